This is an optimization exercise on Yosys and OpenROAD, whose aim is small area and a short achievable clock period, not a production implementation. At most, simulation tests tie the RTL to the original design; equivalence was not proved. Order is by start time. A run may have started before the one above it ended, and the first run may already hold edits. Some runs may be left out. An edit can pass the tests and still lose a function that they never use. For runs 3, 4, 7, 9 to 11, 14 and 16, only the layout was checked, not whether the RTL still works.

===== design.v =====
`timescale 1ns/1ns
`default_nettype none
module enigma_ctrl (
    input  wire        clk,
    input  wire        srstn,
    input  wire        load_i,
    input  wire        encrypt_i,
    input  wire  [5:0] code_i,
    output logic [5:0] stage_code_o,
    output logic       stage_load_o,
    output logic       stage_crypt_o
);
    localparam logic [1:0] IDLE  = 2'd0;
    localparam logic [1:0] LOAD  = 2'd1;
    localparam logic [1:0] READY = 2'd2;
    logic [1:0] state_q;
    logic [1:0] state_d;
    logic       load_ok;
    logic       crypt_ok;
    assign load_ok = (state_q == IDLE) || (state_q == LOAD);
    assign crypt_ok = (state_q == READY);
    always_comb begin
        state_d = state_q;
        case (state_q)
            IDLE: begin
                if (load_i) begin
                    state_d = LOAD;
                end
            end
            LOAD: begin
                if (!load_i) begin
                    state_d = READY;
                end
            end
            READY: begin
                state_d = READY;
            end
            default: begin
                state_d = IDLE;
            end
        endcase
    end
    always_ff @(posedge clk) begin
        if (!srstn) begin
            state_q <= IDLE;
        end else begin
            state_q <= state_d;
        end
    end
    always_ff @(posedge clk) begin
        if (!srstn) begin
            stage_code_o  <= '0;
            stage_load_o  <= 1'b0;
            stage_crypt_o <= 1'b0;
        end else begin
            stage_code_o  <= code_i;
            stage_load_o  <= load_i & load_ok;
            stage_crypt_o <= encrypt_i & crypt_ok;
        end
    end
endmodule
`default_nettype wire
`timescale 1ns/1ns
`default_nettype none
module rotor_table (
    input  wire          clk,
    input  wire          srstn,
    input  wire  [5:0]   stage_code_i,
    input  wire          stage_load_i,
    input  wire          stage_crypt_i,
    output logic [383:0] rotor_o,
    output logic [5:0]   fwd_o
);
    localparam int ROTOR_DEPTH = 64;
    logic [ROTOR_DEPTH-1:0][5:0] rotor_q;
    logic [ROTOR_DEPTH-1:0][5:0] rotor_d;
    always_comb begin
        rotor_d = rotor_q;
        if (stage_load_i) begin
            for (int k = 0; k < ROTOR_DEPTH - 1; k++) begin
                rotor_d[k] = rotor_q[k + 1];
            end
            rotor_d[ROTOR_DEPTH - 1] = stage_code_i;
        end else if (stage_crypt_i) begin
            for (int k = 1; k < ROTOR_DEPTH; k++) begin
                rotor_d[k] = rotor_q[k - 1];
            end
            rotor_d[0] = rotor_q[ROTOR_DEPTH - 1];
        end
    end
    always_ff @(posedge clk) begin
        if (!srstn) begin
            rotor_q <= '0;
        end else begin
            rotor_q <= rotor_d;
        end
    end
    assign rotor_o = rotor_q;
    assign fwd_o = rotor_q[stage_code_i];
endmodule
`default_nettype wire
`timescale 1ns/1ns
`default_nettype none
module return_path (
    input  wire          clk,
    input  wire          srstn,
    input  wire          stage_crypt_i,
    input  wire  [5:0]   fwd_i,
    input  wire  [383:0] rotor_i,
    output logic [5:0]   code_o,
    output logic         code_valid_o
);
    localparam int ROTOR_DEPTH = 64;
    logic [5:0] refl;
    logic [5:0] inv;
    assign refl = 6'(ROTOR_DEPTH - 1) - fwd_i;
    always_comb begin
        inv = '0;
        for (int j = ROTOR_DEPTH - 1; j >= 0; j--) begin
            if (rotor_i[6*j +: 6] == refl) begin
                inv = 6'(j);
            end
        end
    end
    always_ff @(posedge clk) begin
        if (!srstn) begin
            code_valid_o <= 1'b0;
        end else begin
            code_valid_o <= stage_crypt_i;
        end
    end
    always_ff @(posedge clk) begin
        if (!srstn) begin
            code_o <= '0;
        end else if (stage_crypt_i) begin
            code_o <= inv;
        end
    end
endmodule
`default_nettype wire
`timescale 1ns/1ns
`default_nettype none
module enigma_top (
    input  wire       clk,
    input  wire       srstn,
    input  wire       load_i,
    input  wire       encrypt_i,
    input  wire [5:0] code_i,
    output wire [5:0] code_o,
    output wire       code_valid_o
);
    wire [5:0]   stage_code;
    wire         stage_load;
    wire         stage_crypt;
    wire [383:0] rotor;
    wire [5:0]   fwd;
    enigma_ctrl u_ctrl (
        .clk           (clk),
        .srstn         (srstn),
        .load_i        (load_i),
        .encrypt_i     (encrypt_i),
        .code_i        (code_i),
        .stage_code_o  (stage_code),
        .stage_load_o  (stage_load),
        .stage_crypt_o (stage_crypt)
    );
    rotor_table u_rotor (
        .clk           (clk),
        .srstn         (srstn),
        .stage_code_i  (stage_code),
        .stage_load_i  (stage_load),
        .stage_crypt_i (stage_crypt),
        .rotor_o       (rotor),
        .fwd_o         (fwd)
    );
    return_path u_return (
        .clk           (clk),
        .srstn         (srstn),
        .stage_crypt_i (stage_crypt),
        .fwd_i         (fwd),
        .rotor_i       (rotor),
        .code_o        (code_o),
        .code_valid_o  (code_valid_o)
    );
endmodule
`default_nettype wire

===== run.sh =====
#!/bin/bash
# synth_recipe.tcl (not shown) runs the flow's synth.tcl, then flattens the netlist and writes it again
# the make line also repeats each setting of config.mk as NAME=value (left out here)
make -C /OpenROAD-flow-scripts/flow DESIGN_CONFIG=/design/flow/config.mk WORK_HOME=/design/flow/orfs CLKGATE_MAP_FILE= SYNTH_SCRIPT=/design/flow/synth_recipe.tcl finish

===== config.mk =====
export PLATFORM = sky130hd
export DESIGN_NAME = enigma_top
export DESIGN_NICKNAME = enigma_top
export VERILOG_FILES = /design/flow/design.v
export SDC_FILE = /design/flow/constraint.sdc
export NUM_CORES = 4
export LEC_CHECK = 0
export CAP_MARGIN = 20
export CORE_MARGIN = 2
export CORE_UTILIZATION = 40
export SLEW_MARGIN = 20

===== constraint.sdc =====
create_clock -name core_clock -period 6.0 [get_ports {clk}]
set_input_delay 1.2000 -clock core_clock [delete_from_list [all_inputs] [get_ports {clk}]]
set_output_delay 1.2000 -clock core_clock [all_outputs]
set_load 0.01 [all_outputs]

==> impl_metrics.json, run 1 <==
{
  "ctsHoldBuffers": 0,
  "first_global_vias": 23177,
  "seq_area_frac_synth": 0.276,
  "setup_viol_count_final": 0,
  "antenna_cells": 0,
  "dieHeight_um": 274,
  "worstPathRequired_ns": 6.50,
  "period_needed_ns": 5.56,
  "critical_path_class": "reg2reg",
  "grt_pass1_wl_um": 149000,
  "max_cap_violations": 0,
  "multiInputGateArea_um2": 19300,
  "synth_top_area_cell": "dfxtp_1",
  "register_area_um2": 8040,
  "worstPathMaxFanout": 37,
  "fillers": 7270,
  "path_clk_slew_ns": 0.06,
  "final_hold_viol_count": 0,
  "ys_ff_latch": 401,
  "tightest_slew_ns": 1.14,
  "synth-edff-count": 0,
  "max_slew_margin": 0.238,
  "drc": 0,
  "dp_hpwl_um": 68100,
  "drt-wirelength-per-cell_um": 22.3,
  "grt_max_degree": 224,
  "reg2regPathDepth": 14,
  "synth_area_um2": 29100,
  "grt_overflow_total": 0,
  "place_congestion": 1.01,
  "cts_tree": "done",
  "tns_ns": 0,
  "ios": 17,
  "status": "finished clean",
  "synth_most_common_cell": "nor2_1",
  "cts_sinks": 401,
  "holdCritStartpoint": "u_rotor.rotor_q[12]$_SDFFE_PN0P_",
  "cts_root_buf": "clkbuf_16",
  "synthDistinctLibCells": 89,
  "rr_startpoint": "u_ctrl.stage_code_o[3]$_SDFF_PN0_",
  "drv_slew": 0,
  "avgSynthCellArea_um2": 7.96,
  "core_area_um2": 71700,
  "final_net_count": 3458,
  "post_cts_buffers": 0,
  "utilization": 0.435,
  "startpoint_type": "flip-flop",
  "cts.htree.levels": 2,
  "drive_gt1_frac": 0.0586,
  "synthesis.nets": 3668,
  "postRouteWirelength_um": 98700,
  "period_share": 0.927,
  "end_kind": "flip-flop",
  "hold_end": "u_rotor.rotor_q[6]$_SDFFE_PN0P_",
  "synth_cells": 3654,
  "synth_warnings": 3,
  "fmax_mhz": 180,
  "synthTopCellsByArea": "dfxtp_1 (28%), mux2i_1 (19%), nor2_1 (10%)",
  "drt_iter0_markers": 2755,
  "antenna_found_initial": 1,
  "finalInstanceArea_um2": 31200,
  "placed_cell_area_um2": 29500,
  "drt_pass1_iterations": 5,
  "vias": 25535,
  "finClkSkew_ns": 0.0301,
  "dieArea_um2": 74900,
  "synth_ff_type": "dfxtp_1",
  "ys_top_cells_by_count": "nor2_1 (794), mux2i_1 (563), a21oi_1 (412), dfxtp_1 (401), xor2_1 (275)",
  "r2r_slack_ns": 0.44,
  "via_per_inst": 5.76,
  "track_usage": 0.257,
  "holdPathStages": 2,
  "reg2reg_to": "u_return.code_o[0]$_SDFFE_PN0P_",
  "port_buffers": 16,
  "area_growth_pct": 7.29,
  "ctsResizeCount": 0,
  "whs_ns": 0.568,
  "fp.dieW_um": 274,
  "cts_buffer_depth": 3,
  "postRouteAntennaNets": 0,
  "crit_arrival_ns": 6.06,
  "ys_async_sr_fraction": 0,
  "num_rows": 98,
  "yosys.area.top_type_share": 0.276,
  "start_util": 0.405,
  "hold_class": "reg2reg",
  "clkLatencyLatePin_ns": 0.62,
  "rsz0062_at_grt": "no",
  "cts_inserted_buffers": 47
}
-- worst max-delay path by stage --
stage	start	end	slack [ns]	cells after the start
6_report	u_ctrl.stage_code_o[3]$_SDFF_PN0_	u_return.code_o[0]$_SDFFE_PN0P_	0.44	14
3_3_place_gp	u_ctrl.stage_code_o[2]$_SDFF_PN0_	u_return.code_o[0]$_SDFFE_PN0P_	0.84	15
4_1_cts	u_ctrl.stage_code_o[3]$_SDFF_PN0_	u_return.code_o[0]$_SDFFE_PN0P_	0.53	14
3_5_place_dp	u_ctrl.stage_code_o[3]$_SDFF_PN0_	u_return.code_o[0]$_SDFFE_PN0P_	0.57	14
5_1_grt	u_ctrl.stage_code_o[3]$_SDFF_PN0_	u_return.code_o[0]$_SDFFE_PN0P_	0.32	14
2_1_floorplan	u_ctrl.stage_code_o[2]$_SDFF_PN0_	u_return.code_o[1]$_SDFFE_PN0P_	2.25	15
-- metrics by stage --
stage / setup WS, ns / cells
floorplan: 2.25 / 3654
global route: 0.323 / 4433
finish: 0.438 / 4433
global placement: 0.845 / 4345
CTS: 0.526 / 4433
detailed placement: 0.571 / 4345
-- critical path, stage by stage, from the launching register on --
cell	delay, ns
dfxtp_1	0.58
and2_2	0.85
buf_4	0.35
a22oi_1	0.11
nand2_1	0.31
o2111ai_2	0.39
mux2i_4	0.33
buf_4	0.52
xor2_1	0.21
nor3_1	0.12
nor3_1	0.34
nand4b_1	0.15
a2111oi_0	0.64
a211oi_1	0.27
o21a_1	0.22
-- layer usage --
metal	wire length, um	track usage	share of wire	vias to the layer above
met5	0	0	0	-
met3	7080	0.0370	0.072	207
met1	44800	0.367	0.45	12107
met4	3590	0.0919	0.036	0
li1	-	-	-	12201
met2	43200	0.393	0.44	1020
-- logic make-up after synthesis --
logic type                 synth area share
xor gates and xnor gates              0.140
AOI/OAI and AO/OA                     0.138
and+or+nand+nor                       0.177
buffers and inverters                0.0613
muxes                                 0.206
DFF                                   0.276
adders and majority gates           0.00172
-- final cells by class --
class,count,area share
timing repair buffer,90,0.0282
clock buffer,70,0.0450
multi-input combinational,2883,0.619
tap,950,0.0381
sequential,401,0.258
inverter,21,0.00277
clock inverter,18,0.00919
-- sequential cells by signal, summed over array words and instances, names as in the netlist --
signal / cells
u_ctrl.stage_code_o: 6
u_ctrl.stage_crypt_o: 1
u_ctrl.stage_load_o: 1
u_ctrl.state_q: 2
u_return.code_o: 6
u_return.code_valid_o: 1
u_rotor.rotor_q: 384
-- placed cells by master, fill, tap and decap left out, drive strengths merged, types with 11 or more instances in the layout --
cell / count
nor2: 795
mux2i: 568
a21oi: 412
dfxtp: 401
xor2: 275
xnor2: 191
nand3: 105
a22oi: 93
buf: 74
clkbuf: 70
nand2: 65
nor3: 48
nand4: 39
nor4: 39
a211oi: 28
o21ai: 25
inv: 21
nor2b: 17
clkdlybuf4s50: 16
and2: 14
a31oi: 11
clkinv: 11
Power of run 1 is not shown: the default activity estimate is doubtful for this run.
==> inputs of run 2 (changes only) <==
==> design.v (replaced) <==
`timescale 1ns/1ns
`default_nettype none
module enigma_top (
    input  wire       clk,
    input  wire       srstn,
    input  wire       load_i,
    input  wire       encrypt_i,
    input  wire [5:0] code_i,
    output wire [5:0] code_o,
    output wire       code_valid_o
);
    logic             loading_q;
    logic             ready_q;
    logic [63:0][5:0] ring_q;
    logic [63:0]      vld_q;
    logic [5:0]       q_q;
    logic [5:0]       r_q;
    logic             pend_q;
    logic [5:0]       y_q;
    logic             valid_q;
    wire ld_acc  = load_i & ~ready_q;
    wire enc_acc = encrypt_i & ready_q;
    always_ff @(posedge clk) begin
        if (!srstn) begin
            loading_q <= 1'b0;
            ready_q   <= 1'b0;
        end else begin
            loading_q <= load_i & ~ready_q;
            ready_q   <= ready_q | (loading_q & ~load_i);
        end
    end
    always_ff @(posedge clk) begin
        ring_q <= {ring_q[62:0], ld_acc ? code_i : ring_q[63]};
    end
    always_ff @(posedge clk) begin
        if (!srstn) begin
            vld_q <= '0;
        end else begin
            vld_q <= {vld_q[62:0], ld_acc | vld_q[63]};
        end
    end
    always_ff @(posedge clk) begin
        if (ld_acc) begin
            q_q <= 6'd0;
        end else begin
            q_q <= q_q + 6'd1 + {5'd0, enc_acc};
        end
    end
    wire [5:0] ia = q_q + ~code_i;
    wire [5:0] fa = ring_q[ia];
    wire       va = vld_q[ia];
    wire [5:0] ra = va ? ~fa : 6'h3f;
    always_ff @(posedge clk) begin
        r_q    <= ra;
        pend_q <= srstn & enc_acc;
    end
    wire [5:0] u  = q_q - 6'd2;
    wire       rz = (r_q == 6'd0);
    logic [63:0] w;
    logic [63:0] hm;
    always_comb begin
        for (int j = 0; j < 64; j++) begin
            w[j]  = vld_q[j] ? (ring_q[j] == r_q) : rz;
            hm[j] = w[j] & (6'(j) <= u);
        end
    end
    function automatic logic [5:0] msb64(input logic [63:0] v);
        logic [31:0] v5;
        logic [15:0] v4;
        logic [7:0]  v3;
        logic [3:0]  v2;
        logic [1:0]  v1;
        logic [5:0]  idx;
        idx[5] = |v[63:32];
        v5     = idx[5] ? v[63:32] : v[31:0];
        idx[4] = |v5[31:16];
        v4     = idx[4] ? v5[31:16] : v5[15:0];
        idx[3] = |v4[15:8];
        v3     = idx[3] ? v4[15:8] : v4[7:0];
        idx[2] = |v3[7:4];
        v2     = idx[2] ? v3[7:4] : v3[3:0];
        idx[1] = |v2[3:2];
        v1     = idx[1] ? v2[3:2] : v2[1:0];
        idx[0] = v1[1];
        msb64 = idx;
    endfunction
    wire [5:0] jstar = (|hm) ? msb64(hm) : msb64(w);
    wire [5:0] y     = (|w) ? (u - jstar) : 6'd0;
    always_ff @(posedge clk) begin
        y_q     <= y;
        valid_q <= srstn & pend_q;
    end
    assign code_o       = y_q;
    assign code_valid_o = valid_q;
endmodule
`default_nettype wire
==> run 2 against run 1 <==
  * Cell area shrank 18%
  * Routed wire length shrank 29%
  * Non-clock buffer count grew 127
  * Sequential cell count grew 69
  * Fmax shrank 2.8%
  * Synthesized cell count shrank 48%
  * Cell count shrank 37%
  * Sequential share of layout area grew 11 points
  * First-iteration DRC count shrank 46%
  * Core utilization grew 4.2 points
  * Die area shrank 25%
  * Global-route usage shrank 0.79 points
==> impl_metrics.json, run 2 <==
{
  "clkLatencyLatePin_ns": 0.62,
  "grt_overflow_total": 0,
  "yosys.area.top_type_share": 0.436,
  "whs_ns": 0.359,
  "path_cells": "buf_12 > xnor2_1 > nand4_1 > o22ai_1 > buf_4 > nor4_1 > nand4_1 > or4b_4 > a211oi_4 > or4bb_1 > a221oi_2 > or4_1 > a21o_1 > o2111ai_2 > buf_4 > o22a_1 > ha_1 > inv_1 > a21o_1 > a21o_1 > a21o_1 > maj3_1 > xnor2_1 > nor2_1",
  "crit_top_cell": "a21o_1",
  "synth_cells": 1900,
  "core_area_um2": 53600,
  "status": "finished clean",
  "synth_top_area_cell": "dfxtp_1",
  "regMostFlops": "ring_q",
  "ys_ff_latch": 470,
  "antenna_found_initial": 1,
  "dp_hpwl_um": 53000,
  "critical_path_class": "reg2reg",
  "largest_reg_flops": 384,
  "hold_class": "reg2reg",
  "max_cap_violations": 0,
  "place_congestion": 0.971,
  "ys_top_cells_by_count": "dfxtp_1 (470), xnor2_1 (400), mux4_2 (140), nand3_1 (83), nand4_1 (72)",
  "tns_ns": 0,
  "reg_top3": "ring_q x384, vld_q x64",
  "cp_slowest_cell": "or4b_4",
  "layout_commonest_cell": "dfxtp_1",
  "drv_slew": 0,
  "final_cell_mix": "dfxtp_1 (464), xnor2_1 (394), buf_4 (184)",
  "drt_iter0_markers": 1482,
  "start_util": 0.402,
  "fmax_mhz": 175,
  "area_growth_pct": 18.5,
  "startpoint_type": "flip-flop",
  "dieArea_um2": 55800,
  "period_needed_ns": 5.72,
  "vias": 15889,
  "crit_start": "r_q[3]$_SDFF_PN1_",
  "antenna_cells": 0,
  "finalWorstSetupSlack_ns": 0.278,
  "synthesis.nets": 1927,
  "postRouteWirelength_um": 70200,
  "period_share": 0.954,
  "drt-wirelength-per-cell_um": 25.2,
  "max_slew_margin": 0.244,
  "cts.htree.levels": 2,
  "via_per_inst": 5.70,
  "ios": 17,
  "seq_area_frac_synth": 0.436,
  "cts_inserted_buffers": 49,
  "cts_tree": "done",
  "finClkSkew_ns": 0.0390,
  "synth_ff_type": "dfxtp_1",
  "final_hold_viol_count": 0,
  "path_clk_slew_ns": 0.06,
  "worstPathRequired_ns": 6.46,
  "synth-edff-count": 0,
  "rsz0062_at_grt": "no",
  "multiInputGateArea_um2": 11500,
  "setup_viol_count_final": 0,
  "avgSynthCellArea_um2": 11.4,
  "worstPathMaxFanout": 36,
  "synth_area_um2": 21600,
  "synthTopCellsByArea": "dfxtp_1 (44%), xnor2_1 (16%), mux4_2 (15%)",
  "final_net_count": 2081,
  "post-place-ws_ns": 0.158,
  "synthDistinctLibCells": 71,
  "cts_root_buf": "clkbuf_16",
  "crit_arrival_ns": 6.18,
  "ys_async_sr_fraction": 0,
  "fp.dieW_um": 236,
  "ctsHoldBuffers": 0,
  "port_buffers": 16,
  "grt_pass1_wl_um": 105000,
  "grt_max_degree": 69,
  "num_rows": 85,
  "drt_pass1_iterations": 6,
  "end_kind": "flip-flop",
  "rr_startpoint": "r_q[3]$_SDFF_PN1_",
  "tightest_slew_ns": 1.13,
  "drc": 0,
  "fillers": 4930,
  "drive_gt1_frac": 0.228,
  "cts_sinks": 470,
  "register_area_um2": 9430,
  "dieHeight_um": 236,
  "synth_most_common_cell": "dfxtp_1",
  "holdCritStartpoint": "ring_q[362]$_DFF_P_",
  "first_global_vias": 16081,
  "postRouteAntennaNets": 0,
  "cts_buffer_depth": 3,
  "synth_warnings": 1,
  "critPathMaxStageDelay_ns": 0.59,
  "track_usage": 0.249
}
[run 2: cell types whose count changed after synthesis, moves of 26 or more]
cell and delta:
dfxtp_1 +69, mux2i_1 -553, and2_1 +53, nor2_1 -744, buf_1 -45, a21oi_1 -361, o22ai_1 +61, a22oi_1 -79
mux4_2 +130, clkbuf_1 -156, xnor2_1 +209, nand4_1 +36, nor3_1 -26, xor2_1 -270
[run 2: layer usage]
layer  routed length, um  global-route usage  share of wire
met2               33000               0.408           0.47
met4                3060               0.100          0.044
met1               30800               0.335           0.44
met3                3390              0.0323          0.048
met5                  13                   0        0.00019
[run 2: layout make-up]
class	count	share of cell area
multi-input combinational	1287	0.449
sequential	470	0.369
timing repair buffer	217	0.0737
clock buffer	71	0.0567
tap	696	0.0341
clock inverter	18	0.0133
inverter	29	0.00426
[run 2: final timing paths]
| kind | to | slack, ns | cells past startpoint |
|---|---|---|---|
| setup reg to reg | y_q[5]$_SDFF_PN0_ | 0.28 | 24 |
| setup / recovery | y_q[5]$_SDFF_PN0_ | 0.28 | 24 |
| hold / removal | ring_q[368]$_DFF_P_ | 0.36 | 0 |
| hold reg to reg | ring_q[368]$_DFF_P_ | 0.36 | 0 |
[run 2: through the flow]
step                instance area [um^2]  instances  utilization
floorplan                          21600       1900            -
global placement                   23600       2695        0.441
detailed placement                 23600       2695        0.441
CTS                                25400       2784        0.474
global route                       25600       2788        0.477
finish                             25600       2788        0.477
[run 2: kinds of logic after synthesis]
| family | after synthesis | share of synthesized area |
|---|---|---|
| AO/OA/AOI/OAI | 292 | 0.0912 |
| buffers and inverters | 143 | 0.0371 |
| multiplexers | 163 | 0.158 |
| adder cells (fa/ha/maj) | 18 | 0.0110 |
| AND/OR/NAND/NOR | 409 | 0.102 |
| XOR/XNOR | 405 | 0.164 |
| flip-flops | 470 | 0.436 |
[run 2: what timing repair did]
| item | in CTS | in global routing |
|---|---|---|
| setup buffers | 0 | 2 |
| resized for setup | 0 | 17 |
| endpoints found under the setup margin | 0 | 2 |
[run 2: critical path, delay by kind of cell, from the launching register on]
kind            cells  cell delay [ns]
compound gates      9             1.59
fa+ha+maj           2             0.51
buf+inv             4             0.68
flops               1             0.36
xor+xnor            2             0.27
simple gates        7             2.09
Power of run 2 is not shown: the default activity estimate is doubtful for this run.
==> inputs of run 3 (changes only) <==
--- a/design.v
+++ b/design.v
@@ -47,8 +47,16 @@
         end
     end
     wire [5:0] ia = q_q + ~code_i;
-    wire [5:0] fa = ring_q[ia];
-    wire       va = vld_q[ia];
+    logic [5:0] fa;
+    logic       va;
+    always_comb begin
+        fa = '0;
+        va = 1'b0;
+        for (int j = 0; j < 64; j++) begin
+            fa = fa | (ring_q[j] & {6{ia == 6'(j)}});
+            va = va | (vld_q[j] & (ia == 6'(j)));
+        end
+    end
     wire [5:0] ra = va ? ~fa : 6'h3f;
     always_ff @(posedge clk) begin
         r_q    <= ra;
@@ -65,24 +73,37 @@
         end
     end
     function automatic logic [5:0] msb64(input logic [63:0] v);
-        logic [31:0] v5;
-        logic [15:0] v4;
-        logic [7:0]  v3;
-        logic [3:0]  v2;
-        logic [1:0]  v1;
-        logic [5:0]  idx;
-        idx[5] = |v[63:32];
-        v5     = idx[5] ? v[63:32] : v[31:0];
-        idx[4] = |v5[31:16];
-        v4     = idx[4] ? v5[31:16] : v5[15:0];
-        idx[3] = |v4[15:8];
-        v3     = idx[3] ? v4[15:8] : v4[7:0];
-        idx[2] = |v3[7:4];
-        v2     = idx[2] ? v3[7:4] : v3[3:0];
-        idx[1] = |v2[3:2];
-        v1     = idx[1] ? v2[3:2] : v2[1:0];
-        idx[0] = v1[1];
-        msb64 = idx;
+        logic [31:0]      a1;
+        logic [15:0]      a2;
+        logic [7:0]       a3;
+        logic [3:0]       a4;
+        logic [1:0]       a5;
+        logic [31:0]      i1;
+        logic [15:0][1:0] i2;
+        logic [7:0][2:0]  i3;
+        logic [3:0][3:0]  i4;
+        logic [1:0][4:0]  i5;
+        for (int n = 0; n < 32; n++) begin
+            a1[n] = v[2*n+1] | v[2*n];
+            i1[n] = v[2*n+1];
+        end
+        for (int n = 0; n < 16; n++) begin
+            a2[n] = a1[2*n+1] | a1[2*n];
+            i2[n] = a1[2*n+1] ? {1'b1, i1[2*n+1]} : {1'b0, i1[2*n]};
+        end
+        for (int n = 0; n < 8; n++) begin
+            a3[n] = a2[2*n+1] | a2[2*n];
+            i3[n] = a2[2*n+1] ? {1'b1, i2[2*n+1]} : {1'b0, i2[2*n]};
+        end
+        for (int n = 0; n < 4; n++) begin
+            a4[n] = a3[2*n+1] | a3[2*n];
+            i4[n] = a3[2*n+1] ? {1'b1, i3[2*n+1]} : {1'b0, i3[2*n]};
+        end
+        for (int n = 0; n < 2; n++) begin
+            a5[n] = a4[2*n+1] | a4[2*n];
+            i5[n] = a4[2*n+1] ? {1'b1, i4[2*n+1]} : {1'b0, i4[2*n]};
+        end
+        msb64 = a5[1] ? {1'b1, i5[1]} : {1'b0, i5[0]};
     endfunction
     wire [5:0] jstar = (|hm) ? msb64(hm) : msb64(w);
     wire [5:0] y     = (|w) ? (u - jstar) : 6'd0;
--- a/config.mk
+++ b/config.mk
@@ -8,4 +8,5 @@
 export CAP_MARGIN = 20
 export CORE_MARGIN = 2
 export CORE_UTILIZATION = 40
+export SETUP_SLACK_MARGIN = 2.5
 export SLEW_MARGIN = 20
==> run 3 against run 2 <==
  * Still clean on timing, DRC and antenna
  * Sequential share of layout area shrank 2.8 points
  * Synthesized area shrank 0.37%
  * First-iteration DRC count rose by 93%
  * Via count is 30% higher
  * Cell count up 14%
  * Clock skew is 0.012 ns lower
  * Die area is 0.36% lower
  * Routed wire length grew 74%
==> impl_metrics.json, run 3 <==
{
  "critical_path_class": "reg2reg",
  "first_global_vias": 19777,
  "ys_ff_latch": 470,
  "synth_compound_area_frac": 0.181,
  "cp_slowest_cell": "or4_4",
  "synth_ff_type": "dfxtp_1",
  "finClkSkew_ns": 0.0265,
  "vias": 20622,
  "setup_viol_count_final": 0,
  "path_clk_slew_ns": 0.06,
  "synthXorXnorAreaFrac": 0.168,
  "place_congestion": 1.02,
  "largest_reg_flops": 384,
  "final_hold_viol_count": 0,
  "avgSynthCellArea_um2": 9.72,
  "synth_top_area_cell": "dfxtp_1",
  "synth-simple-area-share": 0.159,
  "cts_root_buf": "clkbuf_16",
  "dieHeight_um": 236,
  "status": "finished clean",
  "drt_iter0_markers": 2864,
  "cts_tree": "done",
  "reg_top3": "ring_q x384, vld_q x64",
  "cts.htree.levels": 2,
  "topRoutingLayerUsed": "met4",
  "max_cap_violations": 0,
  "area_growth_pct": 28.9,
  "track_usage": 0.428,
  "wl_met2_um": 52200,
  "worstPathMaxFanout": 25,
  "num_rows": 84,
  "path_cells": "or4_4 > or2_4 > buf_12 > o22ai_1 > a32o_2 > nor2_4 > o2111ai_4 > buf_12 > o21ai_0 > a31o_1 > a31o_1 > o22ai_1 > ha_1 > o21ai_1 > nand2b_1 > a21o_1 > a21oi_2 > xnor2_1 > and3_1 > nor3_2",
  "drt-wirelength-per-cell_um": 38.4,
  "synth_cells": 2212,
  "synthAdderAreaFrac": 0.0118,
  "clkLatencyLatePin_ns": 0.63,
  "grt_pass1_wl_um": 164000,
  "crit_arrival_ns": 5.18,
  "ys_top_cells_by_count": "dfxtp_1 (470), xnor2_1 (380), a22oi_1 (226), nand2_1 (132), nor2_1 (132)",
  "wl_met3_um": 12100,
  "synth_most_common_cell": "dfxtp_1",
  "dieArea_um2": 55600,
  "synth-edff-count": 0,
  "startpoint_type": "flip-flop",
  "ios": 17,
  "hold_class": "reg2reg",
  "multiInputGateArea_um2": 12700,
  "drv_slew": 0,
  "grt_max_degree": 69,
  "final_net_count": 2476,
  "tightest_slew_ns": 0.911,
  "period_needed_ns": 4.68,
  "final_cell_mix": "dfxtp_1 (461), xnor2_1 (376), a22oi_1 (194)",
  "cts_inserted_buffers": 51,
  "tns_ns": 0,
  "core_area_um2": 52900,
  "critPathMaxStageDelay_ns": 0.59,
  "drt_pass1_iterations": 7,
  "synth_comb_area_leader": "compound AO/OA/AOI/OAI gates",
  "synth_area_um2": 21500,
  "register_area_um2": 9440,
  "rsz0062_at_grt": "yes",
  "synthDistinctLibCells": 93,
  "postRouteAntennaNets": 0,
  "ctsHoldBuffers": 0,
  "cts_sinks": 470,
  "yosys.area.top_type_share": 0.438,
  "synth_warnings": 1,
  "worstPathRequired_ns": 6.50,
  "dp_hpwl_um": 92000,
  "drc": 0,
  "fmax_mhz": 214,
  "fp.dieW_um": 236,
  "ys_async_sr_fraction": 0,
  "port_buffers": 16,
  "cts_buffer_depth": 3,
  "postRouteWirelength_um": 122000,
  "grt_overflow_total": 0,
  "max_slew_margin": 0.393,
  "period_share": 0.780,
  "wl_met1_um": 45300,
  "fillers": 4903,
  "via_per_inst": 6.49,
  "synthesis.nets": 2241,
  "drive_gt1_frac": 0.243,
  "regMostFlops": "ring_q",
  "synthTopCellsByArea": "dfxtp_1 (44%), xnor2_1 (15%), a22oi_1 (7.9%)",
  "synthMuxAreaShare": 0.00605,
  "layout_commonest_cell": "dfxtp_1",
  "antenna_found_initial": 0,
  "seq_area_frac_synth": 0.438,
  "start_util": 0.407,
  "end_kind": "flip-flop"
}
run 3: changes by cell type in the layout (fill, tap and decap cells not counted), moves of 21 or more:
cell | before | now
a21oi_1 | 51 | 30
a22oi_1 | 11 | 194
a22oi_2 | 0 | 32
buf_6 | 2 | 40
mux4_2 | 140 | 0
nand2_1 | 56 | 121
nand4_1 | 72 | 100
nor2_1 | 50 | 101
o22ai_1 | 65 | 24
run 3: worst max-delay path, delay by kind of cell, from the launching register on:
| kind | cells | cell delay (ns) |
|---|---|---|
| fa+ha+maj | 1 | 0.32 |
| xor+xnor | 1 | 0.14 |
| buf+inv | 2 | 0.34 |
| compound gates | 10 | 2.06 |
| flops | 1 | 0.37 |
| simple gates | 6 | 1.31 |
run 3: final timing paths:
| kind | start | to | slack (ns) | depth (start not counted) |
|---|---|---|---|---|
| worst max-delay path | r_q[1]$_SDFF_PN1_ | y_q[5]$_SDFF_PN0_ | 1.32 | 20 |
| worst min-delay path | ring_q[40]$_DFF_P_ | ring_q[46]$_DFF_P_ | 0.38 | 0 |
| worst max register to register | r_q[1]$_SDFF_PN1_ | y_q[5]$_SDFF_PN0_ | 1.32 | 20 |
| worst min register to register | ring_q[40]$_DFF_P_ | ring_q[46]$_DFF_P_ | 0.38 | 0 |
run 3: layout make-up:
cell class                 instances  area share
clock inverter                    20      0.0104
antenna                            2    0.000181
inverter                          30     0.00470
sequential                       470       0.341
timing repair buffer             269      0.0992
clock buffer                      75      0.0544
multi-input combinational       1625       0.459
tap                              688      0.0311
run 3: kinds of logic (layout without fill, tap and decap cells):
group,Yosys count,count (layout)
mux,12,12
fa+ha+maj,19,19
other cells,0,2
flops,470,470
xor+xnor,404,404
compound gates,529,529
buf+inv,118,394
simple gates,660,661
run 3: what timing repair did:
item | CTS | global route
endpoints found under the hold margin | 0 | 0
setup buffers | 72 | 42
setup endpoints to repair | 12 | 12
pin swaps | 64 | 70
gates cloned | 8 | 1
gates resized for setup | 243 | 107
run 3: through the flow:
| step | instances | instance area [um^2] | worst slack [ns] | utilization | hold WS, ns |
|---|---|---|---|---|---|
| 4_1_cts | 3134 | 26800 | 1.45 | 0.507 | 0.379 |
| 3_5_place_dp | 2959 | 23100 | 0.531 | 0.436 | 0.372 |
| 2_1_floorplan | 2212 | 21600 | 1.45 | - | 0.362 |
| 5_1_grt | 3177 | 27700 | 1.17 | 0.524 | 0.383 |
| 6_report | 3179 | 27700 | 1.32 | 0.524 | 0.376 |
| 3_3_place_gp | 2959 | 23100 | 0.475 | 0.436 | 0.367 |
run 3: metal layers:
layer / vias up / GRT usage
li1: 8557 / -
met1: 10158 / 0.520
met2: 1461 / 0.655
met3: 446 / 0.0962
met4: 0 / 0.339
met5: - / 0.00866
Power of run 3 is not shown: the default activity estimate is doubtful for this run.
==> inputs of run 4 (changes only) <==
--- a/config.mk
+++ b/config.mk
@@ -8,5 +8,5 @@
 export CAP_MARGIN = 20
 export CORE_MARGIN = 2
 export CORE_UTILIZATION = 40
-export SETUP_SLACK_MARGIN = 2.5
+export SETUP_SLACK_MARGIN = 3.5
 export SLEW_MARGIN = 20
==> run 4 against run 3 <==
  * Synthesized area unchanged
  * Hold slack got worse by 0.0011 ns
  * Still clean on timing, DRC and antenna
  * Cell area increased by 1.4%
  * Register-to-register slack got worse by 0.04 ns
  * Global-route usage decreased by 0.17 points
  * Sequential cell count unchanged
  * Routed wire length increased by 0.77%
  * Core utilization increased by 0.72 points
==> impl_metrics.json, run 4 <==
{
  "drt-wirelength-per-cell_um": 38.5,
  "fmax_mhz": 212,
  "cts_tree": "done",
  "core_area_um2": 52900,
  "cts_buffer_depth": 3,
  "period_needed_ns": 4.71,
  "hold_class": "reg2reg",
  "drt_pass1_iterations": 6,
  "holdCritStartpoint": "ring_q[105]$_DFF_P_",
  "path_clk_slew_ns": 0.07,
  "ys_async_sr_fraction": 0,
  "grt_pass1_wl_um": 163000,
  "final_hold_viol_count": 0,
  "start_util": 0.407,
  "layout_commonest_cell": "dfxtp_1",
  "postRouteAntennaNets": 0,
  "final_net_count": 2491,
  "ys_top_cells_by_count": "dfxtp_1 (470), xnor2_1 (380), a22oi_1 (226), nand2_1 (132), nor2_1 (132)",
  "cts_sinks": 470,
  "setup_viol_count_final": 0,
  "cts_inserted_buffers": 51,
  "finClkSkew_ns": 0.0464,
  "synthesis.nets": 2241,
  "period_share": 0.786,
  "hold_end": "ring_q[111]$_DFF_P_",
  "antenna_found_initial": 1,
  "tns_ns": 0,
  "synth_ff_type": "dfxtp_1",
  "startpoint_type": "flip-flop",
  "synthTopCellsByArea": "dfxtp_1 (44%), xnor2_1 (15%), a22oi_1 (7.9%)",
  "status": "finished clean",
  "place_congestion": 1.03,
  "dieArea_um2": 55600,
  "max_slew_margin": 0.222,
  "antenna_cells": 0,
  "grt_overflow_total": 0,
  "area_growth_pct": 30.7,
  "reg_top3": "ring_q x384, vld_q x64",
  "num_rows": 84,
  "synth-edff-count": 0,
  "regMostFlops": "ring_q",
  "rsz0062_at_grt": "yes",
  "critical_path_class": "reg2reg",
  "fp.dieW_um": 236,
  "reg2reg_to": "y_q[5]$_SDFF_PN0_",
  "synth_most_common_cell": "dfxtp_1",
  "postRouteWirelength_um": 123000,
  "end_kind": "flip-flop",
  "drv_slew": 0,
  "largest_reg_flops": 384,
  "drc": 0,
  "yosys.area.top_type_share": 0.438,
  "vias": 20847,
  "ios": 17,
  "rr_startpoint": "r_q[0]$_SDFF_PN1_",
  "max_cap_violations": 0,
  "avgSynthCellArea_um2": 9.72,
  "clkLatencyLatePin_ns": 0.64,
  "worstPathMaxFanout": 6,
  "seq_area_frac_synth": 0.438,
  "track_usage": 0.427,
  "cts.htree.levels": 2,
  "reg2regPathDepth": 22,
  "grt_max_degree": 69,
  "tightest_slew_ns": 1.16,
  "synthDistinctLibCells": 93,
  "ys_ff_latch": 470,
  "final_cell_mix": "dfxtp_1 (458), xnor2_1 (377), buf_4 (193)",
  "crit_arrival_ns": 5.20,
  "first_global_vias": 19657,
  "holdPathStages": 0,
  "via_per_inst": 6.53,
  "ctsHoldBuffers": 0,
  "worstPathRequired_ns": 6.49,
  "dieHeight_um": 236,
  "synth_warnings": 1,
  "synth_top_area_cell": "dfxtp_1",
  "port_buffers": 16,
  "drt_iter0_markers": 2981,
  "drive_gt1_frac": 0.263,
  "cts_root_buf": "clkbuf_16",
  "whs_ns": 0.375,
  "synth_cells": 2212,
  "r2r_slack_ns": 1.29,
  "synth_area_um2": 21500,
  "crit_start": "r_q[0]$_SDFF_PN1_",
  "dp_hpwl_um": 92300
}
## run 4: cell type report
class | count | area, um^2
clock buffer | 69 | 1510
multi-input combinational | 1627 | 12900
clock inverter | 25 | 383
sequential | 470 | 9450
tap | 688 | 861
fill | 4819 | 24800
inverter | 30 | 136
timing repair buffer | 282 | 2810
## run 4: critical path: stages, from the launching register on
cell and delay [ns]:
dfxtp_4 0.37, or4_4 0.64, or2_4 0.36, buf_12 0.18, o22ai_4 0.17, buf_6 0.17, o211ai_1 0.15, nand4_1 0.24
buf_4 0.15, buf_4 0.11, nor2b_4 0.04, a21o_1 0.16, a31o_1 0.23, a31o_1 0.23, o22ai_2 0.25, ha_4 0.24
o21ai_1 0.07, nand2b_1 0.09, a21o_1 0.17, a21oi_2 0.13, xnor2_1 0.15, and3_1 0.20, nor3_2 0.04
## run 4: worst max path at each step
stage	to	slack, ns	depth (start not counted)
global route	y_q[5]$_SDFF_PN0_	1.18	22
finish	y_q[5]$_SDFF_PN0_	1.29	22
detailed placement	r_q[4]$_SDFF_PN1_	0.42	15
floorplan	y_q[5]$_SDFF_PN0_	1.45	25
global placement	r_q[1]$_SDFF_PN1_	0.41	15
CTS	y_q[5]$_SDFF_PN0_	1.33	22
## run 4: what timing repair did
action / in CTS / in global routing
endpoints found under the setup margin: 19 / 12
cloned: 8 / 4
pin swaps: 52 / 108
setup buffers: 52 / 65
gates resized for setup: 162 / 235
## run 4: cells by family after synthesis
logic type,Yosys count,share of synthesized area
compound gates,529,0.181
xor+xnor,404,0.168
fa+ha+maj,19,0.0118
buf+inv,118,0.0372
flops,470,0.438
mux,12,0.00605
simple gates,660,0.159
## run 4: per-stage QoR
stage	util	cells	setup WS [ns]	area, um^2
2_1_floorplan	-	2212	1.45	21600
3_3_place_gp	0.437	2968	0.405	23100
3_5_place_dp	0.437	2968	0.417	23100
4_1_cts	0.500	3122	1.33	26400
5_1_grt	0.531	3191	1.18	28100
6_report	0.531	3191	1.29	28100
## run 4: routing by layer
layer,share of wire,global-route usage,wire (um)
met1,0.37,0.520,45200
met2,0.43,0.645,52500
met3,0.10,0.0921,12300
met4,0.10,0.359,12800
met5,0,0,0
Power of run 4 is not shown: the default activity estimate is doubtful for this run.
==> inputs of run 5 (changes only) <==
--- a/design.v
+++ b/design.v
@@ -16,7 +16,10 @@
     logic [5:0]       q_q;
     logic [5:0]       r_q;
     logic             pend_q;
-    logic [5:0]       y_q;
+    logic [5:0]       u_q;
+    logic [5:0]       uc_q;
+    logic [5:0]       js_q;
+    logic             any_q;
     logic             valid_q;
     wire ld_acc  = load_i & ~ready_q;
     wire enc_acc = encrypt_i & ready_q;
@@ -46,23 +49,42 @@
             q_q <= q_q + 6'd1 + {5'd0, enc_acc};
         end
     end
-    wire [5:0] ia = q_q + ~code_i;
-    logic [5:0] fa;
-    logic       va;
+    wire [2:0] x_lo = code_i[2:0];
+    wire [2:0] x_hi = code_i[5:3];
+    wire [2:0] q_lo = q_q[2:0];
+    wire [2:0] q_hi = q_q[5:3];
+    wire       brw  = (x_lo >= q_lo);
+    logic [7:0]      sel_lo;
+    logic [7:0]      eq_hi;
+    logic [7:0]      sel_hi;
+    logic [7:0][6:0] grp;
+    logic [6:0]      fva;
     always_comb begin
-        fa = '0;
-        va = 1'b0;
-        for (int j = 0; j < 64; j++) begin
-            fa = fa | (ring_q[j] & {6{ia == 6'(j)}});
-            va = va | (vld_q[j] & (ia == 6'(j)));
+        for (int l = 0; l < 8; l++) begin
+            sel_lo[l] = (x_lo == 3'(q_lo - 3'(l) - 3'd1));
+            eq_hi[l]  = (x_hi == 3'(q_hi - 3'(l)));
+        end
+        for (int h = 0; h < 8; h++) begin
+            sel_hi[h] = brw ? eq_hi[(h + 1) % 8] : eq_hi[h];
+        end
+        fva = '0;
+        for (int h = 0; h < 8; h++) begin
+            grp[h] = '0;
+            for (int l = 0; l < 8; l++) begin
+                grp[h] = grp[h] | ({vld_q[8*h+l], ring_q[8*h+l]} & {7{sel_lo[l]}});
+            end
+            fva = fva | (grp[h] & {7{sel_hi[h]}});
         end
     end
+    wire [5:0] fa = fva[5:0];
+    wire       va = fva[6];
     wire [5:0] ra = va ? ~fa : 6'h3f;
     always_ff @(posedge clk) begin
+        u_q    <= q_q;
         r_q    <= ra;
         pend_q <= srstn & enc_acc;
     end
-    wire [5:0] u  = q_q - 6'd2;
+    wire [5:0] u  = u_q;
     wire       rz = (r_q == 6'd0);
     logic [63:0] w;
     logic [63:0] hm;
@@ -106,12 +128,13 @@
         msb64 = a5[1] ? {1'b1, i5[1]} : {1'b0, i5[0]};
     endfunction
     wire [5:0] jstar = (|hm) ? msb64(hm) : msb64(w);
-    wire [5:0] y     = (|w) ? (u - jstar) : 6'd0;
     always_ff @(posedge clk) begin
-        y_q     <= y;
+        uc_q    <= u;
+        js_q    <= jstar;
+        any_q   <= |w;
         valid_q <= srstn & pend_q;
     end
-    assign code_o       = y_q;
+    assign code_o       = any_q ? (uc_q - js_q) : 6'd0;
     assign code_valid_o = valid_q;
 endmodule
 `default_nettype wire
--- a/config.mk
+++ b/config.mk
@@ -7,6 +7,6 @@
 export LEC_CHECK = 0
 export CAP_MARGIN = 20
 export CORE_MARGIN = 2
-export CORE_UTILIZATION = 40
+export CORE_UTILIZATION = 60
 export SETUP_SLACK_MARGIN = 3.5
 export SLEW_MARGIN = 20
==> run 5 against run 4 <==
  * Still clean
  * Sequential cell count is 13 higher
  * Largest cell class unchanged
  * Clock skew up 0.0040 ns
  * Worst setup slack improved by 1.3 ns
  * Critical endpoint is now code_o[5]
==> impl_metrics.json, run 5 <==
{
  "largest_reg_flops": 384,
  "avgSynthCellArea_um2": 10.2,
  "status": "finished clean",
  "area_growth_pct": 32.0,
  "first_global_vias": 19440,
  "ctsHoldBuffers": 0,
  "fillers": 2030,
  "tns_ns": 0,
  "cts.htree.levels": 2,
  "synth_top_area_cell": "dfxtp_1",
  "grt_use_met2": 0.711,
  "path_cells": "inv_2 > ha_4 > a21o_1 > a21o_1 > a21o_1 > a21oi_2 > xnor2_2 > and2_4 > buf_6",
  "ios": 17,
  "dieArea_um2": 37400,
  "core_area_um2": 35500,
  "place_congestion": 1.01,
  "antenna_found_initial": 4,
  "synthTopCellsByArea": "dfxtp_1 (45%), xnor2_1 (15%), mux2_2 (3.2%)",
  "grt_overflow_total": 0,
  "cts_root_buf": "clkbuf_16",
  "hold_class": "reg2reg",
  "reg_top3": "ring_q x384, vld_q x64",
  "postRouteAntennaNets": 0,
  "busiest_layer": "met2",
  "crit_top_cell": "a21o_1",
  "use_met3": 0.146,
  "layout_commonest_cell": "dfxtp_1",
  "worstPathRequired_ns": 4.80,
  "setup_viol_count_final": 0,
  "via_per_inst": 7.39,
  "critPathTopFamily": "compound AO/OA/AOI/OAI gates",
  "synth_warnings": 1,
  "synthesis.nets": 2135,
  "critPathBufInv": 2,
  "drt_iter0_markers": 3516,
  "fmax_mhz": 290,
  "synthDistinctLibCells": 90,
  "clkLatencyLatePin_ns": 0.64,
  "period_share": 0.575,
  "critPathMaxStageDelay_ns": 0.34,
  "drt_pass1_iterations": 10,
  "critical_path_class": "reg2out",
  "max_slew_margin": 0.392,
  "regMostFlops": "ring_q",
  "dp_hpwl_um": 49800,
  "finClkSkew_ns": 0.0504,
  "postRouteWirelength_um": 99000,
  "synth-edff-count": 0,
  "path_clk_slew_ns": 0.06,
  "final_hold_viol_count": 0,
  "cts_inserted_buffers": 49,
  "cts_buffer_depth": 3,
  "synth_area_um2": 21500,
  "final_cell_mix": "dfxtp_1 (470), xnor2_1 (370), buf_4 (114)",
  "ys_async_sr_fraction": 0,
  "synth_ff_type": "dfxtp_1",
  "synth_cells": 2108,
  "fp.dieW_um": 193,
  "utilization": 0.800,
  "worstPathMaxFanout": 2,
  "port_buffers": 16,
  "cts_tree": "done",
  "use_met1": 0.579,
  "max_cap_violations": 0,
  "period_needed_ns": 3.45,
  "tightest_slew_ns": 0.910,
  "num_rows": 69,
  "final_net_count": 2295,
  "vias": 20523,
  "synth_most_common_cell": "dfxtp_1",
  "ys_top_cells_by_count": "dfxtp_1 (483), xnor2_1 (379), nand2_1 (115), and2_1 (75), clkbuf_1 (75)",
  "grt_max_degree": 69,
  "track_usage": 0.475,
  "cts_sinks": 483,
  "cp_slowest_cell": "dfxtp_2",
  "yosys.area.top_type_share": 0.449,
  "drt-wirelength-per-cell_um": 35.7,
  "seq_area_frac_synth": 0.449,
  "drive_gt1_frac": 0.298,
  "startpoint_type": "flip-flop",
  "dieHeight_um": 193,
  "drc": 0,
  "start_util": 0.607,
  "ys_ff_latch": 483,
  "rsz0062_at_grt": "yes",
  "grt_pass1_wl_um": 132000,
  "end_kind": "output pin",
  "r2r_slack_ns": 2.63,
  "drv_slew": 0,
  "crit_arrival_ns": 2.25
}
[run 5: cell count changes in the layout (fill, tap and decap cells not counted), sizes merged, moves of 22 or more]
cell / previous run / this run
buf: 262 / 213
nand4: 100 / 67
mux2: 8 / 62
a222oi: 0 / 56
a22oi: 226 / 59
nor2: 133 / 67
a221oi: 6 / 60
o21ai: 58 / 36
o22ai: 57 / 80
[run 5: per-layer routing]
| metal | vias to the layer above | wire, um |
|---|---|---|
| met1 | 9760 | 33100 |
| met5 | - | 62 |
| met4 | 2 | 10400 |
| li1 | 8083 | - |
| met2 | 1963 | 40600 |
| met3 | 715 | 14800 |
[run 5: cell families (layout without fill, tap and decap cells)]
group | count (synthesis) | count (layout) | share of synthesized area
buffers and inverters | 152 | 349 | 0.0455
XOR/XNOR | 405 | 406 | 0.165
flip-flops | 483 | 483 | 0.449
other | 0 | 6 | 0
adder cells (fa/ha/maj) | 17 | 17 | 0.0102
AO/OA/AOI/OAI | 472 | 473 | 0.167
multiplexers | 65 | 65 | 0.0338
AND/OR/NAND/NOR | 514 | 516 | 0.130
[run 5: stage by stage]
| step | std cells | cell area, um^2 | hold WS, ns | setup slack [ns] |
|---|---|---|---|---|
| 2_1_floorplan | 2108 | 22000 | 0.329 | 2.90 |
| 3_3_place_gp | 2489 | 22000 | 0.368 | 1.21 |
| 3_5_place_dp | 2489 | 22000 | 0.369 | 1.18 |
| 4_1_cts | 2725 | 27200 | 0.372 | 2.50 |
| 5_1_grt | 2771 | 28400 | 0.371 | 2.46 |
| 6_report | 2776 | 28400 | 0.370 | 2.55 |
[run 5: worst paths after layout]
kind | start | end | cells past startpoint
worst min-delay path | ring_q[142]$_DFF_P_ | ring_q[148]$_DFF_P_ | 0
worst max-delay path | js_q[1]$_DFF_P_ | code_o[5] | 9
worst min register to register | ring_q[142]$_DFF_P_ | ring_q[148]$_DFF_P_ | 0
worst max register to register | q_q[1]$_SDFF_PP0_ | r_q[1]$_SDFF_PN1_ | 11
[run 5: what timing repair did]
action | CTS | global route
gates cloned | 34 | 5
setup buffers | 110 | 40
pin swaps | 115 | 84
endpoints found under the setup margin | 20 | 19
gates resized for setup | 341 | 137
[run 5: cell type report]
cell class,instances,area (um^2),share of cell area
multi-input cells,1477,13100,0.460
flip-flops and latches,483,9700,0.342
repair buffers,231,3220,0.113
clock buffers,70,1460,0.0513
well taps,461,577,0.0203
clock inverters,22,258,0.00907
inverters,26,105,0.00370
diodes,6,15.0,0.000529
Power of run 5 is not shown: the default activity estimate is doubtful for this run.
==> inputs of run 6 (changes only) <==
--- a/config.mk
+++ b/config.mk
@@ -8,5 +8,5 @@
 export CAP_MARGIN = 20
 export CORE_MARGIN = 2
 export CORE_UTILIZATION = 60
-export SETUP_SLACK_MARGIN = 3.5
+export SETUP_SLACK_MARGIN = 2.5
 export SLEW_MARGIN = 20
==> run 6 against run 5 <==
  * Non-clock buffer count is 138 lower
  * Count of clock-buffer cells in the layout grew 1
  * Cell count down 5.4%
  * Clock skew down 0.027 ns
  * Sequential share of layout area up 5.1 points
  * Die area stayed put
  * Hold slack gained 0.0043 ns
  * Via count is 13% lower
  * Synthesized area unchanged
  * Routed wire length is 24% lower
  * Critical path depth stayed put
  * Core utilization fell by 11 points
  * Critical endpoint is now js_q[0]$_DFF_P_
==> impl_metrics.json, run 6 <==
{
  "status": "finished clean",
  "clkLatencyLatePin_ns": 0.61,
  "avgSynthCellArea_um2": 10.2,
  "place_congestion": 1.01,
  "path_clk_slew_ns": 0.06,
  "fmax_mhz": 282,
  "track_usage": 0.390,
  "layout_commonest_cell": "dfxtp_1",
  "critPathBufInv": 0,
  "fp.dieW_um": 193,
  "drive_gt1_frac": 0.167,
  "cts_tree": "done",
  "whs_ns": 0.375,
  "tightest_slew_ns": 0.920,
  "path_cells": "nor2_2 > nand2_1 > o21a_1 > nor3_1 > o2111ai_1 > or2_4 > nor2b_1 > o21ai_0 > o211ai_1",
  "synthDistinctLibCells": 90,
  "ys_top_cells_by_count": "dfxtp_1 (483), xnor2_1 (379), nand2_1 (115), and2_1 (75), clkbuf_1 (75)",
  "postRouteAntennaNets": 0,
  "antenna_found_initial": 0,
  "r2r_slack_ns": 2.45,
  "worstPathRequired_ns": 6.42,
  "period_share": 0.591,
  "first_global_vias": 16920,
  "reg_top3": "ring_q x384, vld_q x64",
  "end_kind": "flip-flop",
  "critPathTopFamily": "simple AND/OR/NAND/NOR gates",
  "cts_buffer_depth": 3,
  "critical_path_class": "reg2reg",
  "via_per_inst": 6.77,
  "synth_top_area_cell": "dfxtp_1",
  "dieHeight_um": 193,
  "synth-edff-count": 0,
  "largest_reg_flops": 384,
  "start_util": 0.607,
  "tns_ns": 0,
  "final_cell_mix": "dfxtp_1 (473), xnor2_1 (376), nand2_1 (114)",
  "max_cap_violations": 0,
  "synth_ff_type": "dfxtp_1",
  "hold_class": "reg2reg",
  "drc": 0,
  "critPathMaxStageDelay_ns": 0.58,
  "synth_cells": 2108,
  "dieArea_um2": 37400,
  "grt_overflow_total": 0,
  "crit_cells": 9,
  "seq_area_frac_synth": 0.449,
  "setup_viol_count_final": 0,
  "ys_async_sr_fraction": 0,
  "ys_ff_latch": 483,
  "cts_sinks": 483,
  "core_area_um2": 35500,
  "grt_max_degree": 69,
  "postRouteWirelength_um": 75700,
  "grt_pass1_wl_um": 111000,
  "yosys.area.top_type_share": 0.449,
  "worstPathMaxFanout": 22,
  "cts_root_buf": "clkbuf_16",
  "drv_slew": 0,
  "reg2regPathDepth": 9,
  "cp_slowest_cell": "dfxtp_1",
  "final_net_count": 2156,
  "startpoint_type": "flip-flop",
  "antenna_cells": 0,
  "crit_arrival_ns": 3.96,
  "area_growth_pct": 14.6,
  "drt_pass1_iterations": 9,
  "period_needed_ns": 3.55,
  "rsz0062_at_grt": "yes",
  "drt-wirelength-per-cell_um": 28.8,
  "num_rows": 69,
  "finClkSkew_ns": 0.0232,
  "drt_iter0_markers": 2365,
  "synth_warnings": 1,
  "vias": 17788,
  "ios": 17,
  "port_buffers": 16,
  "synthesis.nets": 2135,
  "holdPathStages": 0,
  "cts_inserted_buffers": 49,
  "regMostFlops": "ring_q",
  "cts.htree.levels": 2,
  "dp_hpwl_um": 49000,
  "max_slew_margin": 0.386,
  "final_hold_viol_count": 0,
  "synthTopCellsByArea": "dfxtp_1 (45%), xnor2_1 (15%), mux2_2 (3.2%)",
  "synth_area_um2": 21500,
  "synth_most_common_cell": "dfxtp_1"
}
-- run 6: cell counts after synthesis --
No cell type changed its count.
-- run 6: layout make-up --
class	count	area, um^2
inverter	26	101
multi-input combinational	1476	11600
timing repair buffer	93	1090
fill	2743	10800
clock buffer	71	1400
clock inverter	16	218
sequential	483	9700
tap	461	577
-- run 6: path summary, 6_finish.rpt --
check	startpoint	endpoint
max	u_q[3]$_DFF_P_	js_q[0]$_DFF_P_
min	ring_q[186]$_DFF_P_	ring_q[192]$_DFF_P_
max reg2reg	u_q[3]$_DFF_P_	js_q[0]$_DFF_P_
min reg2reg	ring_q[186]$_DFF_P_	ring_q[192]$_DFF_P_
-- run 6: metrics by stage --
step	instances	util	worst slack, ns	area [um^2]
6_report	2626	0.695	2.45	24700
4_1_cts	2613	0.681	2.46	24200
3_5_place_dp	2490	0.612	1.19	21700
2_1_floorplan	2108	-	2.51	21500
5_1_grt	2626	0.695	2.43	24700
3_3_place_gp	2490	0.612	1.31	21700
-- run 6: worst reg2reg max path, cell delays in order (launching register included) --
cell and delay, ns:
dfxtp_1 0.58, nor2_2 0.42, nand2_1 0.31, o21a_1 0.32
nor3_1 0.56, o2111ai_1 0.23, or2_4 0.33, nor2b_1 0.14
o21ai_0 0.20, o211ai_1 0.27
-- run 6: cells by family (layout without fill, tap and decap cells) --
group	after synthesis	after routing	share of synthesized area
XOR/XNOR	405	405	0.165
buffers and inverters	152	206	0.0455
flip-flops	483	483	0.449
multiplexers	65	65	0.0338
adder cells (fa/ha/maj)	17	17	0.0102
AND/OR/NAND/NOR	514	517	0.130
AO/OA/AOI/OAI	472	472	0.167
-- run 6: metal layers --
layer | GRT usage | part of all wire | vias up | routed length, um
met5 | 0 | 0 | - | 0
met4 | 0.173 | 0.045 | 0 | 3430
met3 | 0.0823 | 0.11 | 208 | 8110
met2 | 0.580 | 0.44 | 1145 | 33100
met1 | 0.545 | 0.41 | 8671 | 31100
li1 | - | - | 7764 | -
-- run 6: what timing repair did --
item / 4_1_cts / 5_1_grt
setup endpoints to repair: 17 / 15
gates cloned: 4 / 3
hold buffers: 0 / 0
resized for setup: 84 / 80
pin swaps: 10 / 21
setup buffers: 32 / 10
Power of run 6 is not shown: the default activity estimate is doubtful for this run.
==> inputs of run 7 (changes only) <==
--- a/design.v
+++ b/design.v
@@ -18,8 +18,10 @@
     logic             pend_q;
     logic [5:0]       u_q;
     logic [5:0]       uc_q;
-    logic [5:0]       js_q;
-    logic             any_q;
+    logic [5:0]       jh_q;
+    logic [5:0]       jw_q;
+    logic             anyh_q;
+    logic             anyw_q;
     logic             valid_q;
     wire ld_acc  = load_i & ~ready_q;
     wire enc_acc = encrypt_i & ready_q;
@@ -127,14 +129,30 @@
         end
         msb64 = a5[1] ? {1'b1, i5[1]} : {1'b0, i5[0]};
     endfunction
-    wire [5:0] jstar = (|hm) ? msb64(hm) : msb64(w);
     always_ff @(posedge clk) begin
         uc_q    <= u;
-        js_q    <= jstar;
-        any_q   <= |w;
+        jh_q    <= msb64(hm);
+        jw_q    <= msb64(w);
+        anyh_q  <= |hm;
+        anyw_q  <= |w;
         valid_q <= srstn & pend_q;
     end
-    assign code_o       = any_q ? (uc_q - js_q) : 6'd0;
+    wire [5:0] js = anyh_q ? jh_q : jw_q;
+    wire [5:0] sa = uc_q;
+    wire [5:0] sb = ~js;
+    wire [5:0] sg = sa & sb;
+    wire [5:0] st = sa | sb;
+    wire [5:0] sp = sa ^ sb;
+    wire [6:0] sc;
+    assign sc[0] = 1'b1;
+    assign sc[1] = st[0];
+    assign sc[2] = sg[1] | (st[1] & st[0]);
+    assign sc[3] = sg[2] | (st[2] & sg[1]) | (st[2] & st[1] & st[0]);
+    wire       g30 = sg[3] | (st[3] & sc[3]);
+    assign sc[4] = g30;
+    assign sc[5] = sg[4] | (st[4] & sg[3]) | (st[4] & st[3] & sc[3]);
+    assign sc[6] = 1'b0;
+    assign code_o       = (sp ^ sc[5:0]) & {6{anyw_q}};
     assign code_valid_o = valid_q;
 endmodule
 `default_nettype wire
==> flow/run.sh (new file) <==
#!/bin/bash
set -o pipefail
cp standard.sh standard_sh.log
export BUFFER_PORTS_ARGS="-buffer_cell sky130_fd_sc_hd__buf_4"
bash standard.sh > standard.log 2>&1
==> standard.sh (new file) <==
#!/bin/bash
# synth_recipe.tcl (not shown) runs the flow's synth.tcl, then flattens the netlist and writes it again
# the make line also repeats each setting of config.mk as NAME=value (left out here)
make -C /OpenROAD-flow-scripts/flow DESIGN_CONFIG=/design/flow/config.mk WORK_HOME=/design/flow/orfs CLKGATE_MAP_FILE= SYNTH_SCRIPT=/design/flow/synth_recipe.tcl "${@:-finish}"
--- a/config.mk
+++ b/config.mk
@@ -8,5 +8,8 @@
 export CAP_MARGIN = 20
 export CORE_MARGIN = 2
 export CORE_UTILIZATION = 60
+export CTS_BUF_LIST = sky130_fd_sc_hd__clkbuf_16
+export CTS_CLUSTER_DIAMETER = 100
+export CTS_CLUSTER_SIZE = 22
 export SETUP_SLACK_MARGIN = 2.5
 export SLEW_MARGIN = 20
removed: run.sh
==> run 7 against run 6 <==
  * Still clean
  * Via count down 1.7%
  * Count of clock-buffer cells in the layout down 45
  * Cell area down 7.3%
  * Core utilization down 3.3 points
  * Synthesized cell count up 1.1%
  * Largest cell class unchanged
  * Highest routed layer is now met5
==> impl_metrics.json, run 7 <==
{
  "grt_overflow_total": 0,
  "track_usage": 0.385,
  "ys_top_cells_by_count": "dfxtp_1 (490), xnor2_1 (384), a22oi_1 (99), nand2_1 (99), nand3_1 (99)",
  "cts_inserted_buffers": 26,
  "period_share": 0.619,
  "final_cell_mix": "dfxtp_1 (483), xnor2_1 (382), nand2_1 (99), nand3_1 (99), a22oi_1 (99)",
  "synthDistinctLibCells": 76,
  "path_clk_slew_ns": 0.10,
  "area_growth_pct": 8.75,
  "dieArea_um2": 36600,
  "status": "finished clean",
  "grt_pass1_wl_um": 106000,
  "synth_warnings": 1,
  "synth_ff_type": "dfxtp_1",
  "synth_most_common_cell": "dfxtp_1",
  "port_buffers": 16,
  "layout_commonest_cell": "dfxtp_1",
  "startpoint_type": "flip-flop",
  "synth_cells": 2131,
  "cts_root_buf": "clkbuf_16",
  "crit_start": "anyh_q$_DFF_P_",
  "largest_reg_flops": 384,
  "ys_async_sr_fraction": 0,
  "fmax_mhz": 269,
  "crit_end": "code_o[5]",
  "max_slew_margin": 0.362,
  "max_cap_violations": 0,
  "setup_viol_count_final": 0,
  "cts.htree.levels": 1,
  "place_congestion": 1.01,
  "regMostFlops": "ring_q",
  "avgSynthCellArea_um2": 9.87,
  "drv_slew": 0,
  "ios": 17,
  "critical_path_class": "reg2out",
  "hold_class": "reg2reg",
  "clkLatencyLatePin_ns": 0.60,
  "worstPathRequired_ns": 4.80,
  "drt_pass1_iterations": 6,
  "dp_hpwl_um": 48600,
  "synth_area_um2": 21000,
  "rsz0062_at_grt": "yes",
  "worstPathMaxFanout": 5,
  "ys_ff_latch": 490,
  "cts_buffer_depth": 3,
  "grt_max_degree": 69,
  "cts_sinks": 490,
  "finClkSkew_ns": 0.0376,
  "antenna_found_initial": 2,
  "final_net_count": 2136,
  "drt-wirelength-per-cell_um": 27.8,
  "end_kind": "output pin",
  "drt_iter0_markers": 2470,
  "synthesis.nets": 2163,
  "num_rows": 68,
  "final_hold_viol_count": 0,
  "postRouteWirelength_um": 71400,
  "dieHeight_um": 191,
  "drive_gt1_frac": 0.0901,
  "first_global_vias": 16729,
  "r2r_slack_ns": 2.50,
  "vias": 17483,
  "yosys.area.top_type_share": 0.466,
  "reg_top3": "ring_q x384, vld_q x64",
  "fp.dieW_um": 191,
  "reg2regPathDepth": 10,
  "synth-edff-count": 0,
  "period_needed_ns": 3.71,
  "crit_arrival_ns": 2.51,
  "reg2reg_to": "jh_q[1]$_DFF_P_",
  "drc": 0,
  "postRouteAntennaNets": 0,
  "start_util": 0.609,
  "synthTopCellsByArea": "dfxtp_1 (47%), xnor2_1 (16%), a22oi_1 (3.5%)",
  "rr_startpoint": "r_q[2]$_SDFF_PN1_",
  "via_per_inst": 6.82,
  "core_area_um2": 34500,
  "tightest_slew_ns": 0.955,
  "cts_tree": "done",
  "tns_ns": 0,
  "synth_top_area_cell": "dfxtp_1",
  "seq_area_frac_synth": 0.466
}
run 7: cell types whose count changed in the layout (fill, tap and decap cells not counted), sizes merged, moves of 27 or more:
cell | previous run | this run
a22oi | 59 | 99
mux2 | 62 | 1
a21oi | 52 | 91
clkbuf | 73 | 26
nand3 | 72 | 99
a221oi | 60 | 6
run 7: metrics by stage:
stage	cell area, um^2	setup WS [ns]	utilization	hold WS (ns)	instances
6_report	22900	2.29	0.662	0.365	2564
3_5_place_dp	21400	1.64	0.621	0.370	2502
2_1_floorplan	21000	2.53	-	0.329	2131
3_3_place_gp	21400	1.64	0.621	0.365	2502
4_1_cts	22600	2.23	0.653	0.357	2552
5_1_grt	22900	2.17	0.662	0.374	2563
run 7: final cells by class:
class,count,area (um^2)
Antenna cell,1,2.50
Clock buffer,26,651
Clock inverter,6,45.0
Fill cell,2863,11700
Inverter,33,124
Multi-Input combinational cell,1481,10900
Sequential cell,490,9840
Tap cell,455,569
Timing Repair Buffer,72,738
run 7: what timing repair did:
item / in CTS / in global routing
pin swaps: 5 / 7
endpoints found under the setup margin: 25 / 19
hold buffers: 0 / 0
gates cloned: 1 / 0
resized for setup: 51 / 43
setup buffers: 17 / 11
run 7: worst min path at each step:
| stage | from | endpoint | slack (ns) | cells past startpoint |
|---|---|---|---|---|
| 2_1_floorplan | u_q[1]$_DFF_P_ | uc_q[1]$_DFF_P_ | 0.33 | 0 |
| 3_3_place_gp | ring_q[223]$_DFF_P_ | ring_q[229]$_DFF_P_ | 0.37 | 0 |
| 3_5_place_dp | ring_q[206]$_DFF_P_ | ring_q[212]$_DFF_P_ | 0.37 | 0 |
| 4_1_cts | ring_q[111]$_DFF_P_ | ring_q[117]$_DFF_P_ | 0.36 | 0 |
| 5_1_grt | ring_q[111]$_DFF_P_ | ring_q[117]$_DFF_P_ | 0.37 | 0 |
| 6_report | ring_q[206]$_DFF_P_ | ring_q[212]$_DFF_P_ | 0.36 | 0 |
run 7: kinds of logic (layout without fill, tap and decap cells):
family | Yosys count | after routing | share of synthesized area
buf+inv | 161 | 137 | 0.0349
simple gates | 514 | 515 | 0.128
mux | 24 | 24 | 0.0115
flops | 490 | 490 | 0.466
fa+ha+maj | 22 | 22 | 0.0138
xor+xnor | 404 | 404 | 0.168
compound gates | 516 | 516 | 0.177
other cells | 0 | 1 | 0
run 7: per-layer routing:
metal / vias to the layer above / track usage / share of wire
met2: 1163 / 0.580 / 0.43
met4: 2 / 0.163 / 0.045
li1: 7651 / - / -
met1: 8467 / 0.538 / 0.41
met3: 200 / 0.0745 / 0.11
met5: - / 0 / 0.00018
run 7: worst max-delay path, cell delays in order, from the launching register on:
cell and delay, ns:
dfxtp_4 0.38, mux2i_4 0.20, inv_1 0.07, ha_2 0.16, nor2_2 0.03, nor2_2 0.12
o21bai_4 0.09, a21oi_1 0.13, nor2_1 0.06, or3_1 0.36, a21boi_2 0.17, buf_4 0.15
Power of run 7 is not shown: the default activity estimate is doubtful for this run.
==> inputs of run 8 (changes only) <==
--- a/design.v
+++ b/design.v
@@ -18,10 +18,8 @@
     logic             pend_q;
     logic [5:0]       u_q;
     logic [5:0]       uc_q;
-    logic [5:0]       jh_q;
-    logic [5:0]       jw_q;
-    logic             anyh_q;
-    logic             anyw_q;
+    logic [5:0]       js_q;
+    logic             any_q;
     logic             valid_q;
     wire ld_acc  = load_i & ~ready_q;
     wire enc_acc = encrypt_i & ready_q;
@@ -129,30 +127,14 @@
         end
         msb64 = a5[1] ? {1'b1, i5[1]} : {1'b0, i5[0]};
     endfunction
+    wire [5:0] jstar = (|hm) ? msb64(hm) : msb64(w);
     always_ff @(posedge clk) begin
         uc_q    <= u;
-        jh_q    <= msb64(hm);
-        jw_q    <= msb64(w);
-        anyh_q  <= |hm;
-        anyw_q  <= |w;
+        js_q    <= jstar;
+        any_q   <= |w;
         valid_q <= srstn & pend_q;
     end
-    wire [5:0] js = anyh_q ? jh_q : jw_q;
-    wire [5:0] sa = uc_q;
-    wire [5:0] sb = ~js;
-    wire [5:0] sg = sa & sb;
-    wire [5:0] st = sa | sb;
-    wire [5:0] sp = sa ^ sb;
-    wire [6:0] sc;
-    assign sc[0] = 1'b1;
-    assign sc[1] = st[0];
-    assign sc[2] = sg[1] | (st[1] & st[0]);
-    assign sc[3] = sg[2] | (st[2] & sg[1]) | (st[2] & st[1] & st[0]);
-    wire       g30 = sg[3] | (st[3] & sc[3]);
-    assign sc[4] = g30;
-    assign sc[5] = sg[4] | (st[4] & sg[3]) | (st[4] & st[3] & sc[3]);
-    assign sc[6] = 1'b0;
-    assign code_o       = (sp ^ sc[5:0]) & {6{anyw_q}};
+    assign code_o       = any_q ? (uc_q - js_q) : 6'd0;
     assign code_valid_o = valid_q;
 endmodule
 `default_nettype wire
==> run.sh (new file) <==
#!/bin/bash
# synth_recipe.tcl (not shown) runs the flow's synth.tcl, then flattens the netlist and writes it again
# the make line also repeats each setting of config.mk as NAME=value (left out here)
make -C /OpenROAD-flow-scripts/flow DESIGN_CONFIG=/design/flow/config.mk WORK_HOME=/design/flow/orfs CLKGATE_MAP_FILE= SYNTH_SCRIPT=/design/flow/synth_recipe.tcl finish
removed: flow/run.sh
removed: standard.sh
==> run 8 against run 7 <==
  * Via count increased by 0.63%
  * Cell area rose by 4.5%
  * Core utilization is 1.1 points higher
  * Critical path depth is 2 lower
  * Hold slack got worse by 0.0057 ns
  * Sequential cell count down 7
  * Synthesized cell count is 1.1% lower
  * Synthesized area increased by 2.4%
  * Non-clock buffer count increased by 23
  * Global-route usage down 0.46 points
==> impl_metrics.json, run 8 <==
{
  "status": "finished clean",
  "dieHeight_um": 193,
  "period_share": 0.574,
  "fillers": 2874,
  "synthDistinctLibCells": 90,
  "ys_ff_latch": 483,
  "grt_max_degree": 69,
  "drt-wirelength-per-cell_um": 29.2,
  "drt_pass1_iterations": 10,
  "first_global_vias": 16470,
  "drt_iter0_markers": 2358,
  "synth-edff-count": 0,
  "ios": 17,
  "rr_startpoint": "u_q[3]$_DFF_P_",
  "worstPathMaxFanout": 22,
  "tightest_slew_ns": 0.903,
  "synth_warnings": 1,
  "drv_slew": 0,
  "ys_top_cells_by_count": "dfxtp_1 (483), xnor2_1 (379), nand2_1 (115), and2_1 (75), clkbuf_1 (75)",
  "synth_top_area_cell": "dfxtp_1",
  "cts_inserted_buffers": 26,
  "port_buffers": 16,
  "worstPathRequired_ns": 6.41,
  "max_cap_violations": 0,
  "synth_area_um2": 21500,
  "critical_path_class": "reg2reg",
  "finClkSkew_ns": 0.0236,
  "postRouteAntennaNets": 0,
  "synth_cells": 2108,
  "fp.dieW_um": 193,
  "reg_top3": "ring_q x384, vld_q x64",
  "hold_class": "reg2reg",
  "cts_sinks": 483,
  "final_hold_viol_count": 0,
  "grt_pass1_wl_um": 109000,
  "crit_start": "u_q[3]$_DFF_P_",
  "path_cells": "nor2_2 > nand2_1 > o21a_1 > nor3_1 > o2111ai_1 > or2_4 > nor2b_1 > o21ai_1 > o211ai_1",
  "critPathMaxStageDelay_ns": 0.59,
  "fmax_mhz": 290,
  "max_slew_margin": 0.397,
  "end_kind": "flip-flop",
  "cp_slowest_cell": "dfxtp_1",
  "cts_buffer_depth": 3,
  "place_congestion": 1.01,
  "synth_ff_type": "dfxtp_1",
  "layout_commonest_cell": "dfxtp_1",
  "setup_viol_count_final": 0,
  "core_area_um2": 35500,
  "antenna_found_initial": 0,
  "vias": 17593,
  "startpoint_type": "flip-flop",
  "crit_arrival_ns": 3.85,
  "path_clk_slew_ns": 0.10,
  "synthTopCellsByArea": "dfxtp_1 (45%), xnor2_1 (15%), mux2_2 (3.2%)",
  "final_cell_mix": "dfxtp_1 (472), xnor2_1 (376), nand2_1 (114)",
  "seq_area_frac_synth": 0.449,
  "regMostFlops": "ring_q",
  "num_rows": 69,
  "period_needed_ns": 3.45,
  "ctsHoldBuffers": 0,
  "drive_gt1_frac": 0.156,
  "drc": 0,
  "start_util": 0.607,
  "postRouteWirelength_um": 75100,
  "rsz0062_at_grt": "yes",
  "cts_tree": "done",
  "avgSynthCellArea_um2": 10.2,
  "holdCritStartpoint": "ring_q[162]$_DFF_P_",
  "track_usage": 0.380,
  "synthesis.nets": 2135,
  "ys_async_sr_fraction": 0,
  "dieArea_um2": 37400,
  "yosys.area.top_type_share": 0.449,
  "antenna_cells": 0,
  "final_net_count": 2135,
  "via_per_inst": 6.83,
  "cts.htree.levels": 1,
  "tns_ns": 0,
  "largest_reg_flops": 384,
  "grt_overflow_total": 0,
  "synth_most_common_cell": "dfxtp_1",
  "cts_root_buf": "clkbuf_16",
  "dp_hpwl_um": 49000,
  "area_growth_pct": 11.0,
  "clkLatencyLatePin_ns": 0.59
}
-- run 8: cell types whose count changed after synthesis, sizes merged, moves of 10 or more --
cell,before,now
mux2i,23,3
nand4,91,67
nand3,99,72
nand2,99,116
o22ai,60,80
mux2,1,62
o21ai,54,36
a221oi,6,60
nor2b,11,21
a22oi,99,59
a21oi,91,52
-- run 8: final cells by class --
class / count / area, um^2 / area share
inverters: 26 / 101 / 0.00424
flip-flops and latches: 483 / 9700 / 0.406
well taps: 461 / 577 / 0.0241
clock inverters: 6 / 63.8 / 0.00267
repair buffers: 95 / 1130 / 0.0473
multi-input cells: 1476 / 11700 / 0.488
clock buffers: 27 / 676 / 0.0283
-- run 8: cells by family after synthesis --
group | after synthesis | synth area share
AOI/OAI and AO/OA | 472 | 0.167
xor gates and xnor gates | 405 | 0.165
adders and majority gates | 17 | 0.0102
buffers and inverters | 152 | 0.0455
DFF | 483 | 0.449
muxes | 65 | 0.0338
and+or+nand+nor | 514 | 0.130
-- run 8: final timing paths --
kind / to / slack, ns / cells past startpoint
min: ring_q[168]$_DFF_P_ / 0.36 / 0
max reg2reg: js_q[0]$_DFF_P_ / 2.55 / 9
max: js_q[0]$_DFF_P_ / 2.55 / 9
min reg2reg: ring_q[168]$_DFF_P_ / 0.36 / 0
-- run 8: per-stage QoR --
step	hold slack, ns	area [um^2]	util	setup WS [ns]	instances
after global routing	0.369	23900	0.673	2.47	2574
after detailed placement	0.367	21700	0.612	1.19	2490
after CTS	0.367	23300	0.656	2.47	2558
final	0.359	23900	0.673	2.55	2574
after floorplan	0.329	21500	-	2.51	2108
after global placement	0.367	21700	0.612	1.31	2490
-- run 8: critical path: cells and delay by family (launching register included) --
family          cells  cell delay, ns
simple gates        5            1.71
flops               1            0.59
compound gates      4            0.96
-- run 8: per-layer routing --
metal | track usage | vias to the layer above | share of wire
li1 | - | 7688 | -
met1 | 0.541 | 8652 | 0.41
met2 | 0.578 | 1082 | 0.44
met3 | 0.0730 | 171 | 0.11
met4 | 0.133 | 0 | 0.040
met5 | 0 | - | 0
-- run 8: what timing repair did --
item | in CTS | in global routing
cloned | 4 | 5
pin swaps | 8 | 26
endpoints found under the setup margin | 17 | 15
gates resized for setup | 82 | 100
endpoints found under the hold margin | 0 | 0
setup buffers | 31 | 11
Power of run 8 is not shown: the default activity estimate is doubtful for this run.
==> inputs of run 9 (changes only) <==
--- a/design.v
+++ b/design.v
@@ -15,6 +15,7 @@
     logic [63:0]      vld_q;
     logic [5:0]       q_q;
     logic [5:0]       r_q;
+    logic             rz_q;
     logic             pend_q;
     logic [5:0]       u_q;
     logic [5:0]       uc_q;
@@ -82,59 +83,63 @@
     always_ff @(posedge clk) begin
         u_q    <= q_q;
         r_q    <= ra;
+        rz_q   <= (ra == 6'd0);
         pend_q <= srstn & enc_acc;
     end
     wire [5:0] u  = u_q;
-    wire       rz = (r_q == 6'd0);
+    wire       rz = rz_q;
     logic [63:0] w;
-    logic [63:0] hm;
     always_comb begin
         for (int j = 0; j < 64; j++) begin
-            w[j]  = vld_q[j] ? (ring_q[j] == r_q) : rz;
-            hm[j] = w[j] & (6'(j) <= u);
+            w[j] = vld_q[j] ? (ring_q[j] == r_q) : rz;
         end
     end
-    function automatic logic [5:0] msb64(input logic [63:0] v);
-        logic [31:0]      a1;
-        logic [15:0]      a2;
-        logic [7:0]       a3;
-        logic [3:0]       a4;
-        logic [1:0]       a5;
-        logic [31:0]      i1;
-        logic [15:0][1:0] i2;
-        logic [7:0][2:0]  i3;
-        logic [3:0][3:0]  i4;
-        logic [1:0][4:0]  i5;
-        for (int n = 0; n < 32; n++) begin
-            a1[n] = v[2*n+1] | v[2*n];
-            i1[n] = v[2*n+1];
+    function automatic logic [2:0] msb8(input logic [7:0] v);
+        logic [2:0] idx;
+        idx[2] = |v[7:4];
+        idx[1] = idx[2] ? (|v[7:6]) : (|v[3:2]);
+        idx[0] = idx[2] ? (idx[1] ? v[7] : v[5]) : (idx[1] ? v[3] : v[1]);
+        msb8 = idx;
+    endfunction
+    wire [2:0] u_lo = u[2:0];
+    wire [2:0] u_hi = u[5:3];
+    logic [7:0]      tl;
+    logic [7:0]      gbelow;
+    logic [7:0]      gat;
+    logic [7:0]      aw;
+    logic [7:0]      am;
+    logic [7:0][2:0] iw;
+    logic [7:0][2:0] im;
+    logic [7:0]      hv;
+    logic [7:0][2:0] hi;
+    always_comb begin
+        for (int l = 0; l < 8; l++) begin
+            tl[l] = (3'(l) <= u_lo);
         end
-        for (int n = 0; n < 16; n++) begin
-            a2[n] = a1[2*n+1] | a1[2*n];
-            i2[n] = a1[2*n+1] ? {1'b1, i1[2*n+1]} : {1'b0, i1[2*n]};
+        for (int g = 0; g < 8; g++) begin
+            gbelow[g] = (3'(g) < u_hi);
+            gat[g]    = (3'(g) == u_hi);
+            aw[g]     = |w[8*g +: 8];
+            iw[g]     = msb8(w[8*g +: 8]);
+            am[g]     = |(w[8*g +: 8] & tl);
+            im[g]     = msb8(w[8*g +: 8] & tl);
+            hv[g]     = (gbelow[g] & aw[g]) | (gat[g] & am[g]);
+            hi[g]     = gat[g] ? im[g] : iw[g];
         end
-        for (int n = 0; n < 8; n++) begin
-            a3[n] = a2[2*n+1] | a2[2*n];
-            i3[n] = a2[2*n+1] ? {1'b1, i2[2*n+1]} : {1'b0, i2[2*n]};
-        end
-        for (int n = 0; n < 4; n++) begin
-            a4[n] = a3[2*n+1] | a3[2*n];
-            i4[n] = a3[2*n+1] ? {1'b1, i3[2*n+1]} : {1'b0, i3[2*n]};
-        end
-        for (int n = 0; n < 2; n++) begin
-            a5[n] = a4[2*n+1] | a4[2*n];
-            i5[n] = a4[2*n+1] ? {1'b1, i4[2*n+1]} : {1'b0, i4[2*n]};
-        end
-        msb64 = a5[1] ? {1'b1, i5[1]} : {1'b0, i5[0]};
-    endfunction
-    wire [5:0] jstar = (|hm) ? msb64(hm) : msb64(w);
+    end
+    wire       anyh = |hv;
+    wire       anyw = |aw;
+    wire [2:0] gh   = msb8(hv);
+    wire [2:0] gw   = msb8(aw);
+    wire [5:0] jh   = {gh, hi[gh]};
+    wire [5:0] jw   = {gw, iw[gw]};
     always_ff @(posedge clk) begin
         uc_q    <= u;
-        js_q    <= jstar;
-        any_q   <= |w;
+        js_q    <= anyh ? jh : jw;
+        any_q   <= anyw;
         valid_q <= srstn & pend_q;
     end
-    assign code_o       = any_q ? (uc_q - js_q) : 6'd0;
+    assign code_o       = (uc_q - js_q) & {6{any_q}};
     assign code_valid_o = valid_q;
 endmodule
 `default_nettype wire
==> flow/run.sh (new file) <==
#!/bin/bash
set -o pipefail
cp standard.sh standard_sh.log
export BUFFER_PORTS_ARGS="-buffer_cell sky130_fd_sc_hd__buf_4"
bash standard.sh > standard.log 2>&1
==> standard.sh (new file) <==
#!/bin/bash
# synth_recipe.tcl (not shown) runs the flow's synth.tcl, then flattens the netlist and writes it again
# the make line also repeats each setting of config.mk as NAME=value (left out here)
make -C /OpenROAD-flow-scripts/flow DESIGN_CONFIG=/design/flow/config.mk WORK_HOME=/design/flow/orfs CLKGATE_MAP_FILE= SYNTH_SCRIPT=/design/flow/synth_recipe.tcl "${@:-finish}"
removed: run.sh
==> run 9 against run 8 <==
  * Count of clock-buffer cells in the layout fell by 2
  * Sequential share of layout area is 1.4 points lower
  * Still clean on timing, DRC and antenna
  * Routed wire length rose by 5.9%
  * Critical endpoint unchanged
  * Largest cell class unchanged
==> impl_metrics.json, run 9 <==
{
  "hold_class": "reg2reg",
  "critPathBufInv": 1,
  "regMostFlops": "ring_q",
  "synth-edff-count": 0,
  "antenna_found_initial": 1,
  "period_needed_ns": 3.52,
  "status": "finished clean",
  "cts_inserted_buffers": 25,
  "reg_top3": "ring_q x384, vld_q x64",
  "avgSynthCellArea_um2": 10.3,
  "end_kind": "flip-flop",
  "placed_cell_area_um2": 22300,
  "worstPathMaxFanout": 18,
  "vias": 18141,
  "drive_gt1_frac": 0.188,
  "dieHeight_um": 195,
  "grt_max_degree": 69,
  "rr_startpoint": "r_q[5]$_DFF_P_",
  "crit_arrival_ns": 3.98,
  "max_cap_violations": 0,
  "fmax_mhz": 284,
  "ys_ff_latch": 484,
  "cts_root_buf": "clkbuf_16",
  "postRouteAntennaNets": 0,
  "grt_overflow_total": 0,
  "synth_most_common_cell": "dfxtp_1",
  "path_cells": "buf_12 > xor2_2 > nor2_1 > a31o_4 > nor4_4 > nand2_2 > a221oi_4 > o311a_4 > o21ai_4 > o221ai_1 > o211ai_1 > a31o_1",
  "cp_slowest_cell": "dfxtp_4",
  "path_clk_slew_ns": 0.10,
  "crit_start": "r_q[5]$_DFF_P_",
  "dp_hpwl_um": 50500,
  "start_util": 0.604,
  "ios": 17,
  "synthTopCellsByArea": "dfxtp_1 (44%), xnor2_1 (14%), mux2_2 (3.2%)",
  "synth_warnings": 1,
  "worstPathRequired_ns": 6.45,
  "final_hold_viol_count": 0,
  "synth_cells": 2137,
  "largest_reg_flops": 384,
  "synthDistinctLibCells": 103,
  "final_net_count": 2209,
  "drt-wirelength-per-cell_um": 30.0,
  "synth_ff_type": "dfxtp_1",
  "critPathMaxStageDelay_ns": 0.50,
  "drt_iter0_markers": 2628,
  "finalInstanceArea_um2": 24800,
  "seq_area_frac_synth": 0.441,
  "postRouteWirelength_um": 79600,
  "max_slew_margin": 0.404,
  "layout_commonest_cell": "dfxtp_1",
  "critical_path_class": "reg2reg",
  "synth_top_area_cell": "dfxtp_1",
  "area_growth_pct": 12.9,
  "rsz0062_at_grt": "yes",
  "core_area_um2": 36300,
  "finClkSkew_ns": 0.0415,
  "fillers": 2888,
  "cts_sinks": 484,
  "grt_pass1_wl_um": 113000,
  "cts_tree": "done",
  "port_buffers": 16,
  "setup_viol_count_final": 0,
  "yosys.area.top_type_share": 0.441,
  "clkLatencyLatePin_ns": 0.59,
  "critPathTopFamily": "compound AO/OA/AOI/OAI gates",
  "final_cell_mix": "dfxtp_1 (473), xnor2_1 (342), nand2_1 (127)",
  "startpoint_type": "flip-flop",
  "place_congestion": 0.996,
  "cts_buffer_depth": 3,
  "first_global_vias": 17170,
  "ys_async_sr_fraction": 0,
  "holdCritStartpoint": "ring_q[209]$_DFF_P_",
  "ys_top_cells_by_count": "dfxtp_1 (484), xnor2_1 (344), nand2_1 (129), nor2_1 (76), and2_1 (75)",
  "period_share": 0.587,
  "cts.htree.levels": 1,
  "tightest_slew_ns": 0.890,
  "drv_slew": 0,
  "synthesis.nets": 2164,
  "num_rows": 70,
  "tns_ns": 0,
  "drc": 0,
  "drt_pass1_iterations": 9,
  "ctsHoldBuffers": 0,
  "via_per_inst": 6.84,
  "track_usage": 0.397,
  "dieArea_um2": 38200,
  "synth_area_um2": 22000,
  "fp.dieW_um": 195
}
run 9: cell types whose count changed after synthesis, sizes merged, moves of 9 or more:
cell   previous run  this run
nand4            67        58
o22a             19         4
nand2           116       131
a21oi            52        32
nor4             10        28
xnor2           379       344
mux2i             3        23
xor2             26        62
nor2             67        77
run 9: what timing repair did:
action | in CTS | in global routing
gates resized for setup | 83 | 81
gates cloned | 2 | 5
setup buffers | 50 | 35
endpoints found under the setup margin | 16 | 8
pin swaps | 11 | 23
run 9: kinds of logic after synthesis:
logic type,after synthesis,synth area share
XOR/XNOR,406,0.164
AND/OR/NAND/NOR,528,0.131
buffers and inverters,155,0.0459
multiplexers,86,0.0430
AO/OA/AOI/OAI,461,0.165
flip-flops,484,0.441
adder cells (fa/ha/maj),17,0.0100
run 9: cell type report:
class                           instances  area [um^2]  share of cell area
Inverter                               29          120             0.00484
Clock inverter                          1         3.75            0.000151
Tap cell                              468          586              0.0236
Sequential cell                       484         9720               0.392
Antenna cell                            2         5.00            0.000202
Multi-Input combinational cell       1500        12100               0.490
Clock buffer                           25          626              0.0252
Timing Repair Buffer                  142         1590              0.0641
run 9: per-layer routing:
layer | global-route usage | vias up | routed length, um
met5 | 0 | - | 0
met4 | 0.190 | 0 | 4830
met3 | 0.0798 | 277 | 8710
met2 | 0.601 | 1206 | 33900
met1 | 0.545 | 8783 | 32100
li1 | - | 7875 | -
run 9: path summary, 6_finish.rpt:
path              slack, ns  cells past startpoint             endpoint
setup reg to reg       2.48                     12      js_q[0]$_DFF_P_
hold reg to reg        0.34                      0  ring_q[215]$_DFF_P_
setup / recovery       2.48                     12      js_q[0]$_DFF_P_
hold / removal         0.34                      0  ring_q[215]$_DFF_P_
run 9: stage by stage:
stage / utilization / worst slack, ns / hold WS [ns] / std cells
2_1_floorplan: - / 2.50 / 0.329 / 2137
3_3_place_gp: 0.613 / 1.47 / 0.366 / 2531
3_5_place_dp: 0.613 / 1.48 / 0.370 / 2531
4_1_cts: 0.659 / 2.49 / 0.355 / 2609
5_1_grt: 0.682 / 2.42 / 0.358 / 2649
6_report: 0.682 / 2.48 / 0.345 / 2651
Power of run 9 is not shown: the default activity estimate is doubtful for this run.
==> inputs of run 10 (changes only) <==
--- a/design.v
+++ b/design.v
@@ -18,8 +18,10 @@
     logic             rz_q;
     logic             pend_q;
     logic [5:0]       u_q;
-    logic [5:0]       uc_q;
-    logic [5:0]       js_q;
+    logic [2:0]       ulo_q;
+    logic [2:0]       jlo_q;
+    logic [2:0]       d0_q;
+    logic [2:0]       d1_q;
     logic             any_q;
     logic             valid_q;
     wire ld_acc  = load_i & ~ready_q;
@@ -131,15 +133,19 @@
     wire       anyw = |aw;
     wire [2:0] gh   = msb8(hv);
     wire [2:0] gw   = msb8(aw);
-    wire [5:0] jh   = {gh, hi[gh]};
-    wire [5:0] jw   = {gw, iw[gw]};
+    wire [2:0] jhi  = anyh ? gh : gw;
+    wire [2:0] jlo  = anyh ? hi[gh] : iw[gw];
     always_ff @(posedge clk) begin
-        uc_q    <= u;
-        js_q    <= anyh ? jh : jw;
+        ulo_q   <= u_lo;
+        jlo_q   <= jlo;
+        d0_q    <= u_hi - jhi;
+        d1_q    <= u_hi - jhi - 3'd1;
         any_q   <= anyw;
         valid_q <= srstn & pend_q;
     end
-    assign code_o       = (uc_q - js_q) & {6{any_q}};
+    wire [2:0] klo = ulo_q - jlo_q;
+    wire [2:0] khi = (jlo_q > ulo_q) ? d1_q : d0_q;
+    assign code_o       = {khi, klo} & {6{any_q}};
     assign code_valid_o = valid_q;
 endmodule
 `default_nettype wire
==> run 10 against run 9 <==
  * Still clean
  * Via count increased by 2.2%
  * Critical path depth up 4
  * Hold slack gained 0.035 ns
  * Largest cell class unchanged
==> impl_metrics.json, run 10 <==
{
  "critPathTopFamily": "compound AO/OA/AOI/OAI gates",
  "synth_cells": 2110,
  "synthesis.nets": 2138,
  "drive_gt1_frac": 0.259,
  "finClkSkew_ns": 0.0190,
  "drc": 0,
  "drv_slew": 0,
  "synthDistinctLibCells": 95,
  "worstPathRequired_ns": 6.48,
  "postRouteAntennaNets": 0,
  "tns_ns": 0,
  "startpoint_type": "flip-flop",
  "fmax_mhz": 262,
  "dp_hpwl_um": 46700,
  "path_clk_slew_ns": 0.10,
  "critPathMaxStageDelay_ns": 0.47,
  "cp_slowest_cell": "dfxtp_4",
  "finalWorstSetupSlack_ns": 2.19,
  "ys_ff_latch": 484,
  "place_congestion": 1.02,
  "crit_arrival_ns": 4.29,
  "end_kind": "flip-flop",
  "dieHeight_um": 194,
  "cts_inserted_buffers": 25,
  "cts_buffer_depth": 3,
  "dp_cells": 2493,
  "synth-edff-count": 0,
  "tightest_slew_ns": 0.795,
  "postRouteWirelength_um": 80900,
  "drt-wirelength-per-cell_um": 30.1,
  "ctsHoldBuffers": 0,
  "clkLatencyLatePin_ns": 0.59,
  "final_hold_viol_count": 0,
  "regMostFlops": "ring_q",
  "critical_path_class": "reg2reg",
  "setup_viol_count_final": 0,
  "grt_pass1_wl_um": 117000,
  "largest_reg_flops": 384,
  "fillers": 2452,
  "avgSynthCellArea_um2": 10.3,
  "layout_commonest_cell": "dfxtp_1",
  "drt_pass1_iterations": 10,
  "synth_warnings": 1,
  "dieArea_um2": 37800,
  "synth_ff_type": "dfxtp_1",
  "final_cells": 2691,
  "first_global_vias": 17997,
  "path_cells": "buf_16 > buf_12 > xnor2_1 > nand4_1 > o22ai_4 > a311oi_2 > nand4b_1 > buf_4 > a211o_1 > a21o_1 > a21o_1 > ha_2 > fa_2 > xnor2_2 > xnor2_2 > xor2_1",
  "final_net_count": 2256,
  "antenna_found_initial": 2,
  "ios": 17,
  "cts_sinks": 484,
  "grt_overflow_total": 0,
  "rsz0062_at_grt": "yes",
  "synth_most_common_cell": "dfxtp_1",
  "worstPathMaxFanout": 8,
  "ys_async_sr_fraction": 0,
  "track_usage": 0.410,
  "area_growth_pct": 21.1,
  "port_buffers": 16,
  "critPathBufInv": 3,
  "cts_tree": "done",
  "seq_area_frac_synth": 0.445,
  "hold_class": "reg2reg",
  "reg_top3": "ring_q x384, vld_q x64",
  "max_cap_violations": 0,
  "yosys.area.top_type_share": 0.445,
  "num_rows": 69,
  "final_cell_mix": "dfxtp_1 (473), xnor2_1 (288), buf_4 (144)",
  "cts.htree.levels": 1,
  "via_per_inst": 6.89,
  "drt_iter0_markers": 2585,
  "period_needed_ns": 3.81,
  "core_area_um2": 35700,
  "post-place-ws_ns": 1.10,
  "period_share": 0.636,
  "synth_area_um2": 21800,
  "max_slew_margin": 0.470,
  "vias": 18540,
  "grt_max_degree": 69,
  "synth_top_area_cell": "dfxtp_1",
  "cts_root_buf": "clkbuf_16",
  "fp.dieW_um": 194,
  "synthTopCellsByArea": "dfxtp_1 (45%), xnor2_1 (12%), xor2_1 (4.0%)",
  "ys_top_cells_by_count": "dfxtp_1 (484), xnor2_1 (304), nand2_1 (119), xor2_1 (99), and2_1 (79)",
  "start_util": 0.610,
  "status": "finished clean"
}
[run 10: cell families after synthesis]
kind of cell / after synthesis / synth area share
simple gates: 514 / 0.129
xor+xnor: 406 / 0.164
compound gates: 453 / 0.162
mux: 82 / 0.0414
fa+ha+maj: 18 / 0.0110
flops: 484 / 0.445
buf+inv: 153 / 0.0468
[run 10: worst paths after layout]
| kind | startpoint | end | slack [ns] | depth (start not counted) |
|---|---|---|---|---|
| worst max register to register | r_q[5]$_DFF_P_ | d1_q[2]$_DFF_P_ | 2.19 | 16 |
| worst max-delay path | r_q[5]$_DFF_P_ | d1_q[2]$_DFF_P_ | 2.19 | 16 |
| worst min-delay path | ring_q[13]$_DFF_P_ | ring_q[19]$_DFF_P_ | 0.38 | 0 |
| worst min register to register | ring_q[13]$_DFF_P_ | ring_q[19]$_DFF_P_ | 0.38 | 0 |
[run 10: stage by stage]
| stage | hold slack (ns) | instance area (um^2) | util |
|---|---|---|---|
| final | 0.380 | 26300 | 0.739 |
| after global routing | 0.386 | 26300 | 0.739 |
| after floorplan | 0.330 | 21900 | - |
| after detailed placement | 0.369 | 22000 | 0.618 |
| after global placement | 0.364 | 22000 | 0.618 |
| after CTS | 0.379 | 25300 | 0.710 |
[run 10: cell type report]
class                           instances  area [um^2]  area share
Clock buffer                           25          626      0.0237
Inverter                               32          136     0.00518
Timing Repair inverter                  1         8.76    0.000332
Timing Repair Buffer                  207         2370      0.0899
Clock inverter                          2         12.5    0.000475
Tap cell                              461          577      0.0219
Multi-Input combinational cell       1477        12900       0.489
Antenna cell                            2         5.00    0.000190
Sequential cell                       484         9730       0.369
[run 10: routing by layer]
metal,track usage,part of all wire,vias to the layer above
met2,0.628,0.44,1250
li1,-,-,7910
met4,0.238,0.067,2
met1,0.527,0.38,9009
met3,0.105,0.11,369
met5,0,0.00040,-
[run 10: repair_timing]
action,in CTS,in global routing
endpoints found under the setup margin,19,12
resized for setup,206,115
setup buffers,119,37
pin swaps,67,42
gates cloned,12,1
[run 10: worst register-to-register path: stages (launching register included)]
cell,delay [ns]
dfxtp_4,0.47
buf_16,0.18
buf_12,0.17
xnor2_1,0.12
nand4_1,0.19
o22ai_4,0.12
a311oi_2,0.31
nand4b_1,0.25
buf_4,0.22
a211o_1,0.25
a21o_1,0.22
a21o_1,0.18
ha_2,0.18
fa_2,0.35
xnor2_2,0.15
xnor2_2,0.17
xor2_1,0.17
Power of run 10 is not shown: the default activity estimate is doubtful for this run.
==> inputs of run 11 (changes only) <==
--- a/design.v
+++ b/design.v
@@ -18,10 +18,8 @@
     logic             rz_q;
     logic             pend_q;
     logic [5:0]       u_q;
-    logic [2:0]       ulo_q;
-    logic [2:0]       jlo_q;
-    logic [2:0]       d0_q;
-    logic [2:0]       d1_q;
+    logic [5:0]       uc_q;
+    logic [5:0]       js_q;
     logic             any_q;
     logic             valid_q;
     wire ld_acc  = load_i & ~ready_q;
@@ -133,19 +131,15 @@
     wire       anyw = |aw;
     wire [2:0] gh   = msb8(hv);
     wire [2:0] gw   = msb8(aw);
-    wire [2:0] jhi  = anyh ? gh : gw;
-    wire [2:0] jlo  = anyh ? hi[gh] : iw[gw];
+    wire [5:0] jh   = {gh, hi[gh]};
+    wire [5:0] jw   = {gw, iw[gw]};
     always_ff @(posedge clk) begin
-        ulo_q   <= u_lo;
-        jlo_q   <= jlo;
-        d0_q    <= u_hi - jhi;
-        d1_q    <= u_hi - jhi - 3'd1;
+        uc_q    <= u;
+        js_q    <= anyh ? jh : jw;
         any_q   <= anyw;
         valid_q <= srstn & pend_q;
     end
-    wire [2:0] klo = ulo_q - jlo_q;
-    wire [2:0] khi = (jlo_q > ulo_q) ? d1_q : d0_q;
-    assign code_o       = {khi, klo} & {6{any_q}};
+    assign code_o       = (uc_q - js_q) & {6{any_q}};
     assign code_valid_o = valid_q;
 endmodule
 `default_nettype wire
--- a/config.mk
+++ b/config.mk
@@ -11,5 +11,5 @@
 export CTS_BUF_LIST = sky130_fd_sc_hd__clkbuf_16
 export CTS_CLUSTER_DIAMETER = 100
 export CTS_CLUSTER_SIZE = 22
-export SETUP_SLACK_MARGIN = 2.5
+export SETUP_SLACK_MARGIN = 3.0
 export SLEW_MARGIN = 20
==> run 11 against run 10 <==
  * Non-clock buffer count up 76
  * Core utilization up 2.3 points
  * Die area up 0.91%
  * Critical path type is now in2reg
  * Routed wire length up 11%
  * Critical path depth down 2
  * Clock skew up 0.026 ns
  * Largest cell class unchanged
  * Via count up 5.9%
==> impl_metrics.json, run 11 <==
{
  "num_rows": 70,
  "end_kind": "flip-flop",
  "grt_use_met2": 0.661,
  "grt_overflow_total": 0,
  "setup_viol_count_final": 0,
  "postRouteWirelength_um": 90000,
  "period_needed_ns": 3.51,
  "drt-wirelength-per-cell_um": 32.2,
  "synth_area_um2": 22000,
  "drive_gt1_frac": 0.283,
  "cts_inserted_buffers": 25,
  "first_global_vias": 18946,
  "synth-simple-area-share": 0.131,
  "startpoint_type": "input pin",
  "period_share": 0.586,
  "start_util": 0.604,
  "layout_commonest_cell": "dfxtp_1",
  "avgSynthCellArea_um2": 10.3,
  "ys_ff_latch": 484,
  "max_cap_violations": 0,
  "place_congestion": 0.958,
  "port_buffers": 16,
  "drt_pass1_iterations": 9,
  "critPathTopFamily": "simple AND/OR/NAND/NOR gates",
  "synthXorXnorAreaFrac": 0.164,
  "synthesis.nets": 2164,
  "regMostFlops": "ring_q",
  "cts_tree": "done",
  "synthDistinctLibCells": 103,
  "cp_slowest_cell": "or4_4",
  "reg_top3": "ring_q x384, vld_q x64",
  "busiest_layer": "met2",
  "synth_cells": 2137,
  "yosys.area.top_type_share": 0.441,
  "track_usage": 0.454,
  "rsz0062_at_grt": "yes",
  "status": "finished clean",
  "ys_async_sr_fraction": 0,
  "dieArea_um2": 38200,
  "fp.dieW_um": 195,
  "finalWorstSetupSlack_ns": 2.49,
  "use_met1": 0.586,
  "synth_warnings": 1,
  "finClkSkew_ns": 0.0455,
  "synth_most_common_cell": "dfxtp_1",
  "final_hold_viol_count": 0,
  "largest_reg_flops": 384,
  "final_cell_mix": "dfxtp_1 (469), xnor2_1 (334), buf_4 (177)",
  "antenna_found_initial": 4,
  "drc": 0,
  "cts_sinks": 484,
  "clkLatencyLatePin_ns": 0.60,
  "critical_path_class": "in2reg",
  "core_area_um2": 36300,
  "area_growth_pct": 26.2,
  "drt_iter0_markers": 3066,
  "vias": 19634,
  "final_net_count": 2351,
  "whs_ns": 0.365,
  "synth_top_area_cell": "dfxtp_1",
  "dieHeight_um": 195,
  "drv_slew": 0,
  "grt_pass1_wl_um": 127000,
  "utilization": 0.762,
  "postRouteAntennaNets": 0,
  "cts_buffer_depth": 3,
  "post-place-ws_ns": 1.35,
  "synth_ff_type": "dfxtp_1",
  "seq_area_frac_synth": 0.441,
  "synthMuxAreaShare": 0.0430,
  "fmax_mhz": 285,
  "ios": 17,
  "via_per_inst": 7.03,
  "hold_class": "reg2reg",
  "synth-edff-count": 0,
  "worstPathRequired_ns": 6.47,
  "crit_arrival_ns": 3.98,
  "ys_top_cells_by_count": "dfxtp_1 (484), xnor2_1 (344), nand2_1 (129), nor2_1 (76), and2_1 (75)",
  "tightest_slew_ns": 0.968,
  "critPathBufInv": 6,
  "synthTopCellsByArea": "dfxtp_1 (44%), xnor2_1 (14%), mux2_2 (3.2%)",
  "synth_comb_area_leader": "compound AO/OA/AOI/OAI gates",
  "max_slew_margin": 0.353,
  "synthAdderAreaFrac": 0.0100,
  "critPathMaxStageDelay_ns": 0.55,
  "path_cells": "buf_8 > inv_8 > ha_4 > nor3b_4 > buf_12 > buf_6 > buf_16 > buf_4 > a222oi_1 > nand2_1 > a221oi_2 > o22ai_2 > or4_4 > nor4bb_1",
  "use_met3": 0.131,
  "tns_ns": 0,
  "cts.htree.levels": 1,
  "grt_max_degree": 69,
  "worstPathMaxFanout": 11,
  "path_clk_slew_ns": 0.10,
  "synth_compound_area_frac": 0.165,
  "dp_hpwl_um": 50200,
  "cts_root_buf": "clkbuf_16"
}
## run 11: area by class of cell
type | instances | area [um^2]
Tap cell | 468 | 586
Antenna cell | 2 | 5.00
Timing Repair Buffer | 283 | 3300
Multi-Input combinational cell | 1500 | 13300
Clock buffer | 25 | 626
Inverter | 29 | 160
Clock inverter | 2 | 7.51
Sequential cell | 484 | 9730
Timing Repair inverter | 1 | 8.76
Fill cell | 2399 | 8640
## run 11: cell families (layout without fill, tap and decap cells)
group,Yosys count,in the layout
xor gates and xnor gates,406,406
and+or+nand+nor,528,530
AOI/OAI and AO/OA,461,461
DFF,484,484
muxes,86,86
other,0,2
buffers and inverters,155,340
adders and majority gates,17,17
## run 11: worst register-to-register path: stages, from the launching register on
cell      delay, ns
dfxtp_2        0.47
ha_1           0.30
xor2_1         0.26
nor3b_4        0.08
buf_12         0.15
buf_6          0.14
buf_16         0.16
buf_4          0.19
a222oi_1       0.28
nand2_1        0.15
a221oi_2       0.28
o22ai_2        0.19
or4_4          0.55
nor4bb_1       0.14
## run 11: worst paths after layout
check | depth (start not counted) | to | slack, ns | startpoint
setup / recovery | 14 | rz_q$_DFF_P_ | 2.49 | code_i[0]
hold / removal | 0 | ring_q[173]$_DFF_P_ | 0.37 | ring_q[167]$_DFF_P_
setup reg to reg | 13 | rz_q$_DFF_P_ | 2.58 | q_q[2]$_SDFF_PP0_
hold reg to reg | 0 | ring_q[173]$_DFF_P_ | 0.37 | ring_q[167]$_DFF_P_
## run 11: timing repair
item / 4_1_cts / 5_1_grt
hold buffers: 0 / 0
setup buffers: 165 / 53
gates resized for setup: 332 / 65
setup endpoints to repair: 19 / 18
cloned: 20 / 1
pin swaps: 124 / 55
## run 11: metal layers
layer  up-vias  share of wire
li1       8174              -
met2      1606           0.41
met4         2          0.084
met5         -        0.00011
met3       476           0.13
met1      9376           0.37
## run 11: metrics by stage
step | instance area [um^2] | cells
detailed placement | 22300 | 2526
global route | 27700 | 2792
floorplan | 22100 | 2137
CTS | 26900 | 2738
global placement | 22300 | 2526
finish | 27700 | 2794
Power of run 11 is not shown: the default activity estimate is doubtful for this run.
==> inputs of run 12 (changes only) <==
==> design.v: back to that of run 5 <==
==> run.sh (new file) <==
#!/bin/bash
# synth_recipe.tcl (not shown) runs the flow's synth.tcl, then flattens the netlist and writes it again
# the make line also repeats each setting of config.mk as NAME=value (left out here)
make -C /OpenROAD-flow-scripts/flow DESIGN_CONFIG=/design/flow/config.mk WORK_HOME=/design/flow/orfs CLKGATE_MAP_FILE= SYNTH_SCRIPT=/design/flow/synth_recipe.tcl finish
--- a/config.mk
+++ b/config.mk
@@ -5,6 +5,7 @@
 export SDC_FILE = /design/flow/constraint.sdc
 export NUM_CORES = 4
 export LEC_CHECK = 0
+export ABC_AREA = 1
 export CAP_MARGIN = 20
 export CORE_MARGIN = 2
 export CORE_UTILIZATION = 60
removed: flow/run.sh
removed: standard.sh
==> run 12 against run 11 <==
  * Critical path depth shrank 2
  * Cell area fell by 4.0%
  * Hold slack worse by 0.020 ns
  * Worst setup slack improved by 0.11 ns
  * Core utilization shrank 9.0 points
  * Fmax grew 3.2%
  * Global-route usage is 0.65 points lower
  * Synthesized cell count up 71%
  * First-iteration DRC count rose by 11%
  * Still clean
  * Synthesized area up 9.2%
==> impl_metrics.json, run 12 <==
{
  "synth_area_um2": 24000,
  "status": "finished clean",
  "reg_top3": "ring_q x384, vld_q x64",
  "setup_viol_count_final": 0,
  "vias": 24914,
  "synth_ff_type": "dfxtp_1",
  "postRouteAntennaNets": 0,
  "final_cell_mix": "nand2_1 (1342), dfxtp_1 (468), inv_1 (444)",
  "worstPathMaxFanout": 4,
  "cts_tree": "done",
  "dieHeight_um": 204,
  "area_growth_pct": 10.9,
  "max_slew_margin": 0.420,
  "final_hold_viol_count": 0,
  "synth_cells": 3659,
  "startpoint_type": "flip-flop",
  "register_area_um2": 9710,
  "period_needed_ns": 3.40,
  "tightest_slew_ns": 0.869,
  "first_global_vias": 23386,
  "synthTopCellsByArea": "dfxtp_1 (40%), nand2_1 (21%), inv_1 (7.1%)",
  "period_share": 0.567,
  "final_net_count": 3699,
  "multiInputGateArea_um2": 12200,
  "ios": 17,
  "synthDistinctLibCells": 49,
  "synth_top_area_cell": "dfxtp_1",
  "grt_pass1_wl_um": 140000,
  "cts_sinks": 483,
  "critPathMaxStageDelay_ns": 0.37,
  "finalWorstSetupSlack_ns": 2.60,
  "drt_pass1_iterations": 7,
  "dieArea_um2": 41600,
  "clkLatencyLatePin_ns": 0.60,
  "drt-wirelength-per-cell_um": 22.8,
  "grt_overflow_total": 0,
  "path_cells": "inv_2 > ha_4 > nand2_1 > nor2_1 > a211oi_2 > nor2_1 > inv_1 > nand2_1 > a21oi_2 > o21ai_1 > a21oi_1 > buf_2",
  "ctsHoldBuffers": 0,
  "cts_root_buf": "clkbuf_16",
  "end_kind": "output pin",
  "worstPathRequired_ns": 4.80,
  "final_cells": 4198,
  "cts_inserted_buffers": 25,
  "cts_buffer_depth": 3,
  "rsz0062_at_grt": "yes",
  "critical_path_class": "reg2out",
  "port_buffers": 16,
  "post-place-ws_ns": 1.43,
  "max_cap_violations": 0,
  "layout_commonest_cell": "nand2_1",
  "ys_top_cells_by_count": "nand2_1 (1353), dfxtp_1 (483), inv_1 (452), nor2_1 (414), o21ai_0 (134)",
  "crit_arrival_ns": 2.20,
  "regMostFlops": "ring_q",
  "ys_async_sr_fraction": 0,
  "synth_warnings": 1,
  "fillers": 3466,
  "hold_class": "reg2reg",
  "fp.dieW_um": 204,
  "synth_most_common_cell": "nand2_1",
  "yosys.area.top_type_share": 0.403,
  "drc": 0,
  "drt_iter0_markers": 3409,
  "critPathBufInv": 3,
  "start_util": 0.606,
  "path_clk_slew_ns": 0.10,
  "largest_reg_flops": 384,
  "place_congestion": 1.13,
  "tns_ns": 0,
  "fmax_mhz": 294,
  "postRouteWirelength_um": 95500,
  "drive_gt1_frac": 0.0727,
  "ys_ff_latch": 483,
  "finClkSkew_ns": 0.0221,
  "synth-edff-count": 0,
  "via_per_inst": 5.93,
  "synthesis.nets": 3686,
  "grt_max_degree": 67,
  "drv_slew": 0,
  "num_rows": 73,
  "track_usage": 0.447,
  "dp_hpwl_um": 60900,
  "dp_cells": 4098,
  "cts.htree.levels": 1,
  "critPathTopFamily": "compound AO/OA/AOI/OAI gates",
  "avgSynthCellArea_um2": 6.55,
  "core_area_um2": 39500,
  "cp_slowest_cell": "dfxtp_2",
  "seq_area_frac_synth": 0.403,
  "antenna_found_initial": 4
}
-- run 12: changes by cell type in the layout (fill, tap and decap cells not counted), moves of 27 or more --
cell | before | now
inv_1 | 23 | 444
buf_4 | 177 | 45
a22oi_1 | 63 | 9
o21ai_0 | 31 | 128
nand3_1 | 56 | 131
and2_1 | 72 | 0
xnor2_1 | 334 | 69
o22ai_2 | 27 | 0
mux2_2 | 61 | 0
nor2_1 | 71 | 407
nand2_1 | 124 | 1342
a21oi_1 | 25 | 114
a222oi_1 | 56 | 0
-- run 12: layout make-up --
type / instances / share of cell area
Inverter: 467 / 0.0682
Tap cell: 525 / 0.0247
Clock inverter: 2 / 0.000282
Multi-Input combinational cell: 2577 / 0.458
Sequential cell: 483 / 0.365
Clock buffer: 25 / 0.0235
Antenna cell: 1 / 0.0000941
Timing Repair Buffer: 118 / 0.0600
-- run 12: routing by layer --
layer,up-vias,share of wire,track usage
met4,4,0.077,0.295
met5,-,0.00036,0
met1,11406,0.37,0.559
met3,464,0.13,0.119
li1,11279,-,-
met2,1761,0.42,0.681
-- run 12: stage by stage --
stage,utilization,hold WS [ns],cell area (um^2)
2_1_floorplan,-,0.326,24000
3_3_place_gp,0.615,0.333,24300
3_5_place_dp,0.615,0.336,24300
4_1_cts,0.659,0.355,26100
5_1_grt,0.672,0.362,26600
6_report,0.672,0.345,26600
-- run 12: logic make-up after synthesis --
group / count (synthesis) / synth area share
AOI/OAI and AO/OA: 394 / 0.0938
xor gates and xnor gates: 118 / 0.0434
adders and majority gates: 17 / 0.00918
buffers and inverters: 600 / 0.105
DFF: 483 / 0.403
and+or+nand+nor: 2047 / 0.345
-- run 12: final timing paths --
path | startpoint | to | slack, ns | cells after the start
setup / recovery | js_q[2]$_DFF_P_ | code_o[5] | 2.60 | 12
hold / removal | ring_q[237]$_DFF_P_ | ring_q[243]$_DFF_P_ | 0.35 | 0
setup reg to reg | r_q[5]$_SDFF_PN1_ | any_q$_DFF_P_ | 2.99 | 14
hold reg to reg | ring_q[237]$_DFF_P_ | ring_q[243]$_DFF_P_ | 0.35 | 0
-- run 12: what timing repair did --
action	in CTS	in global routing
pin swaps	28	26
cloned	10	3
setup buffers	33	26
setup endpoints to repair	19	18
gates resized for setup	145	67
Power of run 12 is not shown: the default activity estimate is doubtful for this run.
==> inputs of run 13 (changes only) <==
==> flow/run.sh (new file) <==
#!/bin/bash
set -o pipefail
cp standard.sh standard_sh.log
export BUFFER_PORTS_ARGS="-buffer_cell sky130_fd_sc_hd__buf_4"
bash standard.sh > standard.log 2>&1
==> standard.sh (new file) <==
#!/bin/bash
# synth_recipe.tcl (not shown) runs the flow's synth.tcl, then flattens the netlist and writes it again
# the make line also repeats each setting of config.mk as NAME=value (left out here)
make -C /OpenROAD-flow-scripts/flow DESIGN_CONFIG=/design/flow/config.mk WORK_HOME=/design/flow/orfs CLKGATE_MAP_FILE= SYNTH_SCRIPT=/design/flow/synth_recipe.tcl "${@:-finish}"
--- a/config.mk
+++ b/config.mk
@@ -5,12 +5,11 @@
 export SDC_FILE = /design/flow/constraint.sdc
 export NUM_CORES = 4
 export LEC_CHECK = 0
-export ABC_AREA = 1
 export CAP_MARGIN = 20
 export CORE_MARGIN = 2
 export CORE_UTILIZATION = 60
 export CTS_BUF_LIST = sky130_fd_sc_hd__clkbuf_16
 export CTS_CLUSTER_DIAMETER = 100
 export CTS_CLUSTER_SIZE = 22
-export SETUP_SLACK_MARGIN = 3.0
+export SETUP_SLACK_MARGIN = 2.5
 export SLEW_MARGIN = 20
removed: run.sh
==> run 13 against run 12 <==
  * Still clean on timing, DRC and antenna
  * Register-to-register slack worse by 0.47 ns
  * First-iteration DRC count is 34% lower
  * Sequential share of layout area is 4.9 points higher
  * Critical path depth is 3 lower
  * Fmax is 2.2% lower
  * Worst setup slack worse by 0.075 ns
  * Critical endpoint is now js_q[0]$_DFF_P_
==> impl_metrics.json, run 13 <==
{
  "place_congestion": 0.983,
  "synth_top_area_cell": "dfxtp_1",
  "start_util": 0.607,
  "synthDistinctLibCells": 90,
  "dieHeight_um": 193,
  "critPathBufInv": 0,
  "antenna_found_initial": 0,
  "drt-wirelength-per-cell_um": 29.3,
  "via_per_inst": 6.85,
  "drive_gt1_frac": 0.133,
  "postRouteAntennaNets": 0,
  "dp_hpwl_um": 49700,
  "first_global_vias": 16510,
  "ctsHoldBuffers": 0,
  "synth_area_um2": 21500,
  "cts_root_buf": "clkbuf_16",
  "ys_async_sr_fraction": 0,
  "cts_inserted_buffers": 26,
  "r2r_slack_ns": 2.52,
  "cts_buffer_depth": 3,
  "vias": 17485,
  "seq_area_frac_synth": 0.449,
  "grt_overflow_total": 0,
  "fp.dieW_um": 193,
  "worstPathRequired_ns": 6.47,
  "postRouteWirelength_um": 74800,
  "holdPathStages": 0,
  "critPathTopFamily": "compound AO/OA/AOI/OAI gates",
  "ios": 17,
  "drc": 0,
  "end_kind": "flip-flop",
  "cts_sinks": 483,
  "crit_cells": 9,
  "grt_max_degree": 69,
  "hold_class": "reg2reg",
  "cts.htree.levels": 1,
  "fillers": 2931,
  "layout_commonest_cell": "dfxtp_1",
  "drt_iter0_markers": 2248,
  "regMostFlops": "ring_q",
  "dieArea_um2": 37400,
  "avgSynthCellArea_um2": 10.2,
  "critical_path_class": "reg2reg",
  "num_rows": 69,
  "crit_arrival_ns": 3.95,
  "whs_ns": 0.357,
  "synthTopCellsByArea": "dfxtp_1 (45%), xnor2_1 (15%), mux2_2 (3.2%)",
  "critPathMaxStageDelay_ns": 0.61,
  "synth_warnings": 1,
  "drt_pass1_iterations": 10,
  "rsz0062_at_grt": "yes",
  "reg2regPathDepth": 9,
  "period_needed_ns": 3.48,
  "port_buffers": 16,
  "reg_top3": "ring_q x384, vld_q x64",
  "startpoint_type": "flip-flop",
  "final_net_count": 2115,
  "fmax_mhz": 287,
  "ys_ff_latch": 483,
  "synth_most_common_cell": "dfxtp_1",
  "largest_reg_flops": 384,
  "finClkSkew_ns": 0.0337,
  "cp_slowest_cell": "dfxtp_1",
  "ys_top_cells_by_count": "dfxtp_1 (483), xnor2_1 (379), nand2_1 (115), and2_1 (75), clkbuf_1 (75)",
  "period_share": 0.580,
  "tightest_slew_ns": 0.931,
  "status": "finished clean",
  "grt_pass1_wl_um": 108000,
  "final_cell_mix": "dfxtp_1 (474), xnor2_1 (377), nand2_1 (115)",
  "tns_ns": 0,
  "track_usage": 0.380,
  "synthesis.nets": 2135,
  "yosys.area.top_type_share": 0.449,
  "path_cells": "or2_2 > nor2_1 > a2bb2o_1 > a22o_1 > nor3_2 > nand2_1 > a31oi_1 > a2111oi_4 > o211ai_1",
  "core_area_um2": 35500,
  "synth-edff-count": 0,
  "final_hold_viol_count": 0,
  "cts_tree": "done",
  "synth_cells": 2108,
  "synth_ff_type": "dfxtp_1",
  "clkLatencyLatePin_ns": 0.61,
  "path_clk_slew_ns": 0.09,
  "worstPathMaxFanout": 22,
  "max_slew_margin": 0.375,
  "max_cap_violations": 0,
  "setup_viol_count_final": 0,
  "area_growth_pct": 8.72,
  "drv_slew": 0
}
## run 13: cell count changes after synthesis, sizes merged, moves of 75 or more
cell | before | now
and2 | 1 | 76
inv | 466 | 26
nand2 | 1361 | 116
nor2 | 431 | 67
o21ai | 165 | 36
xnor2 | 70 | 379
## run 13: area by class of cell
cell class / count / area, um^2 / area share
Multi-Input combinational cell: 1474 / 11300 / 0.484
Sequential cell: 483 / 9700 / 0.414
Timing Repair Buffer: 77 / 1000 / 0.0428
Clock buffer: 26 / 651 / 0.0278
Tap cell: 461 / 577 / 0.0246
Inverter: 26 / 100 / 0.00428
Clock inverter: 6 / 52.6 / 0.00225
Antenna cell: 1 / 2.50 / 0.000107
## run 13: per-stage QoR
stage / worst slack (ns) / util / std cells / area [um^2]
floorplan: 2.51 / - / 2108 / 21500
global placement: 1.29 / 0.609 / 2485 / 21600
detailed placement: 1.48 / 0.610 / 2485 / 21600
CTS: 2.48 / 0.647 / 2539 / 22900
global route: 2.45 / 0.659 / 2553 / 23400
finish: 2.52 / 0.660 / 2554 / 23400
## run 13: path summary, 6_finish.rpt
path                      from                 to
max reg2reg     u_q[3]$_DFF_P_    js_q[0]$_DFF_P_
min reg2reg  ring_q[3]$_DFF_P_  ring_q[9]$_DFF_P_
min          ring_q[3]$_DFF_P_  ring_q[9]$_DFF_P_
max             u_q[3]$_DFF_P_    js_q[0]$_DFF_P_
## run 13: cells by family (layout without fill, tap and decap cells)
logic type	after synthesis	in the layout	synth area share
AO/OA/AOI/OAI	472	472	0.167
XOR/XNOR	405	405	0.165
adder cells (fa/ha/maj)	17	17	0.0102
buffers and inverters	152	135	0.0455
flip-flops	483	483	0.449
multiplexers	65	65	0.0338
other	0	1	0
AND/OR/NAND/NOR	514	515	0.130
## run 13: worst reg2reg max path, cell delays in order (launching register included)
cell,delay (ns)
dfxtp_1,0.61
or2_2,0.55
nor2_1,0.35
a2bb2o_1,0.34
a22o_1,0.26
nor3_2,0.30
nand2_1,0.15
a31oi_1,0.43
a2111oi_4,0.08
o211ai_1,0.31
## run 13: per-layer routing
layer  track usage  up-vias  wire [um]
met5             0        -          0
met4         0.120        0       2670
met3        0.0730      179       7720
met2         0.596     1030      33800
met1         0.531     8646      30600
li1              -     7630          -
## run 13: repair_timing
| item | in CTS | in global routing |
|---|---|---|
| endpoints found under the setup margin | 14 | 12 |
| setup buffers | 18 | 9 |
| pin swaps | 11 | 10 |
| gates cloned | 4 | 5 |
| gates resized for setup | 59 | 49 |
Power of run 13 is not shown: the default activity estimate is doubtful for this run.
==> inputs of run 14 (changes only) <==
--- a/design.v
+++ b/design.v
@@ -15,10 +15,13 @@
     logic [63:0]      vld_q;
     logic [5:0]       q_q;
     logic [5:0]       r_q;
+    logic             rz_q;
     logic             pend_q;
     logic [5:0]       u_q;
-    logic [5:0]       uc_q;
-    logic [5:0]       js_q;
+    logic [2:0]       ulo_q;
+    logic [2:0]       jlo_q;
+    logic [2:0]       h0_q;
+    logic [2:0]       h1_q;
     logic             any_q;
     logic             valid_q;
     wire ld_acc  = load_i & ~ready_q;
@@ -82,59 +85,75 @@
     always_ff @(posedge clk) begin
         u_q    <= q_q;
         r_q    <= ra;
+        rz_q   <= (ra == 6'd0);
         pend_q <= srstn & enc_acc;
     end
     wire [5:0] u  = u_q;
-    wire       rz = (r_q == 6'd0);
+    wire       rz = rz_q;
     logic [63:0] w;
-    logic [63:0] hm;
     always_comb begin
         for (int j = 0; j < 64; j++) begin
-            w[j]  = vld_q[j] ? (ring_q[j] == r_q) : rz;
-            hm[j] = w[j] & (6'(j) <= u);
+            w[j] = vld_q[j] ? (ring_q[j] == r_q) : rz;
         end
     end
-    function automatic logic [5:0] msb64(input logic [63:0] v);
-        logic [31:0]      a1;
-        logic [15:0]      a2;
-        logic [7:0]       a3;
-        logic [3:0]       a4;
-        logic [1:0]       a5;
-        logic [31:0]      i1;
-        logic [15:0][1:0] i2;
-        logic [7:0][2:0]  i3;
-        logic [3:0][3:0]  i4;
-        logic [1:0][4:0]  i5;
-        for (int n = 0; n < 32; n++) begin
-            a1[n] = v[2*n+1] | v[2*n];
-            i1[n] = v[2*n+1];
+    function automatic logic [2:0] msb8(input logic [7:0] v);
+        logic [2:0] idx;
+        idx[2] = |v[7:4];
+        idx[1] = idx[2] ? (|v[7:6]) : (|v[3:2]);
+        idx[0] = idx[2] ? (idx[1] ? v[7] : v[5]) : (idx[1] ? v[3] : v[1]);
+        msb8 = idx;
+    endfunction
+    wire [2:0] u_lo = u[2:0];
+    wire [2:0] u_hi = u[5:3];
+    logic [7:0]      tl;
+    logic [7:0]      gbelow;
+    logic [7:0]      gat;
+    logic [7:0]      aw;
+    logic [7:0]      am;
+    logic [7:0][2:0] iw;
+    logic [7:0][2:0] im;
+    logic [7:0]      hv;
+    logic [7:0][2:0] hi;
+    always_comb begin
+        for (int l = 0; l < 8; l++) begin
+            tl[l] = (3'(l) <= u_lo);
         end
-        for (int n = 0; n < 16; n++) begin
-            a2[n] = a1[2*n+1] | a1[2*n];
-            i2[n] = a1[2*n+1] ? {1'b1, i1[2*n+1]} : {1'b0, i1[2*n]};
+        for (int g = 0; g < 8; g++) begin
+            gbelow[g] = (3'(g) < u_hi);
+            gat[g]    = (3'(g) == u_hi);
+            aw[g]     = |w[8*g +: 8];
+            iw[g]     = msb8(w[8*g +: 8]);
+            am[g]     = |(w[8*g +: 8] & tl);
+            im[g]     = msb8(w[8*g +: 8] & tl);
+            hv[g]     = (gbelow[g] & aw[g]) | (gat[g] & am[g]);
+            hi[g]     = gat[g] ? im[g] : iw[g];
         end
-        for (int n = 0; n < 8; n++) begin
-            a3[n] = a2[2*n+1] | a2[2*n];
-            i3[n] = a2[2*n+1] ? {1'b1, i2[2*n+1]} : {1'b0, i2[2*n]};
+    end
+    wire       anyh = |hv;
+    wire       anyw = |aw;
+    wire [2:0] gh   = msb8(hv);
+    wire [2:0] gw   = msb8(aw);
+    wire [2:0] jhi  = anyh ? gh : gw;
+    wire [2:0] jlo  = anyh ? hi[gh] : iw[gw];
+    logic [7:0][2:0] hc0;
+    logic [7:0][2:0] hc1;
+    always_comb begin
+        for (int g = 0; g < 8; g++) begin
+            hc0[g] = u_hi - 3'(g);
+            hc1[g] = u_hi - 3'(g) - 3'd1;
         end
-        for (int n = 0; n < 4; n++) begin
-            a4[n] = a3[2*n+1] | a3[2*n];
-            i4[n] = a3[2*n+1] ? {1'b1, i3[2*n+1]} : {1'b0, i3[2*n]};
-        end
-        for (int n = 0; n < 2; n++) begin
-            a5[n] = a4[2*n+1] | a4[2*n];
-            i5[n] = a4[2*n+1] ? {1'b1, i4[2*n+1]} : {1'b0, i4[2*n]};
-        end
-        msb64 = a5[1] ? {1'b1, i5[1]} : {1'b0, i5[0]};
-    endfunction
-    wire [5:0] jstar = (|hm) ? msb64(hm) : msb64(w);
+    end
     always_ff @(posedge clk) begin
-        uc_q    <= u;
-        js_q    <= jstar;
-        any_q   <= |w;
+        ulo_q   <= u_lo;
+        jlo_q   <= jlo;
+        h0_q    <= hc0[jhi];
+        h1_q    <= hc1[jhi];
+        any_q   <= anyw;
         valid_q <= srstn & pend_q;
     end
-    assign code_o       = any_q ? (uc_q - js_q) : 6'd0;
+    wire [2:0] klo = ulo_q - jlo_q;
+    wire [2:0] khi = (jlo_q > ulo_q) ? h1_q : h0_q;
+    assign code_o       = {khi, klo} & {6{any_q}};
     assign code_valid_o = valid_q;
 endmodule
 `default_nettype wire
==> run 14 against run 13 <==
  * Worst setup slack got worse by 0.17 ns
  * Routed wire length rose by 11%
  * Hold slack improved by 0.0042 ns
  * Synthesized area rose by 2.6%
  * Still clean on timing, DRC and antenna
  * First-iteration DRC count rose by 26%
  * Die area rose by 2.6%
  * Sequential cell count rose by 1
  * Highest routed layer unchanged
  * Via count rose by 10%
  * Largest cell class unchanged
  * Fmax fell by 4.7%
  * Core utilization rose by 4.9 points
  * Sequential share of layout area fell by 3.8 points
  * Critical endpoint is now h0_q[2]$_DFF_P_
  * Synthesized cell count rose by 5.0%
==> impl_metrics.json, run 14 <==
{
  "final_cell_mix": "dfxtp_1 (474), xnor2_1 (314), buf_4 (125)",
  "clkLatencyLatePin_ns": 0.60,
  "rsz0062_at_grt": "yes",
  "largest_reg_flops": 384,
  "period_needed_ns": 3.65,
  "cts_sinks": 484,
  "via_per_inst": 6.95,
  "tightest_slew_ns": 0.779,
  "cts_buffer_depth": 3,
  "drt_iter0_markers": 2842,
  "num_rows": 70,
  "first_global_vias": 17684,
  "period_share": 0.609,
  "crit_arrival_ns": 4.10,
  "hold_class": "reg2reg",
  "crit_top_cell": "buf_4",
  "max_cap_violations": 0,
  "synth_ff_type": "dfxtp_1",
  "startpoint_type": "flip-flop",
  "final_net_count": 2340,
  "synth-edff-count": 0,
  "cts.htree.levels": 1,
  "ctsHoldBuffers": 0,
  "fp.dieW_um": 196,
  "postRouteWirelength_um": 83200,
  "fillers": 2755,
  "cts_root_buf": "clkbuf_16",
  "ys_top_cells_by_count": "dfxtp_1 (484), xnor2_1 (317), a21oi_1 (105), xor2_1 (95), nand2_1 (94)",
  "avgSynthCellArea_um2": 9.98,
  "setup_viol_count_final": 0,
  "critPathMaxStageDelay_ns": 0.52,
  "regMostFlops": "ring_q",
  "port_buffers": 16,
  "postRouteAntennaNets": 0,
  "worstPathRequired_ns": 6.45,
  "antenna_cells": 0,
  "grt_pass1_wl_um": 113000,
  "start_util": 0.606,
  "status": "finished clean",
  "ys_ff_latch": 484,
  "track_usage": 0.393,
  "ys_async_sr_fraction": 0,
  "synth_cells": 2214,
  "dieArea_um2": 38400,
  "worstPathMaxFanout": 22,
  "drv_slew": 0,
  "synthesis.nets": 2253,
  "cp_slowest_cell": "nor2_2",
  "finClkSkew_ns": 0.0300,
  "synthDistinctLibCells": 93,
  "dieHeight_um": 196,
  "synth_top_area_cell": "dfxtp_1",
  "yosys.area.top_type_share": 0.439,
  "fmax_mhz": 274,
  "vias": 19239,
  "drc": 0,
  "synthTopCellsByArea": "dfxtp_1 (44%), xnor2_1 (13%), xor2_1 (3.8%)",
  "dp_hpwl_um": 51800,
  "core_area_um2": 36400,
  "grt_max_degree": 69,
  "synth_area_um2": 22100,
  "seq_area_frac_synth": 0.439,
  "max_slew_margin": 0.481,
  "end_kind": "flip-flop",
  "path_cells": "buf_4 > nor2_2 > o21ai_0 > a211oi_1 > o22ai_1 > a211oi_4 > nand4_1 > buf_4 > or3_4 > a21oi_4 > mux2i_1 > o221ai_1",
  "drive_gt1_frac": 0.191,
  "synth_warnings": 1,
  "path_clk_slew_ns": 0.10,
  "tns_ns": 0,
  "antenna_found_initial": 0,
  "drt_pass1_iterations": 9,
  "ios": 17,
  "cts_inserted_buffers": 25,
  "critical_path_class": "reg2reg",
  "final_hold_viol_count": 0,
  "critPathBufInv": 2,
  "reg_top3": "ring_q x384, vld_q x64",
  "cts_tree": "done",
  "place_congestion": 0.995,
  "grt_overflow_total": 0,
  "synth_most_common_cell": "dfxtp_1",
  "critPathTopFamily": "compound AO/OA/AOI/OAI gates",
  "layout_commonest_cell": "dfxtp_1",
  "drt-wirelength-per-cell_um": 30.1,
  "area_growth_pct": 16.8
}
-- run 14: cell types whose count changed in the layout (fill, tap and decap cells not counted), moves of 51 or more --
cell,previous run,this run
buf_4,46,125
mux2i_1,2,76
xnor2_1,377,314
mux2_2,62,10
o211ai_1,10,61
xor2_1,24,75
-- run 14: cells by family (layout without fill, tap and decap cells) --
group,count (synthesis),count (layout),synth area share
xor+xnor,414,414,0.165
buf+inv,162,246,0.0431
fa+ha+maj,29,29,0.0168
simple gates,513,514,0.126
compound gates,525,526,0.171
flops,484,484,0.439
mux,87,87,0.0400
-- run 14: final timing paths --
path                     startpoint                  to  slack (ns)  cells past startpoint
hold / removal    ring_q[8]$_DFF_P_  ring_q[14]$_DFF_P_        0.36                      0
hold reg to reg   ring_q[8]$_DFF_P_  ring_q[14]$_DFF_P_        0.36                      0
setup / recovery     u_q[2]$_DFF_P_     h0_q[2]$_DFF_P_        2.35                     12
setup reg to reg     u_q[2]$_DFF_P_     h0_q[2]$_DFF_P_        2.35                     12
-- run 14: what timing repair did --
action,CTS,global route
pin swaps,17,43
setup buffers,50,74
hold endpoints to repair,0,0
cloned,2,12
setup endpoints to repair,17,19
resized for setup,100,146
-- run 14: routing by layer --
layer / share of wire / GRT usage / vias to the layer above
met1: 0.39 / 0.537 / 9309
met4: 0.058 / 0.168 / 0
met2: 0.43 / 0.608 / 1413
li1: - / - / 8214
met5: 0 / 0 / -
met3: 0.12 / 0.0799 / 303
-- run 14: area by class of cell --
class	instances	area (um^2)	area share
sequential	484	9720	0.376
inverter	35	161	0.00625
timing repair inverter	2	17.5	0.000679
clock inverter	1	3.75	0.000145
clock buffer	25	626	0.0242
timing repair buffer	183	2090	0.0811
tap	468	586	0.0227
multi-input combinational	1570	12600	0.488
-- run 14: stage by stage --
step	setup slack, ns	area [um^2]	util	hold slack [ns]	std cells
detailed placement	1.60	22400	0.615	0.369	2604
global route	2.24	25800	0.708	0.381	2768
finish	2.35	25800	0.708	0.362	2768
floorplan	2.49	22200	-	0.353	2214
CTS	2.50	24200	0.664	0.377	2682
global placement	1.60	22400	0.615	0.367	2604
Power of run 14 is not shown: the default activity estimate is doubtful for this run.
==> inputs of run 15 (changes only) <==
==> design.v: back to that of run 5 <==
==> run.sh (new file) <==
#!/bin/bash
# synth_recipe.tcl (not shown) runs the flow's synth.tcl, then flattens the netlist and writes it again
# the make line also repeats each setting of config.mk as NAME=value (left out here)
make -C /OpenROAD-flow-scripts/flow DESIGN_CONFIG=/design/flow/config.mk WORK_HOME=/design/flow/orfs CLKGATE_MAP_FILE= SYNTH_SCRIPT=/design/flow/synth_recipe.tcl finish
--- a/config.mk
+++ b/config.mk
@@ -7,9 +7,9 @@
 export LEC_CHECK = 0
 export CAP_MARGIN = 20
 export CORE_MARGIN = 2
-export CORE_UTILIZATION = 60
+export CORE_UTILIZATION = 70
 export CTS_BUF_LIST = sky130_fd_sc_hd__clkbuf_16
 export CTS_CLUSTER_DIAMETER = 100
-export CTS_CLUSTER_SIZE = 22
+export CTS_CLUSTER_SIZE = 26
 export SETUP_SLACK_MARGIN = 2.5
 export SLEW_MARGIN = 20
removed: flow/run.sh
removed: standard.sh
==> run 15 against run 14 <==
  * Still clean
  * Clock skew down 0.0080 ns
  * Count of clock-buffer cells in the layout is 2 lower
  * Hold slack improved by 0.0065 ns
  * Synthesized cell count shrank 4.8%
  * First-iteration DRC count grew 16%
  * Cell count down 9.7%
  * Via count shrank 4.5%
  * Cell area is 7.9% lower
  * Sequential cell count is 1 lower
  * Die area down 16%
  * Critical endpoint is now js_q[2]$_DFF_P_
==> impl_metrics.json, run 15 <==
{
  "postRouteAntennaNets": 0,
  "hold_class": "reg2reg",
  "first_global_vias": 17421,
  "cts_inserted_buffers": 22,
  "setup_viol_count_final": 0,
  "drt_pass1_iterations": 9,
  "final_cells": 2500,
  "grt_overflow_total": 0,
  "drive_gt1_frac": 0.149,
  "core_area_um2": 30400,
  "multiInputGateArea_um2": 11700,
  "startpoint_type": "flip-flop",
  "finClkSkew_ns": 0.0220,
  "synth_cells": 2108,
  "rr_startpoint": "r_q[2]$_SDFF_PN1_",
  "final_cell_mix": "dfxtp_1 (472), xnor2_1 (376), nand2_1 (114)",
  "drt_iter0_markers": 3286,
  "end_kind": "flip-flop",
  "regMostFlops": "ring_q",
  "dp_hpwl_um": 48200,
  "fillers": 1896,
  "drc": 0,
  "whs_ns": 0.368,
  "cts_tree": "done",
  "synthDistinctLibCells": 90,
  "layout_commonest_cell": "dfxtp_1",
  "reg_top3": "ring_q x384, vld_q x64",
  "area_growth_pct": 10.5,
  "clkLatencyLatePin_ns": 0.56,
  "fp.dieW_um": 179,
  "dp_cells": 2422,
  "drt-wirelength-per-cell_um": 30.6,
  "max_cap_violations": 0,
  "track_usage": 0.454,
  "ys_top_cells_by_count": "dfxtp_1 (483), xnor2_1 (379), nand2_1 (115), and2_1 (75), clkbuf_1 (75)",
  "via_per_inst": 7.35,
  "cts.htree.levels": 1,
  "worstPathMaxFanout": 20,
  "avgSynthCellArea_um2": 10.2,
  "register_area_um2": 9700,
  "grt_max_degree": 69,
  "period_needed_ns": 3.52,
  "synth_most_common_cell": "dfxtp_1",
  "synthesis.nets": 2135,
  "hold_end": "ring_q[103]$_DFF_P_",
  "largest_reg_flops": 384,
  "antenna_found_initial": 3,
  "synth_warnings": 1,
  "start_util": 0.707,
  "path_clk_slew_ns": 0.11,
  "period_share": 0.586,
  "fmax_mhz": 284,
  "port_buffers": 16,
  "reg2regPathDepth": 12,
  "vias": 18375,
  "ys_async_sr_fraction": 0,
  "dieHeight_um": 179,
  "place_congestion": 1.00,
  "synthTopCellsByArea": "dfxtp_1 (45%), xnor2_1 (15%), mux2_2 (3.2%)",
  "synth_ff_type": "dfxtp_1",
  "ctsHoldBuffers": 0,
  "cts_root_buf": "clkbuf_16",
  "yosys.area.top_type_share": 0.449,
  "cts_buffer_depth": 3,
  "final_hold_viol_count": 0,
  "worstPathRequired_ns": 6.40,
  "ys_ff_latch": 483,
  "cts_sinks": 483,
  "tns_ns": 0,
  "crit_arrival_ns": 3.92,
  "synth-edff-count": 0,
  "r2r_slack_ns": 2.48,
  "tightest_slew_ns": 1.19,
  "holdPathStages": 0,
  "final_net_count": 2126,
  "grt_pass1_wl_um": 109000,
  "dieArea_um2": 32200,
  "rsz0062_at_grt": "yes",
  "status": "finished clean",
  "postRouteWirelength_um": 76400,
  "reg2reg_to": "js_q[2]$_DFF_P_",
  "synth_top_area_cell": "dfxtp_1",
  "drv_slew": 0,
  "num_rows": 64,
  "seq_area_frac_synth": 0.449,
  "synth_area_um2": 21500,
  "critical_path_class": "reg2reg",
  "ios": 17,
  "holdCritStartpoint": "ring_q[97]$_DFF_P_",
  "max_slew_margin": 0.201
}
-- run 15: cell count changes after synthesis, sizes merged, moves of 22 or more --
| cell | previous run | this run |
|---|---|---|
| mux2 | 11 | 62 |
| a221oi | 5 | 60 |
| mux2i | 76 | 3 |
| o211ai | 61 | 10 |
| a21oi | 106 | 52 |
| xor2 | 96 | 26 |
| xnor2 | 318 | 379 |
| nand2 | 94 | 116 |
-- run 15: worst max path at each step --
stage	cells past startpoint	slack, ns	endpoint	from
after floorplan	10	2.51	r_q[1]$_SDFF_PN1_	code_i[2]
after global placement	12	1.23	r_q[2]$_SDFF_PN1_	code_i[0]
after detailed placement	12	1.20	r_q[2]$_SDFF_PN1_	code_i[0]
after CTS	11	2.44	js_q[1]$_DFF_P_	r_q[1]$_SDFF_PN1_
after global routing	12	2.45	js_q[2]$_DFF_P_	r_q[2]$_SDFF_PN1_
final	12	2.48	js_q[2]$_DFF_P_	r_q[2]$_SDFF_PN1_
-- run 15: logic make-up (layout without fill, tap and decap cells) --
logic type / count (synthesis) / count (layout) / share of synthesized area
compound gates: 472 / 472 / 0.167
other cells: 0 / 1 / 0
simple gates: 514 / 518 / 0.130
buf+inv: 152 / 143 / 0.0455
xor+xnor: 405 / 405 / 0.165
fa+ha+maj: 17 / 17 / 0.0102
mux: 65 / 65 / 0.0338
flops: 483 / 483 / 0.449
-- run 15: cell type report --
type / instances / area share
inverters: 26 / 0.00421
clock inverters: 5 / 0.00105
flip-flops and latches: 483 / 0.408
well taps: 396 / 0.0208
repair buffers: 89 / 0.0504
multi-input cells: 1477 / 0.491
clock buffers: 23 / 0.0242
diodes: 1 / 0.000105
-- run 15: metrics by stage --
step,cell area [um^2],setup slack [ns],utilization
final,23800,2.48,0.781
after global routing,23800,2.45,0.781
after global placement,21600,1.23,0.710
after floorplan,21500,2.51,-
after CTS,23200,2.44,0.762
after detailed placement,21600,1.20,0.710
-- run 15: worst max-delay path, cell delays in order (launching register included) --
cell and delay [ns]:
dfxtp_4 0.40, nor4_4 0.30, buf_4 0.23, nand2_4 0.11, buf_12 0.17, buf_4 0.23
o22ai_1 0.52, nor2_1 0.19, a21oi_1 0.25, nor3_2 0.10, and2_1 0.16, a2111oi_0 0.45
a31oi_1 0.23
-- run 15: layer usage --
metal	up-vias	share of wire	global-route usage
li1	7663	-	-
met1	8824	0.37	0.587
met2	1528	0.43	0.682
met3	358	0.13	0.133
met4	2	0.066	0.252
met5	-	0.00010	0
-- run 15: repair_timing --
item,4_1_cts,5_1_grt
gates resized for setup,115,74
setup endpoints to repair,18,14
pin swaps,14,23
setup buffers,19,14
gates cloned,9,7
Power of run 15 is not shown: the default activity estimate is doubtful for this run.
==> inputs of run 16 (changes only) <==
--- a/design.v
+++ b/design.v
@@ -12,7 +12,9 @@
     logic             loading_q;
     logic             ready_q;
     logic [63:0][5:0] ring_q;
-    logic [63:0]      vld_q;
+    localparam logic [63:0] ODD = {32{2'b10}};
+    logic [63:0]      vst_q;
+    wire  [63:0]      vld_q = vst_q ^ ODD;
     logic [5:0]       q_q;
     logic [5:0]       r_q;
     logic             pend_q;
@@ -37,9 +39,9 @@
     end
     always_ff @(posedge clk) begin
         if (!srstn) begin
-            vld_q <= '0;
+            vst_q <= ODD;
         end else begin
-            vld_q <= {vld_q[62:0], ld_acc | vld_q[63]};
+            vst_q <= {vld_q[62:0], ld_acc | vld_q[63]} ^ ODD;
         end
     end
     always_ff @(posedge clk) begin
--- a/config.mk
+++ b/config.mk
@@ -7,9 +7,9 @@
 export LEC_CHECK = 0
 export CAP_MARGIN = 20
 export CORE_MARGIN = 2
-export CORE_UTILIZATION = 70
+export CORE_UTILIZATION = 60
 export CTS_BUF_LIST = sky130_fd_sc_hd__clkbuf_16
 export CTS_CLUSTER_DIAMETER = 100
-export CTS_CLUSTER_SIZE = 26
+export CTS_CLUSTER_SIZE = 22
 export SETUP_SLACK_MARGIN = 2.5
 export SLEW_MARGIN = 20
==> run 16 against run 15 <==
  * Die area grew 15%
  * Clock skew shrank 0.0037 ns
  * Non-clock buffer count grew 14
  * First-iteration DRC count shrank 23%
  * Critical path depth shrank 1
  * Synthesized cell count grew 2.8%
  * Sequential share of layout area grew 0.53 points
  * Routed wire length shrank 2.8%
==> impl_metrics.json, run 16 <==
{
  "synth_ff_type": "dfxtp_1",
  "synthXorXnorAreaFrac": 0.168,
  "avgSynthCellArea_um2": 9.78,
  "path_clk_slew_ns": 0.10,
  "synth_warnings": 1,
  "yosys.area.top_type_share": 0.456,
  "period_share": 0.590,
  "drv_slew": 0,
  "first_global_vias": 16995,
  "crit_top_cell": "xnor2_2",
  "drc": 0,
  "finClkSkew_ns": 0.0183,
  "end_kind": "flip-flop",
  "core_area_um2": 34700,
  "reg_top3": "ring_q x384, vst_q x64",
  "synth_cells": 2167,
  "critical_path_class": "in2reg",
  "start_util": 0.611,
  "clkLatencyLatePin_ns": 0.58,
  "vias": 17856,
  "grt_max_degree": 69,
  "drive_gt1_frac": 0.105,
  "max_slew_margin": 0.415,
  "final_hold_viol_count": 0,
  "cp_slowest_cell": "nor3b_4",
  "track_usage": 0.391,
  "place_congestion": 0.952,
  "drt-wirelength-per-cell_um": 28.2,
  "grt_pass1_wl_um": 107000,
  "dieHeight_um": 192,
  "rsz0062_at_grt": "no",
  "max_cap_violations": 0,
  "final_net_count": 2203,
  "num_rows": 68,
  "ys_async_sr_fraction": 0,
  "final_cell_mix": "dfxtp_1 (475), xnor2_1 (228), xor2_1 (173)",
  "cts_tree": "done",
  "cts_buffer_depth": 3,
  "startpoint_type": "input pin",
  "synthTopCellsByArea": "dfxtp_1 (46%), xnor2_1 (9.6%), xor2_1 (7.2%)",
  "antenna_found_initial": 2,
  "cts_inserted_buffers": 25,
  "critPathMaxStageDelay_ns": 0.55,
  "synth_most_common_cell": "dfxtp_1",
  "fmax_mhz": 283,
  "ys_top_cells_by_count": "dfxtp_1 (483), xnor2_1 (232), xor2_1 (174), nand2_1 (146), a21oi_1 (117)",
  "synth_top_area_cell": "dfxtp_1",
  "tns_ns": 0,
  "dp_hpwl_um": 47300,
  "critPathBufInv": 2,
  "utilization": 0.676,
  "seq_area_frac_synth": 0.456,
  "synthMuxAreaShare": 0.0232,
  "crit_arrival_ns": 4.02,
  "path_cells": "dlygate4sd2_1 > xnor2_2 > xnor2_2 > nor3b_4 > buf_8 > a22oi_1 > o211ai_1 > a21oi_1 > o21ai_1 > nor4_1 > or2_2",
  "layout_commonest_cell": "dfxtp_1",
  "synth-simple-area-share": 0.122,
  "worstPathRequired_ns": 6.48,
  "critPathTopFamily": "simple AND/OR/NAND/NOR gates",
  "drt_pass1_iterations": 7,
  "grt_overflow_total": 0,
  "via_per_inst": 6.78,
  "synth-edff-count": 0,
  "hold_class": "reg2reg",
  "postRouteWirelength_um": 74200,
  "synth_comb_area_leader": "compound AO/OA/AOI/OAI gates",
  "area_growth_pct": 10.6,
  "period_needed_ns": 3.54,
  "port_buffers": 16,
  "dieArea_um2": 36900,
  "cts.htree.levels": 1,
  "regMostFlops": "ring_q",
  "fillers": 2839,
  "worstPathMaxFanout": 28,
  "ys_ff_latch": 483,
  "cts_sinks": 483,
  "cts_root_buf": "clkbuf_16",
  "synth_area_um2": 21200,
  "synthesis.nets": 2194,
  "setup_viol_count_final": 0,
  "fp.dieW_um": 192,
  "synthDistinctLibCells": 75,
  "synthAdderAreaFrac": 0.0104,
  "tightest_slew_ns": 0.869,
  "synth_compound_area_frac": 0.177,
  "largest_reg_flops": 384,
  "status": "finished clean",
  "postRouteAntennaNets": 0,
  "drt_iter0_markers": 2543,
  "ios": 17
}
==> run 16: worst register-to-register path, delay by kind of cell, from the launching register on <==
family                 cells  cell delay [ns]
DFF                        1             0.38
and+or+nand+nor            6             1.66
buffers and inverters      1             0.30
AOI/OAI and AO/OA          3             1.00
==> run 16: final cells by class <==
cell class,count,area (um^2),share of cell area
inverters,38,145,0.00619
diodes,1,2.50,0.000107
clock buffers,25,626,0.0267
multi-input cells,1525,11200,0.477
flip-flops and latches,483,9690,0.413
well taps,455,569,0.0243
clock inverters,4,20.0,0.000853
repair buffers,103,1210,0.0518
==> run 16: logic make-up (layout without fill, tap and decap cells) <==
kind of cell / Yosys count / count (layout)
compound gates: 531 / 531
buf+inv: 163 / 170
flops: 483 / 483
simple gates: 517 / 521
xor+xnor: 407 / 407
other cells: 0 / 1
mux: 49 / 49
fa+ha+maj: 17 / 17
==> run 16: layer usage <==
metal / track usage / vias to the layer above / wire length (um)
li1: - / 7786 / -
met1: 0.527 / 8598 / 29000
met2: 0.594 / 1217 / 32000
met3: 0.0906 / 255 / 9000
met4: 0.183 / 0 / 4170
met5: 0 / - / 0
==> run 16: worst paths after layout <==
check / from / end / slack, ns / depth (start not counted)
worst max-delay path: code_i[2] / r_q[3]$_SDFF_PN1_ / 2.46 / 11
worst min-delay path: ring_q[25]$_DFF_P_ / ring_q[31]$_DFF_P_ / 0.37 / 0
worst max register to register: r_q[1]$_SDFF_PN1_ / js_q[0]$_DFF_P_ / 2.52 / 10
worst min register to register: ring_q[25]$_DFF_P_ / ring_q[31]$_DFF_P_ / 0.37 / 0
==> run 16: through the flow <==
| step | std cells | worst slack (ns) | hold slack, ns | area (um^2) |
|---|---|---|---|---|
| floorplan | 2167 | 2.51 | 0.326 | 21200 |
| global placement | 2547 | 1.16 | 0.368 | 21500 |
| detailed placement | 2547 | 1.14 | 0.369 | 21500 |
| CTS | 2614 | 2.50 | 0.373 | 22900 |
| global route | 2633 | 2.46 | 0.379 | 23500 |
| finish | 2634 | 2.46 | 0.374 | 23500 |
==> run 16: repair_timing <==
item | 4_1_cts | 5_1_grt
cloned | 5 | 4
gates resized for setup | 75 | 92
hold buffers | 0 | 0
pin swaps | 13 | 20
setup endpoints to repair | 17 | 13
setup buffers | 33 | 15
Power of run 16 is not shown: the default activity estimate is doubtful for this run.
==> inputs of run 17 (changes only) <==
--- a/design.v
+++ b/design.v
@@ -11,10 +11,9 @@
 );
     logic             loading_q;
     logic             ready_q;
-    logic [63:0][5:0] ring_q;
-    localparam logic [63:0] ODD = {32{2'b10}};
-    logic [63:0]      vst_q;
-    wire  [63:0]      vld_q = vst_q ^ ODD;
+    localparam logic [383:0] ODD = {32{12'hfc0}};
+    logic [63:0][5:0] st_q;
+    wire  [63:0][5:0] ring = st_q ^ ODD;
     logic [5:0]       q_q;
     logic [5:0]       r_q;
     logic             pend_q;
@@ -35,13 +34,10 @@
         end
     end
     always_ff @(posedge clk) begin
-        ring_q <= {ring_q[62:0], ld_acc ? code_i : ring_q[63]};
-    end
-    always_ff @(posedge clk) begin
         if (!srstn) begin
-            vst_q <= ODD;
+            st_q <= ODD;
         end else begin
-            vst_q <= {vld_q[62:0], ld_acc | vld_q[63]} ^ ODD;
+            st_q <= {ring[62:0], ld_acc ? code_i : ring[63]} ^ ODD;
         end
     end
     always_ff @(posedge clk) begin
@@ -59,8 +55,8 @@
     logic [7:0]      sel_lo;
     logic [7:0]      eq_hi;
     logic [7:0]      sel_hi;
-    logic [7:0][6:0] grp;
-    logic [6:0]      fva;
+    logic [7:0][5:0] grp;
+    logic [5:0]      fst;
     always_comb begin
         for (int l = 0; l < 8; l++) begin
             sel_lo[l] = (x_lo == 3'(q_lo - 3'(l) - 3'd1));
@@ -69,30 +65,28 @@
         for (int h = 0; h < 8; h++) begin
             sel_hi[h] = brw ? eq_hi[(h + 1) % 8] : eq_hi[h];
         end
-        fva = '0;
+        fst = '0;
         for (int h = 0; h < 8; h++) begin
             grp[h] = '0;
             for (int l = 0; l < 8; l++) begin
-                grp[h] = grp[h] | ({vld_q[8*h+l], ring_q[8*h+l]} & {7{sel_lo[l]}});
+                grp[h] = grp[h] | (st_q[8*h+l] & {6{sel_lo[l]}});
             end
-            fva = fva | (grp[h] & {7{sel_hi[h]}});
+            fst = fst | (grp[h] & {6{sel_hi[h]}});
         end
     end
-    wire [5:0] fa = fva[5:0];
-    wire       va = fva[6];
-    wire [5:0] ra = va ? ~fa : 6'h3f;
+    wire       odd = sel_lo[1] | sel_lo[3] | sel_lo[5] | sel_lo[7];
+    wire [5:0] ra  = fst ^ {6{~odd}};
     always_ff @(posedge clk) begin
         u_q    <= q_q;
         r_q    <= ra;
         pend_q <= srstn & enc_acc;
     end
     wire [5:0] u  = u_q;
-    wire       rz = (r_q == 6'd0);
     logic [63:0] w;
     logic [63:0] hm;
     always_comb begin
         for (int j = 0; j < 64; j++) begin
-            w[j]  = vld_q[j] ? (ring_q[j] == r_q) : rz;
+            w[j]  = (ring[j] == r_q);
             hm[j] = w[j] & (6'(j) <= u);
         end
     end
--- a/config.mk
+++ b/config.mk
@@ -11,5 +11,5 @@
 export CTS_BUF_LIST = sky130_fd_sc_hd__clkbuf_16
 export CTS_CLUSTER_DIAMETER = 100
 export CTS_CLUSTER_SIZE = 22
-export SETUP_SLACK_MARGIN = 2.5
+export SETUP_SLACK_MARGIN = 2.8
 export SLEW_MARGIN = 20
==> run 17 against run 16 <==
  * Still clean on timing, DRC and antenna
  * Clock skew increased by 0.011 ns
  * Fmax increased by 3.9%
  * Register-to-register slack improved by 0.24 ns
  * Synthesized cell count increased by 6.4%
  * Via count grew 2.3%
  * Core utilization down 0.69 points
  * Count of clock-buffer cells in the layout fell by 2
  * Non-clock buffer count rose by 3
  * Hold slack improved by 0.039 ns
  * Global-route usage increased by 2.4 points
  * Cell area fell by 2.0%
  * First-iteration DRC count grew 11%
==> impl_metrics.json, run 17 <==
{
  "place_congestion": 1.02,
  "synth_area_um2": 20800,
  "fp.dieW_um": 190,
  "crit_top_cell": "a21o_1",
  "dieArea_um2": 36200,
  "hold_class": "reg2reg",
  "startpoint_type": "flip-flop",
  "critPathMaxStageDelay_ns": 0.32,
  "largest_reg_flops": 384,
  "synth_cells": 2306,
  "synthTopCellsByArea": "dfxtp_1 (40%), xor2_1 (10%), xnor2_1 (6.9%)",
  "grt_overflow_total": 0,
  "grt_pass1_wl_um": 111000,
  "tns_ns": 0,
  "yosys.area.top_type_share": 0.403,
  "postRouteWirelength_um": 77200,
  "drc": 0,
  "start_util": 0.605,
  "period_share": 0.568,
  "drt-wirelength-per-cell_um": 28.1,
  "synth_most_common_cell": "dfxtp_1",
  "final_net_count": 2321,
  "synthDistinctLibCells": 87,
  "critPathBufInv": 2,
  "antenna_found_initial": 0,
  "setup_viol_count_final": 0,
  "worstPathMaxFanout": 2,
  "antenna_cells": 0,
  "critical_path_class": "reg2out",
  "synth_comb_area_leader": "simple AND/OR/NAND/NOR gates",
  "dp_hpwl_um": 50200,
  "synth-edff-count": 0,
  "worstPathRequired_ns": 4.80,
  "drv_slew": 0,
  "synth_warnings": 1,
  "max_cap_violations": 0,
  "ios": 17,
  "clkLatencyLatePin_ns": 0.60,
  "rr_startpoint": "r_q[3]$_DFF_P_",
  "vias": 18264,
  "drt_pass1_iterations": 13,
  "fillers": 2859,
  "port_buffers": 16,
  "finClkSkew_ns": 0.0288,
  "final_cell_mix": "dfxtp_1 (411), nand2_1 (354), xor2_1 (243)",
  "ys_ff_latch": 419,
  "synthXorXnorAreaFrac": 0.174,
  "path_clk_slew_ns": 0.09,
  "final_hold_viol_count": 0,
  "dieHeight_um": 190,
  "synthMuxAreaShare": 0.0121,
  "end_kind": "output pin",
  "cts_buffer_depth": 3,
  "multiInputGateArea_um2": 12000,
  "synth_ff_type": "dfxtp_1",
  "cts_tree": "done",
  "drive_gt1_frac": 0.107,
  "tightest_slew_ns": 0.869,
  "critPathTopFamily": "compound AO/OA/AOI/OAI gates",
  "first_global_vias": 17039,
  "track_usage": 0.415,
  "max_slew_margin": 0.415,
  "synth_top_area_cell": "dfxtp_1",
  "core_area_um2": 34400,
  "cts_sinks": 419,
  "ys_top_cells_by_count": "dfxtp_1 (419), nand2_1 (355), xor2_1 (246), nor2b_1 (194), xnor2_1 (163)",
  "via_per_inst": 6.63,
  "seq_area_frac_synth": 0.403,
  "cts_root_buf": "clkbuf_16",
  "postRouteAntennaNets": 0,
  "fmax_mhz": 294,
  "cts_inserted_buffers": 23,
  "num_rows": 68,
  "rsz0062_at_grt": "yes",
  "synth-simple-area-share": 0.225,
  "crit_arrival_ns": 2.21,
  "grt_max_degree": 147,
  "register_area_um2": 8410,
  "synth_compound_area_frac": 0.130,
  "area_growth_pct": 10.6,
  "synthAdderAreaFrac": 0.0106,
  "ys_async_sr_fraction": 0,
  "avgSynthCellArea_um2": 9.02,
  "synthesis.nets": 2333,
  "drt_iter0_markers": 2831,
  "layout_commonest_cell": "dfxtp_1",
  "regMostFlops": "st_q",
  "holdCritStartpoint": "st_q[303]$_SDFF_PN0_",
  "path_cells": "inv_2 > ha_4 > a21o_1 > a21o_1 > a21o_1 > a21oi_2 > xnor2_1 > and2_1 > buf_2",
  "cp_slowest_cell": "dfxtp_2",
  "crit_start": "js_q[1]$_DFF_P_",
  "period_needed_ns": 3.41,
  "status": "finished clean",
  "cts.htree.levels": 1
}
==> run 17: changes by cell type after synthesis, sizes merged, moves of 33 or more <==
cell,delta
dfxtp,-64
nand2,+212
nor2b,+151
o22ai,-60
a21oi,-63
xnor2,-68
o211ai,-33
xor2,+71
==> run 17: per-stage QoR <==
stage,hold slack (ns),instances,util,instance area [um^2],setup slack (ns)
5_1_grt,0.427,2753,0.669,23000,2.51
3_3_place_gp,0.390,2665,0.611,21000,1.32
4_1_cts,0.414,2737,0.656,22600,2.58
2_1_floorplan,0.326,2306,-,20800,2.81
3_5_place_dp,0.393,2665,0.611,21000,1.22
6_report,0.413,2753,0.669,23000,2.59
==> run 17: worst reg2reg max path, stage by stage (launching register included) <==
cell      delay [ns]
dfxtp_4         0.40
buf_4           0.17
buf_16          0.17
xnor2_1         0.18
nor4_1          0.43
nand3_1         0.34
and4_1          0.31
nand4b_1        0.15
or2_1           0.25
o221ai_1        0.17
a221oi_1        0.39
o31ai_1         0.14
==> run 17: cells by family (layout without fill, tap and decap cells) <==
family	count (synthesis)	in the layout
multiplexers	25	25
buffers and inverters	167	158
AND/OR/NAND/NOR	908	909
XOR/XNOR	411	411
flip-flops	419	419
adder cells (fa/ha/maj)	17	17
AO/OA/AOI/OAI	359	359
==> run 17: area by class of cell <==
type / count / area share
tap: 455 / 0.0248
timing repair buffer: 106 / 0.0571
clock buffer: 23 / 0.0250
clock inverter: 6 / 0.00256
multi-input combinational: 1721 / 0.521
sequential: 419 / 0.366
inverter: 23 / 0.00376
==> run 17: path summary, 6_finish.rpt <==
path	slack, ns	to	cells after the start
setup / recovery	2.59	code_o[5]	9
hold / removal	0.41	st_q[309]$_SDFF_PN1_	1
setup reg to reg	2.76	js_q[3]$_DFF_P_	11
hold reg to reg	0.41	st_q[309]$_SDFF_PN1_	1
==> run 17: repair_timing <==
action	in CTS	in global routing
gates resized for setup	84	63
hold buffers	0	0
endpoints found under the setup margin	18	17
setup buffers	38	13
pin swaps	19	27
hold endpoints to repair	0	0
cloned	5	3
==> run 17: metal layers <==
layer  global-route usage  wire length (um)  part of all wire  up-vias
met3                0.127             10700              0.14      276
met2                0.582             30900              0.40     1329
met4                0.196              4500             0.058        0
met1                0.578             31100              0.40     8702
li1                     -                 -                 -     7957
met5                    0                 0                 0        -
Power of run 17 is not shown: the default activity estimate is doubtful for this run.
==> inputs of run 18 (changes only) <==
--- a/config.mk
+++ b/config.mk
@@ -11,5 +11,5 @@
 export CTS_BUF_LIST = sky130_fd_sc_hd__clkbuf_16
 export CTS_CLUSTER_DIAMETER = 100
 export CTS_CLUSTER_SIZE = 22
-export SETUP_SLACK_MARGIN = 2.8
+export SETUP_SLACK_MARGIN = 2.5
 export SLEW_MARGIN = 20
==> run 18 against run 17 <==
  * Cell area down 3.4%
  * Register-to-register slack worse by 0.16 ns
  * Synthesized cell count unchanged
  * Global-route usage down 2.4 points
  * Sequential share of layout area up 1.3 points
  * Core utilization down 2.3 points
  * Cell count down 1.3%
  * Non-clock buffer count down 37
  * Critical path type unchanged
  * Sequential cell count unchanged
  * Die area unchanged
  * First-iteration DRC count down 0.11%
==> impl_metrics.json, run 18 <==
{
  "synth_most_common_cell": "dfxtp_1",
  "crit_arrival_ns": 2.26,
  "dieHeight_um": 190,
  "grt_max_degree": 218,
  "drt-wirelength-per-cell_um": 26.9,
  "max_slew_margin": 0.308,
  "grt_overflow_total": 0,
  "cts_sinks": 419,
  "yosys.area.top_type_share": 0.403,
  "hold_class": "reg2reg",
  "tightest_slew_ns": 1.03,
  "fmax_mhz": 289,
  "dieArea_um2": 36200,
  "synth_ff_type": "dfxtp_1",
  "period_needed_ns": 3.46,
  "synth_cells": 2306,
  "end_kind": "output pin",
  "path_clk_slew_ns": 0.08,
  "drive_gt1_frac": 0.0734,
  "postRouteWirelength_um": 73200,
  "drt_pass1_iterations": 13,
  "antenna_cells": 0,
  "synthDistinctLibCells": 87,
  "ys_top_cells_by_count": "dfxtp_1 (419), nand2_1 (355), xor2_1 (246), nor2b_1 (194), xnor2_1 (163)",
  "area_growth_pct": 6.77,
  "ys_ff_latch": 419,
  "synth_area_um2": 20800,
  "tns_ns": 0,
  "dp_hpwl_um": 49400,
  "track_usage": 0.391,
  "cts_tree": "done",
  "num_rows": 68,
  "fp.dieW_um": 190,
  "cts_root_buf": "clkbuf_16",
  "port_buffers": 16,
  "r2r_slack_ns": 2.60,
  "path_cells": "inv_4 > ha_4 > a21o_1 > a21o_1 > a21o_1 > a21oi_2 > xnor2_1 > and2_1 > buf_2",
  "status": "finished clean",
  "grt_pass1_wl_um": 107000,
  "cp_slowest_cell": "dfxtp_2",
  "antenna_found_initial": 0,
  "cts.htree.levels": 1,
  "via_per_inst": 6.59,
  "start_util": 0.605,
  "cts_inserted_buffers": 23,
  "largest_reg_flops": 384,
  "synth_warnings": 1,
  "post-place-ws_ns": 1.43,
  "ios": 17,
  "layout_commonest_cell": "dfxtp_1",
  "core_area_um2": 34400,
  "regMostFlops": "st_q",
  "finClkSkew_ns": 0.0243,
  "final_hold_viol_count": 0,
  "cts_buffer_depth": 3,
  "crit_top_cell": "a21o_1",
  "worstPathRequired_ns": 4.80,
  "critPathMaxStageDelay_ns": 0.35,
  "synthTopCellsByArea": "dfxtp_1 (40%), xor2_1 (10%), xnor2_1 (6.9%)",
  "final_net_count": 2285,
  "ys_async_sr_fraction": 0,
  "critical_path_class": "reg2out",
  "synth_top_area_cell": "dfxtp_1",
  "rsz0062_at_grt": "no",
  "clkLatencyLatePin_ns": 0.58,
  "seq_area_frac_synth": 0.403,
  "startpoint_type": "flip-flop",
  "postRouteAntennaNets": 0,
  "place_congestion": 1.02,
  "avgSynthCellArea_um2": 9.02,
  "first_global_vias": 16536,
  "final_cell_mix": "dfxtp_1 (411), nand2_1 (354), xor2_1 (244)",
  "max_cap_violations": 0,
  "period_share": 0.576,
  "synthesis.nets": 2333,
  "drt_iter0_markers": 2828,
  "worstPathMaxFanout": 2,
  "drc": 0,
  "finalWorstSetupSlack_ns": 2.54,
  "vias": 17907,
  "drv_slew": 0,
  "synth-edff-count": 0,
  "setup_viol_count_final": 0
}
==> run 18: cell type report <==
class	instances	area (um^2)
multi-input cells	1722	11700
repair buffers	69	826
fillers	2985	12200
clock inverters	5	41.3
inverters	23	88.8
flip-flops and latches	419	8410
well taps	455	569
clock buffers	23	576
==> run 18: stage by stage <==
stage | instance area, um^2 | util | hold WS [ns] | instances
finish | 22200 | 0.646 | 0.415 | 2716
global route | 22200 | 0.646 | 0.429 | 2716
CTS | 21900 | 0.638 | 0.408 | 2707
detailed placement | 21100 | 0.612 | 0.392 | 2666
global placement | 21000 | 0.612 | 0.387 | 2665
floorplan | 20800 | - | 0.326 | 2306
==> run 18: logic make-up (layout without fill, tap and decap cells) <==
family,count (synthesis),count (layout),synth area share
and+or+nand+nor,908,910,0.225
muxes,25,25,0.0121
AOI/OAI and AO/OA,359,359,0.130
xor gates and xnor gates,411,411,0.174
DFF,419,419,0.403
buffers and inverters,167,120,0.0449
adders and majority gates,17,17,0.0106
==> run 18: critical path, delay by kind of cell, from the launching register on <==
family / cells / cell delay [ns]
AOI/OAI and AO/OA: 4 / 0.70
xor gates and xnor gates: 1 / 0.13
adders and majority gates: 1 / 0.22
buffers and inverters: 2 / 0.17
DFF: 1 / 0.35
and+or+nand+nor: 1 / 0.13
==> run 18: worst paths after layout <==
kind	startpoint	endpoint	cells past startpoint
hold / removal	st_q[281]$_SDFF_PN0_	st_q[287]$_SDFF_PN1_	1
setup / recovery	js_q[1]$_DFF_P_	code_o[5]	9
setup reg to reg	r_q[4]$_DFF_P_	any_q$_DFF_P_	8
hold reg to reg	st_q[281]$_SDFF_PN0_	st_q[287]$_SDFF_PN1_	1
==> run 18: repair_timing <==
action | 4_1_cts | 5_1_grt
setup buffers | 11 | 9
setup endpoints to repair | 15 | 14
endpoints found under the hold margin | 0 | 0
gates cloned | 2 | 0
pin swaps | 7 | 15
hold buffers | 0 | 0
gates resized for setup | 29 | 27
==> run 18: routing by layer <==
layer / routed length [um] / vias to the layer above / track usage
li1: - / 7903 / -
met1: 30800 / 8594 / 0.556
met2: 30400 / 1177 / 0.567
met3: 8500 / 233 / 0.0919
met4: 3530 / 0 / 0.162
met5: 0 / - / 0
Power of run 18 is not shown: the default activity estimate is doubtful for this run.
==> inputs of run 19 (changes only) <==
--- a/design.v
+++ b/design.v
@@ -13,6 +13,8 @@
     logic             ready_q;
     localparam logic [383:0] ODD = {32{12'hfc0}};
     logic [63:0][5:0] st_q;
+    logic             clr_q;
+    logic             keep_q;
     wire  [63:0][5:0] ring = st_q ^ ODD;
     logic [5:0]       q_q;
     logic [5:0]       r_q;
@@ -34,11 +36,22 @@
         end
     end
     always_ff @(posedge clk) begin
-        if (!srstn) begin
-            st_q <= ODD;
-        end else begin
-            st_q <= {ring[62:0], ld_acc ? code_i : ring[63]} ^ ODD;
+        clr_q  <= ~srstn;
+        keep_q <= srstn;
+    end
+    logic [63:0][5:0] ring_d;
+    always_comb begin
+        ring_d[0] = ld_acc ? code_i : (ring[63] & {6{keep_q}});
+        for (int j = 1; j < 64; j++) begin
+            if (j % 2 == 1) begin
+                ring_d[j] = ring[j-1] & {6{keep_q}};
+            end else begin
+                ring_d[j] = ring[j-1] & {6{~clr_q}};
+            end
         end
+    end
+    always_ff @(posedge clk) begin
+        st_q <= ring_d ^ ODD;
     end
     always_ff @(posedge clk) begin
         if (ld_acc) begin
==> run 19 against run 18 <==
  * Fmax shrank 2.4%
  * Worst setup slack lost 0.086 ns
  * Count of clock-buffer cells in the layout is the same
  * Clock skew grew 0.0067 ns
  * Sequential cell count grew 2
  * Largest cell class unchanged
==> impl_metrics.json, run 19 <==
{
  "synth_top_area_cell": "dfxtp_1",
  "period_needed_ns": 3.54,
  "rsz0062_at_grt": "yes",
  "fillers": 2808,
  "ys_top_cells_by_count": "dfxtp_1 (421), nand2_1 (296), nor2_1 (277), xnor2_1 (222), xor2_1 (191)",
  "final_hold_viol_count": 0,
  "track_usage": 0.412,
  "tightest_slew_ns": 0.988,
  "ys_ff_latch": 421,
  "place_congestion": 0.992,
  "synthTopCellsByArea": "dfxtp_1 (41%), xnor2_1 (9.5%), xor2_1 (8.2%)",
  "layout_commonest_cell": "dfxtp_1",
  "synth_warnings": 1,
  "status": "finished clean",
  "crit_arrival_ns": 4.03,
  "clkLatencyLatePin_ns": 0.59,
  "vias": 18162,
  "core_area_um2": 33500,
  "ctsHoldBuffers": 0,
  "drt_iter0_markers": 2550,
  "setup_viol_count_final": 0,
  "largest_reg_flops": 384,
  "cts_sinks": 421,
  "yosys.area.top_type_share": 0.412,
  "startpoint_type": "input pin",
  "path_clk_slew_ns": 0.10,
  "cts_tree": "done",
  "synth_cells": 2296,
  "drc": 0,
  "tns_ns": 0,
  "fp.dieW_um": 189,
  "synth_area_um2": 20400,
  "cts_root_buf": "clkbuf_16",
  "ys_async_sr_fraction": 0,
  "synth-edff-count": 0,
  "period_share": 0.591,
  "drt-wirelength-per-cell_um": 27.5,
  "dieHeight_um": 189,
  "hold_class": "reg2reg",
  "num_rows": 67,
  "drv_slew": 0,
  "grt_max_degree": 88,
  "avgSynthCellArea_um2": 8.90,
  "first_global_vias": 17152,
  "worstPathRequired_ns": 6.48,
  "cts_buffer_depth": 3,
  "antenna_found_initial": 5,
  "max_cap_violations": 0,
  "regMostFlops": "st_q",
  "end_kind": "flip-flop",
  "finClkSkew_ns": 0.0310,
  "area_growth_pct": 9.01,
  "ios": 17,
  "worstPathMaxFanout": 10,
  "max_slew_margin": 0.341,
  "grt_pass1_wl_um": 111000,
  "via_per_inst": 6.67,
  "postRouteAntennaNets": 0,
  "seq_area_frac_synth": 0.412,
  "synthesis.nets": 2323,
  "final_net_count": 2296,
  "drive_gt1_frac": 0.0915,
  "dieArea_um2": 35500,
  "synthDistinctLibCells": 90,
  "final_cell_mix": "dfxtp_1 (411), nand2_1 (295), nor2_1 (275)",
  "cts.htree.levels": 1,
  "dp_hpwl_um": 48300,
  "cts_inserted_buffers": 23,
  "fmax_mhz": 282,
  "drt_pass1_iterations": 8,
  "synth_most_common_cell": "dfxtp_1",
  "port_buffers": 16,
  "critical_path_class": "in2reg",
  "start_util": 0.609,
  "synth_ff_type": "dfxtp_1",
  "antenna_cells": 0,
  "postRouteWirelength_um": 74800,
  "grt_overflow_total": 0
}
## run 19: metrics by stage
step | cells | util | area [um^2] | hold slack, ns | setup WS [ns]
floorplan | 2296 | - | 20400 | 0.326 | 2.51
global placement | 2644 | 0.614 | 20600 | 0.387 | 1.25
detailed placement | 2644 | 0.614 | 20600 | 0.396 | 1.22
CTS | 2709 | 0.654 | 21900 | 0.401 | 2.49
global route | 2721 | 0.664 | 22300 | 0.421 | 2.39
finish | 2721 | 0.664 | 22300 | 0.403 | 2.46
## run 19: cell families (layout without fill, tap and decap cells)
kind of cell,count (synthesis),count (layout),synth area share
compound gates,402,402,0.143
xor+xnor,413,413,0.177
simple gates,827,829,0.186
buf+inv,167,142,0.0462
flops,421,421,0.412
mux,49,49,0.0241
fa+ha+maj,17,17,0.0108
## run 19: worst paths after layout
path,startpoint,to,slack (ns),depth (start not counted)
max reg2reg,r_q[1]$_DFF_P_,js_q[1]$_DFF_P_,2.55,11
min,st_q[41]$_DFF_P_,st_q[47]$_DFF_P_,0.40,1
max,code_i[0],r_q[4]$_DFF_P_,2.46,13
min reg2reg,st_q[41]$_DFF_P_,st_q[47]$_DFF_P_,0.40,1
## run 19: cell type report
class / instances / area (um^2) / area share
sequential: 421 / 8460 / 0.380
inverter: 23 / 86.3 / 0.00388
timing repair buffer: 90 / 1050 / 0.0471
clock buffer: 23 / 576 / 0.0258
clock inverter: 6 / 43.8 / 0.00197
multi-input combinational: 1710 / 11500 / 0.516
tap: 448 / 561 / 0.0252
## run 19: worst max-delay path, cell delays in order
cell and delay (ns):
clkdlybuf4s50_1 0.49, inv_1 0.08, ha_4 0.28, nand2b_1 0.18, a21o_1 0.23, a21oi_4 0.26, buf_6 0.19, buf_4 0.14
a31oi_4 0.08, buf_12 0.18, o22ai_1 0.42, nor4_2 0.12, xor2_1 0.16
## run 19: layer usage
layer	wire (um)	GRT usage	share of wire	vias to the layer above
li1	-	-	-	7917
met1	30200	0.556	0.40	8777
met2	32500	0.631	0.43	1189
met3	7850	0.0810	0.10	271
met4	4280	0.206	0.057	8
met5	56	0	0.00075	-
## run 19: repair_timing
action | in CTS | in global routing
cloned | 2 | 1
setup buffers | 34 | 11
endpoints found under the setup margin | 16 | 15
pin swaps | 11 | 12
gates resized for setup | 62 | 38
Power of run 19 is not shown: the default activity estimate is doubtful for this run.
==> inputs of run 20 (changes only) <==
--- a/config.mk
+++ b/config.mk
@@ -11,5 +11,5 @@
 export CTS_BUF_LIST = sky130_fd_sc_hd__clkbuf_16
 export CTS_CLUSTER_DIAMETER = 100
 export CTS_CLUSTER_SIZE = 22
-export SETUP_SLACK_MARGIN = 2.5
+export SETUP_SLACK_MARGIN = 2.8
 export SLEW_MARGIN = 20
==> run 20 against run 19 <==
  * Fmax up 5.7%
  * Sequential share of layout area down 0.92 points
  * Hold slack better by 0.0029 ns
  * Highest routed layer unchanged
==> impl_metrics.json, run 20 <==
{
  "worstPathRequired_ns": 4.80,
  "synth_area_um2": 20400,
  "cts.htree.levels": 1,
  "first_global_vias": 17448,
  "cts_tree": "done",
  "regMostFlops": "st_q",
  "ctsHoldBuffers": 0,
  "clkLatencyLatePin_ns": 0.58,
  "vias": 18228,
  "drt-wirelength-per-cell_um": 27.7,
  "dieHeight_um": 189,
  "finClkSkew_ns": 0.0306,
  "synthDistinctLibCells": 90,
  "area_growth_pct": 12.0,
  "grt_pass1_wl_um": 111000,
  "path_clk_slew_ns": 0.09,
  "drv_slew": 0,
  "final_hold_viol_count": 0,
  "fmax_mhz": 298,
  "ios": 17,
  "placed_cell_area_um2": 20700,
  "worstPathMaxFanout": 2,
  "ys_async_sr_fraction": 0,
  "synthesis.nets": 2323,
  "drive_gt1_frac": 0.128,
  "place_congestion": 1.01,
  "period_needed_ns": 3.35,
  "end_kind": "output pin",
  "synthXorXnorAreaFrac": 0.177,
  "reg2regPathDepth": 11,
  "rsz0062_at_grt": "yes",
  "dieArea_um2": 35500,
  "drt_pass1_iterations": 9,
  "max_slew_margin": 0.347,
  "crit_top_cell": "a21o_1",
  "ys_top_cells_by_count": "dfxtp_1 (421), nand2_1 (296), nor2_1 (277), xnor2_1 (222), xor2_1 (191)",
  "via_per_inst": 6.65,
  "layout_commonest_cell": "dfxtp_1",
  "grt_overflow_total": 0,
  "largest_reg_flops": 384,
  "synthMuxAreaShare": 0.0241,
  "synth-simple-area-share": 0.186,
  "crit_arrival_ns": 2.15,
  "path_cells": "inv_2 > ha_4 > a21o_1 > a21o_1 > a21o_1 > a21oi_2 > xnor2_1 > and2_1 > buf_2",
  "startpoint_type": "flip-flop",
  "tightest_slew_ns": 0.979,
  "hold_class": "reg2reg",
  "antenna_found_initial": 2,
  "drt_iter0_markers": 2551,
  "critPathMaxStageDelay_ns": 0.33,
  "whs_ns": 0.406,
  "setup_viol_count_final": 0,
  "track_usage": 0.412,
  "synth_cells": 2296,
  "drc": 0,
  "cts_root_buf": "clkbuf_16",
  "yosys.area.top_type_share": 0.412,
  "core_area_um2": 33500,
  "port_buffers": 16,
  "num_rows": 67,
  "status": "finished clean",
  "holdPathStages": 1,
  "avgSynthCellArea_um2": 8.90,
  "critical_path_class": "reg2out",
  "synth-edff-count": 0,
  "synth_top_area_cell": "dfxtp_1",
  "final_cell_mix": "dfxtp_1 (403), nand2_1 (295), nor2_1 (274)",
  "fp.dieW_um": 189,
  "grt_max_degree": 91,
  "synthAdderAreaFrac": 0.0108,
  "cp_slowest_cell": "dfxtp_2",
  "synthTopCellsByArea": "dfxtp_1 (41%), xnor2_1 (9.5%), xor2_1 (8.2%)",
  "cts_inserted_buffers": 23,
  "synth_most_common_cell": "dfxtp_1",
  "synth_warnings": 1,
  "postRouteAntennaNets": 0,
  "cts_buffer_depth": 3,
  "synth_ff_type": "dfxtp_1",
  "start_util": 0.609,
  "period_share": 0.559,
  "tns_ns": 0,
  "synth_compound_area_frac": 0.143,
  "final_net_count": 2317,
  "seq_area_frac_synth": 0.412,
  "finalInstanceArea_um2": 22900,
  "ys_ff_latch": 421,
  "cts_sinks": 421,
  "max_cap_violations": 0,
  "dp_hpwl_um": 47200,
  "synth_comb_area_leader": "simple AND/OR/NAND/NOR gates",
  "postRouteWirelength_um": 75900
}
## run 20: cell counts after synthesis
No cell type changed its count.
## run 20: what timing repair did
item / 4_1_cts / 5_1_grt
cloned: 6 / 3
pin swaps: 32 / 31
setup buffers: 47 / 12
setup endpoints to repair: 18 / 16
resized for setup: 123 / 74
## run 20: path summary, 6_finish.rpt
kind	from	end	slack [ns]
hold reg to reg	st_q[36]$_DFF_P_	st_q[42]$_DFF_P_	0.41
setup / recovery	js_q[1]$_DFF_P_	code_o[5]	2.65
setup reg to reg	r_q[5]$_DFF_P_	js_q[0]$_DFF_P_	2.68
hold / removal	st_q[36]$_DFF_P_	st_q[42]$_DFF_P_	0.41
## run 20: area by class of cell
class | count | area, um^2
multi-input cells | 1710 | 11800
fillers | 2769 | 10700
flip-flops and latches | 421 | 8480
repair buffers | 111 | 1320
clock buffers | 23 | 576
well taps | 448 | 561
inverters | 23 | 92.6
clock inverters | 5 | 40.0
diodes | 1 | 2.50
## run 20: logic make-up after synthesis
group / count (synthesis)
multiplexers: 49
flip-flops: 421
buffers and inverters: 167
XOR/XNOR: 413
AO/OA/AOI/OAI: 402
adder cells (fa/ha/maj): 17
AND/OR/NAND/NOR: 827
## run 20: critical path, delay by kind of cell, from the launching register on
family / cells / cell delay, ns
compound gates: 4 / 0.63
flops: 1 / 0.33
buf+inv: 2 / 0.20
fa+ha+maj: 1 / 0.20
xor+xnor: 1 / 0.12
simple gates: 1 / 0.12
## run 20: stage by stage
step	utilization	setup slack [ns]	instances
2_1_floorplan	-	2.81	2296
5_1_grt	0.682	2.55	2741
6_report	0.682	2.65	2742
4_1_cts	0.669	2.64	2726
3_3_place_gp	0.616	1.38	2645
3_5_place_dp	0.616	1.36	2645
## run 20: metal layers
layer / vias up / wire length, um / track usage
met4: 2 / 5330 / 0.233
met5: - / 18 / 0
li1: 7950 / - / -
met3: 300 / 9040 / 0.0840
met1: 8728 / 30000 / 0.562
met2: 1248 / 31500 / 0.609
Power of run 20 is not shown: the default activity estimate is doubtful for this run.
==> inputs of run 21 (changes only) <==
--- a/config.mk
+++ b/config.mk
@@ -11,5 +11,5 @@
 export CTS_BUF_LIST = sky130_fd_sc_hd__clkbuf_16
 export CTS_CLUSTER_DIAMETER = 100
 export CTS_CLUSTER_SIZE = 22
-export SETUP_SLACK_MARGIN = 2.8
+export SETUP_SLACK_MARGIN = 2.65
 export SLEW_MARGIN = 20
==> run 21 against run 20 <==
  * Still clean
  * Fmax shrank 1.6%
  * Critical path depth is 1 lower
  * Synthesized cell count unchanged
  * Die area is the same
  * First-iteration DRC count is 6.4% higher
  * Non-clock buffer count shrank 3
  * Routed wire length about the same
  * Sequential share of layout area increased by 0.45 points
  * Sequential cell count unchanged
  * Cell count about the same
  * Cell area is 1.3% lower
  * Critical path type unchanged
  * Critical endpoint unchanged
  * Highest routed layer unchanged
==> impl_metrics.json, run 21 <==
{
  "worstPathRequired_ns": 4.80,
  "fmax_mhz": 294,
  "largest_reg_flops": 384,
  "synth-simple-area-share": 0.186,
  "max_slew_margin": 0.334,
  "end_kind": "output pin",
  "period_share": 0.568,
  "fillers": 2738,
  "dieArea_um2": 35500,
  "rr_startpoint": "u_q[5]$_DFF_P_",
  "seq_area_frac_synth": 0.412,
  "rsz0062_at_grt": "yes",
  "synth_area_um2": 20400,
  "cts_tree": "done",
  "ys_async_sr_fraction": 0,
  "multiInputGateArea_um2": 11600,
  "vias": 18377,
  "avgSynthCellArea_um2": 8.90,
  "tightest_slew_ns": 0.999,
  "final_net_count": 2319,
  "synth_ff_type": "dfxtp_1",
  "final_cell_mix": "dfxtp_1 (406), nand2_1 (295), nor2_1 (275)",
  "period_needed_ns": 3.41,
  "cts_sinks": 421,
  "drv_slew": 0,
  "drive_gt1_frac": 0.112,
  "critical_path_class": "reg2out",
  "tns_ns": 0,
  "num_rows": 67,
  "critPathMaxStageDelay_ns": 0.36,
  "fp.dieW_um": 189,
  "final_hold_viol_count": 0,
  "synth_warnings": 1,
  "regMostFlops": "st_q",
  "yosys.area.top_type_share": 0.412,
  "port_buffers": 16,
  "synthMuxAreaShare": 0.0241,
  "synthXorXnorAreaFrac": 0.177,
  "hold_class": "reg2reg",
  "drc": 0,
  "dieHeight_um": 189,
  "drt-wirelength-per-cell_um": 27.6,
  "status": "finished clean",
  "grt_overflow_total": 0,
  "cts_buffer_depth": 3,
  "ys_ff_latch": 421,
  "dp_hpwl_um": 46300,
  "crit_start": "uc_q[1]$_DFF_P_",
  "start_util": 0.609,
  "synth_most_common_cell": "dfxtp_1",
  "first_global_vias": 17367,
  "postRouteAntennaNets": 0,
  "antenna_found_initial": 2,
  "track_usage": 0.407,
  "layout_commonest_cell": "dfxtp_1",
  "crit_top_cell": "a21o_1",
  "cts_inserted_buffers": 23,
  "ctsHoldBuffers": 0,
  "ys_top_cells_by_count": "dfxtp_1 (421), nand2_1 (296), nor2_1 (277), xnor2_1 (222), xor2_1 (191)",
  "drt_pass1_iterations": 9,
  "synthTopCellsByArea": "dfxtp_1 (41%), xnor2_1 (9.5%), xor2_1 (8.2%)",
  "path_clk_slew_ns": 0.10,
  "clkLatencyLatePin_ns": 0.58,
  "startpoint_type": "flip-flop",
  "synth_top_area_cell": "dfxtp_1",
  "holdCritStartpoint": "st_q[72]$_DFF_P_",
  "setup_viol_count_final": 0,
  "grt_pass1_wl_um": 110000,
  "finClkSkew_ns": 0.0304,
  "synth_comb_area_leader": "simple AND/OR/NAND/NOR gates",
  "crit_arrival_ns": 2.21,
  "area_growth_pct": 10.5,
  "synthDistinctLibCells": 90,
  "drt_iter0_markers": 2713,
  "synth-edff-count": 0,
  "register_area_um2": 8470,
  "place_congestion": 1.01,
  "cts_root_buf": "clkbuf_16",
  "core_area_um2": 33500,
  "ios": 17,
  "path_cells": "ha_4 > a21o_1 > a21o_1 > a21o_1 > a21oi_2 > xnor2_1 > and2_1 > buf_2",
  "via_per_inst": 6.70,
  "synth_compound_area_frac": 0.143,
  "cp_slowest_cell": "dfxtp_4",
  "worstPathMaxFanout": 2,
  "synth_cells": 2296,
  "postRouteWirelength_um": 75900,
  "max_cap_violations": 0,
  "synthAdderAreaFrac": 0.0108,
  "synthesis.nets": 2323,
  "grt_max_degree": 90,
  "cts.htree.levels": 1
}
run 21: cell types whose count changed in the layout (fill, tap and decap cells not counted), sizes merged:
cell           change
buf                -3
nand2b             +1
dlygate4sd2        +2
bufbuf             -1
clkdlybuf4s15      +1
and3               +4
inv                +1
dlymetal6s2s       +2
clkbuf             -4
clkinvlp           -1
run 21: metal layers:
metal / global-route usage / vias up / part of all wire
met2: 0.628 / 1227 / 0.43
li1: - / 7980 / -
met3: 0.0868 / 304 / 0.12
met4: 0.202 / 6 / 0.062
met5: 0 / - / 0.0012
met1: 0.541 / 8860 / 0.39
run 21: logic make-up (layout without fill, tap and decap cells):
family	Yosys count	in the layout
DFF	421	421
AOI/OAI and AO/OA	402	402
and+or+nand+nor	827	834
xor gates and xnor gates	413	413
other	0	1
adders and majority gates	17	17
buffers and inverters	167	159
muxes	49	49
run 21: layout make-up:
cell class	count	share of cell area
Multi-Input combinational cell	1715	0.515
Sequential cell	421	0.375
Timing Repair Buffer	108	0.0539
Clock buffer	23	0.0255
Tap cell	448	0.0248
Inverter	23	0.00393
Clock inverter	5	0.00177
Antenna cell	1	0.000111
run 21: final timing paths:
kind	slack (ns)	cells after the start	to
setup / recovery	2.59	8	code_o[5]
hold / removal	0.40	1	st_q[78]$_DFF_P_
setup reg to reg	2.65	9	js_q[2]$_DFF_P_
hold reg to reg	0.40	1	st_q[78]$_DFF_P_
run 21: timing repair:
| item | CTS | global route |
|---|---|---|
| cloned | 4 | 7 |
| pin swaps | 21 | 19 |
| setup endpoints to repair | 18 | 15 |
| resized for setup | 90 | 53 |
| setup buffers | 22 | 37 |
run 21: worst max-delay path, delay by kind of cell, from the launching register on:
family | cells | cell delay (ns)
adder cells (fa/ha/maj) | 1 | 0.23
XOR/XNOR | 1 | 0.14
AND/OR/NAND/NOR | 1 | 0.14
AO/OA/AOI/OAI | 4 | 0.64
flip-flops | 1 | 0.36
buffers and inverters | 1 | 0.12
run 21: metrics by stage:
step | instance area [um^2] | utilization | setup slack, ns | instances | hold WS, ns
6_report | 22600 | 0.673 | 2.59 | 2744 | 0.402
5_1_grt | 22600 | 0.673 | 2.48 | 2743 | 0.409
4_1_cts | 21900 | 0.654 | 2.57 | 2698 | 0.403
3_5_place_dp | 20600 | 0.615 | 1.33 | 2644 | 0.392
3_3_place_gp | 20600 | 0.615 | 1.40 | 2644 | 0.387
2_1_floorplan | 20500 | - | 2.67 | 2296 | 0.326
Power of run 21 is not shown: the default activity estimate is doubtful for this run.
==> inputs of run 22 (changes only) <==
--- a/design.v
+++ b/design.v
@@ -22,7 +22,6 @@
     logic [5:0]       u_q;
     logic [5:0]       uc_q;
     logic [5:0]       js_q;
-    logic             any_q;
     logic             valid_q;
     wire ld_acc  = load_i & ~ready_q;
     wire enc_acc = encrypt_i & ready_q;
@@ -136,14 +135,13 @@
         end
         msb64 = a5[1] ? {1'b1, i5[1]} : {1'b0, i5[0]};
     endfunction
-    wire [5:0] jstar = (|hm) ? msb64(hm) : msb64(w);
+    wire [5:0] jstar = (|hm) ? msb64(hm) : ((|w) ? msb64(w) : u);
     always_ff @(posedge clk) begin
         uc_q    <= u;
         js_q    <= jstar;
-        any_q   <= |w;
         valid_q <= srstn & pend_q;
     end
-    assign code_o       = any_q ? (uc_q - js_q) : 6'd0;
+    assign code_o       = uc_q - js_q;
     assign code_valid_o = valid_q;
 endmodule
 `default_nettype wire
==> run 22 against run 21 <==
  * Cell area decreased by 1.2%
  * Fmax grew 0.44%
  * Sequential cell count fell by 1
  * Critical path depth up 2
  * Global-route usage grew 1.1 points
  * Highest routed layer unchanged
  * Register-to-register slack lost 0.04 ns
  * Clock skew down 0.011 ns
  * Sequential share of layout area is 0.34 points higher
  * Die area is 0.82% lower
  * First-iteration DRC count increased by 35%
==> impl_metrics.json, run 22 <==
{
  "status": "finished clean",
  "port_buffers": 16,
  "critPathMaxStageDelay_ns": 0.61,
  "wl_met3_um": 12000,
  "setup_viol_count_final": 0,
  "ios": 17,
  "final_hold_viol_count": 0,
  "drc": 0,
  "drive_gt1_frac": 0.0914,
  "cts_sinks": 420,
  "grt_max_degree": 111,
  "path_clk_slew_ns": 0.10,
  "fillers": 2786,
  "antenna_found_initial": 2,
  "cts_root_buf": "clkbuf_16",
  "synthesis.nets": 2358,
  "grt_pass1_wl_um": 111000,
  "synth_compound_area_frac": 0.137,
  "area_growth_pct": 10.1,
  "layout_commonest_cell": "dfxtp_1",
  "regMostFlops": "st_q",
  "yosys.area.top_type_share": 0.415,
  "postRouteAntennaNets": 0,
  "worstPathRequired_ns": 6.44,
  "synth_warnings": 1,
  "topRoutingLayerUsed": "met5",
  "core_area_um2": 33400,
  "first_global_vias": 17115,
  "track_usage": 0.417,
  "rr_startpoint": "r_q[5]$_DFF_P_",
  "crit_arrival_ns": 3.83,
  "vias": 18807,
  "crit_start": "r_q[5]$_DFF_P_",
  "finalWorstSetupSlack_ns": 2.61,
  "final_net_count": 2343,
  "rsz0062_at_grt": "yes",
  "period_needed_ns": 3.39,
  "synth_comb_area_leader": "simple AND/OR/NAND/NOR gates",
  "crit_top_cell": "a211o_1",
  "max_cap_violations": 0,
  "fp.dieW_um": 188,
  "synth_most_common_cell": "dfxtp_1",
  "final_cell_mix": "dfxtp_1 (408), nand2_1 (364), nor2_1 (273)",
  "multiInputGateArea_um2": 11400,
  "finClkSkew_ns": 0.0190,
  "worstPathMaxFanout": 13,
  "holdCritStartpoint": "st_q[26]$_DFF_P_",
  "place_congestion": 1.01,
  "period_share": 0.565,
  "wl_met2_um": 30900,
  "synth_top_area_cell": "dfxtp_1",
  "wl_met1_um": 29800,
  "synthMuxAreaShare": 0.00889,
  "start_util": 0.607,
  "drt_pass1_iterations": 18,
  "tightest_slew_ns": 1.11,
  "max_slew_margin": 0.260,
  "end_kind": "flip-flop",
  "fmax_mhz": 295,
  "cts.htree.levels": 1,
  "cts_inserted_buffers": 23,
  "synthXorXnorAreaFrac": 0.178,
  "dp_hpwl_um": 49600,
  "largest_reg_flops": 384,
  "critical_path_class": "reg2reg",
  "ys_ff_latch": 420,
  "cts_tree": "done",
  "ctsHoldBuffers": 0,
  "dieArea_um2": 35300,
  "via_per_inst": 6.80,
  "cts_buffer_depth": 3,
  "ys_async_sr_fraction": 0,
  "num_rows": 67,
  "dieHeight_um": 188,
  "synthDistinctLibCells": 89,
  "seq_area_frac_synth": 0.415,
  "drt_iter0_markers": 3674,
  "startpoint_type": "flip-flop",
  "synthAdderAreaFrac": 0.0109,
  "cp_slowest_cell": "nor4_1",
  "synthTopCellsByArea": "dfxtp_1 (41%), xnor2_1 (9.3%), xor2_1 (8.6%)",
  "path_cells": "buf_12 > xnor2_1 > nor4_1 > and2_1 > nor2_1 > a211o_1 > a211o_1 > a211oi_1 > o311a_1 > o211ai_1",
  "synth_ff_type": "dfxtp_1",
  "drt-wirelength-per-cell_um": 27.8,
  "clkLatencyLatePin_ns": 0.57,
  "hold_class": "reg2reg",
  "tns_ns": 0,
  "ys_top_cells_by_count": "dfxtp_1 (420), nand2_1 (365), nor2_1 (276), xnor2_1 (214), xor2_1 (198)",
  "postRouteWirelength_um": 76900,
  "synth-simple-area-share": 0.207,
  "synth_cells": 2331,
  "avgSynthCellArea_um2": 8.69,
  "drv_slew": 0,
  "register_area_um2": 8440,
  "antenna_cells": 0,
  "synth-edff-count": 0,
  "grt_overflow_total": 0,
  "synth_area_um2": 20300,
  "post-place-ws_ns": 1.58
}
==> run 22: cell count changes after synthesis, sizes merged, moves of 18 or more <==
| cell | delta |
|---|---|
| mux2i | -30 |
| o22ai | -20 |
| buf | -20 |
| a21oi | -34 |
| o211ai | -34 |
| a22oi | -18 |
| a222oi | +37 |
| nand2 | +68 |
| nand4 | +32 |
| nor3 | -19 |
| o21ai | +20 |
| nand3 | +22 |
| clkbuf | +21 |
==> run 22: layout make-up <==
type | count | area share
tap | 448 | 0.0251
clock buffer | 23 | 0.0258
sequential | 420 | 0.379
clock inverter | 5 | 0.00275
multi-input combinational | 1741 | 0.510
inverter | 28 | 0.00471
timing repair buffer | 102 | 0.0535
==> run 22: routing by layer <==
layer | global-route usage | up-vias
met5 | 0 | -
met4 | 0.177 | 2
met3 | 0.116 | 309
met2 | 0.591 | 1547
met1 | 0.595 | 8869
li1 | - | 8080
==> run 22: through the flow <==
stage / util / hold WS [ns] / cell area (um^2) / std cells
global placement: 0.615 / 0.389 / 20500 / 2675
floorplan: - / 0.329 / 20300 / 2331
CTS: 0.651 / 0.407 / 21700 / 2731
detailed placement: 0.615 / 0.393 / 20500 / 2675
global route: 0.669 / 0.427 / 22300 / 2767
finish: 0.669 / 0.399 / 22300 / 2767
==> run 22: final timing paths <==
check	slack (ns)	depth (start not counted)	end
max	2.61	10	js_q[1]$_DFF_P_
min	0.40	1	st_q[32]$_DFF_P_
max reg2reg	2.61	10	js_q[1]$_DFF_P_
min reg2reg	0.40	1	st_q[32]$_DFF_P_
==> run 22: worst max-delay path: cells and delay by family, from the launching register on <==
kind	cells	cell delay (ns)
XOR/XNOR	1	0.10
AND/OR/NAND/NOR	3	1.11
buffers and inverters	1	0.23
AO/OA/AOI/OAI	5	1.22
flip-flops	1	0.56
==> run 22: what timing repair did <==
action / CTS / global route
pin swaps: 15 / 25
cloned: 5 / 3
setup buffers: 23 / 33
hold endpoints to repair: 0 / 0
resized for setup: 54 / 52
endpoints found under the setup margin: 17 / 14
==> run 22: kinds of logic after synthesis <==
kind of cell / after synthesis
DFF: 420
buffers and inverters: 173
AOI/OAI and AO/OA: 363
xor gates and xnor gates: 412
and+or+nand+nor: 928
muxes: 18
adders and majority gates: 17
Power of run 22 is not shown: the default activity estimate is doubtful for this run.

==> re-timing with driven ports <==
Ports are ideal in the flow. The routed layouts listed here were re-timed in OpenROAD. Step 1 assumes that a clkbuf_16 drives the clock port and a buf_2 every other input. Step 2 times the ports against the registers' clock, not the clock port: input delays grow and output delays shrink by t, the midpoint of the rising clock arrivals with the driver on. a / b / c = no drivers / after step 1 / after step 2; a / b = the first two.
run	t, ns	slack for setup (ns)	latest minus earliest clock arrival (ns)	pins driven straight from the clock port
run 1	0.667	0.438 / 0.438 / 0.438	0.034 / 0.033	1
run 2	0.659	0.278 / 0.278 / 0.278	0.039 / 0.039	1
run 3	0.678	1.323 / 1.323 / 1.323	0.026 / 0.026	1
run 4	0.670	1.287 / 1.287 / 1.287	0.047 / 0.047	1
run 5	0.666	2.553 / 2.498 / 1.958	0.051 / 0.051	1
run 6	0.651	2.453 / 2.453 / 1.988	0.023 / 0.023	1
run 7	0.640	2.287 / 2.231 / 1.915	0.038 / 0.038	1
run 8	0.633	2.553 / 2.520 / 2.071	0.024 / 0.024	1
run 9	0.635	2.477 / 2.474 / 1.907	0.044 / 0.043	1
run 10	0.645	2.187 / 2.187 / 1.844	0.022 / 0.021	1
run 11	0.637	2.486 / 2.494 / 1.857	0.048 / 0.048	1
run 12	0.649	2.595 / 2.536 / 2.366	0.022 / 0.022	1
run 13	0.649	2.520 / 2.503 / 1.921	0.034 / 0.034	1
run 14	0.637	2.348 / 2.348 / 1.918	0.030 / 0.030	1
run 15	0.606	2.483 / 2.483 / 1.913	0.023 / 0.024	1
run 16	0.631	2.463 / 2.497 / 1.867	0.018 / 0.019	1
run 17	0.638	2.594 / 2.538 / 2.245	0.033 / 0.032	1
run 18	0.629	2.543 / 2.483 / 1.952	0.025 / 0.025	1
run 19	0.635	2.457 / 2.490 / 1.855	0.032 / 0.031	1
run 20	0.625	2.649 / 2.588 / 2.236	0.031 / 0.031	1
run 21	0.623	2.593 / 2.535 / 2.116	0.033 / 0.033	1
run 22	0.621	2.608 / 2.608 / 2.081	0.021 / 0.021	1
After both steps setup and hold are still met in every run listed. The setup slack of run 11, which loses most, moves by +0.008 ns with the drivers and by -0.629 ns with both steps.
